Source: an optimization exercise on an open RTL-to-GDS flow (aim: small area, a short achievable clock period and few clock cycles per item). Production flows keep margins and buffers that such runs may drop.
At most, simulation tests tie the RTL to the original design; equivalence was not proved.
Order is by start time. A run may have started before the one above it ended, and the first run may already hold edits.
Not every run is shown, and edits may drop behaviour that the tests do not exercise.
Function not checked in runs 2 to 6, 8, 9 and 16: the RTL went through the layout flow alone.
Power is estimated from default activity; no workload was simulated.

## flow/design.v

```verilog
package lsn_pkg;
  localparam int CMD_W    = 2;
  localparam int IDX_W    = 4;
  localparam int SAMPLE_W = 12;
  localparam int LEVEL_W  = 10;
  localparam int COUNT_W  = 16;
  localparam int SAMPLE_MAX = 4095;
  localparam int FULL_SCALE = 1000;
  localparam int HALF_SCALE = FULL_SCALE / 2;
  localparam int NUM_W  = SAMPLE_W + LEVEL_W;
  localparam int STEP_W = $clog2(LEVEL_W);
  localparam int SENSOR_COUNT_DEF = 13;
  localparam int QUEUE_DEPTH_DEF  = 2;
  localparam int CFG_IDX_W  = 1;
  localparam int CFG_DATA_W = 12;
  localparam logic [CFG_IDX_W-1:0] CFG_MIN_SPAN     = 1'b0;
  localparam logic [CFG_IDX_W-1:0] CFG_MARKER_LEVEL = 1'b1;
  localparam logic [SAMPLE_W-1:0] MIN_SPAN_RST  = SAMPLE_W'(100);
  localparam logic [LEVEL_W-1:0]  THRESHOLD_RST = LEVEL_W'(600);
  typedef enum logic [CMD_W-1:0] {
    CMD_CALIBRATE  = 2'd0,
    CMD_MEASURE    = 2'd1,
    CMD_RESET_CAL  = 2'd2,
    CMD_RESET_MARK = 2'd3
  } cmd_t;
  typedef enum logic [1:0] {
    ST_IDLE,
    ST_EXEC,
    ST_DIV,
    ST_EMIT
  } back_state_t;
  typedef struct packed {
    logic [CMD_W-1:0]    cmd;
    logic [IDX_W-1:0]    idx;
    logic                in_range;
    logic                is_left;
    logic                is_right;
    logic [SAMPLE_W-1:0] sample;
  } item_t;
  localparam int ITEM_W = CMD_W + IDX_W + 3 + SAMPLE_W;
  typedef struct packed {
    logic [LEVEL_W-1:0] normalized;
    logic               on_marker;
    logic               marker_edge;
    logic [COUNT_W-1:0] left_markers;
    logic [COUNT_W-1:0] right_markers;
  } result_t;
endpackage
import lsn_pkg::*;
module lsn_front #(
  parameter int SENSOR_COUNT = lsn_pkg::SENSOR_COUNT_DEF
) (
  input  logic                    in_valid,
  output logic                    in_ready,
  input  logic [lsn_pkg::CMD_W-1:0]    in_command,
  input  logic [lsn_pkg::IDX_W-1:0]    in_sensor_index,
  input  logic [lsn_pkg::SAMPLE_W-1:0] in_raw_sample,
  input  logic          q_full,
  output logic          q_push,
  output lsn_pkg::item_t q_item
);
  logic in_range;
  assign in_ready = !q_full;
  assign q_push          = in_valid && !q_full;
  assign in_range = in_sensor_index < SENSOR_COUNT;
  always_comb begin
    q_item.cmd      = in_command;
    q_item.idx      = in_sensor_index;
    q_item.in_range = in_range;
    q_item.is_left  = in_range && (in_sensor_index == 0);
    q_item.is_right = in_range && (in_sensor_index == SENSOR_COUNT - 1);
    if (in_raw_sample > SAMPLE_MAX) begin
      q_item.sample = SAMPLE_W'(SAMPLE_MAX);
    end else begin
      q_item.sample = in_raw_sample;
    end
  end
endmodule
import lsn_pkg::*;
module lsn_fifo #(
  parameter int DEPTH = lsn_pkg::QUEUE_DEPTH_DEF
) (
  input  logic           clk,
  input  logic           rst,
  input  logic           push,
  input  lsn_pkg::item_t push_item,
  input  logic           pop,
  output lsn_pkg::item_t pop_item,
  output logic           full,
  output logic           empty
);
  localparam int PTR_W = (DEPTH > 1) ? $clog2(DEPTH) : 1;
  localparam int CNT_W = $clog2(DEPTH + 1);
  logic [ITEM_W-1:0]  slots [DEPTH];
  logic [PTR_W-1:0]  wr_ptr;
  logic [PTR_W-1:0]  rd_ptr;
  logic [CNT_W-1:0]  count;
  assign full     = (count == CNT_W'(DEPTH));
  assign empty    = (count == '0);
  assign pop_item = slots[rd_ptr];
  always_ff @(posedge clk) begin
    if (rst) begin
      wr_ptr <= '0;
      rd_ptr <= '0;
      count  <= '0;
    end else begin
      if (push) begin
        wr_ptr <= (wr_ptr == PTR_W'(DEPTH - 1)) ? '0 : wr_ptr + 1'b1;
      end
      if (pop) begin
        rd_ptr <= (rd_ptr == PTR_W'(DEPTH - 1)) ? '0 : rd_ptr + 1'b1;
      end
      if (push && !pop) begin
        count <= count + 1'b1;
      end else if (pop && !push) begin
        count <= count - 1'b1;
      end
    end
  end
  always_ff @(posedge clk) begin
    if (push) begin
      slots[wr_ptr] <= push_item;
    end
  end
endmodule
import lsn_pkg::*;
module lsn_back #(
  parameter int SENSOR_COUNT = lsn_pkg::SENSOR_COUNT_DEF
) (
  input  logic                          clk,
  input  logic                          rst,
  input  logic                          cfg_we,
  input  logic [lsn_pkg::CFG_IDX_W-1:0]  cfg_index,
  input  logic [lsn_pkg::CFG_DATA_W-1:0] cfg_data,
  input  logic                          q_empty,
  input  lsn_pkg::item_t                q_item,
  output logic                          q_pop,
  output logic                          out_valid,
  input  logic                          out_ready,
  output logic [lsn_pkg::LEVEL_W-1:0]   out_normalized,
  output logic                          out_on_marker,
  output logic                          out_marker_edge,
  output logic [lsn_pkg::COUNT_W-1:0]   out_left_markers,
  output logic [lsn_pkg::COUNT_W-1:0]   out_right_markers
);
  localparam int TAB_AW = (SENSOR_COUNT > 1) ? $clog2(SENSOR_COUNT) : 1;
  lsn_pkg::back_state_t state;
  lsn_pkg::back_state_t state_next;
  logic [SAMPLE_W-1:0] min_span;
  logic [LEVEL_W-1:0]  mark_level;
  logic [SAMPLE_W-1:0] cal_max [SENSOR_COUNT];
  logic [SAMPLE_W-1:0] cal_min [SENSOR_COUNT];
  logic                left_prev_on;
  logic                right_prev_on;
  logic [COUNT_W-1:0]  left_count;
  logic [COUNT_W-1:0]  right_count;
  lsn_pkg::item_t      item;
  logic [LEVEL_W-1:0]  level;
  logic [NUM_W-1:0]    rem;
  logic [NUM_W-1:0]    dsh;
  logic [STEP_W-1:0]   step;
  logic                res_valid;
  lsn_pkg::result_t    res;
  logic [TAB_AW-1:0]   addr;
  logic [SAMPLE_W-1:0] hi;
  logic [SAMPLE_W-1:0] lo;
  logic [SAMPLE_W-1:0] span;
  logic                narrow;
  logic                is_measure;
  logic                start_div;
  logic [LEVEL_W-1:0]  exec_level;
  logic [NUM_W-1:0]    numer;
  logic                ge;
  logic                slot_free;
  logic                commit;
  logic                on;
  logic                edge_seen;
  logic [COUNT_W-1:0]  left_next;
  logic [COUNT_W-1:0]  right_next;
  assign addr = TAB_AW'(item.idx);
  assign hi   = item.in_range ? cal_max[addr] : '0;
  assign lo   = item.in_range ? cal_min[addr] : '0;
  assign span = hi - lo;
  always_comb begin
    is_measure = (item.cmd == CMD_MEASURE);
    narrow     = (hi <= lo) || (span < min_span);
    start_div  = 1'b0;
    exec_level = '0;
    if (is_measure && item.in_range) begin
      if (narrow) begin
        exec_level = LEVEL_W'(HALF_SCALE);
      end else if (item.sample <= lo) begin
        exec_level = '0;
      end else if (item.sample >= hi) begin
        exec_level = LEVEL_W'(FULL_SCALE);
      end else begin
        start_div = 1'b1;
      end
    end
  end
  assign numer = NUM_W'(item.sample - lo) * NUM_W'(FULL_SCALE);
  assign ge    = (rem >= dsh);
  always_comb begin
    on         = is_measure && (item.is_left || item.is_right) && (level > mark_level);
    edge_seen  = 1'b0;
    left_next  = left_count;
    right_next = right_count;
    if (item.cmd == CMD_RESET_MARK) begin
      left_next  = '0;
      right_next = '0;
    end else if (item.is_left) begin
      edge_seen = on && !left_prev_on;
      if (edge_seen) begin
        left_next = left_count + 1'b1;
      end
    end else if (item.is_right) begin
      edge_seen = on && !right_prev_on;
      if (edge_seen) begin
        right_next = right_count + 1'b1;
      end
    end
  end
  assign slot_free = !res_valid || out_ready;
  always_ff @(posedge clk) begin
    if (rst) begin
      state <= ST_IDLE;
    end else begin
      state <= state_next;
    end
  end
  always_comb begin
    state_next = state;
    q_pop      = 1'b0;
    commit     = 1'b0;
    unique case (state)
      ST_IDLE: begin
        if (!q_empty) begin
          q_pop      = 1'b1;
          state_next = ST_EXEC;
        end
      end
      ST_EXEC: begin
        state_next = start_div ? ST_DIV : ST_EMIT;
      end
      ST_DIV: begin
        if (step == STEP_W'(LEVEL_W - 1)) begin
          state_next = ST_EMIT;
        end
      end
      ST_EMIT: begin
        if (slot_free) begin
          commit     = 1'b1;
          state_next = ST_IDLE;
        end
      end
      default: begin
        state_next = ST_IDLE;
      end
    endcase
  end
  always_ff @(posedge clk) begin
    if (q_pop) begin
      item <= q_item;
    end
    if (state == ST_EXEC) begin
      level <= exec_level;
      rem   <= numer;
      dsh   <= NUM_W'(span) << (LEVEL_W - 1);
      step  <= '0;
    end else if (state == ST_DIV) begin
      level <= {level[LEVEL_W-2:0], ge};
      rem   <= ge ? rem - dsh : rem;
      dsh   <= dsh >> 1;
      step  <= step + 1'b1;
    end
  end
  always_ff @(posedge clk) begin
    if (rst) begin
      min_span   <= MIN_SPAN_RST;
      mark_level <= THRESHOLD_RST;
    end else if (cfg_we) begin
      if (cfg_index == CFG_MIN_SPAN) begin
        min_span <= cfg_data[SAMPLE_W-1:0];
      end else if (cfg_index == CFG_MARKER_LEVEL) begin
        mark_level <= cfg_data[LEVEL_W-1:0];
      end
    end
  end
  always_ff @(posedge clk) begin
    if (rst || (commit && item.cmd == CMD_RESET_CAL)) begin
      for (int i = 0; i < SENSOR_COUNT; i++) begin
        cal_max[i] <= '0;
        cal_min[i] <= SAMPLE_W'(SAMPLE_MAX);
      end
    end else if (commit && item.cmd == CMD_CALIBRATE && item.in_range) begin
      if (item.sample > hi) begin
        cal_max[addr] <= item.sample;
      end
      if (item.sample < lo) begin
        cal_min[addr] <= item.sample;
      end
    end
  end
  always_ff @(posedge clk) begin
    if (rst) begin
      left_prev_on  <= 1'b0;
      right_prev_on <= 1'b0;
      left_count    <= '0;
      right_count   <= '0;
    end else if (commit) begin
      left_count  <= left_next;
      right_count <= right_next;
      if (item.cmd == CMD_RESET_MARK) begin
        left_prev_on  <= 1'b0;
        right_prev_on <= 1'b0;
      end else if (is_measure && item.is_left) begin
        left_prev_on <= on;
      end else if (is_measure && item.is_right) begin
        right_prev_on <= on;
      end
    end
  end
  always_ff @(posedge clk) begin
    if (rst) begin
      res_valid <= 1'b0;
    end else if (commit) begin
      res_valid <= 1'b1;
    end else if (out_ready) begin
      res_valid <= 1'b0;
    end
  end
  always_ff @(posedge clk) begin
    if (commit) begin
      res.normalized    <= level;
      res.on_marker     <= on;
      res.marker_edge   <= edge_seen;
      res.left_markers  <= left_next;
      res.right_markers <= right_next;
    end
  end
  assign out_valid         = res_valid;
  assign out_normalized    = res.normalized;
  assign out_on_marker     = res.on_marker;
  assign out_marker_edge   = res.marker_edge;
  assign out_left_markers  = res.left_markers;
  assign out_right_markers = res.right_markers;
endmodule
import lsn_pkg::*;
module line_sensor_calibrate_normalize_marker_unit #(
  parameter int SENSOR_COUNT = lsn_pkg::SENSOR_COUNT_DEF,
  parameter int QUEUE_DEPTH  = lsn_pkg::QUEUE_DEPTH_DEF
) (
  input  logic                          clk,
  input  logic                          rst,
  input  logic                          cfg_we,
  input  logic [lsn_pkg::CFG_IDX_W-1:0]  cfg_index,
  input  logic [lsn_pkg::CFG_DATA_W-1:0] cfg_data,
  input  logic                          in_valid,
  output logic                          in_ready,
  input  logic [lsn_pkg::CMD_W-1:0]     in_command,
  input  logic [lsn_pkg::IDX_W-1:0]     in_sensor_index,
  input  logic [lsn_pkg::SAMPLE_W-1:0]  in_raw_sample,
  output logic                          out_valid,
  input  logic                          out_ready,
  output logic [lsn_pkg::LEVEL_W-1:0]   out_normalized,
  output logic                          out_on_marker,
  output logic                          out_marker_edge,
  output logic [lsn_pkg::COUNT_W-1:0]   out_left_markers,
  output logic [lsn_pkg::COUNT_W-1:0]   out_right_markers
);
  lsn_pkg::item_t push_item;
  lsn_pkg::item_t pop_item;
  logic  push;
  logic  pop;
  logic  full;
  logic  empty;
  lsn_front #(
    .SENSOR_COUNT(SENSOR_COUNT)
  ) u_front (
    .in_valid        (in_valid),
    .in_ready        (in_ready),
    .in_command      (in_command),
    .in_sensor_index (in_sensor_index),
    .in_raw_sample   (in_raw_sample),
    .q_full    (full),
    .q_push    (push),
    .q_item    (push_item)
  );
  lsn_fifo #(
    .DEPTH(QUEUE_DEPTH)
  ) u_fifo (
    .clk       (clk),
    .rst       (rst),
    .push      (push),
    .push_item (push_item),
    .pop       (pop),
    .pop_item  (pop_item),
    .full      (full),
    .empty     (empty)
  );
  lsn_back #(
    .SENSOR_COUNT(SENSOR_COUNT)
  ) u_back (
    .clk       (clk),
    .rst       (rst),
    .cfg_we    (cfg_we),
    .cfg_index (cfg_index),
    .cfg_data  (cfg_data),
    .q_empty   (empty),
    .q_item    (pop_item),
    .q_pop     (pop),
    .out_valid         (out_valid),
    .out_ready         (out_ready),
    .out_normalized    (out_normalized),
    .out_on_marker     (out_on_marker),
    .out_marker_edge   (out_marker_edge),
    .out_left_markers  (out_left_markers),
    .out_right_markers (out_right_markers)
  );
endmodule
```

## flow/run.sh

```bash
#!/bin/bash
# synth_recipe.tcl (not shown) runs the flow's synth.tcl, then flattens the netlist and writes it again
# the make line also repeats each setting of config.mk as NAME=value (left out here)
make -C /OpenROAD-flow-scripts/flow DESIGN_CONFIG=/design/flow/config.mk WORK_HOME=/design/flow/orfs CLKGATE_MAP_FILE= SYNTH_SCRIPT=/design/flow/synth_recipe.tcl finish
```

## flow/config.mk

```make
export PLATFORM = sky130hd
export DESIGN_NAME = line_sensor_calibrate_normalize_marker_unit
export DESIGN_NICKNAME = line_sensor_calibrate_normalize_marker_unit
export VERILOG_FILES = /design/flow/design.v
export SDC_FILE = /design/flow/constraint.sdc
export NUM_CORES = 4
export LEC_CHECK = 0
export CAP_MARGIN = 20
export CORE_MARGIN = 2
export CORE_UTILIZATION = 40
export SLEW_MARGIN = 20
```

## flow/constraint.sdc

```tcl
create_clock -name core_clock -period 9.0 [get_ports {clk}]
set_input_delay 1.8000 -clock core_clock [delete_from_list [all_inputs] [get_ports {clk}]]
set_output_delay 1.8000 -clock core_clock [all_outputs]
set_load 0.01 [all_outputs]
```

==> flow_metrics.tcl, run 1 <==
set metrics [dict create \
    clkSinkCount 611 \
    finalCritPeriodShare_pct 90.8 \
    vias_per_cell 5.57 \
    grt_pass1_vias 20400 \
    path_buf_inv 4 \
    cts-resized-gates 0 \
    critPathSlowestCell "edfxtp_1" \
    final_common_cell "edfxtp_1" \
    clk_pin_slew_worst_paths_ns 0.06 \
    grt_pass1_wl_um 120000 \
    cp-start-kind "flop" \
    drive_gt1_share_pct 13.5 \
    numCtsBuffers 66 \
    multi_input_area_um2 12500 \
    ys_seq_area_share_pct 56.5 \
    routabilityCongestion 0.888 \
    boundaryPins 82 \
    relSlewSlack_pct 29.5 \
    drtIter0Drc 1797 \
    setup_viol_count_final 0 \
    yosysWarnings 3 \
    track_usage_pct 19.9 \
    synth_area_um2 31100 \
    clk-insertion-delay-late_ns 0.62 \
    first_pass_iters 6 \
    rsz0062_at_grt "false" \
    final.setup.tns_ns 0 \
    cp_slowest_stage_delay_ns 0.97 \
    synth-seq-cells 611 \
    fillers 6830 \
    period_minus_slack_ns 8.18 \
    skew_ns 0.0382 \
    synth_edf_count 532 \
    ys.flop_type "edfxtp_1" \
    area_delta_synth_final_pct 14.3 \
    clock_path_buffers 3 \
    synth_nets 2673 \
    clockRootBuffer "clkbuf_16" \
    final_cell_mix "edfxtp_1 (532), nand2_1 (316), and3_1 (166)" \
    rows 102 \
    fp.coreArea_um2 77200 \
    worstMarginPinSlew_ns 1.06 \
    synth_cell_types 76 \
    crit_family "adder cells" \
    post_cts_buffers 0 \
    initial_core_util_pct 40.2 \
    timing_hold_violations_final 0 \
    dp_hpwl_um 50800 \
    critPathArrivalTime_ns 8.54 \
    grt.overflow.total 0 \
    cp-end-kind "flop" \
    timing.max_cap.violations 0 \
    vias 20100 \
    register_area_um2 17600 \
    fp.dieH_um 283 \
    die_area_um2 79900 \
    cts_hold_buf 0 \
    postSynthCellCount 2473 \
    crit_path_max_fanout 15 \
    drv_slew 0 \
    grt_max_degree 90 \
    nets 2720 \
    cts_tree "built" \
    post_drt_wl_per_cell_um 22.0 \
    min_path_type "reg2reg" \
    portBuffers 81 \
    max_freq_ghz 0.122 \
    required_ns 9.36 \
    htreeDepth 3 \
    syn_area_per_cell_um2 12.6 \
    fp.dieW_um 283 \
    antenna_left 0 \
    status "timing/DRC/antenna clean" \
    wl_um 79600 \
    drc_errors 0 \
    criticalPathCategory "reg2reg" \
    antenna_found_initial 3 \
    synthArstFlopShare_pct 0 \
]
## layer usage
metal / global-route usage (%) / wire, µm / vias up
li1: - / - / 9137
met1: 26.3 / 33200 / 10100
met2: 34.0 / 39000 / 697
met3: 3.16 / 5330 / 142
met4: 5.97 / 2130 / 0
met5: 0 / 0 / -
## sequential cells by signal (all words and copies together) (netlist names), 16 cells and up
name and count:
u_back.cal_min 192, u_back.res 44, u_back.dsh 21, u_back.left_count 16, u_back.cal_max 192, u_fifo.slots 42
u_back.right_count 16, u_back.rem 22, u_back.item 21
## stage by stage
stage               worst slack, ns  hold slack, ns  cell area, µm²  instances  utilization, %
detailed placement            0.821           0.454           33200       3489            43.0
CTS                           0.791           0.463           35400       3606            45.9
global placement              0.947           0.445           33200       3489            43.0
floorplan                      1.34           0.426           31100       2473               -
global route                  0.324           0.471           35500       3610            46.0
finish                        0.824           0.460           35500       3610            46.0
## worst register-to-register path: stages, from the launching register on
cell	delay, ns
edfxtp_1	0.97
buf_4	0.32
mux4_2	0.50
mux4_2	0.49
nand2_1	0.14
ha_1	0.28
a21o_1	0.19
a21oi_1	0.14
nand2_1	0.14
a21o_1	0.20
a21oi_1	0.16
xor2_1	0.43
inv_2	0.16
xnor2_1	0.33
inv_1	0.12
fa_1	0.59
fa_1	0.46
fa_1	0.52
inv_1	0.04
ha_1	0.35
and2_1	0.17
a311oi_1	0.38
o21bai_1	0.15
a21o_1	0.20
a31oi_1	0.19
xnor2_1	0.08
a22o_1	0.23
## cells in the mapped netlist (9+ instances only)
master | instances | area [µm²]
mux4_2 | 108 | 2430
xor2_1 | 54 | 473
nor2_1 | 128 | 480
nor3_1 | 27 | 135
xnor2_1 | 53 | 464
mux2i_1 | 25 | 250
ha_1 | 123 | 1540
buf_2 | 28 | 140
a21o_1 | 35 | 263
o31ai_1 | 10 | 75.1
and3_1 | 166 | 1040
mux2_2 | 33 | 372
o21a_1 | 13 | 97.6
a21oi_1 | 91 | 455
nand2b_1 | 12 | 75.1
clkbuf_1 | 117 | 439
or3_1 | 24 | 150
nand2_1 | 316 | 1190
o211ai_1 | 18 | 135
buf_1 | 21 | 78.8
nand3_1 | 31 | 155
dfxtp_1 | 79 | 1580
nor2b_1 | 18 | 113
a22o_1 | 14 | 123
a31oi_1 | 10 | 62.6
o41ai_1 | 9 | 78.8
edfxtp_1 | 532 | 16000
o21ai_0 | 61 | 305
inv_1 | 150 | 563
fa_1 | 41 | 821
nand4_1 | 18 | 113
## logic make-up after synthesis
group	synth area share, %
and+or+nand+nor	12.0
adders and majority gates	7.69
AOI/OAI and AO/OA	6.96
buffers and inverters	3.96
xor gates and xnor gates	3.02
muxes	9.83
DFF	56.5
## final cells by class
cell class	count	share of cell area, %
Sequential cell	611	49.4
Multi-Input combinational cell	1544	35.2
Clock buffer	87	5.08
Timing Repair Buffer	145	3.80
Tap cell	1040	3.66
Inverter	152	1.61
Clock inverter	30	1.20
Antenna cell	1	0.00705
## worst paths after layout
path	startpoint	to	slack, ns	cells past startpoint
max	u_back.item[15]	u_back.rem[21]	0.82	26
min	u_back.mark_level[7]	u_back.mark_level[7]	0.46	2
max reg2reg	u_back.item[15]	u_back.rem[21]	0.82	26
min reg2reg	u_back.mark_level[7]	u_back.mark_level[7]	0.46	2
Testbench counts, summed over its fixed seeds: cycles 52,304, items 4,576.
Power of run 1 is not shown: default switching activity piles up to over one toggle a cycle in this logic, so the estimate is an artifact.
==> run 2, diff against run 1 <==
==> flow/design.v (replaced) <==
package lsn_pkg;
  localparam int CMD_W    = 2;
  localparam int IDX_W    = 4;
  localparam int SAMPLE_W = 12;
  localparam int LEVEL_W  = 10;
  localparam int COUNT_W  = 16;
  localparam int SAMPLE_MAX = 4095;
  localparam int FULL_SCALE = 1000;
  localparam int HALF_SCALE = FULL_SCALE / 2;
  localparam int NUM_W = SAMPLE_W + LEVEL_W;
  localparam int SENSOR_COUNT_DEF = 13;
  localparam int CFG_IDX_W  = 1;
  localparam int CFG_DATA_W = 12;
  localparam logic [SAMPLE_W-1:0] MIN_SPAN_RST  = SAMPLE_W'(100);
  localparam logic [LEVEL_W-1:0]  THRESHOLD_RST = LEVEL_W'(600);
  localparam logic [CMD_W-1:0] CMD_CALIBRATE  = 2'd0;
  localparam logic [CMD_W-1:0] CMD_MEASURE    = 2'd1;
  localparam logic [CMD_W-1:0] CMD_RESET_CAL  = 2'd2;
  localparam logic [CMD_W-1:0] CMD_RESET_MARK = 2'd3;
  localparam logic [1:0] LV_ZERO = 2'd0;
  localparam logic [1:0] LV_HALF = 2'd1;
  localparam logic [1:0] LV_FULL = 2'd2;
  localparam logic [1:0] LV_DIV  = 2'd3;
  function automatic logic [SAMPLE_W:0] div_step(input logic [SAMPLE_W-1:0] r,
                                                 input logic nb,
                                                 input logic [SAMPLE_W-1:0] d);
    logic [SAMPLE_W:0]   t;
    logic [SAMPLE_W+1:0] diff;
    t    = {r, nb};
    diff = {1'b0, t} - {2'b00, d};
    if (diff[SAMPLE_W+1]) div_step = {1'b0, t[SAMPLE_W-1:0]};
    else                  div_step = {1'b1, diff[SAMPLE_W-1:0]};
  endfunction
endpackage
import lsn_pkg::*;
module line_sensor_calibrate_normalize_marker_unit #(
  parameter int SENSOR_COUNT = lsn_pkg::SENSOR_COUNT_DEF
) (
  input  logic                          clk,
  input  logic                          rst,
  input  logic                          cfg_we,
  input  logic [lsn_pkg::CFG_IDX_W-1:0]  cfg_index,
  input  logic [lsn_pkg::CFG_DATA_W-1:0] cfg_data,
  input  logic                          in_valid,
  output logic                          in_ready,
  input  logic [lsn_pkg::CMD_W-1:0]     in_command,
  input  logic [lsn_pkg::IDX_W-1:0]     in_sensor_index,
  input  logic [lsn_pkg::SAMPLE_W-1:0]  in_raw_sample,
  output logic                          out_valid,
  input  logic                          out_ready,
  output logic [lsn_pkg::LEVEL_W-1:0]   out_normalized,
  output logic                          out_on_marker,
  output logic                          out_marker_edge,
  output logic [lsn_pkg::COUNT_W-1:0]   out_left_markers,
  output logic [lsn_pkg::COUNT_W-1:0]   out_right_markers
);
  localparam logic [9:0] REG_AFTER = 10'b10_0100_1001;
  localparam bit REG_PRE = 1'b0;
  typedef struct packed {
    logic       v;       
    logic       l;       
    logic       r;       
    logic       rm;      
    logic [1:0] mode;    
  } ctl_t;
  typedef struct packed {
    ctl_t                ctl;
    logic [SAMPLE_W-1:0] rem;
    logic [SAMPLE_W-1:0] dv;
    logic [LEVEL_W-1:0]  nq;    
  } dstage_t;
  logic adv;         
  logic sk_v;        
  assign adv      = !sk_v;
  assign in_ready = !sk_v;
  logic [SAMPLE_W-1:0] min_span;
  logic [LEVEL_W-1:0]  mark_level;
  always_ff @(posedge clk) begin
    if (rst) begin
      min_span   <= MIN_SPAN_RST;
      mark_level <= THRESHOLD_RST;
    end else if (cfg_we) begin
      if (cfg_index == 1'b0) min_span <= cfg_data[SAMPLE_W-1:0];
      else                   mark_level <= cfg_data[LEVEL_W-1:0];
    end
  end
  logic                s0_v;
  logic [CMD_W-1:0]    s0_cmd;
  logic [IDX_W-1:0]    s0_idx;
  logic [SAMPLE_W-1:0] s0_s;
  always_ff @(posedge clk) begin
    if (rst)      s0_v <= 1'b0;
    else if (adv) s0_v <= in_valid;
  end
  always_ff @(posedge clk) begin
    if (adv) begin
      s0_cmd <= in_command;
      s0_idx <= in_sensor_index;
      s0_s   <= in_raw_sample;
    end
  end
  logic [SAMPLE_W-1:0] cal_max [SENSOR_COUNT];
  logic [SAMPLE_W-1:0] cal_min [SENSOR_COUNT];
  logic [SENSOR_COUNT-1:0] cal_set;
  logic                in_rng;
  logic [SAMPLE_W-1:0] hi, lo;
  logic                set;
  logic                wr_cal;
  logic                upd_hi, upd_lo;
  assign in_rng = s0_idx < IDX_W'(SENSOR_COUNT);
  always_comb begin
    hi  = '0;
    lo  = '0;
    set = 1'b0;
    for (int i = 0; i < SENSOR_COUNT; i++) begin
      if (s0_idx == IDX_W'(i)) begin
        hi  = cal_max[i];
        lo  = cal_min[i];
        set = cal_set[i];
      end
    end
  end
  assign wr_cal = s0_v && (s0_cmd == CMD_CALIBRATE) && in_rng;
  assign upd_hi = !set || (s0_s > hi);
  assign upd_lo = !set || (s0_s < lo);
  always_ff @(posedge clk) begin
    for (int i = 0; i < SENSOR_COUNT; i++) begin
      if (wr_cal && s0_idx == IDX_W'(i)) begin
        if (upd_hi) cal_max[i] <= s0_s;
        if (upd_lo) cal_min[i] <= s0_s;
      end
    end
  end
  always_ff @(posedge clk) begin
    if (rst || (s0_v && s0_cmd == CMD_RESET_CAL)) begin
      cal_set <= '0;
    end else if (wr_cal) begin
      for (int i = 0; i < SENSOR_COUNT; i++) begin
        if (s0_idx == IDX_W'(i)) cal_set[i] <= 1'b1;
      end
    end
  end
  logic                s1_v, s1_meas, s1_l, s1_r, s1_rm;
  logic                s1_set, s1_le, s1_ge;
  logic [SAMPLE_W-1:0] s1_d, s1_span;
  always_ff @(posedge clk) begin
    if (rst)      s1_v <= 1'b0;
    else if (adv) s1_v <= s0_v;
  end
  always_ff @(posedge clk) begin
    if (adv) begin
      s1_meas <= (s0_cmd == CMD_MEASURE) && in_rng;
      s1_l    <= (s0_cmd == CMD_MEASURE) && (s0_idx == '0);
      s1_r    <= (s0_cmd == CMD_MEASURE) && (s0_idx == IDX_W'(SENSOR_COUNT - 1));
      s1_rm   <= (s0_cmd == CMD_RESET_MARK);
      s1_set  <= set;
      s1_le   <= s0_s <= lo;
      s1_ge   <= s0_s >= hi;
      s1_d    <= s0_s - lo;
      s1_span <= hi - lo;
    end
  end
  logic          narrow;
  logic [NUM_W-1:0] numer;
  dstage_t       pre;
  assign narrow = !s1_set || (s1_span == '0) || (s1_span < min_span);
  assign numer  = NUM_W'(s1_d) * NUM_W'(FULL_SCALE);
  always_comb begin
    pre.ctl.v  = s1_v;
    pre.ctl.l  = s1_l;
    pre.ctl.r  = s1_r;
    pre.ctl.rm = s1_rm;
    if (!s1_meas)   pre.ctl.mode = LV_ZERO;
    else if (narrow) pre.ctl.mode = LV_HALF;
    else if (s1_le)  pre.ctl.mode = LV_ZERO;
    else if (s1_ge)  pre.ctl.mode = LV_FULL;
    else             pre.ctl.mode = LV_DIV;
    pre.rem = numer[NUM_W-1:LEVEL_W];
    pre.dv  = s1_span;
    pre.nq  = numer[LEVEL_W-1:0];
  end
  dstage_t st_in [LEVEL_W+1];
  if (REG_PRE) begin : g_pre
    dstage_t q;
    always_ff @(posedge clk) begin
      if (rst)      q.ctl.v <= 1'b0;
      else if (adv) q.ctl.v <= pre.ctl.v;
    end
    always_ff @(posedge clk) begin
      if (adv) begin
        q.ctl.l    <= pre.ctl.l;
        q.ctl.r    <= pre.ctl.r;
        q.ctl.rm   <= pre.ctl.rm;
        q.ctl.mode <= pre.ctl.mode;
        q.rem      <= pre.rem;
        q.dv       <= pre.dv;
        q.nq       <= pre.nq;
      end
    end
    assign st_in[0] = q;
  end else begin : g_nopre
    assign st_in[0] = pre;
  end
  for (genvar i = 0; i < LEVEL_W; i++) begin : g_step
    dstage_t o;
    logic [SAMPLE_W:0] st;
    assign st      = div_step(st_in[i].rem, st_in[i].nq[LEVEL_W-1], st_in[i].dv);
    assign o.ctl   = st_in[i].ctl;
    assign o.dv    = st_in[i].dv;
    assign o.rem   = st[SAMPLE_W-1:0];
    assign o.nq    = {st_in[i].nq[LEVEL_W-2:0], st[SAMPLE_W]};
    if (REG_AFTER[i]) begin : g_reg
      dstage_t q;
      always_ff @(posedge clk) begin
        if (rst)      q.ctl.v <= 1'b0;
        else if (adv) q.ctl.v <= o.ctl.v;
      end
      always_ff @(posedge clk) begin
        if (adv) begin
          q.ctl.l    <= o.ctl.l;
          q.ctl.r    <= o.ctl.r;
          q.ctl.rm   <= o.ctl.rm;
          q.ctl.mode <= o.ctl.mode;
          q.rem      <= (i == LEVEL_W - 1) ? '0 : o.rem;
          q.dv       <= (i == LEVEL_W - 1) ? '0 : o.dv;
          q.nq       <= o.nq;
        end
      end
      assign st_in[i+1] = q;
    end else begin : g_wire
      assign st_in[i+1] = o;
    end
  end
  dstage_t last;
  logic [LEVEL_W-1:0] last_level;
  assign last = st_in[LEVEL_W];
  always_comb begin
    unique case (last.ctl.mode)
      LV_ZERO: last_level = '0;
      LV_HALF: last_level = LEVEL_W'(HALF_SCALE);
      LV_FULL: last_level = LEVEL_W'(FULL_SCALE);
      default: last_level = last.nq;
    endcase
  end
  logic               sk_l, sk_r, sk_rm;
  logic [LEVEL_W-1:0] sk_level;
  logic               o_free;
  logic               take_v, take_l, take_r, take_rm;
  logic [LEVEL_W-1:0] take_level;
  assign o_free = !out_valid || out_ready;
  always_comb begin
    if (sk_v) begin
      take_v     = 1'b1;
      take_l     = sk_l;
      take_r     = sk_r;
      take_rm    = sk_rm;
      take_level = sk_level;
    end else begin
      take_v     = last.ctl.v;
      take_l     = last.ctl.l;
      take_r     = last.ctl.r;
      take_rm    = last.ctl.rm;
      take_level = last_level;
    end
  end
  always_ff @(posedge clk) begin
    if (rst) begin
      sk_v <= 1'b0;
    end else if (sk_v) begin
      if (o_free) sk_v <= 1'b0;
    end else if (last.ctl.v && !o_free) begin
      sk_v <= 1'b1;
    end
  end
  always_ff @(posedge clk) begin
    if (!sk_v) begin
      sk_l     <= last.ctl.l;
      sk_r     <= last.ctl.r;
      sk_rm    <= last.ctl.rm;
      sk_level <= last_level;
    end
  end
  logic               on;
  logic               l_prev, r_prev;
  logic [COUNT_W-1:0] l_cnt, r_cnt;
  logic               res_on, res_edge;
  logic [LEVEL_W-1:0] res_level;
  logic               res_v;
  logic               commit;
  assign commit = o_free && take_v;
  assign on     = (take_l || take_r) && (take_level > mark_level);
  always_ff @(posedge clk) begin
    if (rst) begin
      res_v <= 1'b0;
    end else if (o_free) begin
      res_v <= take_v;
    end
  end
  always_ff @(posedge clk) begin
    if (commit) begin
      res_level <= take_level;
      res_on    <= on;
      res_edge  <= on && ((take_l && !l_prev) || (take_r && !r_prev));
    end
  end
  always_ff @(posedge clk) begin
    if (rst) begin
      l_prev <= 1'b0;
      r_prev <= 1'b0;
      l_cnt  <= '0;
      r_cnt  <= '0;
    end else if (commit) begin
      if (take_rm) begin
        l_prev <= 1'b0;
        r_prev <= 1'b0;
        l_cnt  <= '0;
        r_cnt  <= '0;
      end else if (take_l) begin
        l_prev <= on;
        if (on && !l_prev) l_cnt <= l_cnt + 1'b1;
      end else if (take_r) begin
        r_prev <= on;
        if (on && !r_prev) r_cnt <= r_cnt + 1'b1;
      end
    end
  end
  assign out_valid         = res_v;
  assign out_normalized    = res_level;
  assign out_on_marker     = res_on;
  assign out_marker_edge   = res_edge;
  assign out_left_markers  = l_cnt;
  assign out_right_markers = r_cnt;
endmodule
==> flow_metrics.tcl, run 2 <==
set metrics [dict create \
    lastStage "Yosys front end" \
    error_line "ERROR: Assert `wire != nullptr' failed in frontends/ast/simplify.cc:3997." \
    status "stopped before the end" \
    yosysWarnings 0 \
]
==> run 3, diff against run 2 <==
--- a/flow/design.v
+++ b/flow/design.v
@@ -21,16 +21,6 @@
   localparam logic [1:0] LV_HALF = 2'd1;
   localparam logic [1:0] LV_FULL = 2'd2;
   localparam logic [1:0] LV_DIV  = 2'd3;
-  function automatic logic [SAMPLE_W:0] div_step(input logic [SAMPLE_W-1:0] r,
-                                                 input logic nb,
-                                                 input logic [SAMPLE_W-1:0] d);
-    logic [SAMPLE_W:0]   t;
-    logic [SAMPLE_W+1:0] diff;
-    t    = {r, nb};
-    diff = {1'b0, t} - {2'b00, d};
-    if (diff[SAMPLE_W+1]) div_step = {1'b0, t[SAMPLE_W-1:0]};
-    else                  div_step = {1'b1, diff[SAMPLE_W-1:0]};
-  endfunction
 endpackage
 import lsn_pkg::*;
 module line_sensor_calibrate_normalize_marker_unit #(
@@ -54,21 +44,8 @@
   output logic [lsn_pkg::COUNT_W-1:0]   out_left_markers,
   output logic [lsn_pkg::COUNT_W-1:0]   out_right_markers
 );
-  localparam logic [9:0] REG_AFTER = 10'b10_0100_1001;
-  localparam bit REG_PRE = 1'b0;
-  typedef struct packed {
-    logic       v;       
-    logic       l;       
-    logic       r;       
-    logic       rm;      
-    logic [1:0] mode;    
-  } ctl_t;
-  typedef struct packed {
-    ctl_t                ctl;
-    logic [SAMPLE_W-1:0] rem;
-    logic [SAMPLE_W-1:0] dv;
-    logic [LEVEL_W-1:0]  nq;    
-  } dstage_t;
+  localparam logic [4:0] REG_AFTER = 5'b11111;
+  localparam bit REG_PRE = 1'b1;
   logic adv;         
   logic sk_v;        
   assign adv      = !sk_v;
@@ -160,86 +137,98 @@
       s1_span <= hi - lo;
     end
   end
-  logic          narrow;
+  localparam int ST_W = 6 + SAMPLE_W + SAMPLE_W + (SAMPLE_W + 2) + LEVEL_W;
+  localparam int NSTEP = LEVEL_W / 2;
+  logic             narrow;
   logic [NUM_W-1:0] numer;
-  dstage_t       pre;
+  logic [1:0]       mode;
   assign narrow = !s1_set || (s1_span == '0) || (s1_span < min_span);
   assign numer  = NUM_W'(s1_d) * NUM_W'(FULL_SCALE);
   always_comb begin
-    pre.ctl.v  = s1_v;
-    pre.ctl.l  = s1_l;
-    pre.ctl.r  = s1_r;
-    pre.ctl.rm = s1_rm;
-    if (!s1_meas)   pre.ctl.mode = LV_ZERO;
-    else if (narrow) pre.ctl.mode = LV_HALF;
-    else if (s1_le)  pre.ctl.mode = LV_ZERO;
-    else if (s1_ge)  pre.ctl.mode = LV_FULL;
-    else             pre.ctl.mode = LV_DIV;
-    pre.rem = numer[NUM_W-1:LEVEL_W];
-    pre.dv  = s1_span;
-    pre.nq  = numer[LEVEL_W-1:0];
-  end
-  dstage_t st_in [LEVEL_W+1];
+    if (!s1_meas)    mode = LV_ZERO;
+    else if (narrow) mode = LV_HALF;
+    else if (s1_le)  mode = LV_ZERO;
+    else if (s1_ge)  mode = LV_FULL;
+    else             mode = LV_DIV;
+  end
+  logic [NSTEP:0][ST_W-1:0] st_in;
+  logic [ST_W-1:0]          pre;
+  assign pre = {s1_v, s1_l, s1_r, s1_rm, mode, numer[NUM_W-1:LEVEL_W], s1_span,
+                (SAMPLE_W+2)'(s1_span) + {1'b0, s1_span, 1'b0}, numer[LEVEL_W-1:0]};
   if (REG_PRE) begin : g_pre
-    dstage_t q;
+    logic            qv;
+    logic [ST_W-2:0] qd;
     always_ff @(posedge clk) begin
-      if (rst)      q.ctl.v <= 1'b0;
-      else if (adv) q.ctl.v <= pre.ctl.v;
+      if (rst)      qv <= 1'b0;
+      else if (adv) qv <= pre[ST_W-1];
     end
     always_ff @(posedge clk) begin
-      if (adv) begin
-        q.ctl.l    <= pre.ctl.l;
-        q.ctl.r    <= pre.ctl.r;
-        q.ctl.rm   <= pre.ctl.rm;
-        q.ctl.mode <= pre.ctl.mode;
-        q.rem      <= pre.rem;
-        q.dv       <= pre.dv;
-        q.nq       <= pre.nq;
-      end
+      if (adv) qd <= pre[ST_W-2:0];
     end
-    assign st_in[0] = q;
+    assign st_in[0] = {qv, qd};
   end else begin : g_nopre
     assign st_in[0] = pre;
   end
-  for (genvar i = 0; i < LEVEL_W; i++) begin : g_step
-    dstage_t o;
-    logic [SAMPLE_W:0] st;
-    assign st      = div_step(st_in[i].rem, st_in[i].nq[LEVEL_W-1], st_in[i].dv);
-    assign o.ctl   = st_in[i].ctl;
-    assign o.dv    = st_in[i].dv;
-    assign o.rem   = st[SAMPLE_W-1:0];
-    assign o.nq    = {st_in[i].nq[LEVEL_W-2:0], st[SAMPLE_W]};
+  for (genvar i = 0; i < NSTEP; i++) begin : g_step
+    logic [5:0]          c;
+    logic [SAMPLE_W-1:0] r_i, d_i;
+    logic [SAMPLE_W+1:0] d3_i;
+    logic [LEVEL_W-1:0]  n_i;
+    logic [SAMPLE_W+1:0] t;
+    logic [SAMPLE_W+2:0] t1, t2, t3;
+    logic [1:0]          qb;
+    logic [SAMPLE_W-1:0] r_o;
+    logic [ST_W-1:0]     o;
+    assign {c, r_i, d_i, d3_i, n_i} = st_in[i];
+    assign t  = {r_i, n_i[LEVEL_W-1 -: 2]};
+    assign t1 = {1'b0, t} - {3'b000, d_i};
+    assign t2 = {1'b0, t} - {2'b00, d_i, 1'b0};
+    assign t3 = {1'b0, t} - {1'b0, d3_i};
+    always_comb begin
+      if (!t3[SAMPLE_W+2]) begin
+        qb  = 2'd3;
+        r_o = t3[SAMPLE_W-1:0];
+      end else if (!t2[SAMPLE_W+2]) begin
+        qb  = 2'd2;
+        r_o = t2[SAMPLE_W-1:0];
+      end else if (!t1[SAMPLE_W+2]) begin
+        qb  = 2'd1;
+        r_o = t1[SAMPLE_W-1:0];
+      end else begin
+        qb  = 2'd0;
+        r_o = t[SAMPLE_W-1:0];
+      end
+    end
+    assign o = {c, r_o, d_i, d3_i, n_i[LEVEL_W-3:0], qb};
     if (REG_AFTER[i]) begin : g_reg
-      dstage_t q;
+      logic            qv;
+      logic [ST_W-2:0] qd;
       always_ff @(posedge clk) begin
-        if (rst)      q.ctl.v <= 1'b0;
-        else if (adv) q.ctl.v <= o.ctl.v;
+        if (rst)      qv <= 1'b0;
+        else if (adv) qv <= o[ST_W-1];
       end
       always_ff @(posedge clk) begin
-        if (adv) begin
-          q.ctl.l    <= o.ctl.l;
-          q.ctl.r    <= o.ctl.r;
-          q.ctl.rm   <= o.ctl.rm;
-          q.ctl.mode <= o.ctl.mode;
-          q.rem      <= (i == LEVEL_W - 1) ? '0 : o.rem;
-          q.dv       <= (i == LEVEL_W - 1) ? '0 : o.dv;
-          q.nq       <= o.nq;
-        end
+        if (adv) qd <= o[ST_W-2:0];
       end
-      assign st_in[i+1] = q;
+      assign st_in[i+1] = {qv, qd};
     end else begin : g_wire
       assign st_in[i+1] = o;
     end
   end
-  dstage_t last;
+  logic [5:0]         last_c;
+  logic [LEVEL_W-1:0] last_q;
   logic [LEVEL_W-1:0] last_level;
-  assign last = st_in[LEVEL_W];
+  logic               last_v, last_l, last_r, last_rm;
+  logic [1:0]         last_mode;
+  assign last_c = st_in[NSTEP][ST_W-1 -: 6];
+  assign last_q = st_in[NSTEP][LEVEL_W-1:0];
+  assign {last_v, last_l, last_r, last_rm, last_mode} = last_c;
   always_comb begin
-    unique case (last.ctl.mode)
+    unique case (last_mode)
       LV_ZERO: last_level = '0;
       LV_HALF: last_level = LEVEL_W'(HALF_SCALE);
       LV_FULL: last_level = LEVEL_W'(FULL_SCALE);
-      default: last_level = last.nq;
+      default: last_level = last_q;
     endcase
   end
   logic               sk_l, sk_r, sk_rm;
@@ -256,10 +245,10 @@
       take_rm    = sk_rm;
       take_level = sk_level;
     end else begin
-      take_v     = last.ctl.v;
-      take_l     = last.ctl.l;
-      take_r     = last.ctl.r;
-      take_rm    = last.ctl.rm;
+      take_v     = last_v;
+      take_l     = last_l;
+      take_r     = last_r;
+      take_rm    = last_rm;
       take_level = last_level;
     end
   end
@@ -268,15 +257,15 @@
       sk_v <= 1'b0;
     end else if (sk_v) begin
       if (o_free) sk_v <= 1'b0;
-    end else if (last.ctl.v && !o_free) begin
+    end else if (last_v && !o_free) begin
       sk_v <= 1'b1;
     end
   end
   always_ff @(posedge clk) begin
     if (!sk_v) begin
-      sk_l     <= last.ctl.l;
-      sk_r     <= last.ctl.r;
-      sk_rm    <= last.ctl.rm;
+      sk_l     <= last_l;
+      sk_r     <= last_r;
+      sk_rm    <= last_rm;
       sk_level <= last_level;
     end
   end
==> flow_metrics.tcl, run 3 <==
set metrics [dict create \
    status "timing/DRC/antenna clean" \
    n_antenna_cell 0 \
    crit_path_max_fanout 28 \
    synth_top_cells_by_count "edfxtp_1 (634), ha_1 (305), inv_1 (248)" \
    synthArstFlopShare_pct 0 \
    top_regs "g_step.g_reg.qd x212, cal_max x156, cal_min x156" \
    drv_slew 0 \
    synth_xor_area_share_pct 2.93 \
    drc_errors 0 \
    post_cts_buffers 0 \
    setup_viol_count_final 0 \
    cp-start-kind "flop" \
    die_area_um2 98000 \
    clk-insertion-delay-late_ns 0.68 \
    timing_hold_violations_final 0 \
    regMostFlops "g_step.g_reg.qd" \
    timing.max_cap.violations 0 \
    crit_chain "buf_4 -> or2_1 -> nor2_1 -> buf_4 -> a222oi_1 -> a21oi_1 -> a211oi_1 -> ha_1 -> or3_1 -> o21ai_0 -> a211oi_1 -> o31ai_1 -> a21oi_1 -> buf_4 -> nor2_1" \
    numPlacedInstances 4513 \
    synth_fa_ha_area_share_pct 12.8 \
    ys_seq_area_share_pct 54.6 \
    synth_compound_area_share_pct 13.6 \
    period_minus_slack_ns 5.62 \
    synth_area_leaders "edfxtp_1 (50%), ha_1 (10%), dfxtp_1 (4.8%)" \
    cp_common_cell "buf_4" \
    synth_mux_area_share_pct 2.44 \
    synth-seq-cells 726 \
    skew_ns 0.0389 \
    clk_pin_slew_worst_paths_ns 0.06 \
    synth_area_um2 38200 \
    area_delta_synth_final_pct 14.1 \
    syn_area_per_cell_um2 12.0 \
    critPathArrivalTime_ns 5.89 \
    synth_cell_types 94 \
    dp_hpwl_um 64400 \
    routabilityCongestion 0.874 \
    fp.dieH_um 313 \
    finalCritPeriodShare_pct 62.5 \
    vias 25200 \
    post_drt_wl_per_cell_um 19.4 \
    boundaryPins 82 \
    critPathSlowestCell "edfxtp_1" \
    multi_input_area_um2 16000 \
    grt.overflow.total 0 \
    required_ns 9.26 \
    clockRootBuffer "clkbuf_16" \
    nets 3729 \
    relSlewSlack_pct 29.2 \
    wl_um 90400 \
    min_path_type "reg2reg" \
    drive_gt1_share_pct 7.38 \
    max_freq_ghz 0.178 \
    worstMarginPinSlew_ns 1.06 \
    synthSimpleGateAreaFrac_pct 10.2 \
    yosysMostFrequentCell "edfxtp_1" \
    fillers 8501 \
    yosysWarnings 3 \
    final.setup.tns_ns 0 \
    synth_nets 3589 \
    first_pass_iters 8 \
    grt_pass1_wl_um 141000 \
    postSynthCellCount 3195 \
    initial_core_util_pct 40.3 \
    track_usage_pct 18.4 \
    synth.largest_area_cell "edfxtp_1" \
    antenna_found_initial 0 \
    grt_pass1_vias 24700 \
    fp.dieW_um 313 \
    synth_edf_count 634 \
    ys.flop_type "edfxtp_1" \
    htreeDepth 3 \
    largest_reg_flops 212 \
    clkSinkCount 726 \
    clock_path_buffers 3 \
    synth_comb_area_leader "compound AO/OA/AOI/OAI gates" \
    portBuffers 81 \
    criticalPathCategory "reg2reg" \
    vias_per_cell 5.40 \
    rsz0062_at_grt "false" \
    fin_cells 4667 \
    numCtsBuffers 83 \
    post-route-util_pct 46.0 \
    cts_hold_buf 0 \
    antenna_left 0 \
    cts_tree "built" \
    rows 113 \
    synth_top_area_share_pct 49.8 \
    grt_max_degree 148 \
    drtIter0Drc 2333 \
    fp.coreArea_um2 94900 \
    cp_slowest_stage_delay_ns 0.88 \
    final_common_cell "edfxtp_1" \
    cts-resized-gates 0 \
    register_area_um2 20900 \
    cp-end-kind "flop" \
    final_cell_mix "edfxtp_1 (634), ha_1 (305), inv_1 (247)" \
]
-- run 3: path summary, 6_finish.rpt --
check	from	endpoint	slack [ns]	depth (start not counted)
setup / recovery	s0_idx[1]	cal_min[3][0]	3.38	15
hold / removal	g_step[3].g_reg.qd[48]	g_step[4].g_reg.qd[48]	0.41	0
setup reg to reg	s0_idx[1]	cal_min[3][0]	3.38	15
hold reg to reg	g_step[3].g_reg.qd[48]	g_step[4].g_reg.qd[48]	0.41	0
-- run 3: final cells by class --
class / instances / share of cell area [%]
clock inverter: 54 / 1.58
timing repair buffer: 132 / 2.78
multi-input combinational: 2129 / 36.8
inverter: 263 / 2.28
tap: 1265 / 3.63
clock buffer: 98 / 5.06
sequential: 726 / 47.9
-- run 3: stage by stage --
| stage | instance area [µm²] | setup slack, ns | hold WS, ns |
|---|---|---|---|
| floorplan | 38200 | 0.243 | 0.400 |
| global placement | 40700 | 3.52 | 0.400 |
| finish | 43600 | 3.38 | 0.411 |
| detailed placement | 40700 | 3.46 | 0.405 |
| CTS | 43600 | 3.42 | 0.407 |
| global route | 43600 | 3.02 | 0.421 |
-- run 3: worst max-delay path: cells and delay by family (launching register included) --
| kind | cells | cell delay [ns] |
|---|---|---|
| AO/OA/AOI/OAI | 7 | 1.64 |
| AND/OR/NAND/NOR | 4 | 1.44 |
| flip-flops | 1 | 0.88 |
| buffers and inverters | 3 | 0.87 |
| adder cells (fa/ha/maj) | 1 | 0.39 |
-- run 3: logic make-up after synthesis --
kind of cell	after synthesis
buffers and inverters	340
adders and majority gates	358
muxes	83
DFF	726
AOI/OAI and AO/OA	762
xor gates and xnor gates	128
and+or+nand+nor	798
-- run 3: per-layer routing --
layer | track usage, % | vias up | wire, µm
met1 | 25.8 | 12100 | 41200
met2 | 29.4 | 727 | 41500
li1 | - | 12200 | -
met4 | 5.50 | 0 | 2060
met3 | 2.82 | 134 | 5570
met5 | 0 | - | 0
Power of run 3 is not shown: the default activity estimate is doubtful for this run.
==> run 4, diff against run 3 <==
--- a/flow/design.v
+++ b/flow/design.v
@@ -48,8 +48,9 @@
   localparam bit REG_PRE = 1'b1;
   logic adv;         
   logic sk_v;        
+  logic rdy;         
   assign adv      = !sk_v;
-  assign in_ready = !sk_v;
+  assign in_ready = rdy;
   logic [SAMPLE_W-1:0] min_span;
   logic [LEVEL_W-1:0]  mark_level;
   always_ff @(posedge clk) begin
@@ -61,10 +62,14 @@
       else                   mark_level <= cfg_data[LEVEL_W-1:0];
     end
   end
-  logic                s0_v;
-  logic [CMD_W-1:0]    s0_cmd;
-  logic [IDX_W-1:0]    s0_idx;
-  logic [SAMPLE_W-1:0] s0_s;
+  logic                    s0_v;
+  logic [CMD_W-1:0]        s0_cmd;
+  logic [SENSOR_COUNT-1:0] s0_oh;
+  logic [SAMPLE_W-1:0]     s0_s;
+  logic [SENSOR_COUNT-1:0] in_oh;
+  always_comb begin
+    for (int i = 0; i < SENSOR_COUNT; i++) in_oh[i] = (in_sensor_index == IDX_W'(i));
+  end
   always_ff @(posedge clk) begin
     if (rst)      s0_v <= 1'b0;
     else if (adv) s0_v <= in_valid;
@@ -72,7 +77,7 @@
   always_ff @(posedge clk) begin
     if (adv) begin
       s0_cmd <= in_command;
-      s0_idx <= in_sensor_index;
+      s0_oh  <= in_oh;
       s0_s   <= in_raw_sample;
     end
   end
@@ -84,37 +89,30 @@
   logic                set;
   logic                wr_cal;
   logic                upd_hi, upd_lo;
-  assign in_rng = s0_idx < IDX_W'(SENSOR_COUNT);
+  assign in_rng = |s0_oh;
   always_comb begin
     hi  = '0;
     lo  = '0;
     set = 1'b0;
     for (int i = 0; i < SENSOR_COUNT; i++) begin
-      if (s0_idx == IDX_W'(i)) begin
-        hi  = cal_max[i];
-        lo  = cal_min[i];
-        set = cal_set[i];
-      end
+      hi  = hi  | (cal_max[i] & {SAMPLE_W{s0_oh[i]}});
+      lo  = lo  | (cal_min[i] & {SAMPLE_W{s0_oh[i]}});
+      set = set | (cal_set[i] & s0_oh[i]);
     end
   end
-  assign wr_cal = s0_v && (s0_cmd == CMD_CALIBRATE) && in_rng;
+  assign wr_cal = s0_v && (s0_cmd == CMD_CALIBRATE);
   assign upd_hi = !set || (s0_s > hi);
   assign upd_lo = !set || (s0_s < lo);
   always_ff @(posedge clk) begin
     for (int i = 0; i < SENSOR_COUNT; i++) begin
-      if (wr_cal && s0_idx == IDX_W'(i)) begin
-        if (upd_hi) cal_max[i] <= s0_s;
-        if (upd_lo) cal_min[i] <= s0_s;
-      end
+      if (wr_cal && s0_oh[i] && upd_hi) cal_max[i] <= s0_s;
+      if (wr_cal && s0_oh[i] && upd_lo) cal_min[i] <= s0_s;
     end
   end
   always_ff @(posedge clk) begin
-    if (rst || (s0_v && s0_cmd == CMD_RESET_CAL)) begin
-      cal_set <= '0;
-    end else if (wr_cal) begin
-      for (int i = 0; i < SENSOR_COUNT; i++) begin
-        if (s0_idx == IDX_W'(i)) cal_set[i] <= 1'b1;
-      end
+    for (int i = 0; i < SENSOR_COUNT; i++) begin
+      if (rst || (s0_v && s0_cmd == CMD_RESET_CAL)) cal_set[i] <= 1'b0;
+      else if (wr_cal && s0_oh[i])                  cal_set[i] <= 1'b1;
     end
   end
   logic                s1_v, s1_meas, s1_l, s1_r, s1_rm;
@@ -127,8 +125,8 @@
   always_ff @(posedge clk) begin
     if (adv) begin
       s1_meas <= (s0_cmd == CMD_MEASURE) && in_rng;
-      s1_l    <= (s0_cmd == CMD_MEASURE) && (s0_idx == '0);
-      s1_r    <= (s0_cmd == CMD_MEASURE) && (s0_idx == IDX_W'(SENSOR_COUNT - 1));
+      s1_l    <= (s0_cmd == CMD_MEASURE) && s0_oh[0];
+      s1_r    <= (s0_cmd == CMD_MEASURE) && s0_oh[SENSOR_COUNT-1];
       s1_rm   <= (s0_cmd == CMD_RESET_MARK);
       s1_set  <= set;
       s1_le   <= s0_s <= lo;
@@ -143,7 +141,7 @@
   logic [NUM_W-1:0] numer;
   logic [1:0]       mode;
   assign narrow = !s1_set || (s1_span == '0) || (s1_span < min_span);
-  assign numer  = NUM_W'(s1_d) * NUM_W'(FULL_SCALE);
+  assign numer  = {s1_d, 10'd0} - {5'd0, s1_d, 5'd0} + {7'd0, s1_d, 3'd0};
   always_comb begin
     if (!s1_meas)    mode = LV_ZERO;
     else if (narrow) mode = LV_HALF;
@@ -252,13 +250,22 @@
       take_level = last_level;
     end
   end
+  logic sk_v_nx;
+  always_comb begin
+    sk_v_nx = sk_v;
+    if (sk_v) begin
+      if (o_free) sk_v_nx = 1'b0;
+    end else if (last_v && !o_free) begin
+      sk_v_nx = 1'b1;
+    end
+  end
   always_ff @(posedge clk) begin
     if (rst) begin
       sk_v <= 1'b0;
-    end else if (sk_v) begin
-      if (o_free) sk_v <= 1'b0;
-    end else if (last_v && !o_free) begin
-      sk_v <= 1'b1;
+      rdy  <= 1'b1;
+    end else begin
+      sk_v <= sk_v_nx;
+      rdy  <= !sk_v_nx;
     end
   end
   always_ff @(posedge clk) begin
--- a/flow/config.mk
+++ b/flow/config.mk
@@ -5,7 +5,9 @@
 export SDC_FILE = /design/flow/constraint.sdc
 export NUM_CORES = 4
 export LEC_CHECK = 0
+export ABC_CLOCK_PERIOD_IN_PS = 3000
 export CAP_MARGIN = 20
 export CORE_MARGIN = 2
-export CORE_UTILIZATION = 40
+export CORE_UTILIZATION = 50
+export SETUP_SLACK_MARGIN = 5
 export SLEW_MARGIN = 20
==> flow_metrics.tcl, run 4 <==
set metrics [dict create \
    status "timing/DRC/antenna clean" \
    wl_met2_um 43100 \
    nets 3549 \
    synth_top_area_share_pct 51.9 \
    crit_chain "buf_6 -> a222oi_1 -> nand3_1 -> a2111o_1 -> ha_1 -> nor2b_1 -> o21ai_1 -> a21boi_1 -> o21ai_1 -> a21oi_1 -> a221oi_1 -> nor3_1 -> xor2_1" \
    yosysMostFrequentCell "edfxtp_1" \
    boundaryPins 82 \
    yosysWarnings 3 \
    post_drt_wl_per_cell_um 22.4 \
    htreeDepth 3 \
    track_usage_pct 24.6 \
    relSlewSlack_pct 36.7 \
    timing_hold_violations_final 0 \
    final_cell_mix "edfxtp_1 (643), ha_1 (283), inv_1 (246)" \
    syn_area_per_cell_um2 12.1 \
    fin_ws_ns 4.86 \
    fp.dieH_um 277 \
    drtIter0Drc 2562 \
    clk_pin_slew_worst_paths_ns 0.06 \
    vias 25100 \
    synthArstFlopShare_pct 0 \
    routabilityCongestion 0.915 \
    clock_path_buffers 3 \
    fp.dieW_um 277 \
    ys.flop_type "edfxtp_1" \
    timing.max_cap.violations 0 \
    clkSinkCount 736 \
    antenna_left 0 \
    grt_pass1_vias 24800 \
    final_common_cell "edfxtp_1" \
    post-place-ws_ns 4.21 \
    cp_common_cell "o21ai_1" \
    drc_errors 0 \
    synth_cell_types 80 \
    period_minus_slack_ns 4.14 \
    regMostFlops "g_step.g_reg.qd" \
    ys_seq_area_share_pct 57.0 \
    cp_slowest_stage_delay_ns 0.74 \
    first_pass_iters 6 \
    highest_layer "met4" \
    grt_max_degree 78 \
    final.setup.tns_ns 0 \
    vias_per_cell 5.92 \
    wl_met1_um 42800 \
    grt.overflow.total 0 \
    cellLeakagePower_nw 16.4 \
    worstMarginPinSlew_ns 0.950 \
    n_antenna_cell 0 \
    wl_um 95000 \
    cts_tree "built" \
    crit_path_max_fanout 29 \
    clockRootBuffer "clkbuf_16" \
    max_freq_ghz 0.242 \
    synth.largest_area_cell "edfxtp_1" \
    numCtsBuffers 77 \
    skew_ns 0.0639 \
    rows 99 \
    post-route-util_pct 57.5 \
    register_area_um2 21200 \
    cp-start-kind "flop" \
    power_density_nw_per_um2 387 \
    synth_nets 3420 \
    numPlacedInstances 4078 \
    multi_input_area_um2 14900 \
    cp-end-kind "flop" \
    synth-seq-cells 736 \
    initial_core_util_pct 50.7 \
    drive_gt1_share_pct 8.49 \
    synth_area_leaders "edfxtp_1 (52%), ha_1 (9.5%), dfxtp_1 (5.0%)" \
    area_delta_synth_final_pct 13.4 \
    clk-insertion-delay-late_ns 0.66 \
    path_buf_inv 1 \
    synth_top_cells_by_count "edfxtp_1 (643), ha_1 (283), inv_1 (248)" \
    cts_hold_buf 0 \
    critPathSlowestCell "a222oi_1" \
    dp_hpwl_um 66800 \
    wl_met3_um 6580 \
    setup_viol_count_final 0 \
    portBuffers 81 \
    min_path_type "reg2reg" \
    synth_area_um2 37200 \
    antenna_found_initial 0 \
    finalCritPeriodShare_pct 46.0 \
    grt_pass1_wl_um 145000 \
    crit_family "compound AO/OA/AOI/OAI gates" \
    fillers 6066 \
    drv_slew 0 \
    required_ns 9.34 \
    die_area_um2 76500 \
    top_regs "g_step.g_reg.qd x212, cal_max x156, cal_min x156" \
    fp.coreArea_um2 73300 \
    rsz0062_at_grt "true" \
    postSynthCellCount 3081 \
    largest_reg_flops 212 \
    fin_cells 4234 \
    peakVddDrop_mv 0.274 \
    synth_edf_count 643 \
    critPathArrivalTime_ns 4.48 \
    criticalPathCategory "reg2reg" \
]
## run 4: cell count changes after synthesis, moves of 16 or more
cell / change
fa_1: -33
a22oi_1: +52
and3_1: +17
xnor2_1: +18
a211oi_1: -27
o21ai_1: -47
nor2_1: -28
nand2_1: -34
nor2b_1: -16
a21o_1: -19
mux2_2: +31
nand3_1: +26
ha_1: -22
o21ai_0: +22
## run 4: layout make-up
cell class / instances / area share [%]
clock buffers: 97 / 4.96
well taps: 959 / 2.85
inverters: 249 / 2.23
multi-input cells: 2016 / 35.4
flip-flops and latches: 736 / 50.2
repair buffers: 130 / 2.95
clock inverters: 47 / 1.36
## run 4: worst paths after layout
check | start | end | slack [ns] | cells past startpoint
max | s0_oh[1] | s1_span[10] | 4.86 | 13
min | g_step[1].g_reg.qd[2] | g_step[2].g_reg.qd[4] | 0.40 | 0
max reg2reg | s0_oh[1] | s1_span[10] | 4.86 | 13
min reg2reg | g_step[1].g_reg.qd[2] | g_step[2].g_reg.qd[4] | 0.40 | 0
## run 4: cell families after synthesis
logic type / share of synthesized area (%)
XOR/XNOR: 3.35
buffers and inverters: 3.38
adder cells (fa/ha/maj): 10.6
AND/OR/NAND/NOR: 10.5
flip-flops: 57.0
multiplexers: 2.69
AO/OA/AOI/OAI: 12.5
## run 4: worst register-to-register path: cells and delay by family (launching register included)
| family | cells | cell delay, ns |
|---|---|---|
| adder cells (fa/ha/maj) | 1 | 0.37 |
| flip-flops | 1 | 0.38 |
| AND/OR/NAND/NOR | 3 | 0.44 |
| XOR/XNOR | 1 | 0.15 |
| buffers and inverters | 1 | 0.21 |
| AO/OA/AOI/OAI | 7 | 2.28 |
## run 4: per-layer routing
| metal | global-route usage, % | vias to the layer above |
|---|---|---|
| li1 | - | 11800 |
| met1 | 34.7 | 12200 |
| met2 | 39.3 | 931 |
| met3 | 3.75 | 158 |
| met4 | 7.30 | 0 |
| met5 | 0 | - |
## run 4: repair_timing
item | 4_1_cts | 5_1_grt
resized for setup | 41 | 27
endpoints found under the setup margin | 319 | 343
pin swaps | 3 | 9
endpoints found under the hold margin | 0 | 0
setup buffers | 6 | 5
## run 4: metrics by stage
step | instance area [µm²] | total power [mW] | hold slack, ns
floorplan | 37200 | 11.0 | 0.400
global placement | 39200 | 12.7 | 0.404
detailed placement | 39200 | 13.0 | 0.405
CTS | 42000 | 16.3 | 0.393
global route | 42100 | 17.5 | 0.403
finish | 42100 | 16.3 | 0.398
## run 4: power by group
part           internal (mW)  switching (mW)
sequential              4.69           0.598
clock                   1.89            1.39
combinational           3.48            4.25
total                   10.1            6.25
==> run 5, diff against run 4 <==
--- a/flow/config.mk
+++ b/flow/config.mk
@@ -5,9 +5,8 @@
 export SDC_FILE = /design/flow/constraint.sdc
 export NUM_CORES = 4
 export LEC_CHECK = 0
-export ABC_CLOCK_PERIOD_IN_PS = 3000
 export CAP_MARGIN = 20
 export CORE_MARGIN = 2
-export CORE_UTILIZATION = 50
-export SETUP_SLACK_MARGIN = 5
+export CORE_UTILIZATION = 40
+export SETUP_SLACK_MARGIN = 3
 export SLEW_MARGIN = 20
==> flow_metrics.tcl, run 5 <==
set metrics [dict create \
    fin_ws_ns 4.38 \
    drtIter0Drc 2096 \
    track_usage_pct 18.8 \
    synth.largest_area_cell "edfxtp_1" \
    initial_core_util_pct 40.4 \
    timing_hold_violations_final 0 \
    post_drt_wl_per_cell_um 19.8 \
    portBuffers 81 \
    cp-end-kind "flop" \
    timing.max_cap.violations 0 \
    p_seq_share_pct 32.5 \
    dp_hpwl_um 62200 \
    post-place-ws_ns 4.52 \
    clockRootBuffer "clkbuf_16" \
    cp-start-kind "flop" \
    worstMarginPinSlew_ns 1.11 \
    fp.coreArea_um2 91900 \
    cts-resized-gates 0 \
    regToRegSetupSlack_ns 4.38 \
    r2r-end "cal_min[2][8]" \
    critPathArrivalTime_ns 4.91 \
    status "timing/DRC/antenna clean" \
    boundaryPins 82 \
    final_cell_mix "edfxtp_1 (643), ha_1 (283), inv_1 (247)" \
    timing.rr.start "s0_oh[4]" \
    numPlacedInstances 4363 \
    criticalPathCategory "reg2reg" \
    postSynthCellCount 3081 \
    cts_tree "built" \
    hold_path_depth 0 \
    power_density_nw_per_um2 382 \
    synth_area_um2 37200 \
    fp.dieW_um 309 \
    rsz0062_at_grt "false" \
    reg2reg_depth 13 \
    top_regs "g_step.g_reg.qd x212, cal_max x156, cal_min x156" \
    clock_path_buffers 3 \
    period_minus_slack_ns 4.62 \
    routabilityCongestion 0.848 \
    rows 111 \
    drive_gt1_share_pct 7.06 \
    synth_edf_count 643 \
    drv_slew 0 \
    p_clk_share_pct 21.1 \
    yosysMostFrequentCell "edfxtp_1" \
    area_delta_synth_final_pct 13.9 \
    relSlewSlack_pct 25.5 \
    numCtsBuffers 82 \
    synth_top_area_share_pct 51.9 \
    required_ns 9.29 \
    grt_pass1_wl_um 138000 \
    wl_met3_um 5540 \
    grt_pass1_vias 23700 \
    post-route-util_pct 46.0 \
    vias 24400 \
    n_antenna_cell 0 \
    final.setup.tns_ns 0 \
    cellLeakagePower_nw 16.4 \
    wl_um 89400 \
    synth_cell_types 80 \
    holdWs_ns 0.398 \
    first_pass_iters 6 \
    nets 3544 \
    peakVddDrop_mv 0.213 \
    grt_max_degree 143 \
    ys.flop_type "edfxtp_1" \
    fp.dieH_um 309 \
    max_freq_ghz 0.216 \
    p_sw_share_pct 37.4 \
    htreeDepth 3 \
    wl_met2_um 42000 \
    syn_area_per_cell_um2 12.1 \
    grt.overflow.total 0 \
    crit_path_max_fanout 29 \
    synthArstFlopShare_pct 0 \
    highest_layer "met4" \
    synth-seq-cells 736 \
    vias_per_cell 5.39 \
    clk_pin_slew_worst_paths_ns 0.06 \
    synth_area_leaders "edfxtp_1 (52%), ha_1 (9.5%), dfxtp_1 (5.0%)" \
    p_int_mw 10.1 \
    die_area_um2 95400 \
    synth_nets 3420 \
    antenna_found_initial 1 \
    final_common_cell "edfxtp_1" \
    clkSinkCount 736 \
    cts_hold_buf 0 \
    setup_viol_count_final 0 \
    hold_start "g_pre.qd[3]" \
    skew_ns 0.0362 \
    p_switching_mw 6.04 \
    holdPathEnd "g_step[0].g_reg.qd[5]" \
    min_path_type "reg2reg" \
    antenna_left 0 \
    regMostFlops "g_step.g_reg.qd" \
    ys_seq_area_share_pct 57.0 \
    yosysWarnings 3 \
    comb_power_share_pct 46.4 \
    drc_errors 0 \
    post_cts_buffers 0 \
    wl_met1_um 39100 \
    synth_top_cells_by_count "edfxtp_1 (643), ha_1 (283), inv_1 (248)" \
    largest_reg_flops 212 \
    clk-insertion-delay-late_ns 0.68 \
    fin_cells 4515 \
    finalCritPeriodShare_pct 51.3 \
]
[run 5: cell counts after synthesis]
No cell type changed its count.
[run 5: area by class of cell]
type / count / area [µm²]
clock inverter: 54 / 638
inverter: 249 / 938
clock buffer: 97 / 2130
tap: 1243 / 1560
sequential: 736 / 21200
timing repair buffer: 120 / 1130
fill: 8403 / 49600
multi-input combinational: 2016 / 14800
[run 5: worst max-delay path, stage by stage, from the launching register on]
cell,delay (ns)
edfxtp_1,1.08
a222oi_1,0.21
nand3_1,0.21
ha_1,0.21
inv_1,0.06
fa_1,0.40
nand2_1,0.09
nand2_1,0.05
a21oi_1,0.25
o21ai_0,0.14
nor2_1,0.21
o21ai_0,0.19
nand2_1,0.49
and3_1,0.63
[run 5: metal layers]
layer,global-route usage [%],up-vias
met5,0,-
met4,6.95,0
met3,3.03,135
met2,30.7,701
met1,25.3,11700
li1,-,11800
[run 5: how the worst max path moves through the flow]
stage	from	endpoint	cells after the start
after CTS	s0_oh[4]	cal_min[2][1]	13
after global routing	s0_oh[4]	cal_min[2][8]	13
final	s0_oh[4]	cal_min[2][8]	13
after floorplan	sk_v	g_pre.qd[11]	4
after global placement	s0_oh[4]	cal_min[2][2]	13
after detailed placement	s0_oh[4]	cal_max[6][9]	8
[run 5: logic make-up after synthesis]
logic type,after synthesis,share of synthesized area [%]
adder cells (fa/ha/maj),304,10.6
XOR/XNOR,142,3.35
AND/OR/NAND/NOR,785,10.5
flip-flops,736,57.0
buffers and inverters,329,3.38
multiplexers,95,2.69
AO/OA/AOI/OAI,690,12.5
[run 5: power by group through the flow]
stage                     clock [mW]  sequential, mW  combinational (mW)
after floorplan                    0            5.02                6.00
after CTS                       3.49            5.25                7.53
after detailed placement           0            5.32                7.47
final                           3.41            5.24                7.50
after global routing            3.63            5.33                8.52
after global placement             0            5.31                7.40
[run 5: through the flow]
stage	area (µm²)	power, mW
final	42300	16.2
after CTS	42300	16.3
after floorplan	37200	11.0
after global placement	39500	12.7
after global routing	42300	17.5
after detailed placement	39500	12.8
==> run 6, diff against run 5 <==
--- a/flow/design.v
+++ b/flow/design.v
@@ -167,7 +167,7 @@
   end else begin : g_nopre
     assign st_in[0] = pre;
   end
-  for (genvar i = 0; i < NSTEP; i++) begin : g_step
+  for (genvar i = 0; i < NSTEP - 1; i++) begin : g_step
     logic [5:0]          c;
     logic [SAMPLE_W-1:0] r_i, d_i;
     logic [SAMPLE_W+1:0] d3_i;
@@ -213,14 +213,52 @@
       assign st_in[i+1] = o;
     end
   end
-  logic [5:0]         last_c;
+  logic [5:0]          fc;
+  logic [SAMPLE_W-1:0] fr, fd;
+  logic [SAMPLE_W+1:0] fd3;
+  logic [LEVEL_W-1:0]  fn;
+  logic [SAMPLE_W+1:0] ft;
+  logic [SAMPLE_W+2:0] ft1, ft2, ft3;
+  logic [1:0]          fqb;
+  logic                f_gt;
+  logic                f_on;
+  assign {fc, fr, fd, fd3, fn} = st_in[NSTEP-1];
+  assign ft  = {fr, fn[LEVEL_W-1 -: 2]};
+  assign ft1 = {1'b0, ft} - {3'b000, fd};
+  assign ft2 = {1'b0, ft} - {2'b00, fd, 1'b0};
+  assign ft3 = {1'b0, ft} - {1'b0, fd3};
+  always_comb begin
+    if (!ft3[SAMPLE_W+2])      fqb = 2'd3;
+    else if (!ft2[SAMPLE_W+2]) fqb = 2'd2;
+    else if (!ft1[SAMPLE_W+2]) fqb = 2'd1;
+    else                       fqb = 2'd0;
+  end
+  assign f_gt = (fn[LEVEL_W-3:0] > mark_level[LEVEL_W-1:2]) ||
+                ((fn[LEVEL_W-3:0] == mark_level[LEVEL_W-1:2]) && (fqb > mark_level[1:0]));
+  always_comb begin
+    unique case (fc[1:0])
+      LV_ZERO: f_on = 1'b0;
+      LV_HALF: f_on = (mark_level < LEVEL_W'(HALF_SCALE));
+      LV_FULL: f_on = (mark_level < LEVEL_W'(FULL_SCALE));
+      default: f_on = f_gt;
+    endcase
+    f_on = f_on && (fc[4] || fc[3]);
+  end
+  logic               last_v, last_l, last_r, last_rm, last_on;
+  logic [1:0]         last_mode;
   logic [LEVEL_W-1:0] last_q;
   logic [LEVEL_W-1:0] last_level;
-  logic               last_v, last_l, last_r, last_rm;
-  logic [1:0]         last_mode;
-  assign last_c = st_in[NSTEP][ST_W-1 -: 6];
-  assign last_q = st_in[NSTEP][LEVEL_W-1:0];
-  assign {last_v, last_l, last_r, last_rm, last_mode} = last_c;
+  always_ff @(posedge clk) begin
+    if (rst)      last_v <= 1'b0;
+    else if (adv) last_v <= fc[5];
+  end
+  always_ff @(posedge clk) begin
+    if (adv) begin
+      {last_l, last_r, last_rm, last_mode} <= fc[4:0];
+      last_on <= f_on;
+      last_q  <= {fn[LEVEL_W-3:0], fqb};
+    end
+  end
   always_comb begin
     unique case (last_mode)
       LV_ZERO: last_level = '0;
@@ -229,10 +267,10 @@
       default: last_level = last_q;
     endcase
   end
-  logic               sk_l, sk_r, sk_rm;
+  logic               sk_l, sk_r, sk_rm, sk_on;
   logic [LEVEL_W-1:0] sk_level;
   logic               o_free;
-  logic               take_v, take_l, take_r, take_rm;
+  logic               take_v, take_l, take_r, take_rm, take_on;
   logic [LEVEL_W-1:0] take_level;
   assign o_free = !out_valid || out_ready;
   always_comb begin
@@ -241,12 +279,14 @@
       take_l     = sk_l;
       take_r     = sk_r;
       take_rm    = sk_rm;
+      take_on    = sk_on;
       take_level = sk_level;
     end else begin
       take_v     = last_v;
       take_l     = last_l;
       take_r     = last_r;
       take_rm    = last_rm;
+      take_on    = last_on;
       take_level = last_level;
     end
   end
@@ -273,6 +313,7 @@
       sk_l     <= last_l;
       sk_r     <= last_r;
       sk_rm    <= last_rm;
+      sk_on    <= last_on;
       sk_level <= last_level;
     end
   end
@@ -284,7 +325,7 @@
   logic               res_v;
   logic               commit;
   assign commit = o_free && take_v;
-  assign on     = (take_l || take_r) && (take_level > mark_level);
+  assign on     = take_on;
   always_ff @(posedge clk) begin
     if (rst) begin
       res_v <= 1'b0;
==> flow/flow/run.sh (new file) <==
#!/bin/bash
# Standard ORFS layout; the only change is a larger setup repair margin so that
# timing repair keeps working below the 9 ns constraint (the clock period and
# all constraints are the standard flow's own). Full tool output goes to flow_make.log here;
# ORFS keeps per-step logs under orfs/logs.
set -euo pipefail
bash standard.sh SETUP_SLACK_MARGIN=6.2 finish > flow_make.log 2>&1
==> flow/standard.sh (new file) <==
#!/bin/bash
# synth_recipe.tcl (not shown) runs the flow's synth.tcl, then flattens the netlist and writes it again
# the make line also repeats each setting of config.mk as NAME=value (left out here)
make -C /OpenROAD-flow-scripts/flow DESIGN_CONFIG=/design/flow/config.mk WORK_HOME=/design/flow/orfs CLKGATE_MAP_FILE= SYNTH_SCRIPT=/design/flow/synth_recipe.tcl "${@:-finish}"
--- a/flow/config.mk
+++ b/flow/config.mk
@@ -5,8 +5,9 @@
 export SDC_FILE = /design/flow/constraint.sdc
 export NUM_CORES = 4
 export LEC_CHECK = 0
+export ABC_CLOCK_PERIOD_IN_PS = 3000
 export CAP_MARGIN = 20
 export CORE_MARGIN = 2
-export CORE_UTILIZATION = 40
-export SETUP_SLACK_MARGIN = 3
+export CORE_UTILIZATION = 50
 export SLEW_MARGIN = 20
+export TNS_END_PERCENT = 0
removed: flow/run.sh
==> flow_metrics.tcl, run 6 <==
set metrics [dict create \
    critPathSlowestCell "a2111o_1" \
    synthSimpleGateAreaFrac_pct 10.3 \
    synth_area_um2 37200 \
    yosysMostFrequentCell "edfxtp_1" \
    grt_pass1_vias 25200 \
    postSynthCellCount 3095 \
    drv_slew 0 \
    worstMarginPinSlew_ns 1.02 \
    synth-seq-cells 738 \
    synth_area_leaders "edfxtp_1 (52%), ha_1 (9.5%), dfxtp_1 (5.1%)" \
    yosysWarnings 3 \
    numCtsBuffers 78 \
    finalCritPeriodShare_pct 42.1 \
    numPlacedInstances 4105 \
    fp.dieW_um 277 \
    crit_path_max_fanout 7 \
    synth_compound_area_share_pct 13.0 \
    rows 100 \
    clkSinkCount 738 \
    max_freq_ghz 0.264 \
    min_path_type "reg2reg" \
    ys_seq_area_share_pct 57.0 \
    synth_fa_ha_area_share_pct 10.6 \
    timing_hold_violations_final 0 \
    register_area_um2 21200 \
    synthArstFlopShare_pct 0 \
    clk-insertion-delay-late_ns 0.65 \
    power_mw 16.4 \
    ys.flop_type "edfxtp_1" \
    synth_top_area_share_pct 52.0 \
    antenna_left 0 \
    cts_tree "built" \
    nets 3607 \
    period_minus_slack_ns 3.79 \
    synth_cell_types 81 \
    fp.coreArea_um2 74100 \
    peakVddDrop_mv 0.183 \
    synth_mux_area_share_pct 2.41 \
    multi_input_area_um2 15200 \
    post-route-util_pct 57.8 \
    cp-start-kind "flop" \
    grt_max_degree 196 \
    first_pass_iters 7 \
    critPathArrivalTime_ns 4.14 \
    cp-end-kind "flop" \
    routabilityCongestion 0.908 \
    drc_errors 0 \
    syn_area_per_cell_um2 12.0 \
    rsz0062_at_grt "true" \
    largest_reg_flops 197 \
    grt_pass1_wl_um 143000 \
    initial_core_util_pct 50.2 \
    fillers 6045 \
    status "timing/DRC/antenna clean" \
    timing.max_cap.violations 0 \
    synth_xor_area_share_pct 3.20 \
    synth_edf_count 644 \
    top_regs "g_step.g_reg.qd x197, cal_max x156, cal_min x156" \
    cp_common_cell "buf_12" \
    cp_slowest_stage_delay_ns 0.47 \
    crit_chain "buf_12 -> buf_6 -> a222oi_1 -> nand3_1 -> a2111o_1 -> inv_2 -> ha_4 -> nand4_1 -> or3_4 -> o221a_4 -> o21ai_4 -> buf_12 -> clkbuf_16 -> and3_4" \
    final.setup.tns_ns 0 \
    antenna_found_initial 2 \
    clk_pin_slew_worst_paths_ns 0.06 \
    synth.largest_area_cell "edfxtp_1" \
    final_cell_mix "edfxtp_1 (644), ha_1 (280), inv_1 (250)" \
    setup_viol_count_final 0 \
    die_area_um2 76600 \
    area_delta_synth_final_pct 15.1 \
    htreeDepth 3 \
    post_drt_wl_per_cell_um 21.8 \
    clock_path_buffers 3 \
    drive_gt1_share_pct 10.1 \
    final_common_cell "edfxtp_1" \
    synth_nets 3434 \
    boundaryPins 82 \
    relSlewSlack_pct 31.9 \
    power_density_nw_per_um2 382 \
    track_usage_pct 24.0 \
    fp.dieH_um 277 \
    skew_ns 0.0326 \
    synth_comb_area_leader "compound AO/OA/AOI/OAI gates" \
    wl_um 93600 \
    required_ns 9.36 \
    regMostFlops "g_step.g_reg.qd" \
    vias_per_cell 5.88 \
    holdWs_ns 0.417 \
    drtIter0Drc 2410 \
    grt.overflow.total 0 \
    cts_hold_buf 0 \
    fin_cells 4297 \
    vias 25300 \
    clockRootBuffer "clkbuf_16" \
    dp_hpwl_um 64200 \
    criticalPathCategory "reg2reg" \
    portBuffers 81 \
    synth_top_cells_by_count "edfxtp_1 (644), ha_1 (283), inv_1 (257)" \
    cellLeakagePower_nw 16.7 \
]
-- run 6: cell types whose count changed after synthesis, sizes merged, moves of 5 or more --
cell,delta
xnor2,-15
inv,+8
mux2i,-8
nor4,-8
and3,+5
xor2,+9
nor2,+6
nor3,-8
o21ai,+6
o211ai,+6
nand2,+9
a211oi,+5
-- run 6: path summary, 6_finish.rpt --
path                            depth (start not counted)                endpoint                    from  slack (ns)
worst max-delay path                                   14           cal_max[8][8]                s0_oh[3]        5.21
worst max register to register                         14           cal_max[8][8]                s0_oh[3]        5.21
worst min register to register                          0  g_step[2].g_reg.qd[48]  g_step[1].g_reg.qd[48]        0.42
worst min-delay path                                    0  g_step[2].g_reg.qd[48]  g_step[1].g_reg.qd[48]        0.42
-- run 6: critical path, delay by kind of cell (launching register included) --
family	cells	cell delay (ns)
buffers and inverters	5	0.72
DFF	1	0.44
and+or+nand+nor	4	0.97
adders and majority gates	1	0.13
AOI/OAI and AO/OA	4	1.22
-- run 6: area by class of cell --
type | count | area share [%]
clock buffer | 101 | 4.88
multi-input combinational | 2036 | 35.5
clock inverter | 37 | 1.27
tap | 969 | 2.83
antenna | 2 | 0.0117
inverter | 258 | 2.27
timing repair buffer | 156 | 3.74
sequential | 738 | 49.5
-- run 6: kinds of logic after synthesis --
family,count (synthesis)
muxes,85
AOI/OAI and AO/OA,717
xor gates and xnor gates,136
and+or+nand+nor,781
buffers and inverters,334
DFF,738
adders and majority gates,304
-- run 6: what timing repair did --
| action | 4_1_cts | 5_1_grt |
|---|---|---|
| pin swaps | 17 | 40 |
| cloned | 14 | 5 |
| gates resized for setup | 96 | 38 |
| endpoints found under the setup margin | 776 | 774 |
| setup buffers | 9 | 23 |
-- run 6: layer usage --
layer	vias to the layer above	GRT usage, %	part of all wire, %
met5	-	0	0
met4	0	6.98	2.5
met3	144	3.85	7.1
met2	875	39.9	48
met1	12300	32.6	43
li1	12000	-	-
-- run 6: power by group --
group | internal, mW | switching (mW) | leakage [nW] | total [mW]
clock network | 1.92 | 1.37 | 1.26 | 3.29
logic | 3.52 | 4.29 | 8.32 | 7.81
registers | 4.69 | 0.569 | 7.11 | 5.26
-- run 6: through the flow --
step                setup slack (ns)  area, µm²
global route                    5.12      42800
global placement                4.38      39200
detailed placement              4.30      39200
CTS                             5.36      42400
finish                          5.21      42800
floorplan                       3.08      37200
==> run 7, diff against run 6 <==
--- a/flow/design.v
+++ b/flow/design.v
@@ -62,14 +62,42 @@
       else                   mark_level <= cfg_data[LEVEL_W-1:0];
     end
   end
+  logic [SAMPLE_W-1:0] cal_max [SENSOR_COUNT];
+  logic [SAMPLE_W-1:0] cal_min [SENSOR_COUNT];
+  logic [SENSOR_COUNT-1:0] cal_set;
   logic                    s0_v;
   logic [CMD_W-1:0]        s0_cmd;
   logic [SENSOR_COUNT-1:0] s0_oh;
   logic [SAMPLE_W-1:0]     s0_s;
+  logic [SAMPLE_W-1:0]     s0_hi, s0_lo;
+  logic                    s0_set;
   logic [SENSOR_COUNT-1:0] in_oh;
+  logic [SAMPLE_W-1:0]     rd_hi, rd_lo;
+  logic                    rd_set;
+  logic [SAMPLE_W-1:0]     nx_hi, nx_lo;
+  logic                    wr_cal, rs_cal;
+  logic                    upd_hi, upd_lo;
+  logic                    same;
   always_comb begin
     for (int i = 0; i < SENSOR_COUNT; i++) in_oh[i] = (in_sensor_index == IDX_W'(i));
   end
+  always_comb begin
+    rd_hi  = '0;
+    rd_lo  = '0;
+    rd_set = 1'b0;
+    for (int i = 0; i < SENSOR_COUNT; i++) begin
+      rd_hi  = rd_hi  | (cal_max[i] & {SAMPLE_W{in_oh[i]}});
+      rd_lo  = rd_lo  | (cal_min[i] & {SAMPLE_W{in_oh[i]}});
+      rd_set = rd_set | (cal_set[i] & in_oh[i]);
+    end
+  end
+  assign wr_cal = s0_v && (s0_cmd == CMD_CALIBRATE);
+  assign rs_cal = s0_v && (s0_cmd == CMD_RESET_CAL);
+  assign upd_hi = !s0_set || (s0_s > s0_hi);
+  assign upd_lo = !s0_set || (s0_s < s0_lo);
+  assign nx_hi  = upd_hi ? s0_s : s0_hi;
+  assign nx_lo  = upd_lo ? s0_s : s0_lo;
+  assign same   = |(in_oh & s0_oh);
   always_ff @(posedge clk) begin
     if (rst)      s0_v <= 1'b0;
     else if (adv) s0_v <= in_valid;
@@ -79,30 +107,17 @@
       s0_cmd <= in_command;
       s0_oh  <= in_oh;
       s0_s   <= in_raw_sample;
+      if (wr_cal && same) begin
+        s0_hi  <= nx_hi;
+        s0_lo  <= nx_lo;
+        s0_set <= 1'b1;
+      end else begin
+        s0_hi  <= rd_hi;
+        s0_lo  <= rd_lo;
+        s0_set <= rd_set && !rs_cal;
+      end
     end
   end
-  logic [SAMPLE_W-1:0] cal_max [SENSOR_COUNT];
-  logic [SAMPLE_W-1:0] cal_min [SENSOR_COUNT];
-  logic [SENSOR_COUNT-1:0] cal_set;
-  logic                in_rng;
-  logic [SAMPLE_W-1:0] hi, lo;
-  logic                set;
-  logic                wr_cal;
-  logic                upd_hi, upd_lo;
-  assign in_rng = |s0_oh;
-  always_comb begin
-    hi  = '0;
-    lo  = '0;
-    set = 1'b0;
-    for (int i = 0; i < SENSOR_COUNT; i++) begin
-      hi  = hi  | (cal_max[i] & {SAMPLE_W{s0_oh[i]}});
-      lo  = lo  | (cal_min[i] & {SAMPLE_W{s0_oh[i]}});
-      set = set | (cal_set[i] & s0_oh[i]);
-    end
-  end
-  assign wr_cal = s0_v && (s0_cmd == CMD_CALIBRATE);
-  assign upd_hi = !set || (s0_s > hi);
-  assign upd_lo = !set || (s0_s < lo);
   always_ff @(posedge clk) begin
     for (int i = 0; i < SENSOR_COUNT; i++) begin
       if (wr_cal && s0_oh[i] && upd_hi) cal_max[i] <= s0_s;
@@ -111,10 +126,17 @@
   end
   always_ff @(posedge clk) begin
     for (int i = 0; i < SENSOR_COUNT; i++) begin
-      if (rst || (s0_v && s0_cmd == CMD_RESET_CAL)) cal_set[i] <= 1'b0;
-      else if (wr_cal && s0_oh[i])                  cal_set[i] <= 1'b1;
+      if (rst || rs_cal)            cal_set[i] <= 1'b0;
+      else if (wr_cal && s0_oh[i])  cal_set[i] <= 1'b1;
     end
   end
+  logic in_rng;
+  logic [SAMPLE_W-1:0] hi, lo;
+  logic set;
+  assign in_rng = |s0_oh;
+  assign hi     = s0_hi;
+  assign lo     = s0_lo;
+  assign set    = s0_set;
   logic                s1_v, s1_meas, s1_l, s1_r, s1_rm;
   logic                s1_set, s1_le, s1_ge;
   logic [SAMPLE_W-1:0] s1_d, s1_span;
==> flow_metrics.tcl, run 7 <==
set metrics [dict create \
    status "timing/DRC/antenna clean" \
    multi_input_area_um2 15200 \
    synth_cell_types 92 \
    setup_viol_count_final 0 \
    grt_max_degree 183 \
    n_antenna_cell 0 \
    rsz0062_at_grt "true" \
    regMostFlops "g_step.g_reg.qd" \
    fillers 6126 \
    grt_use_met1_pct 32.4 \
    yosysWarnings 3 \
    synth_top_area_share_pct 52.6 \
    busiest_layer "met2" \
    routabilityCongestion 0.913 \
    drtIter0Drc 2412 \
    clock_path_buffers 3 \
    antenna_found_initial 3 \
    crit_path_max_fanout 26 \
    initial_core_util_pct 50.4 \
    die_area_um2 78600 \
    critPathArrivalTime_ns 3.79 \
    fp.dieH_um 280 \
    criticalPathCategory "in2reg" \
    post_drt_wl_per_cell_um 21.6 \
    critPathSlowestCell "buf_4" \
    drive_gt1_share_pct 9.44 \
    area_delta_synth_final_pct 13.6 \
    crit_family "buffers and inverters" \
    clockRootBuffer "clkbuf_16" \
    grt_pass1_vias 25700 \
    synth_edf_count 669 \
    synth_top_cells_by_count "edfxtp_1 (669), ha_1 (285), inv_1 (256)" \
    power_density_nw_per_um2 388 \
    fin_cells 4284 \
    synthArstFlopShare_pct 0 \
    cts_tree "built" \
    final_common_cell "edfxtp_1" \
    min_path_type "reg2reg" \
    synth-seq-cells 763 \
    synth_area_um2 38200 \
    clk_pin_slew_worst_paths_ns 0.06 \
    htreeDepth 3 \
    skew_ns 0.0418 \
    antenna_left 0 \
    vias_per_cell 5.92 \
    post-route-util_pct 57.3 \
    required_ns 9.41 \
    postSynthCellCount 3099 \
    met2_usage_pct 38.2 \
    crit_chain "buf_6 -> nand2b_4 -> buf_4 -> nor2_2 -> buf_4 -> a22oi_1 -> nand3_1 -> o21ai_4 -> buf_12 -> nor2_1 -> nor2_4 -> buf_12" \
    grt.overflow.total 0 \
    portBuffers 81 \
    ys_seq_area_share_pct 57.6 \
    dp_hpwl_um 64600 \
    worstMarginPinSlew_ns 1.10 \
    clkSinkCount 763 \
    finalCritPeriodShare_pct 37.5 \
    track_usage_pct 23.5 \
    rows 101 \
    cts_hold_buf 0 \
    ys.flop_type "edfxtp_1" \
    cellLeakagePower_nw 17.0 \
    grt_pass1_wl_um 143000 \
    clk-insertion-delay-late_ns 0.65 \
    numPlacedInstances 4115 \
    final_cell_mix "edfxtp_1 (669), ha_1 (284), inv_1 (255)" \
    yosysMostFrequentCell "edfxtp_1" \
    syn_area_per_cell_um2 12.3 \
    synth.largest_area_cell "edfxtp_1" \
    drv_slew 0 \
    final.setup.tns_ns 0 \
    grtUsageMet3_pct 3.50 \
    timing.max_cap.violations 0 \
    max_freq_ghz 0.296 \
    first_pass_iters 6 \
    peakVddDrop_mv 0.181 \
    wl_um 92400 \
    largest_reg_flops 197 \
    timing_hold_violations_final 0 \
    vias 25300 \
    path_buf_inv 5 \
    top_regs "g_step.g_reg.qd x197, cal_max x156, cal_min x156" \
    synth_area_leaders "edfxtp_1 (53%), ha_1 (9.3%), dfxtp_1 (4.9%)" \
    synth_nets 3440 \
    cp_slowest_stage_delay_ns 0.38 \
    period_minus_slack_ns 3.37 \
    relSlewSlack_pct 26.9 \
    register_area_um2 22000 \
    numCtsBuffers 81 \
    boundaryPins 82 \
    fp.coreArea_um2 75700 \
    drc_errors 0 \
    fp.dieW_um 280 \
    nets 3580 \
    cp-start-kind "input pin" \
    cp-end-kind "flop" \
]
## run 7: through the flow
step,power [mW],setup WS [ns],cell area [µm²],hold slack (ns)
after floorplan,11.5,3.07,38200,0.400
after global placement,13.1,3.33,40200,0.402
after detailed placement,13.3,3.24,40200,0.405
after CTS,16.7,5.60,43100,0.415
after global routing,18.1,5.52,43300,0.417
final,16.8,5.63,43300,0.414
## run 7: cells by family (layout without fill, tap and decap cells)
group / count (synthesis) / after routing / share of synthesized area, %
AND/OR/NAND/NOR: 721 / 721 / 9.42
XOR/XNOR: 151 / 151 / 3.46
buffers and inverters: 334 / 539 / 3.49
adder cells (fa/ha/maj): 305 / 305 / 10.4
multiplexers: 46 / 46 / 1.23
AO/OA/AOI/OAI: 779 / 781 / 14.4
flip-flops: 763 / 763 / 57.6
## run 7: cell type report
| class | instances | share of cell area, % |
|---|---|---|
| timing repair buffer | 132 | 2.91 |
| inverter | 256 | 2.23 |
| clock buffer | 102 | 4.95 |
| tap | 978 | 2.82 |
| clock inverter | 48 | 1.22 |
| multi-input combinational | 2004 | 35.1 |
| sequential | 763 | 50.7 |
| timing repair inverter | 1 | 0.0115 |
## run 7: final timing paths
| kind | from | to | slack, ns | cells after the start |
|---|---|---|---|---|
| worst min register to register | g_step[2].g_reg.qd[52] | g_step[3].g_reg.qd[52] | 0.41 | 0 |
| worst max-delay path | in_sensor_index[3] | s0_lo[9] | 5.63 | 12 |
| worst max register to register | g_step[3].g_reg.qd[36] | last_on | 5.69 | 15 |
| worst min-delay path | g_step[2].g_reg.qd[52] | g_step[3].g_reg.qd[52] | 0.41 | 0 |
## run 7: timing repair
item | 4_1_cts | 5_1_grt
pin swaps | 7 | 13
gates cloned | 0 | 5
endpoints found under the setup margin | 785 | 819
setup buffers | 6 | 8
gates resized for setup | 119 | 23
## run 7: power by group
group / leakage [nW] / internal, mW / switching [mW] / total (mW)
Combinational: 8.31 / 3.55 / 4.49 / 8.04
Sequential: 7.41 / 4.87 / 0.598 / 5.47
Clock: 1.28 / 1.87 / 1.43 / 3.30
## run 7: metal layers
layer | routed length (µm) | up-vias
li1 | - | 12000
met3 | 6210 | 153
met5 | 26 | -
met1 | 40700 | 12400
met4 | 2340 | 4
met2 | 43100 | 839
Testbench counts for the RTL of run 7, summed over its fixed seeds: cycles 4,648, items 4,576.
==> run 8, diff against run 7 <==
--- a/flow/design.v
+++ b/flow/design.v
@@ -68,6 +68,8 @@
   logic                    s0_v;
   logic [CMD_W-1:0]        s0_cmd;
   logic [SENSOR_COUNT-1:0] s0_oh;
+  logic [IDX_W-1:0]        s0_idx;
+  logic                    s0_rng;
   logic [SAMPLE_W-1:0]     s0_s;
   logic [SAMPLE_W-1:0]     s0_hi, s0_lo;
   logic                    s0_set;
@@ -97,7 +99,7 @@
   assign upd_lo = !s0_set || (s0_s < s0_lo);
   assign nx_hi  = upd_hi ? s0_s : s0_hi;
   assign nx_lo  = upd_lo ? s0_s : s0_lo;
-  assign same   = |(in_oh & s0_oh);
+  assign same   = s0_rng && (in_sensor_index == s0_idx);
   always_ff @(posedge clk) begin
     if (rst)      s0_v <= 1'b0;
     else if (adv) s0_v <= in_valid;
@@ -106,6 +108,8 @@
     if (adv) begin
       s0_cmd <= in_command;
       s0_oh  <= in_oh;
+      s0_idx <= in_sensor_index;
+      s0_rng <= in_sensor_index < IDX_W'(SENSOR_COUNT);
       s0_s   <= in_raw_sample;
       if (wr_cal && same) begin
         s0_hi  <= nx_hi;
@@ -242,7 +246,6 @@
   logic [SAMPLE_W+1:0] ft;
   logic [SAMPLE_W+2:0] ft1, ft2, ft3;
   logic [1:0]          fqb;
-  logic                f_gt;
   logic                f_on;
   assign {fc, fr, fd, fd3, fn} = st_in[NSTEP-1];
   assign ft  = {fr, fn[LEVEL_W-1 -: 2]};
@@ -255,17 +258,29 @@
     else if (!ft1[SAMPLE_W+2]) fqb = 2'd1;
     else                       fqb = 2'd0;
   end
-  assign f_gt = (fn[LEVEL_W-3:0] > mark_level[LEVEL_W-1:2]) ||
-                ((fn[LEVEL_W-3:0] == mark_level[LEVEL_W-1:2]) && (fqb > mark_level[1:0]));
+  logic f_side, f_hgt, f_heq, f_lgt, f_early, f_late;
+  assign f_side = fc[4] || fc[3];
+  assign f_hgt  = fn[LEVEL_W-3:0] > mark_level[LEVEL_W-1:2];
+  assign f_heq  = fn[LEVEL_W-3:0] == mark_level[LEVEL_W-1:2];
+  always_comb begin
+    unique case (mark_level[1:0])
+      2'd0: f_lgt = !ft1[SAMPLE_W+2];
+      2'd1: f_lgt = !ft2[SAMPLE_W+2];
+      2'd2: f_lgt = !ft3[SAMPLE_W+2];
+      default: f_lgt = 1'b0;
+    endcase
+  end
   always_comb begin
     unique case (fc[1:0])
-      LV_ZERO: f_on = 1'b0;
-      LV_HALF: f_on = (mark_level < LEVEL_W'(HALF_SCALE));
-      LV_FULL: f_on = (mark_level < LEVEL_W'(FULL_SCALE));
-      default: f_on = f_gt;
+      LV_ZERO: f_early = 1'b0;
+      LV_HALF: f_early = (mark_level < LEVEL_W'(HALF_SCALE));
+      LV_FULL: f_early = (mark_level < LEVEL_W'(FULL_SCALE));
+      default: f_early = f_hgt;
     endcase
-    f_on = f_on && (fc[4] || fc[3]);
+    f_early = f_early && f_side;
+    f_late  = f_side && (fc[1:0] == LV_DIV) && f_heq;
   end
+  assign f_on = f_early || (f_late && f_lgt);
   logic               last_v, last_l, last_r, last_rm, last_on;
   logic [1:0]         last_mode;
   logic [LEVEL_W-1:0] last_q;
==> flow_metrics.tcl, run 8 <==
set metrics [dict create \
    die_area_um2 78800 \
    drv_slew 0 \
    yosysWarnings 3 \
    dp_hpwl_um 66700 \
    initial_core_util_pct 50.5 \
    postSynthCellCount 3172 \
    top_regs "g_step.g_reg.qd x197, cal_max x156, cal_min x156" \
    antenna_found_initial 2 \
    track_usage_pct 25.7 \
    power_mw 17.5 \
    drc_errors 0 \
    antenna_left 0 \
    worstMarginPinSlew_ns 1.05 \
    synth_fa_ha_area_share_pct 10.3 \
    synthSimpleGateAreaFrac_pct 10.6 \
    vias_per_cell 5.94 \
    synth_cell_types 81 \
    vias 26400 \
    synth-seq-cells 768 \
    fillers 5972 \
    syn_area_per_cell_um2 12.1 \
    clock_path_buffers 3 \
    yosysMostFrequentCell "edfxtp_1" \
    largest_reg_flops 197 \
    timing.rr.start "g_pre.qd[25]" \
    cts_tree "built" \
    crit_path_max_fanout 3 \
    portBuffers 81 \
    synth_top_area_share_pct 52.9 \
    synthArstFlopShare_pct 0 \
    grt_max_degree 190 \
    synth_area_um2 38300 \
    final_common_cell "edfxtp_1" \
    placed_cell_area_um2 40400 \
    relSlewSlack_pct 29.3 \
    cellLeakagePower_nw 17.5 \
    synth.largest_area_cell "edfxtp_1" \
    setup_viol_count_final 0 \
    min_path_type "reg2reg" \
    first_pass_iters 7 \
    multi_input_area_um2 15600 \
    crit_end "g_step[0].g_reg.qd[39]" \
    ys.flop_type "edfxtp_1" \
    htreeDepth 3 \
    clk_pin_slew_worst_paths_ns 0.06 \
    startpoint "g_pre.qd[25]" \
    boundaryPins 82 \
    fin_cells 4442 \
    fp.dieH_um 281 \
    cts_hold_buf 0 \
    timing_hold_violations_final 0 \
    synth_xor_area_share_pct 3.34 \
    wl_um 100000 \
    synth_comb_area_leader "compound AO/OA/AOI/OAI gates" \
    nets 3732 \
    numPlacedInstances 4188 \
    reg2reg_depth 13 \
    routabilityCongestion 0.922 \
    synth_nets 3511 \
    clockRootBuffer "clkbuf_16" \
    r2r-end "g_step[0].g_reg.qd[39]" \
    synth_area_leaders "edfxtp_1 (53%), ha_1 (9.2%), dfxtp_1 (4.9%)" \
    required_ns 9.41 \
    synth_edf_count 674 \
    finalCritPeriodShare_pct 34.9 \
    met2_usage_pct 41.5 \
    regToRegSetupSlack_ns 5.86 \
    skew_ns 0.0582 \
    peakVddDrop_mv 0.203 \
    fp.coreArea_um2 75800 \
    drive_gt1_share_pct 14.1 \
    area_delta_synth_final_pct 16.3 \
    grtUsageMet3_pct 4.58 \
    final_cell_mix "edfxtp_1 (674), ha_1 (279), inv_1 (255)" \
    grt.overflow.total 0 \
    postLayoutCellArea_um2 44500 \
    rsz0062_at_grt "true" \
    post_drt_wl_per_cell_um 22.6 \
    synth_mux_area_share_pct 1.35 \
    final.setup.tns_ns 0 \
    synth_compound_area_share_pct 13.4 \
    ys_seq_area_share_pct 57.8 \
    grt_pass1_wl_um 155000 \
    regMostFlops "g_step.g_reg.qd" \
    clk-insertion-delay-late_ns 0.67 \
    rows 101 \
    numCtsBuffers 84 \
    cp-end-kind "flop" \
    post-place-ws_ns 4.21 \
    status "timing/DRC/antenna clean" \
    power_density_nw_per_um2 392 \
    synth_top_cells_by_count "edfxtp_1 (674), ha_1 (283), inv_1 (258)" \
    register_area_um2 22200 \
    clkSinkCount 768 \
    period_minus_slack_ns 3.14 \
    busiest_layer "met2" \
    fin_ws_ns 5.86 \
    max_freq_ghz 0.319 \
    cp-start-kind "flop" \
    critPathArrivalTime_ns 3.54 \
    drtIter0Drc 2382 \
    grt_use_met1_pct 35.5 \
    criticalPathCategory "reg2reg" \
    fp.dieW_um 281 \
    timing.max_cap.violations 0 \
    grt_pass1_vias 26600 \
]
==> run 8: cell count changes in the layout (fill, tap and decap cells not counted), sizes merged, moves of 20 or more <==
cell,change
and3,+35
a22o,-20
buf,+105
dlygate4sd2,-20
a221oi,-23
a31oi,+25
clkdlybuf4s50,-27
a22oi,+38
nor2,+35
a41oi,-27
o21a,-28
==> run 8: worst min path at each step <==
stage                             end  cells past startpoint                   from  slack, ns
2_1_floorplan            g_pre.qd[50]                      0                  s1_rm       0.40
3_3_place_gp    g_step[0].g_reg.qd[8]                      0            g_pre.qd[6]       0.40
3_5_place_dp   g_step[0].g_reg.qd[51]                      0           g_pre.qd[51]       0.41
4_1_cts         g_step[1].g_reg.qd[2]                      0  g_step[0].g_reg.qd[0]       0.39
5_1_grt         g_step[1].g_reg.qd[2]                      0  g_step[0].g_reg.qd[0]       0.41
6_report        g_step[1].g_reg.qd[2]                      0  g_step[0].g_reg.qd[0]       0.39
==> run 8: through the flow <==
stage	utilization (%)	hold WS [ns]
finish	58.7	0.391
global route	58.7	0.407
CTS	58.5	0.391
detailed placement	53.3	0.405
global placement	53.3	0.401
floorplan	-	0.400
==> run 8: cell families after synthesis <==
kind of cell	count (synthesis)
AO/OA/AOI/OAI	748
XOR/XNOR	146
adder cells (fa/ha/maj)	303
buffers and inverters	333
flip-flops	768
multiplexers	50
AND/OR/NAND/NOR	824
==> run 8: where the power goes <==
group / switching [mW] / internal, mW
clock network: 1.44 / 2.07
logic: 4.68 / 3.81
registers: 0.606 / 4.88
total: 6.73 / 10.8
==> run 8: routing by layer <==
layer / part of all wire, % / wire length (µm) / vias up
met5: 0.011 / 11 / -
met4: 2.6 / 2600 / 2
met3: 7.7 / 7700 / 170
met2: 46 / 46400 / 924
met1: 43 / 43600 / 12900
li1: - / - / 12400
==> run 8: layout make-up <==
type | instances | share of cell area (%)
repair buffers | 204 | 3.91
clock buffers | 108 | 5.04
multi-input cells | 2077 | 35.0
clock inverters | 48 | 1.35
well taps | 978 | 2.75
inverters | 258 | 2.18
flip-flops and latches | 768 | 49.8
diodes | 1 | 0.00562
==> run 8: worst max-delay path, cell delays in order (launching register included) <==
cell      delay (ns)
edfxtp_1        0.52
buf_6           0.18
buf_6           0.11
fa_2            0.35
nor2b_2         0.14
o31a_1          0.22
o211ai_1        0.17
a21boi_2        0.25
o21ai_4         0.10
buf_4           0.14
buf_4           0.12
a21oi_1         0.19
a21oi_1         0.06
a211oi_1        0.34
==> run 8: timing repair <==
action | in CTS | in global routing
setup buffers | 77 | 12
endpoints found under the setup margin | 659 | 646
pin swaps | 34 | 16
resized for setup | 370 | 26
cloned | 8 | 0
==> run 9, diff against run 8 <==
--- a/flow/design.v
+++ b/flow/design.v
@@ -67,8 +67,8 @@
   logic [SENSOR_COUNT-1:0] cal_set;
   logic                    s0_v;
   logic [CMD_W-1:0]        s0_cmd;
-  logic [SENSOR_COUNT-1:0] s0_oh;
   logic [IDX_W-1:0]        s0_idx;
+  logic [SENSOR_COUNT-1:0] s0_oh;
   logic                    s0_rng;
   logic [SAMPLE_W-1:0]     s0_s;
   logic [SAMPLE_W-1:0]     s0_hi, s0_lo;
@@ -100,6 +100,9 @@
   assign nx_hi  = upd_hi ? s0_s : s0_hi;
   assign nx_lo  = upd_lo ? s0_s : s0_lo;
   assign same   = s0_rng && (in_sensor_index == s0_idx);
+  always_comb begin
+    for (int i = 0; i < SENSOR_COUNT; i++) s0_oh[i] = (s0_idx == IDX_W'(i));
+  end
   always_ff @(posedge clk) begin
     if (rst)      s0_v <= 1'b0;
     else if (adv) s0_v <= in_valid;
@@ -107,7 +110,6 @@
   always_ff @(posedge clk) begin
     if (adv) begin
       s0_cmd <= in_command;
-      s0_oh  <= in_oh;
       s0_idx <= in_sensor_index;
       s0_rng <= in_sensor_index < IDX_W'(SENSOR_COUNT);
       s0_s   <= in_raw_sample;
@@ -137,30 +139,23 @@
   logic in_rng;
   logic [SAMPLE_W-1:0] hi, lo;
   logic set;
-  assign in_rng = |s0_oh;
+  assign in_rng = s0_rng;
   assign hi     = s0_hi;
   assign lo     = s0_lo;
   assign set    = s0_set;
   logic                s1_v, s1_meas, s1_l, s1_r, s1_rm;
   logic                s1_set, s1_le, s1_ge;
   logic [SAMPLE_W-1:0] s1_d, s1_span;
-  always_ff @(posedge clk) begin
-    if (rst)      s1_v <= 1'b0;
-    else if (adv) s1_v <= s0_v;
-  end
-  always_ff @(posedge clk) begin
-    if (adv) begin
-      s1_meas <= (s0_cmd == CMD_MEASURE) && in_rng;
-      s1_l    <= (s0_cmd == CMD_MEASURE) && s0_oh[0];
-      s1_r    <= (s0_cmd == CMD_MEASURE) && s0_oh[SENSOR_COUNT-1];
-      s1_rm   <= (s0_cmd == CMD_RESET_MARK);
-      s1_set  <= set;
-      s1_le   <= s0_s <= lo;
-      s1_ge   <= s0_s >= hi;
-      s1_d    <= s0_s - lo;
-      s1_span <= hi - lo;
-    end
-  end
+  assign s1_v    = s0_v;
+  assign s1_meas = (s0_cmd == CMD_MEASURE) && in_rng;
+  assign s1_l    = (s0_cmd == CMD_MEASURE) && s0_oh[0];
+  assign s1_r    = (s0_cmd == CMD_MEASURE) && s0_oh[SENSOR_COUNT-1];
+  assign s1_rm   = (s0_cmd == CMD_RESET_MARK);
+  assign s1_set  = set;
+  assign s1_le   = s0_s <= lo;
+  assign s1_ge   = s0_s >= hi;
+  assign s1_d    = s0_s - lo;
+  assign s1_span = hi - lo;
   localparam int ST_W = 6 + SAMPLE_W + SAMPLE_W + (SAMPLE_W + 2) + LEVEL_W;
   localparam int NSTEP = LEVEL_W / 2;
   logic             narrow;
--- a/flow/config.mk
+++ b/flow/config.mk
@@ -9,5 +9,6 @@
 export CAP_MARGIN = 20
 export CORE_MARGIN = 2
 export CORE_UTILIZATION = 50
+export CTS_BUF_LIST = sky130_fd_sc_hd__clkbuf_8
 export SLEW_MARGIN = 20
 export TNS_END_PERCENT = 0
==> flow_metrics.tcl, run 9 <==
set metrics [dict create \
    htreeDepth 3 \
    post_drt_wl_per_cell_um 21.7 \
    first_pass_iters 7 \
    timing.max_cap.violations 0 \
    clock_path_buffers 3 \
    postSynthCellCount 3115 \
    crit_family "compound AO/OA/AOI/OAI gates" \
    boundaryPins 82 \
    cellLeakagePower_nw 16.4 \
    synth_edf_count 630 \
    yosysMostFrequentCell "edfxtp_1" \
    cts_tree "built" \
    grt_pass1_vias 25200 \
    drv_slew 0 \
    crit_path_max_fanout 29 \
    holdWs_ns 0.399 \
    synth_area_leaders "edfxtp_1 (52%), ha_1 (9.7%), dfxtp_1 (5.1%)" \
    synth_top_area_share_pct 51.6 \
    rsz0062_at_grt "true" \
    timing.rr.start "s0_s[3]" \
    comb_power_share_pct 51.1 \
    synth_cell_types 88 \
    synth-seq-cells 723 \
    regMostFlops "g_step.g_reg.qd" \
    timing_hold_violations_final 0 \
    final_cell_mix "edfxtp_1 (630), inv_1 (290), ha_1 (272)" \
    antenna_left 0 \
    fp.coreArea_um2 72800 \
    final.setup.tns_ns 0 \
    drive_gt1_share_pct 10.8 \
    nets 3657 \
    required_ns 9.47 \
    largest_reg_flops 197 \
    top_regs "g_step.g_reg.qd x197, cal_max x156, cal_min x156" \
    power_density_nw_per_um2 379 \
    critPathArrivalTime_ns 4.79 \
    rows 99 \
    wl_um 94700 \
    worstMarginPinSlew_ns 1.21 \
    setup_viol_count_final 0 \
    ys_seq_area_share_pct 56.7 \
    multi_input_area_um2 15300 \
    syn_area_per_cell_um2 11.8 \
    p_switching_mw 6.47 \
    clk_pin_slew_worst_paths_ns 0.06 \
    track_usage_pct 25.1 \
    wl_met2_um 44000 \
    skew_ns 0.0706 \
    period_minus_slack_ns 4.33 \
    initial_core_util_pct 50.3 \
    finalCritPeriodShare_pct 48.1 \
    fp.dieH_um 275 \
    status "timing/DRC/antenna clean" \
    cp_slowest_stage_delay_ns 0.55 \
    startpoint "s0_s[3]" \
    p_seq_share_pct 31.9 \
    numCtsBuffers 116 \
    cts_hold_buf 0 \
    min_path_type "reg2reg" \
    hold_start "g_step[1].g_reg.qd[52]" \
    portBuffers 81 \
    synth_nets 3453 \
    wl_met3_um 7240 \
    register_area_um2 20800 \
    critPathSlowestCell "fa_1" \
    fillers 5939 \
    cp-start-kind "flop" \
    synth.largest_area_cell "edfxtp_1" \
    crit_chain "buf_12 -> ha_4 -> and3_4 -> o21ai_2 -> a31oi_4 -> a21o_1 -> a21oi_4 -> xor2_4 -> fa_1 -> inv_1 -> ha_4 -> and3_4 -> and3_1 -> o211ai_1 -> a31oi_4 -> a2111oi_4 -> nand2b_4 -> a22oi_2 -> xor2_1" \
    routabilityCongestion 0.838 \
    p_sw_share_pct 40.5 \
    vias_per_cell 5.81 \
    p_clk_share_pct 17.0 \
    antenna_found_initial 3 \
    peakVddDrop_mv 0.253 \
    clockRootBuffer "clkbuf_8" \
    synthArstFlopShare_pct 0 \
    clk-insertion-delay-late_ns 0.79 \
    drtIter0Drc 2268 \
    relSlewSlack_pct 19.4 \
    p_int_mw 9.51 \
    drc_errors 0 \
    ys.flop_type "edfxtp_1" \
    area_delta_synth_final_pct 15.0 \
    synth_top_cells_by_count "edfxtp_1 (630), ha_1 (284), inv_1 (267)" \
    path_buf_inv 2 \
    dp_hpwl_um 63300 \
    final_common_cell "edfxtp_1" \
    synth_area_um2 36700 \
    regToRegSetupSlack_ns 4.67 \
    cp-end-kind "flop" \
    grt.overflow.total 0 \
    yosysWarnings 3 \
    max_freq_ghz 0.231 \
    die_area_um2 75500 \
    fp.dieW_um 275 \
    grt_max_degree 171 \
    vias 25400 \
    wl_met1_um 41200 \
    highest_layer "met5" \
    grt_pass1_wl_um 145000 \
    criticalPathCategory "reg2reg" \
    clkSinkCount 723 \
]
[run 9: cell types whose count changed in the layout (fill, tap and decap cells not counted), sizes merged, moves of 17 or more]
cell,change
buf,-83
clkdlybuf4s50,+50
o21ai,+46
edfxtp,-44
inv,+38
and3,-37
nor3,-18
clkinv,+17
[run 9: kinds of logic (layout without fill, tap and decap cells)]
kind of cell	Yosys count	after routing	share of synthesized area, %
simple gates	789	789	10.4
compound gates	772	772	14.0
flops	723	723	56.7
buf+inv	338	629	3.53
fa+ha+maj	303	303	10.7
xor+xnor	153	153	3.68
mux	37	37	1.03
other cells	0	5	0
[run 9: layout make-up]
type | instances | area share, %
sequential | 723 | 49.3
multi-input combinational | 2054 | 36.2
clock buffer | 124 | 4.05
timing repair buffer | 157 | 3.88
tap | 959 | 2.85
inverter | 267 | 2.39
clock inverter | 81 | 1.26
antenna | 5 | 0.0297
[run 9: final timing paths]
path                             to  cells past startpoint
min reg2reg  g_step[2].g_reg.qd[52]                      0
max                    g_pre.qd[46]                     19
min          g_step[2].g_reg.qd[52]                      0
max reg2reg            g_pre.qd[46]                     19
[run 9: per-stage QoR]
stage / cell area, µm² / total power [mW] / worst slack [ns] / util [%] / instances
after floorplan: 36700 / 10.9 / 3.67 / - / 3115
after global placement: 38700 / 12.6 / 3.43 / 53.2 / 4109
after detailed placement: 38800 / 12.9 / 3.41 / 53.2 / 4110
after CTS: 42000 / 16.0 / 4.80 / 57.7 / 4362
after global routing: 42200 / 17.2 / 4.53 / 57.9 / 4370
final: 42200 / 16.0 / 4.67 / 57.9 / 4370
[run 9: power by group through the flow]
stage | clock network (mW) | registers, mW | logic, mW
after floorplan | 0 | 4.89 | 6.01
after global placement | 0 | 5.16 | 7.48
after detailed placement | 0 | 5.17 | 7.73
after CTS | 2.77 | 5.09 | 8.11
after global routing | 2.93 | 5.16 | 9.13
final | 2.71 | 5.09 | 8.17
[run 9: what timing repair did]
action | in CTS | in global routing
gates cloned | 1 | 0
endpoints found under the setup margin | 615 | 790
pin swaps | 45 | 11
resized for setup | 82 | 12
setup buffers | 46 | 1
[run 9: metal layers]
layer	GRT usage [%]	vias up
li1	-	12000
met5	0	-
met1	34.7	12300
met4	7.51	4
met3	4.35	155
met2	40.8	942
==> run 10, diff against run 9 <==
--- a/flow/design.v
+++ b/flow/design.v
@@ -146,16 +146,23 @@
   logic                s1_v, s1_meas, s1_l, s1_r, s1_rm;
   logic                s1_set, s1_le, s1_ge;
   logic [SAMPLE_W-1:0] s1_d, s1_span;
-  assign s1_v    = s0_v;
-  assign s1_meas = (s0_cmd == CMD_MEASURE) && in_rng;
-  assign s1_l    = (s0_cmd == CMD_MEASURE) && s0_oh[0];
-  assign s1_r    = (s0_cmd == CMD_MEASURE) && s0_oh[SENSOR_COUNT-1];
-  assign s1_rm   = (s0_cmd == CMD_RESET_MARK);
-  assign s1_set  = set;
-  assign s1_le   = s0_s <= lo;
-  assign s1_ge   = s0_s >= hi;
-  assign s1_d    = s0_s - lo;
-  assign s1_span = hi - lo;
+  always_ff @(posedge clk) begin
+    if (rst)      s1_v <= 1'b0;
+    else if (adv) s1_v <= s0_v;
+  end
+  always_ff @(posedge clk) begin
+    if (adv) begin
+      s1_meas <= (s0_cmd == CMD_MEASURE) && in_rng;
+      s1_l    <= (s0_cmd == CMD_MEASURE) && s0_oh[0];
+      s1_r    <= (s0_cmd == CMD_MEASURE) && s0_oh[SENSOR_COUNT-1];
+      s1_rm   <= (s0_cmd == CMD_RESET_MARK);
+      s1_set  <= set;
+      s1_le   <= s0_s <= lo;
+      s1_ge   <= s0_s >= hi;
+      s1_d    <= s0_s - lo;
+      s1_span <= hi - lo;
+    end
+  end
   localparam int ST_W = 6 + SAMPLE_W + SAMPLE_W + (SAMPLE_W + 2) + LEVEL_W;
   localparam int NSTEP = LEVEL_W / 2;
   logic             narrow;
--- a/flow/flow/run.sh
+++ b/flow/flow/run.sh
@@ -4,4 +4,4 @@
 # all constraints are the standard flow's own). Full tool output goes to flow_make.log here;
 # ORFS keeps per-step logs under orfs/logs.
 set -euo pipefail
-bash standard.sh SETUP_SLACK_MARGIN=6.2 finish > flow_make.log 2>&1
+bash standard.sh SETUP_SLACK_MARGIN=6.0 finish > flow_make.log 2>&1
--- a/flow/config.mk
+++ b/flow/config.mk
@@ -11,4 +11,4 @@
 export CORE_UTILIZATION = 50
 export CTS_BUF_LIST = sky130_fd_sc_hd__clkbuf_8
 export SLEW_MARGIN = 20
-export TNS_END_PERCENT = 0
+export TNS_END_PERCENT = 20
==> flow_metrics.tcl, run 10 <==
set metrics [dict create \
    fillers 5989 \
    synth_xor_area_share_pct 3.67 \
    synth.largest_area_cell "edfxtp_1" \
    rows 100 \
    synth_fa_ha_area_share_pct 10.4 \
    finalCritPeriodShare_pct 35.6 \
    regMostFlops "g_step.g_reg.qd" \
    cp_slowest_stage_delay_ns 0.39 \
    track_usage_pct 24.9 \
    crit_chain "clkdlybuf4s15_2" \
    synth-seq-cells 755 \
    required_ns 7.20 \
    timing_hold_violations_final 0 \
    final_common_cell "edfxtp_1" \
    vias_per_cell 5.87 \
    clock_path_buffers 3 \
    nets 3745 \
    skew_ns 0.0442 \
    clockRootBuffer "clkbuf_8" \
    drc_errors 0 \
    relSlewSlack_pct 32.2 \
    syn_area_per_cell_um2 12.1 \
    yosysMostFrequentCell "edfxtp_1" \
    synth_compound_area_share_pct 13.8 \
    largest_reg_flops 197 \
    cp-end-kind "primary output" \
    synth_comb_area_leader "compound AO/OA/AOI/OAI gates" \
    criticalPathCategory "reg2out" \
    antenna_left 0 \
    dp_hpwl_um 64500 \
    synth_area_um2 37700 \
    drtIter0Drc 2616 \
    worstMarginPinSlew_ns 1.01 \
    synthArstFlopShare_pct 0 \
    crit_family "flip-flops" \
    antenna_found_initial 2 \
    final_cell_mix "edfxtp_1 (661), inv_1 (277), ha_1 (276)" \
    vias 26300 \
    synth_area_leaders "edfxtp_1 (53%), ha_1 (9.4%), dfxtp_1 (5.0%)" \
    post_drt_wl_per_cell_um 22.1 \
    fin_ws_ns 5.80 \
    drive_gt1_share_pct 15.5 \
    yosysWarnings 3 \
    crit_path_max_fanout 2 \
    boundaryPins 82 \
    synth_top_area_share_pct 52.6 \
    setup_viol_count_final 0 \
    synth_nets 3459 \
    htreeDepth 3 \
    cts_tree "built" \
    area_delta_synth_final_pct 16.7 \
    fin_cells 4475 \
    initial_core_util_pct 50.6 \
    postSynthCellCount 3120 \
    synth_cell_types 83 \
    min_path_type "reg2reg" \
    critPathArrivalTime_ns 1.40 \
    power_density_nw_per_um2 381 \
    period_minus_slack_ns 3.20 \
    cp-start-kind "flop" \
    grt_pass1_wl_um 150000 \
    top_regs "g_step.g_reg.qd x197, cal_max x156, cal_min x156" \
    clk_pin_slew_worst_paths_ns 0.06 \
    timing.max_cap.violations 0 \
    placed_cell_area_um2 39900 \
    synthSimpleGateAreaFrac_pct 9.73 \
    peakVddDrop_mv 0.208 \
    grt_pass1_vias 26100 \
    fp.coreArea_um2 74600 \
    cellLeakagePower_nw 17.2 \
    wl_um 99000 \
    clk-insertion-delay-late_ns 0.78 \
    numCtsBuffers 119 \
    ys_seq_area_share_pct 57.6 \
    max_freq_ghz 0.312 \
    critPathSlowestCell "dfxtp_1" \
    post-place-ws_ns 4.50 \
    power_mw 16.8 \
    postLayoutCellArea_um2 44100 \
    first_pass_iters 7 \
    synth_mux_area_share_pct 1.52 \
    fp.dieW_um 279 \
    grt_max_degree 165 \
    drv_slew 0 \
    synth_edf_count 661 \
    numPlacedInstances 4140 \
    clkSinkCount 755 \
    routabilityCongestion 0.903 \
    fp.dieH_um 279 \
    portBuffers 81 \
    status "timing/DRC/antenna clean" \
    rsz0062_at_grt "true" \
    die_area_um2 77700 \
    synth_top_cells_by_count "edfxtp_1 (661), ha_1 (283), inv_1 (252)" \
    grt.overflow.total 0 \
    path_buf_inv 1 \
    ys.flop_type "edfxtp_1" \
    final.setup.tns_ns 0 \
]
## run 10: repair_timing
action / in CTS / in global routing
setup buffers: 45 / 53
endpoints found under the hold margin: 0 / 0
cloned: 8 / 8
hold buffers: 0 / 0
setup endpoints to repair: 577 / 746
gates resized for setup: 280 / 99
pin swaps: 20 / 35
## run 10: layer usage
layer / global-route usage, % / share of wire [%] / wire length (µm) / vias to the layer above
li1: - / - / - / 12300
met1: 34.9 / 43 / 43100 / 12700
met2: 39.9 / 46 / 45900 / 1040
met3: 3.93 / 7.3 / 7200 / 216
met4: 7.69 / 2.9 / 2840 / 0
met5: 0 / 0 / 0 / -
## run 10: final cells by class
class	instances	area, µm²	share of cell area, %
flip-flops and latches	755	21800	49.5
multi-input cells	2049	15600	35.4
repair buffers	228	2170	4.93
clock buffers	120	1650	3.75
well taps	969	1210	2.75
inverters	252	953	2.16
clock inverters	99	666	1.51
repair inverters	1	5.00	0.0114
diodes	2	5.00	0.0114
## run 10: cells by family (layout without fill, tap and decap cells)
family,Yosys count,after routing
other cells,0,2
compound gates,762,764
mux,55,55
buf+inv,324,700
simple gates,763,769
fa+ha+maj,303,303
flops,755,755
xor+xnor,158,158
## run 10: report_power, final
part	internal [mW]	leakage [nW]	switching, mW	total (mW)
clock	1.44	1.29	1.39	2.83
sequential	4.81	7.31	0.605	5.42
combinational	3.93	8.61	4.60	8.53
## run 10: path summary, 6_finish.rpt
kind                              start                      to  slack (ns)  depth (start not counted)
hold reg to reg   g_step[1].g_reg.qd[3]   g_step[2].g_reg.qd[5]        0.41                          0
hold / removal    g_step[1].g_reg.qd[3]   g_step[2].g_reg.qd[5]        0.41                          0
setup reg to reg           g_pre.qd[24]  g_step[0].g_reg.qd[39]        5.89                         11
setup / recovery                  res_v               out_valid        5.80                          1
## run 10: metrics by stage
step | hold WS [ns] | utilization [%]
global placement | 0.405 | 53.5
detailed placement | 0.405 | 53.5
finish | 0.405 | 59.1
floorplan | 0.400 | -
CTS | 0.396 | 57.6
global route | 0.413 | 59.1
Testbench counts for the RTL of run 10, summed over its fixed seeds: cycles 4,648, items 4,576.
==> run 11, diff against run 10 <==
--- a/flow/flow/run.sh
+++ b/flow/flow/run.sh
@@ -4,4 +4,4 @@
 # all constraints are the standard flow's own). Full tool output goes to flow_make.log here;
 # ORFS keeps per-step logs under orfs/logs.
 set -euo pipefail
-bash standard.sh SETUP_SLACK_MARGIN=6.0 finish > flow_make.log 2>&1
+bash standard.sh SETUP_SLACK_MARGIN=5.9 finish > flow_make.log 2>&1
--- a/flow/config.mk
+++ b/flow/config.mk
@@ -11,4 +11,4 @@
 export CORE_UTILIZATION = 50
 export CTS_BUF_LIST = sky130_fd_sc_hd__clkbuf_8
 export SLEW_MARGIN = 20
-export TNS_END_PERCENT = 20
+export TNS_END_PERCENT = 100
==> flow_metrics.tcl, run 11 <==
set metrics [dict create \
    drv_slew 0 \
    min_path_type "reg2reg" \
    p_int_mw 10.2 \
    post-route-util_pct 59.8 \
    ys_seq_area_share_pct 57.6 \
    drive_gt1_share_pct 16.7 \
    synth_nets 3459 \
    rows 100 \
    p_sw_share_pct 39.7 \
    area_delta_synth_final_pct 18.1 \
    p_seq_share_pct 32.0 \
    relSlewSlack_pct 29.5 \
    synth_comb_area_leader "compound AO/OA/AOI/OAI gates" \
    synthArstFlopShare_pct 0 \
    boundaryPins 82 \
    p_switching_mw 6.74 \
    clk_pin_slew_worst_paths_ns 0.06 \
    final_cell_mix "edfxtp_1 (661), inv_1 (290), ha_1 (279)" \
    nets 3770 \
    critPathSlowestCell "edfxtp_1" \
    criticalPathCategory "reg2out" \
    period_minus_slack_ns 3.11 \
    comb_power_share_pct 50.7 \
    synth_top_cells_by_count "edfxtp_1 (661), ha_1 (283), inv_1 (252)" \
    dp_hpwl_um 64000 \
    yosysWarnings 3 \
    htreeDepth 4 \
    postSynthCellCount 3120 \
    routabilityCongestion 0.873 \
    drc_errors 0 \
    grt_pass1_wl_um 150000 \
    wl_um 98500 \
    timing_hold_violations_final 0 \
    synth_edf_count 661 \
    synth_cell_types 83 \
    synth_area_leaders "edfxtp_1 (53%), ha_1 (9.4%), dfxtp_1 (5.0%)" \
    synth_xor_area_share_pct 3.67 \
    cellLeakagePower_nw 17.5 \
    yosysMostFrequentCell "edfxtp_1" \
    clkSinkCount 755 \
    die_area_um2 77700 \
    setup_viol_count_final 0 \
    first_pass_iters 8 \
    path_buf_inv 1 \
    synth_compound_area_share_pct 13.8 \
    critPathArrivalTime_ns 1.31 \
    cts_hold_buf 0 \
    fp.dieH_um 279 \
    numPlacedInstances 4129 \
    cp_slowest_stage_delay_ns 0.37 \
    top_regs "g_step.g_reg.qd x197, cal_max x156, cal_min x156" \
    rsz0062_at_grt "true" \
    clock_path_buffers 3 \
    clockRootBuffer "clkbuf_8" \
    power_mw 17.0 \
    fp.coreArea_um2 74600 \
    grt.overflow.total 0 \
    fin_cells 4503 \
    fillers 5920 \
    final_common_cell "edfxtp_1" \
    timing.max_cap.violations 0 \
    max_freq_ghz 0.322 \
    p_clk_share_pct 17.4 \
    cts_tree "built" \
    portBuffers 81 \
    cp-end-kind "primary output" \
    synthSimpleGateAreaFrac_pct 9.73 \
    crit_path_max_fanout 1 \
    regToRegSetupSlack_ns 5.94 \
    synth_mux_area_share_pct 1.52 \
    grt_pass1_vias 26500 \
    initial_core_util_pct 50.6 \
    cp-start-kind "flop" \
    synth_fa_ha_area_share_pct 10.4 \
    synth-seq-cells 755 \
    final.setup.tns_ns 0 \
    finalCritPeriodShare_pct 34.5 \
    crit_family "flip-flops" \
    synth_area_um2 37700 \
    drtIter0Drc 2697 \
    antenna_found_initial 1 \
    track_usage_pct 25.1 \
    crit_chain "buf_2" \
    post-place-ws_ns 4.42 \
    numCtsBuffers 130 \
    antenna_left 0 \
    synth_top_area_share_pct 52.6 \
    status "timing/DRC/antenna clean" \
    syn_area_per_cell_um2 12.1 \
    fp.dieW_um 279 \
    required_ns 7.20 \
    post_drt_wl_per_cell_um 21.9 \
    synth.largest_area_cell "edfxtp_1" \
    worstMarginPinSlew_ns 1.06 \
    peakVddDrop_mv 0.251 \
    skew_ns 0.0600 \
    fin_ws_ns 5.89 \
    vias 26400 \
    largest_reg_flops 197 \
    power_density_nw_per_um2 380 \
    clk-insertion-delay-late_ns 0.80 \
    vias_per_cell 5.86 \
    ys.flop_type "edfxtp_1" \
    grt_max_degree 184 \
    regMostFlops "g_step.g_reg.qd" \
]
run 11: changes by cell type in the layout (fill, tap and decap cells not counted), sizes merged:
cell / change
buf: +39
clkdlybuf4s15: -21
inv: +16
clkinv: -12
clkbuf: +9
bufinv: -2
a31oi: -1
clkinvlp: -1
dlygate4sd2: -1
nor2: +1
nor2b: +1
run 11: layout make-up:
type,instances,area (µm²),area share (%)
Antenna cell,2,5.00,0.0112
Clock buffer,132,1820,4.08
Clock inverter,101,631,1.41
Inverter,252,950,2.13
Multi-Input combinational cell,2050,15800,35.4
Sequential cell,755,21800,48.9
Tap cell,969,1210,2.72
Timing Repair Buffer,242,2380,5.34
run 11: worst paths after layout:
check | from | to | depth (start not counted)
hold / removal | g_step[1].g_reg.qd[2] | g_step[2].g_reg.qd[4] | 0
setup / recovery | res_level[4] | out_normalized[4] | 1
setup reg to reg | g_pre.qd[24] | g_step[0].g_reg.qd[40] | 13
hold reg to reg | g_step[1].g_reg.qd[2] | g_step[2].g_reg.qd[4] | 0
run 11: routing by layer:
| metal | vias up | global-route usage, % | wire (µm) |
|---|---|---|---|
| li1 | 12300 | - | - |
| met1 | 12800 | 35.1 | 42800 |
| met2 | 1035 | 39.8 | 45200 |
| met3 | 208 | 4.18 | 7700 |
| met4 | 0 | 9.11 | 2920 |
| met5 | - | 0 | 0 |
run 11: worst register-to-register path, cell delays in order (launching register included):
cell and delay, ns:
edfxtp_1 0.48, ha_4 0.23, fa_2 0.37, nor2b_4 0.15, o31ai_4 0.09, a211oi_2 0.26, a221oi_2 0.08, buf_4 0.16
o21ai_4 0.17, buf_12 0.15, buf_6 0.11, mux2_4 0.30, a211oi_2 0.22, a21oi_1 0.07
run 11: cell families after synthesis:
| kind of cell | Yosys count |
|---|---|
| AND/OR/NAND/NOR | 763 |
| AO/OA/AOI/OAI | 762 |
| flip-flops | 755 |
| buffers and inverters | 324 |
| adder cells (fa/ha/maj) | 303 |
| XOR/XNOR | 158 |
| multiplexers | 55 |
run 11: power groups by stage:
stage | clock network [mW] | logic (mW) | registers, mW
after floorplan | 0 | 6.04 | 5.16
after global placement | 0 | 7.47 | 5.49
after detailed placement | 0 | 7.66 | 5.51
after CTS | 3.02 | 8.11 | 5.42
after global routing | 3.17 | 9.56 | 5.50
final | 2.95 | 8.59 | 5.42
run 11: per-stage QoR:
step	hold slack [ns]	cell area [µm²]
after global routing	0.415	44600
after floorplan	0.400	38300
after CTS	0.394	43800
after detailed placement	0.405	40100
after global placement	0.403	40100
final	0.401	44600
run 11: repair_timing:
| item | 4_1_cts | 5_1_grt |
|---|---|---|
| setup buffers | 87 | 41 |
| pin swaps | 34 | 34 |
| gates cloned | 8 | 3 |
| resized for setup | 350 | 69 |
| endpoints found under the setup margin | 491 | 417 |
==> run 12, diff against run 11 <==
--- a/flow/flow/run.sh
+++ b/flow/flow/run.sh
@@ -4,4 +4,4 @@
 # all constraints are the standard flow's own). Full tool output goes to flow_make.log here;
 # ORFS keeps per-step logs under orfs/logs.
 set -euo pipefail
-bash standard.sh SETUP_SLACK_MARGIN=5.9 finish > flow_make.log 2>&1
+bash standard.sh SETUP_SLACK_MARGIN=6.0 MATCH_CELL_FOOTPRINT=0 finish > flow_make.log 2>&1
--- a/flow/config.mk
+++ b/flow/config.mk
@@ -11,4 +11,4 @@
 export CORE_UTILIZATION = 50
 export CTS_BUF_LIST = sky130_fd_sc_hd__clkbuf_8
 export SLEW_MARGIN = 20
-export TNS_END_PERCENT = 100
+export TNS_END_PERCENT = 20
==> flow_metrics.tcl, run 12 <==
set metrics [dict create \
    crit_path_max_fanout 5 \
    cts_tree "built" \
    drive_gt1_share_pct 15.6 \
    final_cell_mix "edfxtp_1 (661), inv_1 (289), ha_1 (274)" \
    cellLeakagePower_nw 17.7 \
    finalCritPeriodShare_pct 35.0 \
    die_area_um2 77700 \
    regToRegSetupSlack_ns 5.85 \
    grt.overflow.total 0 \
    vias 26300 \
    synth.largest_area_cell "edfxtp_1" \
    period_minus_slack_ns 3.15 \
    clock_path_buffers 3 \
    regMostFlops "g_step.g_reg.qd" \
    synth_nets 3459 \
    critPathArrivalTime_ns 1.35 \
    antenna_found_initial 1 \
    fp.coreArea_um2 74600 \
    synth_fa_ha_area_share_pct 10.4 \
    grt_pass1_wl_um 146000 \
    critPathSlowestCell "dfxtp_2" \
    fillers 6021 \
    synthSimpleGateAreaFrac_pct 9.73 \
    hold_start "g_step[1].g_reg.qd[50]" \
    power_density_nw_per_um2 386 \
    criticalPathCategory "reg2out" \
    area_delta_synth_final_pct 17.4 \
    worstMarginPinSlew_ns 0.963 \
    relSlewSlack_pct 35.3 \
    dp_hpwl_um 64300 \
    synth_edf_count 661 \
    synth_xor_area_share_pct 3.67 \
    drtIter0Drc 2595 \
    holdPathEnd "g_step[2].g_reg.qd[50]" \
    initial_core_util_pct 50.6 \
    synthArstFlopShare_pct 0 \
    timing_hold_violations_final 0 \
    postSynthCellCount 3120 \
    holdWs_ns 0.414 \
    syn_area_per_cell_um2 12.1 \
    yosysWarnings 3 \
    clk_pin_slew_worst_paths_ns 0.06 \
    ys_seq_area_share_pct 57.6 \
    synth_mux_area_share_pct 1.52 \
    synth_top_cells_by_count "edfxtp_1 (661), ha_1 (283), inv_1 (252)" \
    peakVddDrop_mv 0.175 \
    boundaryPins 82 \
    routabilityCongestion 0.867 \
    cp-start-kind "flop" \
    rsz0062_at_grt "true" \
    synth_compound_area_share_pct 13.8 \
    status "timing/DRC/antenna clean" \
    grt_max_degree 155 \
    timing.max_cap.violations 0 \
    reg2reg_depth 11 \
    fp.dieH_um 279 \
    largest_reg_flops 197 \
    vias_per_cell 5.85 \
    yosysMostFrequentCell "edfxtp_1" \
    synth_comb_area_leader "compound AO/OA/AOI/OAI gates" \
    post_drt_wl_per_cell_um 21.6 \
    cp-end-kind "primary output" \
    wl_um 97200 \
    hold_path_depth 0 \
    final.setup.tns_ns 0 \
    numCtsBuffers 130 \
    min_path_type "reg2reg" \
    antenna_left 0 \
    nets 3766 \
    clk-insertion-delay-late_ns 0.81 \
    timing.rr.start "g_pre.qd[24]" \
    synth_cell_types 83 \
    ys.flop_type "edfxtp_1" \
    crit_family "flip-flops" \
    drv_slew 0 \
    grt_pass1_vias 25800 \
    first_pass_iters 6 \
    track_usage_pct 24.3 \
    drc_errors 0 \
    max_freq_ghz 0.317 \
    rows 100 \
    clkSinkCount 755 \
    htreeDepth 4 \
    skew_ns 0.0345 \
    path_buf_inv 1 \
    setup_viol_count_final 0 \
    synth_area_um2 37700 \
    required_ns 7.20 \
    synth_top_area_share_pct 52.6 \
    clockRootBuffer "clkbuf_8" \
    top_regs "g_step.g_reg.qd x197, cal_max x156, cal_min x156" \
    crit_chain "dlymetal6s2s_1" \
    r2r-end "g_step[0].g_reg.qd[39]" \
    final_common_cell "edfxtp_1" \
    synth-seq-cells 755 \
    fp.dieW_um 279 \
    portBuffers 81 \
    synth_area_leaders "edfxtp_1 (53%), ha_1 (9.4%), dfxtp_1 (5.0%)" \
    cp_slowest_stage_delay_ns 0.37 \
]
-- run 12: cell counts after synthesis --
No cell type changed its count.
-- run 12: timing repair --
action                                  4_1_cts  5_1_grt
setup buffers                                26       72
pin swaps                                    10       49
hold buffers                                  0        0
cloned                                        1       15
resized for setup                           132      192
endpoints found under the setup margin      453      595
-- run 12: worst max-delay path by stage --
stage | start | cells past startpoint | to | slack, ns
4_1_cts | g_step[0].g_reg.qd[8] | 11 | g_step[1].g_reg.qd[45] | 5.71
6_report | r_cnt[8] | 1 | out_right_markers[8] | 5.85
3_5_place_dp | in_sensor_index[0] | 7 | s0_lo[7] | 4.11
5_1_grt | g_pre.qd[24] | 11 | g_step[0].g_reg.qd[39] | 5.74
3_3_place_gp | in_sensor_index[3] | 7 | s0_lo[4] | 4.13
2_1_floorplan | sk_v | 4 | g_pre.qd[11] | 3.22
-- run 12: logic make-up after synthesis --
logic type	count (synthesis)
buffers and inverters	324
adders and majority gates	303
AOI/OAI and AO/OA	762
muxes	55
xor gates and xnor gates	158
and+or+nand+nor	763
DFF	755
-- run 12: power by group --
group / total, mW / leakage (nW) / internal [mW] / switching, mW
Clock: 2.93 / 1.41 / 1.48 / 1.45
Sequential: 5.41 / 7.31 / 4.81 / 0.596
Combinational: 8.74 / 8.94 / 4.01 / 4.73
Total: 17.1 / 17.7 / 10.3 / 6.79
-- run 12: layer usage --
metal	wire length [µm]	GRT usage (%)	share of wire [%]	vias up
met5	0	0	0	-
met1	42400	33.4	44	12900
met4	2560	8.27	2.6	0
met2	45300	38.6	47	909
li1	-	-	-	12300
met3	6980	4.74	7.2	185
-- run 12: through the flow --
| step | setup WS [ns] | cells | area, µm² | total power, mW | util [%] |
|---|---|---|---|---|---|
| 5_1_grt | 5.74 | 4496 | 44300 | 18.4 | 59.4 |
| 2_1_floorplan | 3.22 | 3120 | 37800 | 11.2 | - |
| 6_report | 5.85 | 4496 | 44300 | 17.1 | 59.4 |
| 3_5_place_dp | 4.11 | 4150 | 40000 | 13.0 | 53.6 |
| 3_3_place_gp | 4.13 | 4150 | 40000 | 12.8 | 53.6 |
| 4_1_cts | 5.71 | 4408 | 43000 | 16.1 | 57.7 |
-- run 12: layout make-up --
class,instances,area (µm²),share of cell area [%]
Sequential cell,755,21800,49.2
Multi-Input combinational cell,2045,15600,35.3
Timing Repair Buffer,242,2290,5.17
Clock buffer,134,1840,4.16
Tap cell,969,1210,2.74
Inverter,252,950,2.14
Clock inverter,97,596,1.34
Timing Repair inverter,1,5.00,0.0113
Antenna cell,1,2.50,0.00565
==> run 13, diff against run 12 <==
--- a/flow/flow/run.sh
+++ b/flow/flow/run.sh
@@ -4,4 +4,4 @@
 # all constraints are the standard flow's own). Full tool output goes to flow_make.log here;
 # ORFS keeps per-step logs under orfs/logs.
 set -euo pipefail
-bash standard.sh SETUP_SLACK_MARGIN=6.0 MATCH_CELL_FOOTPRINT=0 finish > flow_make.log 2>&1
+bash standard.sh SETUP_SLACK_MARGIN=5.9 MATCH_CELL_FOOTPRINT=0 finish > flow_make.log 2>&1
--- a/flow/config.mk
+++ b/flow/config.mk
@@ -10,5 +10,6 @@
 export CORE_MARGIN = 2
 export CORE_UTILIZATION = 50
 export CTS_BUF_LIST = sky130_fd_sc_hd__clkbuf_8
+export PLACE_DENSITY = 0.7
 export SLEW_MARGIN = 20
-export TNS_END_PERCENT = 20
+export TNS_END_PERCENT = 100
==> flow_metrics.tcl, run 13 <==
set metrics [dict create \
    largest_reg_flops 197 \
    fp.coreArea_um2 74600 \
    power_mw 16.3 \
    grt_pass1_vias 25900 \
    p_clk_share_pct 16.9 \
    register_area_um2 21800 \
    final.setup.tns_ns 0 \
    numCtsBuffers 117 \
    clk-insertion-delay-late_ns 0.80 \
    clk_pin_slew_worst_paths_ns 0.07 \
    period_minus_slack_ns 3.08 \
    routabilityCongestion 0.904 \
    drv_slew 0 \
    dp_hpwl_um 61900 \
    setup_viol_count_final 0 \
    p_switching_mw 6.40 \
    synth_top_area_share_pct 52.6 \
    max_freq_ghz 0.325 \
    final_cell_mix "edfxtp_1 (661), inv_1 (292), ha_1 (279)" \
    cp-end-kind "flop" \
    yosysMostFrequentCell "edfxtp_1" \
    die_area_um2 77700 \
    p_seq_share_pct 33.1 \
    drc_errors 0 \
    yosysWarnings 3 \
    drive_gt1_share_pct 15.2 \
    clock_path_buffers 3 \
    synth.largest_area_cell "edfxtp_1" \
    rows 100 \
    synth_top_cells_by_count "edfxtp_1 (661), ha_1 (283), inv_1 (252)" \
    portBuffers 81 \
    top_regs "g_step.g_reg.qd x197, cal_max x156, cal_min x156" \
    comb_power_share_pct 50.0 \
    min_path_type "reg2reg" \
    regMostFlops "g_step.g_reg.qd" \
    required_ns 9.48 \
    p_sw_share_pct 39.3 \
    grt_pass1_wl_um 143000 \
    worstMarginPinSlew_ns 1.13 \
    area_delta_synth_final_pct 16.0 \
    synth_fa_ha_area_share_pct 10.4 \
    multi_input_area_um2 15500 \
    status "timing/DRC/antenna clean" \
    synth_nets 3459 \
    grt.overflow.total 0 \
    final_common_cell "edfxtp_1" \
    synth-seq-cells 755 \
    crit_path_max_fanout 25 \
    relSlewSlack_pct 24.9 \
    post-place-ws_ns 4.24 \
    synth_comb_area_leader "compound AO/OA/AOI/OAI gates" \
    synth_mux_area_share_pct 1.52 \
    antenna_found_initial 3 \
    timing_hold_violations_final 0 \
    skew_ns 0.0569 \
    power_density_nw_per_um2 372 \
    fp.dieH_um 279 \
    first_pass_iters 8 \
    grt_max_degree 218 \
    track_usage_pct 23.6 \
    clkSinkCount 755 \
    regToRegSetupSlack_ns 5.97 \
    synth_area_leaders "edfxtp_1 (53%), ha_1 (9.4%), dfxtp_1 (5.0%)" \
    rsz0062_at_grt "true" \
    cp-start-kind "input pin" \
    ys_seq_area_share_pct 57.6 \
    drtIter0Drc 2826 \
    synth_area_um2 37700 \
    initial_core_util_pct 50.6 \
    finalCritPeriodShare_pct 34.2 \
    fp.dieW_um 279 \
    synth_cell_types 83 \
    ys.flop_type "edfxtp_1" \
    antenna_left 0 \
    synth_xor_area_share_pct 3.67 \
    peakVddDrop_mv 0.201 \
    vias 26400 \
    holdWs_ns 0.412 \
    fin_ws_ns 5.92 \
    vias_per_cell 5.90 \
    htreeDepth 3 \
    fillers 5782 \
    cts_tree "built" \
    postLayoutCellArea_um2 43800 \
    placed_cell_area_um2 40200 \
    synth_edf_count 661 \
    post_drt_wl_per_cell_um 21.2 \
    timing.max_cap.violations 0 \
    nets 3742 \
    synthArstFlopShare_pct 0 \
    postSynthCellCount 3120 \
    wl_um 94800 \
    critPathArrivalTime_ns 3.56 \
    clockRootBuffer "clkbuf_8" \
    synth_compound_area_share_pct 13.8 \
    synthSimpleGateAreaFrac_pct 9.73 \
    boundaryPins 82 \
    p_int_mw 9.88 \
    cellLeakagePower_nw 17.2 \
    syn_area_per_cell_um2 12.1 \
    criticalPathCategory "in2reg" \
]
## run 13: cell count changes in the layout (fill, tap and decap cells not counted), sizes merged, moves of 2 or more
cell,before,now
a31oi,36,34
buf,167,164
bufinv,2,4
clkbuf,158,152
clkinv,37,48
clkinvlp,3,6
dlymetal6s2s,20,1
inv,308,298
nor2,232,236
## run 13: cells by family after synthesis
logic type | count (synthesis)
AOI/OAI and AO/OA | 762
DFF | 755
and+or+nand+nor | 763
buffers and inverters | 324
xor gates and xnor gates | 158
muxes | 55
adders and majority gates | 303
## run 13: metrics by stage
step	std cells	util [%]
finish	4477	58.7
global route	4476	58.7
CTS	4427	57.9
detailed placement	4138	53.8
global placement	4138	53.8
floorplan	3120	-
## run 13: per-layer routing
metal | vias to the layer above | share of wire, % | global-route usage (%)
met4 | 0 | 3.5 | 9.22
met1 | 12600 | 40 | 30.9
met5 | - | 0 | 0
li1 | 12300 | - | -
met3 | 214 | 9.9 | 4.94
met2 | 1249 | 46 | 38.5
## run 13: repair_timing
| action | CTS | global route |
|---|---|---|
| endpoints found under the setup margin | 555 | 441 |
| resized for setup | 210 | 57 |
| pin swaps | 22 | 18 |
| gates cloned | 5 | 7 |
| setup buffers | 62 | 41 |
| hold buffers | 0 | 0 |
## run 13: final cells by class
cell class              instances  area share [%]
diodes                          2          0.0114
repair inverters                1          0.0114
inverters                     252            2.18
clock inverters               103            1.49
well taps                     969            2.77
multi-input cells            2047            35.3
clock buffers                 119            3.74
repair buffers                229            4.66
flip-flops and latches        755            49.8
## run 13: power groups by stage
| stage | registers, mW | clock network (mW) | logic, mW |
|---|---|---|---|
| global placement | 5.46 | 0 | 7.22 |
| floorplan | 5.16 | 0 | 6.04 |
| detailed placement | 5.47 | 0 | 7.49 |
| CTS | 5.38 | 2.80 | 7.77 |
| global route | 5.46 | 2.96 | 9.05 |
| finish | 5.39 | 2.75 | 8.15 |
## run 13: worst max-delay path, cell delays in order
cell	delay (ns)
buf_2	0.29
nand2b_4	0.29
nor3_4	0.04
buf_4	0.28
a222oi_1	0.45
nand3_1	0.14
nor2_1	0.13
a31oi_1	0.12
## run 13: final timing paths
check	from	to	cells after the start
worst max-delay path	in_sensor_index[0]	s0_lo[0]	8
worst min-delay path	g_step[2].g_reg.qd[52]	g_step[3].g_reg.qd[52]	0
worst max register to register	s0_cmd[1]	cal_max[11][8]	5
worst min register to register	g_step[2].g_reg.qd[52]	g_step[3].g_reg.qd[52]	0
==> run 14, diff against run 13 <==
--- a/flow/flow/run.sh
+++ b/flow/flow/run.sh
@@ -4,4 +4,4 @@
 # all constraints are the standard flow's own). Full tool output goes to flow_make.log here;
 # ORFS keeps per-step logs under orfs/logs.
 set -euo pipefail
-bash standard.sh SETUP_SLACK_MARGIN=5.9 MATCH_CELL_FOOTPRINT=0 finish > flow_make.log 2>&1
+bash standard.sh SETUP_SLACK_MARGIN=6.2 finish > flow_make.log 2>&1
--- a/flow/config.mk
+++ b/flow/config.mk
@@ -10,6 +10,5 @@
 export CORE_MARGIN = 2
 export CORE_UTILIZATION = 50
 export CTS_BUF_LIST = sky130_fd_sc_hd__clkbuf_8
-export PLACE_DENSITY = 0.7
 export SLEW_MARGIN = 20
-export TNS_END_PERCENT = 100
+export TNS_END_PERCENT = 0
==> flow_metrics.tcl, run 14 <==
set metrics [dict create \
    status "timing/DRC/antenna clean" \
    grt_pass1_vias 26100 \
    clk_pin_slew_worst_paths_ns 0.07 \
    critPathArrivalTime_ns 3.71 \
    wl_um 97600 \
    fp.coreArea_um2 74600 \
    cts_hold_buf 0 \
    synth_area_leaders "edfxtp_1 (53%), ha_1 (9.4%), dfxtp_1 (5.0%)" \
    grt_pass1_wl_um 150000 \
    postSynthCellCount 3120 \
    synth-seq-cells 755 \
    rows 100 \
    post_drt_wl_per_cell_um 22.0 \
    die_area_um2 77700 \
    largest_reg_flops 197 \
    fin_ws_ns 5.80 \
    clkSinkCount 755 \
    ys.flop_type "edfxtp_1" \
    synth.largest_area_cell "edfxtp_1" \
    crit_path_max_fanout 25 \
    synth_top_cells_by_count "edfxtp_1 (661), ha_1 (283), inv_1 (252)" \
    synth_nets 3459 \
    power_density_nw_per_um2 375 \
    timing.max_cap.violations 0 \
    setup_viol_count_final 0 \
    postLayoutCellArea_um2 43300 \
    synthArstFlopShare_pct 0 \
    cts_tree "built" \
    yosysMostFrequentCell "edfxtp_1" \
    antenna_left 0 \
    drv_slew 0 \
    ys_seq_area_share_pct 57.6 \
    synth_top_area_share_pct 52.6 \
    timing.rr.start "s0_cmd[1]" \
    track_usage_pct 24.9 \
    regMostFlops "g_step.g_reg.qd" \
    htreeDepth 3 \
    rsz0062_at_grt "true" \
    yosysWarnings 3 \
    final_common_cell "edfxtp_1" \
    cp-start-kind "input pin" \
    area_delta_synth_final_pct 14.8 \
    fp.dieH_um 279 \
    nets 3706 \
    syn_area_per_cell_um2 12.1 \
    cellLeakagePower_nw 17.0 \
    numCtsBuffers 119 \
    worstMarginPinSlew_ns 0.969 \
    finalCritPeriodShare_pct 35.6 \
    drive_gt1_share_pct 13.8 \
    dp_hpwl_um 64500 \
    regToRegSetupSlack_ns 5.87 \
    drtIter0Drc 2632 \
    first_pass_iters 8 \
    antenna_found_initial 2 \
    clockRootBuffer "clkbuf_8" \
    fp.dieW_um 279 \
    boundaryPins 82 \
    top_regs "g_step.g_reg.qd x197, cal_max x156, cal_min x156" \
    holdWs_ns 0.405 \
    synth_cell_types 83 \
    grt.overflow.total 0 \
    post-place-ws_ns 4.50 \
    clk-insertion-delay-late_ns 0.77 \
    clock_path_buffers 3 \
    grt_max_degree 165 \
    met2_usage_pct 39.8 \
    synth_area_um2 37700 \
    vias 26100 \
    startpoint "in_sensor_index[0]" \
    period_minus_slack_ns 3.20 \
    initial_core_util_pct 50.6 \
    drc_errors 0 \
    final.setup.tns_ns 0 \
    cp-end-kind "flop" \
    final_cell_mix "edfxtp_1 (661), inv_1 (281), ha_1 (280)" \
    min_path_type "reg2reg" \
    timing_hold_violations_final 0 \
    max_freq_ghz 0.312 \
    busiest_layer "met2" \
    grt_use_met1_pct 35.0 \
    grtUsageMet3_pct 3.97 \
    hold_start "g_step[1].g_reg.qd[3]" \
    skew_ns 0.0451 \
    peakVddDrop_mv 0.231 \
    placed_cell_area_um2 39900 \
    vias_per_cell 5.88 \
    portBuffers 81 \
    relSlewSlack_pct 35.4 \
    synth_edf_count 661 \
    routabilityCongestion 0.903 \
    required_ns 9.50 \
    criticalPathCategory "in2reg" \
]
run 14: changes by cell type in the layout (fill, tap and decap cells not counted), sizes merged:
cell,previous run,this run
bufinv,4,6
clkbuf,152,121
nor2b,63,62
buf,164,153
clkinv,48,55
clkdlybuf4s15,0,5
inv,298,286
clkinvlp,6,5
dlymetal6s2s,1,0
a31oi,34,35
and2,7,8
run 14: final timing paths:
check / endpoint / depth (start not counted)
min: g_step[2].g_reg.qd[5] / 0
max reg2reg: cal_max[11][3] / 5
max: s0_lo[0] / 8
min reg2reg: g_step[2].g_reg.qd[5] / 0
run 14: kinds of logic (layout without fill, tap and decap cells):
logic type	count (synthesis)	in the layout	share of synthesized area [%]
fa+ha+maj	303	303	10.4
other cells	0	2	0
flops	755	755	57.6
mux	55	55	1.52
simple gates	763	769	9.73
compound gates	762	763	13.8
buf+inv	324	662	3.32
xor+xnor	158	158	3.67
run 14: repair_timing:
| item | CTS | global route |
|---|---|---|
| setup buffers | 48 | 16 |
| gates resized for setup | 304 | 44 |
| cloned | 7 | 4 |
| endpoints found under the hold margin | 0 | 0 |
| setup endpoints to repair | 752 | 802 |
| pin swaps | 26 | 23 |
run 14: cell type report:
cell class | instances | area (µm²)
clock inverter | 99 | 666
tap | 969 | 1210
inverter | 252 | 953
timing repair buffer | 190 | 1710
fill | 6048 | 31300
sequential | 755 | 21800
multi-input combinational | 2048 | 15300
antenna | 2 | 5.00
timing repair inverter | 1 | 5.00
clock buffer | 120 | 1650
run 14: routing by layer:
layer / wire length, µm / vias up
li1: - / 12200
met1: 42700 / 12600
met2: 44500 / 1013
met3: 7420 / 215
met4: 3020 / 0
met5: 0 / -
run 14: worst max-delay path, stage by stage:
cell and delay [ns]:
clkdlybuf4s15_2 0.36, nand2b_2 0.35, nor3_2 0.06, buf_4 0.29, a222oi_1 0.43, nand3_1 0.16, nor2_1 0.14, a31oi_1 0.11
run 14: per-stage QoR:
step | power (mW) | instances | util [%]
floorplan | 11.2 | 3120 | -
global placement | 12.8 | 4140 | 53.5
detailed placement | 13.0 | 4140 | 53.5
CTS | 16.1 | 4414 | 57.6
global route | 17.5 | 4435 | 58.1
finish | 16.2 | 4436 | 58.1
run 14: where the power goes:
part	switching, mW	total [mW]	leakage, nW	internal [mW]
Combinational	4.39	8.00	8.38	3.60
Sequential	0.607	5.42	7.31	4.81
Clock	1.39	2.83	1.29	1.44
Total	6.39	16.2	17.0	9.85
==> run 15, diff against run 14 <==
--- a/flow/flow/run.sh
+++ b/flow/flow/run.sh
@@ -4,4 +4,4 @@
 # all constraints are the standard flow's own). Full tool output goes to flow_make.log here;
 # ORFS keeps per-step logs under orfs/logs.
 set -euo pipefail
-bash standard.sh SETUP_SLACK_MARGIN=6.2 finish > flow_make.log 2>&1
+bash standard.sh SETUP_SLACK_MARGIN=5.9 MATCH_CELL_FOOTPRINT=0 finish > flow_make.log 2>&1
--- a/flow/config.mk
+++ b/flow/config.mk
@@ -9,6 +9,9 @@
 export CAP_MARGIN = 20
 export CORE_MARGIN = 2
 export CORE_UTILIZATION = 50
-export CTS_BUF_LIST = sky130_fd_sc_hd__clkbuf_8
+export CTS_BUF_LIST = sky130_fd_sc_hd__clkbuf_16
+export CTS_CLUSTER_DIAMETER = 100
+export CTS_CLUSTER_SIZE = 24
+export PLACE_DENSITY = 0.7
 export SLEW_MARGIN = 20
-export TNS_END_PERCENT = 0
+export TNS_END_PERCENT = 100
==> flow_metrics.tcl, run 15 <==
set metrics [dict create \
    status "timing/DRC/antenna clean" \
    clk-insertion-delay-late_ns 0.62 \
    fillers 5814 \
    cp-start-kind "input pin" \
    setup_viol_count_final 0 \
    rsz0062_at_grt "false" \
    synth_top_area_share_pct 52.6 \
    wl_um 93300 \
    fp.coreArea_um2 74600 \
    post_drt_wl_per_cell_um 21.7 \
    criticalPathCategory "in2reg" \
    initial_core_util_pct 50.6 \
    drv_slew 0 \
    finalCritPeriodShare_pct 34.4 \
    antenna_left 0 \
    synth_area_um2 37700 \
    routabilityCongestion 0.904 \
    worstMarginPinSlew_ns 1.12 \
    ys.flop_type "edfxtp_1" \
    required_ns 9.34 \
    regToRegSetupSlack_ns 5.98 \
    final_common_cell "edfxtp_1" \
    synth_top_cells_by_count "edfxtp_1 (661), ha_1 (283), inv_1 (252)" \
    yosysWarnings 3 \
    post-place-ws_ns 4.24 \
    dp_hpwl_um 61900 \
    cts_hold_buf 0 \
    final_cell_mix "edfxtp_1 (661), ha_1 (278), inv_1 (263)" \
    ys_seq_area_share_pct 57.6 \
    crit_path_max_fanout 25 \
    boundaryPins 82 \
    timing.max_cap.violations 0 \
    p_seq_share_pct 35.1 \
    period_minus_slack_ns 3.10 \
    cellLeakagePower_nw 17.1 \
    relSlewSlack_pct 25.4 \
    power_density_nw_per_um2 358 \
    clockRootBuffer "clkbuf_16" \
    p_clk_share_pct 12.1 \
    peakVddDrop_mv 0.235 \
    nets 3643 \
    area_delta_synth_final_pct 13.3 \
    max_freq_ghz 0.323 \
    synth-seq-cells 755 \
    clkSinkCount 755 \
    vias_per_cell 6.03 \
    synthArstFlopShare_pct 0 \
    grt_pass1_wl_um 141000 \
    antenna_found_initial 2 \
    grt_max_degree 218 \
    cts_tree "built" \
    drc_errors 0 \
    synth_nets 3459 \
    portBuffers 81 \
    track_usage_pct 23.3 \
    synth_cell_types 83 \
    clk_pin_slew_worst_paths_ns 0.10 \
    p_int_mw 9.23 \
    cp-end-kind "flop" \
    regMostFlops "g_step.g_reg.qd" \
    synth_area_leaders "edfxtp_1 (53%), ha_1 (9.4%), dfxtp_1 (5.0%)" \
    grt_pass1_vias 25100 \
    syn_area_per_cell_um2 12.1 \
    largest_reg_flops 197 \
    min_path_type "reg2reg" \
    drtIter0Drc 2610 \
    yosysMostFrequentCell "edfxtp_1" \
    top_regs "g_step.g_reg.qd x197, cal_max x156, cal_min x156" \
    numCtsBuffers 37 \
    grt.overflow.total 0 \
    synth.largest_area_cell "edfxtp_1" \
    p_sw_share_pct 39.8 \
    postSynthCellCount 3120 \
    skew_ns 0.0240 \
    n_antenna_cell 0 \
    rows 100 \
    synth_edf_count 661 \
    fp.dieH_um 279 \
    comb_power_share_pct 52.9 \
    final.setup.tns_ns 0 \
    drive_gt1_share_pct 10.7 \
    clock_path_buffers 3 \
    fin_ws_ns 5.90 \
    first_pass_iters 6 \
    die_area_um2 77700 \
    vias 25900 \
    p_switching_mw 6.10 \
    timing_hold_violations_final 0 \
    critPathArrivalTime_ns 3.44 \
    fp.dieW_um 279 \
    htreeDepth 2 \
]
run 15: logic make-up (layout without fill, tap and decap cells):
family | Yosys count | after routing | synth area share, %
mux | 55 | 55 | 1.52
compound gates | 762 | 763 | 13.8
simple gates | 763 | 769 | 9.73
xor+xnor | 158 | 158 | 3.67
flops | 755 | 755 | 57.6
buf+inv | 324 | 521 | 3.32
fa+ha+maj | 303 | 303 | 10.4
run 15: critical path, stage by stage:
cell and delay [ns]:
clkbuf_4 0.25, nand2b_4 0.23, nor3_4 0.04, buf_4 0.28, a222oi_1 0.46, nand3_1 0.12
nor2_1 0.13, a31oi_1 0.12
run 15: stage by stage:
| stage | instances | total power [mW] | cell area [µm²] | utilization (%) | hold slack, ns |
|---|---|---|---|---|---|
| 5_1_grt | 4293 | 16.5 | 42800 | 57.4 | 0.423 |
| 2_1_floorplan | 3120 | 11.2 | 38300 | - | 0.400 |
| 6_report | 4293 | 15.3 | 42800 | 57.4 | 0.418 |
| 3_5_place_dp | 4138 | 13.0 | 40200 | 53.8 | 0.405 |
| 3_3_place_gp | 4138 | 12.7 | 40200 | 53.8 | 0.402 |
| 4_1_cts | 4256 | 15.0 | 42200 | 56.6 | 0.416 |
run 15: power by group through the flow:
stage | combinational, mW | clock, mW | sequential [mW]
floorplan | 6.04 | 0 | 5.16
global placement | 7.22 | 0 | 5.46
detailed placement | 7.49 | 0 | 5.47
CTS | 7.77 | 1.89 | 5.38
global route | 9.02 | 2.00 | 5.45
finish | 8.10 | 1.85 | 5.38
run 15: final timing paths:
| path | from | to | cells past startpoint |
|---|---|---|---|
| max | in_sensor_index[0] | s0_lo[0] | 8 |
| min | g_step[1].g_reg.qd[1] | g_step[2].g_reg.qd[3] | 0 |
| max reg2reg | g_step[0].g_reg.qd[36] | g_step[1].g_reg.qd[42] | 10 |
| min reg2reg | g_step[1].g_reg.qd[1] | g_step[2].g_reg.qd[3] | 0 |
run 15: cell type report:
class                   instances  area, µm²  share of cell area [%]
flip-flops and latches        755      21800                    50.9
multi-input cells            2048      15600                    36.4
repair buffers                209       2230                    5.21
well taps                     969       1210                    2.83
inverters                     252        953                    2.23
clock buffers                  37        926                    2.16
clock inverters                22        146                   0.342
repair inverters                1       5.00                  0.0117
run 15: routing by layer:
metal,up-vias,global-route usage [%],wire [µm]
li1,12000,-,-
met1,12600,31.4,38100
met2,1084,38.4,43500
met3,221,3.97,8250
met4,2,7.80,3420
met5,-,0,13
run 15: timing repair:
item,in CTS,in global routing
pin swaps,30,18
setup buffers,51,32
setup endpoints to repair,557,397
gates cloned,8,5
gates resized for setup,123,59
==> run 16, diff against run 15 <==
--- a/flow/design.v
+++ b/flow/design.v
@@ -80,17 +80,19 @@
   logic                    wr_cal, rs_cal;
   logic                    upd_hi, upd_lo;
   logic                    same;
+  logic                    fwd;
+  logic [SENSOR_COUNT-1:0] rd_sel;
   always_comb begin
     for (int i = 0; i < SENSOR_COUNT; i++) in_oh[i] = (in_sensor_index == IDX_W'(i));
   end
   always_comb begin
-    rd_hi  = '0;
-    rd_lo  = '0;
+    rd_hi  = nx_hi & {SAMPLE_W{fwd}};
+    rd_lo  = nx_lo & {SAMPLE_W{fwd}};
     rd_set = 1'b0;
     for (int i = 0; i < SENSOR_COUNT; i++) begin
-      rd_hi  = rd_hi  | (cal_max[i] & {SAMPLE_W{in_oh[i]}});
-      rd_lo  = rd_lo  | (cal_min[i] & {SAMPLE_W{in_oh[i]}});
-      rd_set = rd_set | (cal_set[i] & in_oh[i]);
+      rd_hi  = rd_hi  | (cal_max[i] & {SAMPLE_W{rd_sel[i]}});
+      rd_lo  = rd_lo  | (cal_min[i] & {SAMPLE_W{rd_sel[i]}});
+      rd_set = rd_set | (cal_set[i] & rd_sel[i]);
     end
   end
   assign wr_cal = s0_v && (s0_cmd == CMD_CALIBRATE);
@@ -100,6 +102,8 @@
   assign nx_hi  = upd_hi ? s0_s : s0_hi;
   assign nx_lo  = upd_lo ? s0_s : s0_lo;
   assign same   = s0_rng && (in_sensor_index == s0_idx);
+  assign fwd    = wr_cal && same;
+  assign rd_sel = in_oh & {SENSOR_COUNT{!fwd}};
   always_comb begin
     for (int i = 0; i < SENSOR_COUNT; i++) s0_oh[i] = (s0_idx == IDX_W'(i));
   end
@@ -113,15 +117,9 @@
       s0_idx <= in_sensor_index;
       s0_rng <= in_sensor_index < IDX_W'(SENSOR_COUNT);
       s0_s   <= in_raw_sample;
-      if (wr_cal && same) begin
-        s0_hi  <= nx_hi;
-        s0_lo  <= nx_lo;
-        s0_set <= 1'b1;
-      end else begin
-        s0_hi  <= rd_hi;
-        s0_lo  <= rd_lo;
-        s0_set <= rd_set && !rs_cal;
-      end
+      s0_hi  <= rd_hi;
+      s0_lo  <= rd_lo;
+      s0_set <= fwd || (rd_set && !rs_cal);
     end
   end
   always_ff @(posedge clk) begin
==> flow_metrics.tcl, run 16 <==
set metrics [dict create \
    antenna_left 0 \
    synth-seq-cells 755 \
    portBuffers 81 \
    ys.flop_type "edfxtp_1" \
    drtIter0Drc 2521 \
    power_mw 16.1 \
    synthArstFlopShare_pct 0 \
    crit_family "compound AO/OA/AOI/OAI gates" \
    yosysWarnings 3 \
    ys_seq_area_share_pct 56.8 \
    drive_gt1_share_pct 15.3 \
    p_sw_share_pct 40.0 \
    cts_tree "built" \
    timing.max_cap.violations 0 \
    yosysMostFrequentCell "edfxtp_1" \
    startpoint "in_sensor_index[3]" \
    synth_cell_types 77 \
    placed_cell_area_um2 40800 \
    skew_ns 0.0485 \
    p_clk_share_pct 12.1 \
    status "timing/DRC/antenna clean" \
    numCtsBuffers 39 \
    fp.coreArea_um2 75800 \
    post-route-util_pct 59.1 \
    area_delta_synth_final_pct 17.2 \
    top_regs "g_step.g_reg.qd x197, cal_max x156, cal_min x156" \
    clkSinkCount 755 \
    cp-end-kind "flop" \
    final.setup.tns_ns 0 \
    first_pass_iters 7 \
    postLayoutCellArea_um2 44800 \
    fp.dieW_um 281 \
    grt_pass1_vias 26300 \
    htreeDepth 2 \
    synth_top_cells_by_count "edfxtp_1 (661), ha_1 (283), inv_1 (273)" \
    cp-start-kind "input pin" \
    timing.rr.start "g_step[2].g_reg.qd[9]" \
    relSlewSlack_pct 27.8 \
    power_density_nw_per_um2 360 \
    rsz0062_at_grt "true" \
    grt.overflow.total 0 \
    max_freq_ghz 0.291 \
    antenna_found_initial 0 \
    synth_nets 3492 \
    synth.largest_area_cell "edfxtp_1" \
    vias 26500 \
    numPlacedInstances 4179 \
    crit_end "s0_hi[0]" \
    synth_edf_count 661 \
    critPathArrivalTime_ns 3.77 \
    crit_path_max_fanout 6 \
    drv_slew 0 \
    regMostFlops "g_step.g_reg.qd" \
    boundaryPins 82 \
    drc_errors 0 \
    clockRootBuffer "clkbuf_16" \
    clk-insertion-delay-late_ns 0.63 \
    worstMarginPinSlew_ns 1.08 \
    post_drt_wl_per_cell_um 22.4 \
    largest_reg_flops 197 \
    initial_core_util_pct 50.4 \
    rows 101 \
    r2r-end "g_step[3].g_reg.qd[44]" \
    track_usage_pct 24.5 \
    final_cell_mix "edfxtp_1 (661), inv_1 (285), ha_1 (275)" \
    postSynthCellCount 3153 \
    dp_hpwl_um 65300 \
    fin_cells 4401 \
    fp.dieH_um 281 \
    path_buf_inv 4 \
    grt_max_degree 200 \
    nets 3734 \
    die_area_um2 78700 \
    cp_slowest_stage_delay_ns 0.38 \
    crit_cells 11 \
    comb_power_share_pct 54.1 \
    synth_top_area_share_pct 51.9 \
    p_seq_share_pct 33.8 \
    final_common_cell "edfxtp_1" \
    grt_pass1_wl_um 149000 \
    p_switching_mw 6.46 \
    cp_common_cell "buf_12" \
    setup_viol_count_final 0 \
    period_minus_slack_ns 3.43 \
    peakVddDrop_mv 0.198 \
    finalCritPeriodShare_pct 38.1 \
    criticalPathCategory "in2reg" \
    cellLeakagePower_nw 17.9 \
    wl_um 98700 \
    clock_path_buffers 3 \
    timing_hold_violations_final 0 \
    regToRegSetupSlack_ns 5.97 \
    reg2reg_depth 11 \
    min_path_type "reg2reg" \
    synth_area_um2 38200 \
    p_int_mw 9.68 \
    vias_per_cell 6.02 \
    routabilityCongestion 0.925 \
    crit_chain "buf_12 -> xnor2_4 -> and4_4 -> buf_6 -> a211oi_4 -> buf_12 -> clkbuf_16 -> a222oi_1 -> nand3_1 -> a221oi_2 -> o211ai_1" \
    syn_area_per_cell_um2 12.1 \
    critPathSlowestCell "a222oi_1" \
    hold_path_depth 0 \
    synth_area_leaders "edfxtp_1 (52%), ha_1 (9.3%), dfxtp_1 (4.9%)" \
    required_ns 9.34 \
    clk_pin_slew_worst_paths_ns 0.10 \
]
[run 16: through the flow]
stage	setup slack [ns]	hold WS (ns)
3_3_place_gp	3.73	0.402
6_report	5.57	0.423
4_1_cts	5.66	0.425
2_1_floorplan	2.86	0.400
3_5_place_dp	3.66	0.405
5_1_grt	5.51	0.434
[run 16: worst reg2reg max path, cell delays in order (launching register included)]
cell and delay, ns:
edfxtp_1 0.43, inv_2 0.10, fa_1 0.47, nor2b_2 0.18
o31ai_2 0.12, a211oi_2 0.40, nor3_4 0.09, buf_4 0.16
nor2_4 0.21, mux2i_1 0.26, a21oi_1 0.12, mux2_2 0.27
[run 16: per-layer routing]
metal | GRT usage (%) | wire length (µm)
met4 | 9.79 | 3950
met3 | 3.52 | 7210
met5 | 0 | 0
met2 | 41.2 | 47600
met1 | 32.1 | 40000
[run 16: cell families after synthesis]
logic type / share of synthesized area (%)
AND/OR/NAND/NOR: 9.83
flip-flops: 56.8
AO/OA/AOI/OAI: 13.3
buffers and inverters: 3.44
adder cells (fa/ha/maj): 10.3
XOR/XNOR: 3.21
multiplexers: 3.08
[run 16: worst min-delay path by stage]
stage / start / endpoint / slack, ns
2_1_floorplan: s1_rm / g_pre.qd[50] / 0.40
3_3_place_gp: g_step[0].g_reg.qd[49] / g_step[1].g_reg.qd[49] / 0.40
3_5_place_dp: g_step[0].g_reg.qd[1] / g_step[1].g_reg.qd[3] / 0.40
4_1_cts: g_step[1].g_reg.qd[48] / g_step[2].g_reg.qd[48] / 0.43
5_1_grt: g_step[3].g_reg.qd[50] / last_rm / 0.43
6_report: g_step[2].g_reg.qd[0] / g_step[3].g_reg.qd[2] / 0.42
[run 16: what timing repair did]
| action | in CTS | in global routing |
|---|---|---|
| gates cloned | 11 | 6 |
| resized for setup | 235 | 106 |
| setup buffers | 73 | 62 |
| setup endpoints to repair | 459 | 455 |
| pin swaps | 72 | 75 |
| hold buffers | 0 | 0 |
[run 16: power groups by stage]
stage          registers [mW]  logic, mW  clock network (mW)
2_1_floorplan            5.14       5.99                   0
5_1_grt                  5.50       9.68                2.12
4_1_cts                  5.45       7.98                2.00
3_3_place_gp             5.54       7.32                   0
6_report                 5.45       8.73                1.96
3_5_place_dp             5.55       7.56                   0
[run 16: cell type report]
cell class | instances | area, µm²
Sequential cell | 755 | 21800
Timing Repair Buffer | 266 | 3010
Multi-Input combinational cell | 2060 | 16600
Fill cell | 5837 | 31000
Clock buffer | 39 | 976
Inverter | 273 | 1030
Antenna cell | 1 | 2.50
Clock inverter | 29 | 224
Tap cell | 978 | 1220
==> run 17, diff against run 16 <==
--- a/flow/design.v
+++ b/flow/design.v
@@ -80,19 +80,17 @@
   logic                    wr_cal, rs_cal;
   logic                    upd_hi, upd_lo;
   logic                    same;
-  logic                    fwd;
-  logic [SENSOR_COUNT-1:0] rd_sel;
   always_comb begin
     for (int i = 0; i < SENSOR_COUNT; i++) in_oh[i] = (in_sensor_index == IDX_W'(i));
   end
   always_comb begin
-    rd_hi  = nx_hi & {SAMPLE_W{fwd}};
-    rd_lo  = nx_lo & {SAMPLE_W{fwd}};
+    rd_hi  = '0;
+    rd_lo  = '0;
     rd_set = 1'b0;
     for (int i = 0; i < SENSOR_COUNT; i++) begin
-      rd_hi  = rd_hi  | (cal_max[i] & {SAMPLE_W{rd_sel[i]}});
-      rd_lo  = rd_lo  | (cal_min[i] & {SAMPLE_W{rd_sel[i]}});
-      rd_set = rd_set | (cal_set[i] & rd_sel[i]);
+      rd_hi  = rd_hi  | (cal_max[i] & {SAMPLE_W{in_oh[i]}});
+      rd_lo  = rd_lo  | (cal_min[i] & {SAMPLE_W{in_oh[i]}});
+      rd_set = rd_set | (cal_set[i] & in_oh[i]);
     end
   end
   assign wr_cal = s0_v && (s0_cmd == CMD_CALIBRATE);
@@ -102,8 +100,6 @@
   assign nx_hi  = upd_hi ? s0_s : s0_hi;
   assign nx_lo  = upd_lo ? s0_s : s0_lo;
   assign same   = s0_rng && (in_sensor_index == s0_idx);
-  assign fwd    = wr_cal && same;
-  assign rd_sel = in_oh & {SENSOR_COUNT{!fwd}};
   always_comb begin
     for (int i = 0; i < SENSOR_COUNT; i++) s0_oh[i] = (s0_idx == IDX_W'(i));
   end
@@ -117,9 +113,15 @@
       s0_idx <= in_sensor_index;
       s0_rng <= in_sensor_index < IDX_W'(SENSOR_COUNT);
       s0_s   <= in_raw_sample;
-      s0_hi  <= rd_hi;
-      s0_lo  <= rd_lo;
-      s0_set <= fwd || (rd_set && !rs_cal);
+      if (wr_cal && same) begin
+        s0_hi  <= nx_hi;
+        s0_lo  <= nx_lo;
+        s0_set <= 1'b1;
+      end else begin
+        s0_hi  <= rd_hi;
+        s0_lo  <= rd_lo;
+        s0_set <= rd_set && !rs_cal;
+      end
     end
   end
   always_ff @(posedge clk) begin
==> flow/flow/run.sh (replaced) <==
#!/bin/bash
# Standard ORFS layout (standard.sh, unchanged synthesis, floorplan,
# power grid, placement, CTS and routing) with two repair settings changed:
#  - MATCH_CELL_FOOTPRINT=0, so repair may resize the port buffers and other
#    cells to a different footprint (detailed placement runs after each repair).
# Full tool output goes to flow_make.log here; ORFS keeps per-step logs under
# orfs/logs.
set -euo pipefail
bash standard.sh SETUP_SLACK_MARGIN=5.9 MATCH_CELL_FOOTPRINT=0 finish > flow_make.log 2>&1
==> flow_metrics.tcl, run 17 <==
set metrics [dict create \
    timing.max_cap.violations 0 \
    regToRegSetupSlack_ns 5.98 \
    portBuffers 81 \
    synth_fa_ha_area_share_pct 10.4 \
    synth_top_area_share_pct 52.6 \
    yosysMostFrequentCell "edfxtp_1" \
    synth_area_um2 37700 \
    area_delta_synth_final_pct 13.3 \
    timing_hold_violations_final 0 \
    synth_xor_area_share_pct 3.67 \
    postLayoutCellArea_um2 42800 \
    final.setup.tns_ns 0 \
    synth-seq-cells 755 \
    crit_path_max_fanout 25 \
    synth_comb_area_leader "compound AO/OA/AOI/OAI gates" \
    numPlacedInstances 4138 \
    finalCritPeriodShare_pct 34.4 \
    fp.dieW_um 279 \
    synth.largest_area_cell "edfxtp_1" \
    cp-start-kind "input pin" \
    drive_gt1_share_pct 10.7 \
    antenna_found_initial 2 \
    drv_slew 0 \
    ys_seq_area_share_pct 57.6 \
    holdWs_ns 0.418 \
    max_freq_ghz 0.323 \
    synth_top_cells_by_count "edfxtp_1 (661), ha_1 (283), inv_1 (252)" \
    initial_core_util_pct 50.6 \
    numCtsBuffers 37 \
    first_pass_iters 6 \
    clkSinkCount 755 \
    track_usage_pct 23.3 \
    power_density_nw_per_um2 358 \
    syn_area_per_cell_um2 12.1 \
    final_common_cell "edfxtp_1" \
    yosysWarnings 3 \
    synth_edf_count 661 \
    synthSimpleGateAreaFrac_pct 9.73 \
    cts_tree "built" \
    worstMarginPinSlew_ns 1.12 \
    synth_area_leaders "edfxtp_1 (53%), ha_1 (9.4%), dfxtp_1 (5.0%)" \
    setup_viol_count_final 0 \
    regMostFlops "g_step.g_reg.qd" \
    ys.flop_type "edfxtp_1" \
    skew_ns 0.0240 \
    required_ns 9.34 \
    clockRootBuffer "clkbuf_16" \
    peakVddDrop_mv 0.235 \
    n_antenna_cell 0 \
    grt_pass1_wl_um 141000 \
    routabilityCongestion 0.904 \
    criticalPathCategory "in2reg" \
    grt_pass1_vias 25100 \
    htreeDepth 2 \
    rows 100 \
    boundaryPins 82 \
    multi_input_area_um2 15600 \
    clk-insertion-delay-late_ns 0.62 \
    critPathArrivalTime_ns 3.44 \
    fin_ws_ns 5.90 \
    synthArstFlopShare_pct 0 \
    status "timing/DRC/antenna clean" \
    cts_hold_buf 0 \
    register_area_um2 21800 \
    rsz0062_at_grt "false" \
    postSynthCellCount 3120 \
    period_minus_slack_ns 3.10 \
    die_area_um2 77700 \
    final_cell_mix "edfxtp_1 (661), ha_1 (278), inv_1 (263)" \
    synth_nets 3459 \
    post-place-ws_ns 4.24 \
    top_regs "g_step.g_reg.qd x197, cal_max x156, cal_min x156" \
    cp-end-kind "flop" \
    nets 3643 \
    fp.coreArea_um2 74600 \
    post_drt_wl_per_cell_um 21.7 \
    vias 25900 \
    antenna_left 0 \
    synth_compound_area_share_pct 13.8 \
    grt_max_degree 218 \
    drc_errors 0 \
    wl_um 93300 \
    largest_reg_flops 197 \
    synth_cell_types 83 \
    placed_cell_area_um2 40200 \
    fillers 5814 \
    grt.overflow.total 0 \
    cellLeakagePower_nw 17.1 \
    drtIter0Drc 2610 \
    fin_cells 4293 \
    clk_pin_slew_worst_paths_ns 0.10 \
    clock_path_buffers 3 \
    fp.dieH_um 279 \
    relSlewSlack_pct 25.4 \
    synth_mux_area_share_pct 1.52 \
    dp_hpwl_um 61900 \
    min_path_type "reg2reg" \
    vias_per_cell 6.03 \
]
run 17: cell types whose count changed after synthesis, moves of 14 or more:
| cell | delta |
|---|---|
| nand2_1 | +37 |
| or3_1 | -15 |
| a221oi_1 | -14 |
| o211ai_1 | -20 |
| nand3_1 | -31 |
| nand2b_1 | +14 |
| inv_1 | -21 |
| mux2_2 | -19 |
| xor2_1 | +15 |
| a22oi_1 | +31 |
| nor2_1 | +19 |
| mux2i_1 | -39 |
run 17: worst max-delay path: stages:
cell and delay, ns:
clkbuf_4 0.25, nand2b_4 0.23, nor3_4 0.04, buf_4 0.28, a222oi_1 0.46, nand3_1 0.12, nor2_1 0.13, a31oi_1 0.12
run 17: power by group:
| group | total (mW) | leakage, nW | internal (mW) | switching [mW] |
|---|---|---|---|---|
| Clock | 1.85 | 0.578 | 0.767 | 1.08 |
| Combinational | 8.10 | 9.21 | 3.66 | 4.45 |
| Sequential | 5.38 | 7.30 | 4.80 | 0.574 |
| Total | 15.3 | 17.1 | 9.23 | 6.10 |
run 17: what timing repair did:
| action | CTS | global route |
|---|---|---|
| gates cloned | 8 | 5 |
| pin swaps | 30 | 18 |
| endpoints found under the setup margin | 557 | 397 |
| resized for setup | 123 | 59 |
| hold endpoints to repair | 0 | 0 |
| setup buffers | 51 | 32 |
run 17: worst paths after layout:
kind	start	end	cells past startpoint
setup / recovery	in_sensor_index[0]	s0_lo[0]	8
hold / removal	g_step[1].g_reg.qd[1]	g_step[2].g_reg.qd[3]	0
setup reg to reg	g_step[0].g_reg.qd[36]	g_step[1].g_reg.qd[42]	10
hold reg to reg	g_step[1].g_reg.qd[1]	g_step[2].g_reg.qd[3]	0
run 17: area by class of cell:
cell class                 instances  area share (%)
clock buffer                      37            2.16
timing repair buffer             209            5.21
clock inverter                    22           0.342
multi-input combinational       2048            36.4
tap                              969            2.83
sequential                       755            50.9
timing repair inverter             1          0.0117
inverter                         252            2.23
run 17: cell families (layout without fill, tap and decap cells):
| family | Yosys count | after routing |
|---|---|---|
| and+or+nand+nor | 763 | 769 |
| xor gates and xnor gates | 158 | 158 |
| buffers and inverters | 324 | 521 |
| AOI/OAI and AO/OA | 762 | 763 |
| adders and majority gates | 303 | 303 |
| muxes | 55 | 55 |
| DFF | 755 | 755 |
run 17: per-stage QoR:
step	power (mW)	util, %
after floorplan	11.2	-
after detailed placement	13.0	53.8
after CTS	15.0	56.6
after global placement	12.7	53.8
final	15.3	57.4
after global routing	16.5	57.4
run 17: routing by layer:
metal  global-route usage, %  up-vias  wire (µm)
met5                       0        -         13
met3                    3.97      221       8250
met2                    38.4     1084      43500
met4                    7.80        2       3420
li1                        -    12000          -
met1                    31.4    12600      38100
Testbench counts for the RTL of run 17, summed over its fixed seeds: cycles 4,648, items 4,576.
==> run 18, diff against run 17 <==
--- a/flow/config.mk
+++ b/flow/config.mk
@@ -8,10 +8,10 @@
 export ABC_CLOCK_PERIOD_IN_PS = 3000
 export CAP_MARGIN = 20
 export CORE_MARGIN = 2
-export CORE_UTILIZATION = 50
+export CORE_UTILIZATION = 60
 export CTS_BUF_LIST = sky130_fd_sc_hd__clkbuf_16
 export CTS_CLUSTER_DIAMETER = 100
 export CTS_CLUSTER_SIZE = 24
-export PLACE_DENSITY = 0.7
+export PLACE_DENSITY = 0.78
 export SLEW_MARGIN = 20
 export TNS_END_PERCENT = 100
==> flow_metrics.tcl, run 18 <==
set metrics [dict create \
    status "timing/DRC/antenna clean" \
    fin_ws_ns 5.80 \
    clk-insertion-delay-late_ns 0.62 \
    placed_cell_area_um2 40000 \
    timing_hold_violations_final 0 \
    syn_area_per_cell_um2 12.1 \
    synth_area_leaders "edfxtp_1 (53%), ha_1 (9.4%), dfxtp_1 (5.0%)" \
    synth_edf_count 661 \
    antenna_left 0 \
    finalCritPeriodShare_pct 35.5 \
    rows 91 \
    final_common_cell "edfxtp_1" \
    track_usage_pct 28.5 \
    vias_per_cell 6.29 \
    cp-end-kind "flop" \
    synth_area_um2 37700 \
    fillers 4237 \
    criticalPathCategory "in2reg" \
    power_mw 15.5 \
    power_density_nw_per_um2 363 \
    grt_pass1_vias 25800 \
    synth-seq-cells 755 \
    clkSinkCount 755 \
    crit_path_max_fanout 25 \
    drtIter0Drc 3202 \
    grt.overflow.total 0 \
    grt_pass1_wl_um 142000 \
    numPlacedInstances 4003 \
    initial_core_util_pct 60.9 \
    ys.flop_type "edfxtp_1" \
    vias 26100 \
    postSynthCellCount 3120 \
    max_freq_ghz 0.313 \
    cts_tree "built" \
    dp_hpwl_um 61200 \
    required_ns 9.34 \
    boundaryPins 82 \
    synthArstFlopShare_pct 0 \
    final.setup.tns_ns 0 \
    ys_seq_area_share_pct 57.6 \
    portBuffers 81 \
    final_cell_mix "edfxtp_1 (661), ha_1 (281), inv_1 (260)" \
    post_drt_wl_per_cell_um 22.7 \
    busiest_layer "met2" \
    top_regs "g_step.g_reg.qd x197, cal_max x156, cal_min x156" \
    fp.dieW_um 255 \
    period_minus_slack_ns 3.20 \
    relSlewSlack_pct 34.1 \
    area_delta_synth_final_pct 12.9 \
    numCtsBuffers 37 \
    synth_top_area_share_pct 52.6 \
    yosysWarnings 3 \
    worstMarginPinSlew_ns 0.988 \
    cts_hold_buf 0 \
    cp_slowest_stage_delay_ns 0.43 \
    cp-start-kind "input pin" \
    timing.max_cap.violations 0 \
    antenna_found_initial 0 \
    htreeDepth 2 \
    met2_usage_pct 46.2 \
    clock_path_buffers 3 \
    drive_gt1_share_pct 10.7 \
    nets 3637 \
    grt_max_degree 197 \
    critPathSlowestCell "a222oi_1" \
    post-place-ws_ns 4.14 \
    regMostFlops "g_step.g_reg.qd" \
    synth.largest_area_cell "edfxtp_1" \
    rsz0062_at_grt "true" \
    clockRootBuffer "clkbuf_16" \
    crit_chain "clkbuf_4 -> nand2b_4 -> nor3_4 -> buf_4 -> a222oi_1 -> nand3_1 -> nor2_1 -> a31oi_1" \
    drc_errors 0 \
    fin_cells 4152 \
    skew_ns 0.0291 \
    min_path_type "reg2reg" \
    postLayoutCellArea_um2 42600 \
    peakVddDrop_mv 0.191 \
    fp.coreArea_um2 61900 \
    clk_pin_slew_worst_paths_ns 0.09 \
    first_pass_iters 7 \
    grt_use_met1_pct 38.3 \
    routabilityCongestion 0.904 \
    synth_cell_types 83 \
    setup_viol_count_final 0 \
    grtUsageMet3_pct 5.11 \
    drv_slew 0 \
    synth_top_cells_by_count "edfxtp_1 (661), ha_1 (283), inv_1 (252)" \
    largest_reg_flops 197 \
    yosysMostFrequentCell "edfxtp_1" \
    cellLeakagePower_nw 17.1 \
    synth_nets 3459 \
    critPathArrivalTime_ns 3.54 \
    wl_um 94100 \
    fp.dieH_um 255 \
    die_area_um2 64900 \
]
[run 18: cell counts after synthesis]
Identical to the previous run, type by type.
[run 18: repair_timing]
action | in CTS | in global routing
pin swaps | 21 | 22
setup buffers | 45 | 35
endpoints found under the setup margin | 580 | 503
gates cloned | 8 | 5
resized for setup | 116 | 77
hold endpoints to repair | 0 | 0
[run 18: final timing paths]
| path | from | endpoint | slack (ns) | depth (start not counted) |
|---|---|---|---|---|
| min | g_pre.qd[49] | g_step[0].g_reg.qd[49] | 0.42 | 0 |
| min reg2reg | g_pre.qd[49] | g_step[0].g_reg.qd[49] | 0.42 | 0 |
| max reg2reg | g_pre.qd[24] | g_step[0].g_reg.qd[37] | 5.91 | 11 |
| max | in_sensor_index[0] | s0_lo[0] | 5.80 | 8 |
[run 18: kinds of logic after synthesis]
kind of cell,synth area share [%]
buffers and inverters,3.32
muxes,1.52
and+or+nand+nor,9.73
DFF,57.6
xor gates and xnor gates,3.67
AOI/OAI and AO/OA,13.8
adders and majority gates,10.4
[run 18: layer usage]
metal / vias up / part of all wire [%]
met5: - / 0
met4: 0 / 4.2
met1: 12500 / 38
met2: 1381 / 47
met3: 267 / 11
li1: 12000 / -
[run 18: through the flow]
| stage | hold WS [ns] | utilization, % |
|---|---|---|
| after floorplan | 0.400 | - |
| after global placement | 0.403 | 64.5 |
| after detailed placement | 0.405 | 64.5 |
| after CTS | 0.422 | 67.6 |
| after global routing | 0.437 | 68.8 |
| final | 0.425 | 68.8 |
[run 18: power breakdown]
part / switching [mW] / internal [mW] / total [mW] / leakage (nW)
sequential: 0.573 / 4.80 / 5.38 / 7.30
clock: 1.08 / 0.765 / 1.84 / 0.558
combinational: 4.56 / 3.70 / 8.27 / 9.21
total: 6.21 / 9.27 / 15.5 / 17.1
[run 18: final cells by class]
cell class                      count  area (µm²)  area share, %
Clock inverter                     18         128          0.300
Multi-Input combinational cell   2048       15600           36.7
Clock buffer                       37         926           2.17
Tap cell                          837        1050           2.46
Sequential cell                   755       21800           51.1
Inverter                          252         953           2.24
Timing Repair inverter              1        5.00         0.0117
Timing Repair Buffer              203        2160           5.07
Antenna cell                        1        2.50        0.00587
[run 18: worst max-delay path, delay by kind of cell]
family	cells	cell delay, ns
simple gates	4	0.66
compound gates	2	0.54
buf+inv	2	0.53
==> run 19, diff against run 18 <==
--- a/flow/config.mk
+++ b/flow/config.mk
@@ -8,10 +8,10 @@
 export ABC_CLOCK_PERIOD_IN_PS = 3000
 export CAP_MARGIN = 20
 export CORE_MARGIN = 2
-export CORE_UTILIZATION = 60
+export CORE_UTILIZATION = 50
 export CTS_BUF_LIST = sky130_fd_sc_hd__clkbuf_16
-export CTS_CLUSTER_DIAMETER = 100
-export CTS_CLUSTER_SIZE = 24
-export PLACE_DENSITY = 0.78
+export CTS_CLUSTER_DIAMETER = 110
+export CTS_CLUSTER_SIZE = 28
+export PLACE_DENSITY = 0.7
 export SLEW_MARGIN = 20
 export TNS_END_PERCENT = 100
==> flow_metrics.tcl, run 19 <==
set metrics [dict create \
    status "timing/DRC/antenna clean" \
    post-place-ws_ns 4.24 \
    dp_hpwl_um 61900 \
    htreeDepth 2 \
    synth_area_leaders "edfxtp_1 (53%), ha_1 (9.4%), dfxtp_1 (5.0%)" \
    yosysMostFrequentCell "edfxtp_1" \
    largest_reg_flops 197 \
    fin_ws_ns 5.85 \
    cts_hold_buf 0 \
    wl_um 94000 \
    skew_ns 0.0362 \
    ys.flop_type "edfxtp_1" \
    synth-seq-cells 755 \
    finalCritPeriodShare_pct 35.0 \
    drv_slew 0 \
    wl_met2_um 44200 \
    fp.dieW_um 279 \
    max_freq_ghz 0.317 \
    clk-insertion-delay-late_ns 0.63 \
    boundaryPins 82 \
    required_ns 9.34 \
    portBuffers 81 \
    final.setup.tns_ns 0 \
    vias 25800 \
    grt_max_degree 218 \
    rsz0062_at_grt "false" \
    numCtsBuffers 34 \
    numPlacedInstances 4138 \
    synth.largest_area_cell "edfxtp_1" \
    critPathArrivalTime_ns 3.49 \
    period_minus_slack_ns 3.15 \
    highest_layer "met4" \
    syn_area_per_cell_um2 12.1 \
    ys_seq_area_share_pct 57.6 \
    grt_pass1_vias 25100 \
    wl_met3_um 8300 \
    n_antenna_cell 0 \
    fin_cells 4293 \
    cts_tree "built" \
    final_common_cell "edfxtp_1" \
    post_drt_wl_per_cell_um 21.9 \
    cellLeakagePower_nw 17.1 \
    clock_path_buffers 3 \
    drtIter0Drc 2617 \
    setup_viol_count_final 0 \
    wl_met1_um 38300 \
    synth_cell_types 83 \
    grt_pass1_wl_um 142000 \
    fillers 5832 \
    antenna_left 0 \
    regMostFlops "g_step.g_reg.qd" \
    final_cell_mix "edfxtp_1 (661), ha_1 (279), inv_1 (258)" \
    cp-start-kind "input pin" \
    die_area_um2 77700 \
    worstMarginPinSlew_ns 1.10 \
    timing.max_cap.violations 0 \
    top_regs "g_step.g_reg.qd x197, cal_max x156, cal_min x156" \
    yosysWarnings 3 \
    crit_path_max_fanout 25 \
    track_usage_pct 23.4 \
    cp-end-kind "flop" \
    criticalPathCategory "in2reg" \
    synth_top_cells_by_count "edfxtp_1 (661), ha_1 (283), inv_1 (252)" \
    initial_core_util_pct 50.6 \
    drive_gt1_share_pct 11.0 \
    grt.overflow.total 0 \
    vias_per_cell 6.02 \
    power_density_nw_per_um2 358 \
    clockRootBuffer "clkbuf_16" \
    clkSinkCount 755 \
    fp.dieH_um 279 \
    clk_pin_slew_worst_paths_ns 0.11 \
    peakVddDrop_mv 0.202 \
    first_pass_iters 9 \
    rows 100 \
    synth_area_um2 37700 \
    min_path_type "reg2reg" \
    timing_hold_violations_final 0 \
    nets 3646 \
    synth_edf_count 661 \
    drc_errors 0 \
    synth_nets 3459 \
    antenna_found_initial 1 \
    postSynthCellCount 3120 \
    routabilityCongestion 0.904 \
    area_delta_synth_final_pct 13.4 \
    fp.coreArea_um2 74600 \
    synth_top_area_share_pct 52.6 \
    relSlewSlack_pct 26.5 \
    synthArstFlopShare_pct 0 \
]
[run 19: routing by layer]
metal	vias to the layer above	global-route usage [%]
met1	12600	31.3
li1	12000	-
met3	175	4.20
met5	-	0
met4	0	8.04
met2	1084	38.7
[run 19: cells by family after synthesis]
logic type / synth area share (%)
mux: 1.52
flops: 57.6
fa+ha+maj: 10.4
buf+inv: 3.32
compound gates: 13.8
simple gates: 9.73
xor+xnor: 3.67
[run 19: what timing repair did]
item,CTS,global route
gates cloned,8,6
resized for setup,126,69
pin swaps,31,20
setup buffers,54,34
endpoints found under the setup margin,557,484
[run 19: final cells by class]
cell class	instances	area, µm²	share of cell area, %
sequential	755	21800	50.9
timing repair buffer	215	2280	5.33
inverter	252	953	2.23
clock buffer	34	851	1.99
clock inverter	19	170	0.398
tap	969	1210	2.83
timing repair inverter	1	5.00	0.0117
multi-input combinational	2048	15600	36.4
[run 19: worst paths after layout]
check                         startpoint                      to  slack [ns]  cells after the start
setup / recovery      in_sensor_index[0]                s0_lo[0]        5.85                      8
hold reg to reg   g_step[2].g_reg.qd[48]  g_step[3].g_reg.qd[48]        0.42                      0
hold / removal    g_step[2].g_reg.qd[48]  g_step[3].g_reg.qd[48]        0.42                      0
setup reg to reg                 s0_s[0]         cal_min[10][11]        5.96                     12
[run 19: stage by stage]
stage | utilization [%] | hold slack (ns) | cell area [µm²] | total power, mW
4_1_cts | 56.6 | 0.428 | 42200 | 15.0
6_report | 57.4 | 0.417 | 42800 | 15.3
3_3_place_gp | 53.8 | 0.402 | 40200 | 12.7
2_1_floorplan | - | 0.400 | 38300 | 11.2
3_5_place_dp | 53.8 | 0.405 | 40200 | 13.0
5_1_grt | 57.4 | 0.431 | 42800 | 16.5
[run 19: critical path: stages]
cell      delay [ns]
clkbuf_4        0.25
nand2b_4        0.23
nor3_4          0.04
buf_4           0.25
a222oi_1        0.48
nand3_1         0.13
nor2_1          0.15
a31oi_1         0.12
[run 19: report_power, final]
part           internal, mW  switching (mW)  total (mW)
registers              4.80           0.573        5.37
logic                  3.67            4.46        8.13
clock network         0.721            1.08        1.80
total                  9.19            6.11        15.3
==> run 20, diff against run 19 <==
--- a/flow/flow/run.sh
+++ b/flow/flow/run.sh
@@ -6,4 +6,4 @@
 # Full tool output goes to flow_make.log here; ORFS keeps per-step logs under
 # orfs/logs.
 set -euo pipefail
-bash standard.sh SETUP_SLACK_MARGIN=5.9 MATCH_CELL_FOOTPRINT=0 finish > flow_make.log 2>&1
+bash standard.sh SETUP_SLACK_MARGIN=6.1 MATCH_CELL_FOOTPRINT=0 finish > flow_make.log 2>&1
--- a/flow/config.mk
+++ b/flow/config.mk
@@ -10,8 +10,8 @@
 export CORE_MARGIN = 2
 export CORE_UTILIZATION = 50
 export CTS_BUF_LIST = sky130_fd_sc_hd__clkbuf_16
-export CTS_CLUSTER_DIAMETER = 110
-export CTS_CLUSTER_SIZE = 28
+export CTS_CLUSTER_DIAMETER = 100
+export CTS_CLUSTER_SIZE = 24
 export PLACE_DENSITY = 0.7
 export SLEW_MARGIN = 20
-export TNS_END_PERCENT = 100
+export TNS_END_PERCENT = 0
==> flow_metrics.tcl, run 20 <==
set metrics [dict create \
    drtIter0Drc 2236 \
    wl_um 89300 \
    vias_per_cell 5.95 \
    final_cell_mix "edfxtp_1 (661), ha_1 (280), inv_1 (258)" \
    grt_pass1_wl_um 139000 \
    portBuffers 81 \
    vias 25500 \
    placed_cell_area_um2 40000 \
    numCtsBuffers 39 \
    antenna_left 0 \
    period_minus_slack_ns 3.08 \
    timing.max_cap.violations 0 \
    top_regs "g_step.g_reg.qd x197, cal_max x156, cal_min x156" \
    cts_tree "built" \
    yosysMostFrequentCell "edfxtp_1" \
    drv_slew 0 \
    rsz0062_at_grt "true" \
    clkSinkCount 755 \
    synth_area_leaders "edfxtp_1 (53%), ha_1 (9.4%), dfxtp_1 (5.0%)" \
    holdWs_ns 0.417 \
    clockRootBuffer "clkbuf_16" \
    power_mw 15.4 \
    criticalPathCategory "in2reg" \
    min_path_type "reg2reg" \
    max_freq_ghz 0.324 \
    crit_path_max_fanout 33 \
    regMostFlops "g_step.g_reg.qd" \
    fin_cells 4277 \
    rows 100 \
    timing_hold_violations_final 0 \
    die_area_um2 77700 \
    initial_core_util_pct 50.6 \
    syn_area_per_cell_um2 12.1 \
    final.setup.tns_ns 0 \
    status "timing/DRC/antenna clean" \
    synthArstFlopShare_pct 0 \
    routabilityCongestion 0.914 \
    area_delta_synth_final_pct 12.2 \
    finalCritPeriodShare_pct 34.3 \
    yosysWarnings 3 \
    synth_area_um2 37700 \
    synth_top_cells_by_count "edfxtp_1 (661), ha_1 (283), inv_1 (252)" \
    cellLeakagePower_nw 16.9 \
    synth_cell_types 83 \
    synth_top_area_share_pct 52.6 \
    synth_nets 3459 \
    track_usage_pct 22.6 \
    cp-end-kind "flop" \
    numPlacedInstances 4155 \
    grt_pass1_vias 25200 \
    grt.overflow.total 0 \
    drive_gt1_share_pct 9.65 \
    setup_viol_count_final 0 \
    boundaryPins 82 \
    fp.coreArea_um2 74600 \
    post-place-ws_ns 4.34 \
    antenna_found_initial 1 \
    synth-seq-cells 755 \
    ys_seq_area_share_pct 57.6 \
    largest_reg_flops 197 \
    clock_path_buffers 3 \
    dp_hpwl_um 61400 \
    clk-insertion-delay-late_ns 0.63 \
    synth_edf_count 661 \
    fp.dieW_um 279 \
    post-route-util_pct 56.8 \
    clk_pin_slew_worst_paths_ns 0.10 \
    required_ns 9.34 \
    first_pass_iters 5 \
    drc_errors 0 \
    nets 3627 \
    postLayoutCellArea_um2 42300 \
    power_density_nw_per_um2 364 \
    synth.largest_area_cell "edfxtp_1" \
    relSlewSlack_pct 32.3 \
    post_drt_wl_per_cell_um 20.9 \
    worstMarginPinSlew_ns 1.01 \
    grt_max_degree 86 \
    ys.flop_type "edfxtp_1" \
    fp.dieH_um 279 \
    postSynthCellCount 3120 \
    final_common_cell "edfxtp_1" \
    htreeDepth 2 \
    cp-start-kind "input pin" \
    peakVddDrop_mv 0.223 \
    fin_ws_ns 5.92 \
    skew_ns 0.0441 \
    critPathArrivalTime_ns 3.42 \
]
run 20: final timing paths:
| path | to | cells past startpoint | slack, ns | start |
|---|---|---|---|---|
| worst min-delay path | g_step[3].g_reg.qd[5] | 0 | 0.42 | g_step[2].g_reg.qd[3] |
| worst max register to register | cal_max[11][4] | 5 | 5.94 | s0_cmd[1] |
| worst min register to register | g_step[3].g_reg.qd[5] | 0 | 0.42 | g_step[2].g_reg.qd[3] |
| worst max-delay path | s0_lo[2] | 8 | 5.92 | in_sensor_index[1] |
run 20: what timing repair did:
item,CTS,global route
setup buffers,31,23
hold buffers,0,0
setup endpoints to repair,648,550
gates resized for setup,160,41
gates cloned,3,4
pin swaps,23,20
run 20: layer usage:
layer,up-vias,wire (µm),GRT usage (%)
met1,12400,36700,30.2
met2,921,43700,38.9
li1,12000,-,-
met5,-,0,0
met3,147,6250,2.60
met4,0,2570,6.82
run 20: report_power, final:
part	switching, mW	internal, mW	total, mW
registers	0.566	4.80	5.37
logic	4.47	3.65	8.12
clock network	1.10	0.815	1.91
total	6.13	9.27	15.4
run 20: kinds of logic (layout without fill, tap and decap cells):
| kind of cell | after synthesis | after routing | synth area share [%] |
|---|---|---|---|
| AO/OA/AOI/OAI | 762 | 763 | 13.8 |
| multiplexers | 55 | 55 | 1.52 |
| buffers and inverters | 324 | 509 | 3.32 |
| flip-flops | 755 | 755 | 57.6 |
| other | 0 | 1 | 0 |
| adder cells (fa/ha/maj) | 303 | 303 | 10.4 |
| XOR/XNOR | 158 | 158 | 3.67 |
| AND/OR/NAND/NOR | 763 | 764 | 9.73 |
run 20: cell type report:
type,count,area (µm²)
tap,969,1210
sequential,755,21800
timing repair inverter,1,5.00
antenna,1,2.50
fill,5859,32200
clock buffer,39,976
inverter,252,953
clock inverter,21,176
timing repair buffer,196,1980
multi-input combinational,2043,15300
run 20: critical path, stage by stage:
cell        delay (ns)
clkbuf_2          0.22
xor2_1            0.22
nor4_1            0.07
nand3_1           0.12
buf_8             0.26
clkinvlp_4        0.22
a21oi_4           0.29
buf_6             0.19
==> run 21, diff against run 20 <==
--- a/flow/flow/run.sh
+++ b/flow/flow/run.sh
@@ -6,4 +6,4 @@
 # Full tool output goes to flow_make.log here; ORFS keeps per-step logs under
 # orfs/logs.
 set -euo pipefail
-bash standard.sh SETUP_SLACK_MARGIN=6.1 MATCH_CELL_FOOTPRINT=0 finish > flow_make.log 2>&1
+bash standard.sh SETUP_SLACK_MARGIN=6.3 MATCH_CELL_FOOTPRINT=0 finish > flow_make.log 2>&1
==> flow_metrics.tcl, run 21 <==
set metrics [dict create \
    status "timing/DRC/antenna clean" \
    p_sw_share_pct 39.8 \
    boundaryPins 82 \
    synth_comb_area_leader "compound AO/OA/AOI/OAI gates" \
    synth_area_leaders "edfxtp_1 (53%), ha_1 (9.4%), dfxtp_1 (5.0%)" \
    power_density_nw_per_um2 365 \
    drc_errors 0 \
    synth_top_cells_by_count "edfxtp_1 (661), ha_1 (283), inv_1 (252)" \
    final_common_cell "edfxtp_1" \
    htreeDepth 2 \
    antenna_found_initial 1 \
    routabilityCongestion 0.914 \
    clk_pin_slew_worst_paths_ns 0.09 \
    initial_core_util_pct 50.6 \
    postSynthCellCount 3120 \
    crit_path_max_fanout 33 \
    cp-end-kind "flop" \
    grt.overflow.total 0 \
    syn_area_per_cell_um2 12.1 \
    p_clk_share_pct 12.3 \
    grt_max_degree 86 \
    numCtsBuffers 39 \
    numPlacedInstances 4155 \
    synth_edf_count 661 \
    ys.flop_type "edfxtp_1" \
    synth_area_um2 37700 \
    first_pass_iters 6 \
    timing.max_cap.violations 0 \
    synth-seq-cells 755 \
    fp.coreArea_um2 74600 \
    p_seq_share_pct 34.7 \
    comb_power_share_pct 53.0 \
    drtIter0Drc 2296 \
    clockRootBuffer "clkbuf_16" \
    finalCritPeriodShare_pct 34.0 \
    setup_viol_count_final 0 \
    wl_um 89300 \
    synth_fa_ha_area_share_pct 10.4 \
    synth_cell_types 83 \
    top_regs "g_step.g_reg.qd x197, cal_max x156, cal_min x156" \
    grt_pass1_vias 25200 \
    yosysWarnings 3 \
    cp-start-kind "input pin" \
    clk-insertion-delay-late_ns 0.62 \
    rows 100 \
    drive_gt1_share_pct 9.92 \
    min_path_type "reg2reg" \
    dp_hpwl_um 61400 \
    regToRegSetupSlack_ns 5.98 \
    worstMarginPinSlew_ns 0.925 \
    ys_seq_area_share_pct 57.6 \
    synth_top_area_share_pct 52.6 \
    regMostFlops "g_step.g_reg.qd" \
    fp.dieW_um 279 \
    skew_ns 0.0436 \
    grt_pass1_wl_um 139000 \
    synth_compound_area_share_pct 13.8 \
    required_ns 9.34 \
    p_switching_mw 6.16 \
    post-route-util_pct 56.9 \
    fin_cells 4279 \
    period_minus_slack_ns 3.06 \
    synth_nets 3459 \
    critPathArrivalTime_ns 3.40 \
    die_area_um2 77700 \
    final_cell_mix "edfxtp_1 (661), ha_1 (280), inv_1 (258)" \
    relSlewSlack_pct 37.9 \
    drv_slew 0 \
    rsz0062_at_grt "true" \
    p_int_mw 9.31 \
    placed_cell_area_um2 40000 \
    antenna_left 0 \
    synth_mux_area_share_pct 1.52 \
    max_freq_ghz 0.326 \
    area_delta_synth_final_pct 12.3 \
    track_usage_pct 22.6 \
    largest_reg_flops 197 \
    synth_xor_area_share_pct 3.67 \
    final.setup.tns_ns 0 \
    vias 25500 \
    synthSimpleGateAreaFrac_pct 9.73 \
    synth.largest_area_cell "edfxtp_1" \
    cellLeakagePower_nw 16.9 \
    fp.dieH_um 279 \
    clock_path_buffers 3 \
    nets 3628 \
    synthArstFlopShare_pct 0 \
    cts_tree "built" \
    timing_hold_violations_final 0 \
    portBuffers 81 \
    yosysMostFrequentCell "edfxtp_1" \
    postLayoutCellArea_um2 42400 \
    peakVddDrop_mv 0.226 \
    criticalPathCategory "in2reg" \
    post_drt_wl_per_cell_um 20.9 \
    clkSinkCount 755 \
    vias_per_cell 5.95 \
]
==> run 21: final timing paths <==
check	end	cells past startpoint	start
max	s0_lo[2]	8	in_sensor_index[1]
min reg2reg	g_step[3].g_reg.qd[5]	0	g_step[2].g_reg.qd[3]
max reg2reg	cal_min[6][2]	13	s0_s[0]
min	g_step[3].g_reg.qd[5]	0	g_step[2].g_reg.qd[3]
==> run 21: layer usage <==
layer / vias up / GRT usage (%) / share of wire (%)
met5: - / 0 / 0
met4: 0 / 6.95 / 2.7
met3: 137 / 2.60 / 6.9
met2: 896 / 38.9 / 49
met1: 12500 / 30.2 / 41
li1: 12000 / - / -
==> run 21: cells by family after synthesis <==
kind of cell               count (synthesis)
AOI/OAI and AO/OA                        762
buffers and inverters                    324
muxes                                     55
and+or+nand+nor                          763
DFF                                      755
xor gates and xnor gates                 158
adders and majority gates                303
==> run 21: power groups by stage <==
stage / clock (mW) / sequential, mW / combinational, mW
global placement: 0 / 5.43 / 7.25
floorplan: 0 / 5.16 / 6.03
global route: 2.07 / 5.44 / 9.15
CTS: 1.96 / 5.37 / 7.85
finish: 1.91 / 5.37 / 8.19
detailed placement: 0 / 5.45 / 7.54
==> run 21: per-stage QoR <==
stage                     power [mW]  setup slack (ns)  hold slack, ns
final                           15.5              5.94           0.420
after global routing            16.7              5.80           0.429
after CTS                       15.2              5.97           0.424
after detailed placement        13.0              4.34           0.405
after global placement          12.7              4.16           0.404
after floorplan                 11.2              3.22           0.400
==> run 21: final cells by class <==
cell class	count	area, µm²
Antenna cell	2	5.00
Clock buffer	39	976
Clock inverter	21	176
Fill cell	5855	32200
Inverter	252	953
Multi-Input combinational cell	2043	15300
Sequential cell	755	21800
Tap cell	969	1210
Timing Repair Buffer	197	1990
Timing Repair inverter	1	5.00
==> run 21: repair_timing <==
item	4_1_cts	5_1_grt
cloned	3	4
setup endpoints to repair	684	601
hold buffers	0	0
pin swaps	23	22
setup buffers	32	23
gates resized for setup	169	44
==> run 21: critical path, cell delays in order <==
cell and delay [ns]:
clkbuf_2 0.22, xor2_1 0.22, nor4_1 0.07, nand3_1 0.14, buf_12 0.22, clkinvlp_4 0.22
a21oi_4 0.30, buf_6 0.19
==> run 22, diff against run 21 <==
--- a/flow/flow/run.sh
+++ b/flow/flow/run.sh
@@ -6,4 +6,4 @@
 # Full tool output goes to flow_make.log here; ORFS keeps per-step logs under
 # orfs/logs.
 set -euo pipefail
-bash standard.sh SETUP_SLACK_MARGIN=6.3 MATCH_CELL_FOOTPRINT=0 finish > flow_make.log 2>&1
+bash standard.sh SETUP_SLACK_MARGIN=6.6 MATCH_CELL_FOOTPRINT=0 finish > flow_make.log 2>&1
==> flow_metrics.tcl, run 22 <==
set metrics [dict create \
    status "timing/DRC/antenna clean" \
    fp.dieW_um 279 \
    post-place-ws_ns 4.34 \
    clk_pin_slew_worst_paths_ns 0.09 \
    synth_edf_count 661 \
    timing.max_cap.violations 0 \
    ys.flop_type "edfxtp_1" \
    synth_comb_area_leader "compound AO/OA/AOI/OAI gates" \
    drv_slew 0 \
    p_sw_share_pct 39.8 \
    setup_viol_count_final 0 \
    worstMarginPinSlew_ns 0.925 \
    timing.rr.start "s0_s[0]" \
    synthArstFlopShare_pct 0 \
    cp-end-kind "flop" \
    synthSimpleGateAreaFrac_pct 9.73 \
    cts_tree "built" \
    path_buf_inv 4 \
    crit_family "buffers and inverters" \
    track_usage_pct 22.6 \
    yosysWarnings 3 \
    p_switching_mw 6.16 \
    portBuffers 81 \
    synth_mux_area_share_pct 1.52 \
    synth.largest_area_cell "edfxtp_1" \
    hold_path_depth 0 \
    critPathArrivalTime_ns 3.40 \
    clk-insertion-delay-late_ns 0.62 \
    hold_start "g_step[2].g_reg.qd[3]" \
    initial_core_util_pct 50.6 \
    required_ns 9.34 \
    cp_slowest_stage_delay_ns 0.30 \
    rsz0062_at_grt "true" \
    drtIter0Drc 2296 \
    postSynthCellCount 3120 \
    rows 100 \
    relSlewSlack_pct 37.9 \
    vias 25500 \
    area_delta_synth_final_pct 12.3 \
    synth_cell_types 83 \
    clock_path_buffers 3 \
    synth_fa_ha_area_share_pct 10.4 \
    synth_top_area_share_pct 52.6 \
    power_density_nw_per_um2 365 \
    finalCritPeriodShare_pct 34.0 \
    grt_pass1_wl_um 139000 \
    largest_reg_flops 197 \
    comb_power_share_pct 53.0 \
    regToRegSetupSlack_ns 5.98 \
    drive_gt1_share_pct 9.92 \
    criticalPathCategory "in2reg" \
    p_seq_share_pct 34.7 \
    wl_um 89300 \
    crit_path_max_fanout 33 \
    skew_ns 0.0436 \
    r2r-end "cal_min[6][2]" \
    first_pass_iters 6 \
    synth_top_cells_by_count "edfxtp_1 (661), ha_1 (283), inv_1 (252)" \
    fp.coreArea_um2 74600 \
    synth-seq-cells 755 \
    synth_xor_area_share_pct 3.67 \
    timing_hold_violations_final 0 \
    reg2reg_depth 13 \
    numCtsBuffers 39 \
    antenna_left 0 \
    grt.overflow.total 0 \
    ys_seq_area_share_pct 57.6 \
    fin_ws_ns 5.94 \
    antenna_found_initial 1 \
    die_area_um2 77700 \
    p_int_mw 9.31 \
    syn_area_per_cell_um2 12.1 \
    post_drt_wl_per_cell_um 20.9 \
    vias_per_cell 5.95 \
    nets 3628 \
    crit_chain "clkbuf_2 -> xor2_1 -> nor4_1 -> nand3_1 -> buf_12 -> clkinvlp_4 -> a21oi_4 -> buf_6" \
    boundaryPins 82 \
    synth_area_leaders "edfxtp_1 (53%), ha_1 (9.4%), dfxtp_1 (5.0%)" \
    final.setup.tns_ns 0 \
    post-route-util_pct 56.9 \
    cts_hold_buf 0 \
    clockRootBuffer "clkbuf_16" \
    peakVddDrop_mv 0.226 \
    p_clk_share_pct 12.3 \
    holdWs_ns 0.420 \
    max_freq_ghz 0.326 \
    final_common_cell "edfxtp_1" \
    clkSinkCount 755 \
    cellLeakagePower_nw 16.9 \
    synth_compound_area_share_pct 13.8 \
    grt_pass1_vias 25200 \
    grt_max_degree 86 \
    top_regs "g_step.g_reg.qd x197, cal_max x156, cal_min x156" \
    yosysMostFrequentCell "edfxtp_1" \
    synth_nets 3459 \
    min_path_type "reg2reg" \
    fp.dieH_um 279 \
    critPathSlowestCell "a21oi_4" \
    holdPathEnd "g_step[3].g_reg.qd[5]" \
    htreeDepth 2 \
    regMostFlops "g_step.g_reg.qd" \
    cp-start-kind "input pin" \
    period_minus_slack_ns 3.06 \
    dp_hpwl_um 61400 \
    synth_area_um2 37700 \
    drc_errors 0 \
    routabilityCongestion 0.914 \
    final_cell_mix "edfxtp_1 (661), ha_1 (280), inv_1 (258)" \
]
-- run 22: routing by layer --
metal / routed length [µm] / vias up / part of all wire (%) / global-route usage, %
met3: 6200 / 137 / 6.9 / 2.60
met5: 0 / - / 0 / 0
met1: 36800 / 12500 / 41 / 30.2
li1: - / 12000 / - / -
met4: 2460 / 0 / 2.7 / 6.95
met2: 43900 / 896 / 49 / 38.9
-- run 22: power by group through the flow --
stage	clock [mW]	sequential, mW	combinational [mW]
floorplan	0	5.16	6.03
global placement	0	5.43	7.25
detailed placement	0	5.45	7.54
CTS	1.96	5.37	7.85
global route	2.07	5.44	9.15
finish	1.91	5.37	8.19
-- run 22: worst max-delay path by stage --
stage                       startpoint                      to  slack (ns)  cells after the start
floorplan                         sk_v            g_pre.qd[11]        3.22                      4
CTS                       g_pre.qd[24]  g_step[0].g_reg.qd[39]        5.97                     12
finish              in_sensor_index[1]                s0_lo[2]        5.94                      8
global placement    in_sensor_index[0]                s0_lo[3]        4.16                      7
global route        in_sensor_index[1]                s0_lo[7]        5.80                      8
detailed placement  in_sensor_index[3]                s0_lo[5]        4.34                      8
-- run 22: repair_timing --
action | in CTS | in global routing
pin swaps | 23 | 22
endpoints found under the hold margin | 0 | 0
gates cloned | 3 | 4
resized for setup | 169 | 44
setup endpoints to repair | 842 | 718
setup buffers | 32 | 23
-- run 22: logic make-up after synthesis --
group                    Yosys count
AO/OA/AOI/OAI                    762
multiplexers                      55
buffers and inverters            324
flip-flops                       755
XOR/XNOR                         158
AND/OR/NAND/NOR                  763
adder cells (fa/ha/maj)          303
-- run 22: area by class of cell --
class / count / area [µm²]
Fill cell: 5855 / 32200
Tap cell: 969 / 1210
Antenna cell: 2 / 5.00
Clock buffer: 39 / 976
Inverter: 252 / 953
Clock inverter: 21 / 176
Timing Repair Buffer: 197 / 1990
Sequential cell: 755 / 21800
Multi-Input combinational cell: 2043 / 15300
Timing Repair inverter: 1 / 5.00
-- run 22: per-stage QoR --
step / cells / instance area (µm²) / power (mW)
2_1_floorplan: 3120 / 37800 / 11.2
3_3_place_gp: 4154 / 39900 / 12.7
3_5_place_dp: 4155 / 40000 / 13.0
4_1_cts: 4250 / 41900 / 15.2
5_1_grt: 4277 / 42400 / 16.7
6_report: 4279 / 42400 / 15.5

## re-timing with driven ports
The results above use ideal ports. As a check the final layouts listed here were re-extracted and re-timed, cells and wires unchanged.
Step 1 sets driving cells, clkbuf_16 on the clock port and buf_2 on the other inputs (assumed; they add their load-dependent delay and slew).
Step 2 moves the port delays by t, midway between the first and last clock arrival at a register: inputs arrive t later, outputs are due t later. That takes back most of the time a late clock gives input paths.
Three values: ideal, step 1, step 2; two values: the first two.
run	t (ns)	slack for setup (ns)	hold slack, ns	worst register clock-pin slew, ns	worst data-port slew with drivers (ns)
run 1	0.663	0.824 / 0.824 / 0.824	0.460 / 0.460 / 0.460	0.07 / 0.07	0.07
run 3	0.719	3.376 / 3.376 / 3.376	0.411 / 0.411 / 0.411	0.07 / 0.07	0.09
run 4	0.686	4.860 / 4.860 / 4.734	0.398 / 0.398 / 0.398	0.07 / 0.07	0.08
run 5	0.718	4.379 / 4.379 / 4.379	0.398 / 0.398 / 0.398	0.07 / 0.07	0.07
run 6	0.694	5.213 / 5.213 / 4.844	0.417 / 0.417 / 0.417	0.06 / 0.06	0.07
run 7	0.689	5.626 / 5.578 / 4.967	0.414 / 0.414 / 0.414	0.07 / 0.07	0.06
run 8	0.699	5.862 / 5.862 / 5.205	0.391 / 0.391 / 0.391	0.07 / 0.07	0.06
run 9	0.817	4.673 / 4.673 / 4.110	0.399 / 0.399 / 0.399	0.07 / 0.07	0.09
run 10	0.821	5.799 / 5.734 / 5.051	0.405 / 0.405 / 0.405	0.08 / 0.08	0.09
run 11	0.840	5.895 / 5.829 / 5.106	0.401 / 0.401 / 0.401	0.07 / 0.07	0.08
run 12	0.841	5.846 / 5.790 / 5.051	0.414 / 0.414 / 0.414	0.07 / 0.07	0.10
run 13	0.816	5.923 / 5.866 / 5.130	0.412 / 0.412 / 0.412	0.07 / 0.07	0.09
run 14	0.812	5.797 / 5.822 / 5.009	0.405 / 0.405 / 0.405	0.08 / 0.08	0.09
run 15	0.669	5.901 / 5.923 / 5.272	0.418 / 0.418 / 0.418	0.10 / 0.10	0.09
run 16	0.675	5.567 / 5.584 / 4.909	0.423 / 0.423 / 0.423	0.10 / 0.10	0.12
run 17	0.669	5.901 / 5.923 / 5.272	0.418 / 0.418 / 0.418	0.10 / 0.10	0.09
run 18	0.672	5.801 / 5.837 / 5.165	0.425 / 0.425 / 0.425	0.10 / 0.10	0.04
run 19	0.671	5.847 / 5.886 / 5.215	0.417 / 0.417 / 0.417	0.11 / 0.11	0.09
run 20	0.669	5.917 / 5.934 / 5.288	0.417 / 0.417 / 0.417	0.10 / 0.10	0.08
run 21	0.668	5.936 / 5.946 / 5.308	0.420 / 0.420 / 0.420	0.10 / 0.10	0.08
run 22	0.668	5.936 / 5.946 / 5.308	0.420 / 0.420 / 0.420	0.10 / 0.10	0.08
After both steps setup and hold are still met in every run listed. For run 12, which loses most, drivers alone change the setup slack by -0.056 ns; drivers and shift together by -0.795 ns.
